Background: an optimization exercise with open tools, aiming at small area, a short achievable clock period and few clock cycles per item. Do not read the settings as production practice. Only simulation tests tie the RTL to the original design; equivalence was not proved. Order is by start time. A run may have started before the one above it ended, and the first run may already hold edits. The series may have gaps, and a smaller design here may also do less where the tests do not look.

`flow/design.v`:
```
package mcm_pkg;
    localparam int unsigned TAPS   = 4;
    localparam int unsigned FRAC_W = 5;
    localparam int unsigned N_FRAC = 32;
    localparam int unsigned MAG_W  = 7;
    localparam int unsigned COEF_W = MAG_W + 1;
    function automatic logic [TAPS*COEF_W-1:0] decode_coef(input logic mode, input logic [FRAC_W-1:0] frac);
        logic [TAPS*COEF_W-1:0] s;
        logic [TAPS*8-1:0]      row;
        logic signed [7:0]      c;
        case ({mode, frac})
            6'd0 : row = {  8'sd0,   8'sd0,  8'sd64,   8'sd0};   
            6'd1 : row = {  8'sd0,   8'sd2,  8'sd63,  -8'sd1};   
            6'd2 : row = {  8'sd0,   8'sd4,  8'sd62,  -8'sd2};   
            6'd3 : row = { -8'sd1,   8'sd7,  8'sd60,  -8'sd2};   
            6'd4 : row = { -8'sd2,  8'sd10,  8'sd58,  -8'sd2};   
            6'd5 : row = { -8'sd2,  8'sd12,  8'sd57,  -8'sd3};   
            6'd6 : row = { -8'sd2,  8'sd14,  8'sd56,  -8'sd4};   
            6'd7 : row = { -8'sd2,  8'sd15,  8'sd55,  -8'sd4};   
            6'd8 : row = { -8'sd2,  8'sd16,  8'sd54,  -8'sd4};   
            6'd9 : row = { -8'sd2,  8'sd18,  8'sd53,  -8'sd5};   
            6'd10: row = { -8'sd2,  8'sd20,  8'sd52,  -8'sd6};   
            6'd11: row = { -8'sd3,  8'sd24,  8'sd49,  -8'sd6};   
            6'd12: row = { -8'sd4,  8'sd28,  8'sd46,  -8'sd6};   
            6'd13: row = { -8'sd4,  8'sd29,  8'sd44,  -8'sd5};   
            6'd14: row = { -8'sd4,  8'sd30,  8'sd42,  -8'sd4};   
            6'd15: row = { -8'sd4,  8'sd33,  8'sd39,  -8'sd4};   
            6'd16: row = { -8'sd4,  8'sd36,  8'sd36,  -8'sd4};   
            6'd17: row = { -8'sd4,  8'sd39,  8'sd33,  -8'sd4};   
            6'd18: row = { -8'sd4,  8'sd42,  8'sd30,  -8'sd4};   
            6'd19: row = { -8'sd5,  8'sd44,  8'sd29,  -8'sd4};   
            6'd20: row = { -8'sd6,  8'sd46,  8'sd28,  -8'sd4};   
            6'd21: row = { -8'sd6,  8'sd49,  8'sd24,  -8'sd3};   
            6'd22: row = { -8'sd6,  8'sd52,  8'sd20,  -8'sd2};   
            6'd23: row = { -8'sd5,  8'sd53,  8'sd18,  -8'sd2};   
            6'd24: row = { -8'sd4,  8'sd54,  8'sd16,  -8'sd2};   
            6'd25: row = { -8'sd4,  8'sd55,  8'sd15,  -8'sd2};   
            6'd26: row = { -8'sd4,  8'sd56,  8'sd14,  -8'sd2};   
            6'd27: row = { -8'sd3,  8'sd57,  8'sd12,  -8'sd2};   
            6'd28: row = { -8'sd2,  8'sd58,  8'sd10,  -8'sd2};   
            6'd29: row = { -8'sd2,  8'sd60,   8'sd7,  -8'sd1};   
            6'd30: row = { -8'sd2,  8'sd62,   8'sd4,   8'sd0};   
            6'd31: row = { -8'sd1,  8'sd63,   8'sd2,   8'sd0};   
            6'd32: row = {  8'sd0,  8'sd16,  8'sd32,  8'sd16};   
            6'd33: row = {  8'sd0,  8'sd16,  8'sd32,  8'sd16};   
            6'd34: row = {  8'sd1,  8'sd17,  8'sd31,  8'sd15};   
            6'd35: row = {  8'sd1,  8'sd17,  8'sd31,  8'sd15};   
            6'd36: row = {  8'sd2,  8'sd18,  8'sd30,  8'sd14};   
            6'd37: row = {  8'sd2,  8'sd18,  8'sd30,  8'sd14};   
            6'd38: row = {  8'sd3,  8'sd19,  8'sd29,  8'sd13};   
            6'd39: row = {  8'sd3,  8'sd19,  8'sd29,  8'sd13};   
            6'd40: row = {  8'sd4,  8'sd20,  8'sd28,  8'sd12};   
            6'd41: row = {  8'sd4,  8'sd20,  8'sd28,  8'sd12};   
            6'd42: row = {  8'sd5,  8'sd21,  8'sd27,  8'sd11};   
            6'd43: row = {  8'sd5,  8'sd21,  8'sd27,  8'sd11};   
            6'd44: row = {  8'sd6,  8'sd22,  8'sd26,  8'sd10};   
            6'd45: row = {  8'sd6,  8'sd22,  8'sd26,  8'sd10};   
            6'd46: row = {  8'sd7,  8'sd23,  8'sd25,   8'sd9};   
            6'd47: row = {  8'sd7,  8'sd23,  8'sd25,   8'sd9};   
            6'd48: row = {  8'sd8,  8'sd24,  8'sd24,   8'sd8};   
            6'd49: row = {  8'sd8,  8'sd24,  8'sd24,   8'sd8};   
            6'd50: row = {  8'sd9,  8'sd25,  8'sd23,   8'sd7};   
            6'd51: row = {  8'sd9,  8'sd25,  8'sd23,   8'sd7};   
            6'd52: row = { 8'sd10,  8'sd26,  8'sd22,   8'sd6};   
            6'd53: row = { 8'sd10,  8'sd26,  8'sd22,   8'sd6};   
            6'd54: row = { 8'sd11,  8'sd27,  8'sd21,   8'sd5};   
            6'd55: row = { 8'sd11,  8'sd27,  8'sd21,   8'sd5};   
            6'd56: row = { 8'sd12,  8'sd28,  8'sd20,   8'sd4};   
            6'd57: row = { 8'sd12,  8'sd28,  8'sd20,   8'sd4};   
            6'd58: row = { 8'sd13,  8'sd29,  8'sd19,   8'sd3};   
            6'd59: row = { 8'sd13,  8'sd29,  8'sd19,   8'sd3};   
            6'd60: row = { 8'sd14,  8'sd30,  8'sd18,   8'sd2};   
            6'd61: row = { 8'sd14,  8'sd30,  8'sd18,   8'sd2};   
            6'd62: row = { 8'sd15,  8'sd31,  8'sd17,   8'sd1};   
            6'd63: row = { 8'sd15,  8'sd31,  8'sd17,   8'sd1};   
            default: row = '0;
        endcase
        for (int t = 0; t < TAPS; t++) begin
            c                       = row[t*8 +: 8];
            s[t*COEF_W + MAG_W]     = c[7];
            s[t*COEF_W +: MAG_W]    = MAG_W'(c[7] ? -c : c);
        end
        decode_coef = s;
    endfunction
endpackage
import mcm_pkg::*;
module mcm_lane #(
    parameter int unsigned SAMPLE_W = 8,
    parameter int unsigned OUT_W    = 16
) (
    input  logic                     clk,
    input  logic                     rst,
    input  logic                     s1_en,
    input  logic                     s2_en,
    input  logic [SAMPLE_W-1:0]      x,
    input  logic [TAPS*COEF_W-1:0]   coef,
    output logic [TAPS*OUT_W-1:0]    y
);
    localparam int unsigned TERM_W = SAMPLE_W + MAG_W - 1;
    logic [TERM_W-1:0]      term_q [MAG_W];
    logic [TAPS*COEF_W-1:0] coef_q;
    logic [TAPS*OUT_W-1:0]  y_c;
    logic [OUT_W-1:0]       acc;
    always_ff @(posedge clk) begin
        if (rst) begin
            for (int i = 0; i < MAG_W; i++) term_q[i] <= '0;
            coef_q <= '0;
            y      <= '0;
        end else begin
            if (s1_en) begin
                for (int i = 0; i < MAG_W; i++) term_q[i] <= TERM_W'(x) << i;
                coef_q <= coef;
            end
            if (s2_en) y <= y_c;
        end
    end
    always_comb begin
        y_c = '0;
        acc = '0;
        for (int t = 0; t < TAPS; t++) begin
            acc = '0;
            for (int i = 0; i < MAG_W; i++) begin
                if (coef_q[t*COEF_W + i]) acc = acc + OUT_W'(term_q[i]);
            end
            y_c[t*OUT_W +: OUT_W] = coef_q[t*COEF_W + MAG_W] ? -acc : acc;
        end
    end
endmodule
import mcm_pkg::*;
module mcm_pipe #(
    parameter int unsigned SAMPLE_W = 8,
    parameter int unsigned N_CH     = 4,
    parameter int unsigned OUT_W    = 16
) (
    input  logic                        clk,
    input  logic                        rst,
    input  logic                        in_valid,
    output logic                        in_ready,
    input  logic [N_CH*SAMPLE_W-1:0]    in_x,
    input  logic [FRAC_W-1:0]           in_frac,
    input  logic                        in_mode,
    output logic                        out_valid,
    input  logic                        out_ready,
    output logic [N_CH*TAPS*OUT_W-1:0]  out_y
);
    if (OUT_W < SAMPLE_W + 8 || N_CH == 0) begin : g_bad_param
        $error("mcm_pipe: need OUT_W >= SAMPLE_W + 8 and N_CH >= 1");
    end
    logic      s1_valid;
    logic      s2_valid;
    logic      s2_load;
    logic      accept;
    logic [TAPS*COEF_W-1:0] coef_c;
    assign s2_load   = !s2_valid || out_ready;
    assign in_ready  = !s1_valid || s2_load;
    assign accept    = in_valid && in_ready;
    assign out_valid = s2_valid;
    assign coef_c    = mcm_pkg::decode_coef(in_mode, in_frac);
    always_ff @(posedge clk) begin
        if (rst) begin
            s1_valid <= 1'b0;
            s2_valid <= 1'b0;
        end else begin
            if (in_ready) s1_valid <= in_valid;
            if (s2_load)  s2_valid <= s1_valid;
        end
    end
    for (genvar c = 0; c < N_CH; c++) begin : g_lane
        mcm_lane #(
            .SAMPLE_W (SAMPLE_W),
            .OUT_W    (OUT_W)
        ) u_lane (
            .clk   (clk),
            .rst   (rst),
            .s1_en (accept),
            .s2_en (s2_load && s1_valid),
            .x     (in_x[c*SAMPLE_W +: SAMPLE_W]),
            .coef  (coef_c),
            .y     (out_y[c*TAPS*OUT_W +: TAPS*OUT_W])
        );
    end
endmodule
```
`flow/run.sh`:
```
#!/bin/bash
# synth_recipe.tcl (not shown) runs the flow's synth.tcl, then flattens the netlist and writes it again
# the make line also repeats each setting of config.mk as NAME=value (left out here)
make -C /OpenROAD-flow-scripts/flow DESIGN_CONFIG=/design/flow/config.mk WORK_HOME=/design/flow/orfs CLKGATE_MAP_FILE= SYNTH_SCRIPT=/design/flow/synth_recipe.tcl finish
```
`flow/config.mk`:
```
export PLATFORM = sky130hd
export DESIGN_NAME = mcm_pipe
export DESIGN_NICKNAME = mcm_pipe
export VERILOG_FILES = /design/flow/design.v
export SDC_FILE = /design/flow/constraint.sdc
export NUM_CORES = 4
export LEC_CHECK = 0
export CAP_MARGIN = 20
export CORE_MARGIN = 2
export CORE_UTILIZATION = 40
export SLEW_MARGIN = 20
```
`flow/constraint.sdc`:
```
create_clock -name core_clock -period 10.0 [get_ports {clk}]
set_input_delay 2.0000 -clock core_clock [delete_from_list [all_inputs] [get_ports {clk}]]
set_output_delay 2.0000 -clock core_clock [all_outputs]
set_load 0.01 [all_outputs]
```
==> flow_metrics.py, run 1 <==
metrics = {
    "routing": {
        "wire_per_inst_um": 22.5,
        "drtAntennaViolNets": 0,
        "dr.first_iter.drc_count": 4930,
        "via_count": 55900,
        "via_per_inst": 5.98,
        "drt-total-wl_mm": 210,
        "drtPass1Iterations": 8,
        "drc": 0,
    },
    "placement": {
        "pre_cts_ws_ns": -0.240,
        "dp_hpwl_mm": 161,
        "place_inst": 9252,
        "io_buffers": 287,
        "routabilityCongestion": 0.959,
    },
    "cells_and_area": {
        "final-instance-count-excl-fill": 9346,
        "seq_area_um2": 6210,
        "fin_nets": 8455,
        "drive_above_1_share_pct": 7.24,
        "layout_common_cells": "ha_1 (779), nand2_1 (777), a21oi_1 (709), o21ai_0 (534), nor2_1 (531)",
        "n_fill_cell": 13400,
        "final_common_cell": "ha_1",
        "area_growth_pct": 13.4,
        "utilization_pct": 45.6,
        "multiInputGateArea_um2": 44700,
    },
    "floorplan": {
        "io-pin-count": 300,
        "die_h_um": 370,
        "die_area_um2": 137000,
        "fp.dieW_um": 370,
        "start_util_pct": 40.2,
        "coreArea_um2": 133000,
        "rows": 134,
    },
    "synthesis": {
        "ys_seq_elements": 307,
        "ys_seq_area_share_pct": 11.5,
        "synth_cell_types": 90,
        "ys_warn_count": 3,
        "avgSynthCellArea_um2": 7.28,
        "synth.cell_area_um2": 53600,
        "synthFlopType": "dfxtp_1",
        "synth_enable_flop_cells": 0,
        "syn_inst": 7360,
        "synthArstFlopShare_pct": 0,
    },
    "critical_path": {
        "worstSetupStartpointType": "flop",
        "cpMostUsedCell": "ha_1",
        "crit_type": "flop to flop",
        "cpPeakStageDelay_ns": 0.47,
        "r2r-start": "g_lane[3].u_lane.coef_q[0]",
        "slowest_stage": "ha_1",
        "critPathBufInv": 4,
        "critical_path.max_fanout": 10,
        "worst_ep_required_time_ns": 10.48,
        "cp-startpoint": "g_lane[3].u_lane.coef_q[0]",
        "r2r_cells": 41,
        "critPathTopFamily": "compound AO/OA/AOI/OAI gates",
        "rrSetupSlack_ns": 0.48,
        "reg2reg_to": "g_lane[2].u_lane.y[14]",
        "cp-end-kind": "flop",
        "cp_data_arrival_time_ns": 10.00,
    },
    "clocking": {
        "htreeDepth": 2,
        "path_clk_slew_ns": 0.06,
        "cts_tree": "done",
        "cts.sinks": 307,
        "cts_buffer_depth": 3,
        "cts-root-buf": "clkbuf_16",
        "insertion_delay_ns": 0.64,
        "cts_made_buffers": 43,
    },
    "sta": {
        "max_freq_mhz": 105,
        "min_period_over_period_pct": 95.2,
        "fin_crit_ns": 9.52,
        "slew_viol_final": 0,
        "finClkSkew_ns": 0.0300,
        "finalSetupViolCount": 0,
        "fin_ws_ns": 0.482,
        "tightest_slew_ns": 1.23,
        "slew-limit-headroom_pct": 18.1,
        "hold_violations": 0,
    },
    "global_route": {
        "grt_max_degree": 145,
        "grt_remaining_overflow": 0,
        "use_met3_pct": 4.47,
        "grt_pass1_wl_mm": 315,
        "use_met1_pct": 42.4,
        "use_met2_pct": 45.4,
        "grt_pass1_vias": 51500,
        "busiest_layer": "met2",
        "antenna_found_initial": 9,
        "grt_use_total_pct": 29.4,
    },
    "hold_path": {
        "whs_path_depth": 2,
        "min_to": "g_lane[2].u_lane.y[49]",
        "hp-start": "g_lane[2].u_lane.y[49]",
        "holdCritPathClass": "flop to flop",
    },
    "status": {
        "status": "complete, no violations",
    },
    "run": {
        "maxCapViolations": 0,
    },
}
[kinds of logic (layout without fill, tap and decap cells)]
family,after synthesis,in the layout,share of synthesized area [%]
buffers and inverters,821,1023,5.85
xor gates and xnor gates,498,498,8.14
and+or+nand+nor,2219,2219,19.5
muxes,221,221,4.34
DFF,307,307,11.5
adders and majority gates,875,875,21.7
other,1,17,0.00700
AOI/OAI and AO/OA,2418,2418,28.9
[cells in the mapped netlist, types with 23 or more instances]
master,number,share of area (%)
a211o_1,40,0.65
a211oi_1,120,1.7
a21boi_0,43,0.60
a21o_1,178,2.5
a21oi_1,717,6.7
a221o_1,23,0.43
a221oi_1,24,0.39
a22oi_1,33,0.46
a311oi_1,25,0.41
a31oi_1,73,0.85
and2_1,132,1.5
and3_1,36,0.42
buf_1,46,0.32
clkbuf_1,295,2.1
dfxtp_1,307,11
fa_1,92,3.4
ha_1,780,18
inv_1,456,3.2
mux2_2,81,1.7
mux2i_1,139,2.6
nand2_1,780,5.5
nand2b_1,111,1.3
nand3_1,117,1.1
nand3b_1,29,0.41
nor2_1,533,3.7
nor2b_1,118,1.4
nor3_1,151,1.4
nor4_1,26,0.30
o211ai_1,72,1.0
o21a_1,133,1.9
o21ai_0,538,5.0
o21bai_1,81,1.1
o31a_1,24,0.39
o31ai_1,54,0.76
or2_2,31,0.36
or3_1,46,0.54
xnor2_1,344,5.6
xor2_1,154,2.5
[flip-flops by register name (all words and copies together) (netlist names)]
register,cells
g_lane.u_lane.y,244
g_lane.u_lane.coef_q,29
s1_valid,1
s2_valid,1
g_lane.u_lane.term_q,32
[how the worst max path moves through the flow]
stage	end	slack, ns	cells after the start
2_1_floorplan	g_lane[2].u_lane.y[14]	0.29	40
3_3_place_gp	g_lane[1].u_lane.y[62]	-0.08	43
3_5_place_dp	g_lane[1].u_lane.y[62]	-0.24	43
4_1_cts	g_lane[1].u_lane.y[62]	0.04	43
5_1_grt	g_lane[2].u_lane.y[62]	-0.03	41
6_report	g_lane[2].u_lane.y[14]	0.48	41
[worst register-to-register path: cells and delay by family, from the launching register on]
| family | cells | cell delay, ns |
|---|---|---|
| xor gates and xnor gates | 4 | 0.77 |
| AOI/OAI and AO/OA | 17 | 3.82 |
| muxes | 2 | 0.45 |
| and+or+nand+nor | 8 | 1.27 |
| buffers and inverters | 4 | 0.55 |
| DFF | 1 | 0.45 |
| adders and majority gates | 6 | 2.08 |
[metrics by stage]
| step | area (um^2) | setup TNS, ns | hold WS [ns] |
|---|---|---|---|
| detailed placement | 58800 | -0.258 | 0.444 |
| finish | 60800 | 0 | 0.449 |
| CTS | 60300 | 0 | 0.452 |
| global route | 60800 | -0.0550 | 0.476 |
| floorplan | 53600 | 0 | 0.463 |
| global placement | 58800 | -0.0839 | 0.438 |
[timing repair]
action	CTS	global route
endpoints found under the setup margin	3	34
resized for setup	5	71
setup buffers	0	12
pin swaps	1	12
hold buffers	0	0
[layout make-up]
type | count | share of cell area, %
antenna | 5 | 0.0206
clock buffer | 55 | 2.01
clock inverter | 22 | 0.393
inverter | 466 | 2.88
multi-input combinational | 6243 | 73.6
sequential | 307 | 10.2
tap | 1768 | 3.64
timing repair buffer | 480 | 7.23
[per-layer routing]
layer,wire length (um),share of wire (%),up-vias
met5,14,0.0067,-
met4,5530,2.6,2
met3,17500,8.3,268
met2,89600,43,2145
met1,97400,46,26600
li1,-,-,26900
Testbench counts, summed over its fixed seeds: cycles 9,616, items 9,600.
Power of run 1 is not shown: the default activity estimate is doubtful for this run.
==> run 2, diff against run 1 <==
==> flow/design.v (replaced) <==
package mcm_pkg;
    localparam int unsigned CW = 28;
    function automatic logic [CW-1:0] coef_row(input logic [5:0] idx);
        logic [CW-1:0] c;
        case (idx)
            6'd0: c = 28'b0000000000000010000000000000;
            6'd1: c = 28'b0000000010000010000000100001;
            6'd2: c = 28'b0000000100000010010001000010;
            6'd3: c = 28'b0000101001010110000001000010;
            6'd4: c = 28'b0001001011010010010100000010;
            6'd5: c = 28'b0001001001001010010100100011;
            6'd6: c = 28'b0001001011001010000100000100;
            6'd7: c = 28'b0001001001000110000100100100;
            6'd8: c = 28'b0001001001000010010101000100;
            6'd9: c = 28'b0001001011000010010101100101;
            6'd10: c = 28'b0001001101000010101000000110;
            6'd11: c = 28'b0001101000100010011000100110;
            6'd12: c = 28'b0010001000001010011001000110;
            6'd13: c = 28'b0010001010001110001001000101;
            6'd14: c = 28'b0010001010001010011010000100;
            6'd15: c = 28'b0010001010000110001010100100;
            6'd16: c = 28'b0010001100000001100000000100;
            6'd17: c = 28'b0010010001010101010000100100;
            6'd18: c = 28'b0010010011010001010001000100;
            6'd19: c = 28'b0010110001001001010001100100;
            6'd20: c = 28'b0011010011001001000001000100;
            6'd21: c = 28'b0011010011000101000100000011;
            6'd22: c = 28'b0011010101000001101000000010;
            6'd23: c = 28'b0010110010101101011000000010;
            6'd24: c = 28'b0010010010101001001000000010;
            6'd25: c = 28'b0010010000100101001000100010;
            6'd26: c = 28'b0010010000100001011001000010;
            6'd27: c = 28'b0001110010100101001001000010;
            6'd28: c = 28'b0001010010100001011010000010;
            6'd29: c = 28'b0001010000001001001010100001;
            6'd30: c = 28'b0001010010001000100000000000;
            6'd31: c = 28'b0000110000000100010000000000;
            6'd32: c = 28'b0000001001000001000000010000;
            6'd33: c = 28'b0000001001000001000000010000;
            6'd34: c = 28'b0111101011000101000000110001;
            6'd35: c = 28'b0111101011000101000000110001;
            6'd36: c = 28'b0111001011000001010001010010;
            6'd37: c = 28'b0111001011000001010001010010;
            6'd38: c = 28'b0110101101000101010001110011;
            6'd39: c = 28'b0110101101000101010001110011;
            6'd40: c = 28'b0110001101000001000001010100;
            6'd41: c = 28'b0110001101000001000001010100;
            6'd42: c = 28'b0101101010101101000001110101;
            6'd43: c = 28'b0101101010101101000001110101;
            6'd44: c = 28'b0101001010101001010100010110;
            6'd45: c = 28'b0101001010101001010100010110;
            6'd46: c = 28'b0100101000100101010100110111;
            6'd47: c = 28'b0100101000100101010100110111;
            6'd48: c = 28'b0100001000100001000100001000;
            6'd49: c = 28'b0100001000100001000100001000;
            6'd50: c = 28'b1011101010100101000100101001;
            6'd51: c = 28'b1011101010100101000100101001;
            6'd52: c = 28'b1011001010100001010101001010;
            6'd53: c = 28'b1011001010100001010101001010;
            6'd54: c = 28'b1010101000001101010101101011;
            6'd55: c = 28'b1010101000001101010101101011;
            6'd56: c = 28'b1010001000001001101000001100;
            6'd57: c = 28'b1010001000001001101000001100;
            6'd58: c = 28'b1001101010001101101000101101;
            6'd59: c = 28'b1001101010001101101000101101;
            6'd60: c = 28'b1001001010001001011000001110;
            6'd61: c = 28'b1001001010001001011000001110;
            6'd62: c = 28'b1000101000000101011000101111;
            6'd63: c = 28'b1000101000000101011000101111;
            default: c = '0;
        endcase
        coef_row = c;
    endfunction
endpackage
module mcm_lane #(
    parameter int unsigned CW = 28
) (
    input  logic [7:0]    x,
    input  logic [CW-1:0] c,
    output logic [63:0]   y
);
    wire n1;
    wire n2;
    wire n3;
    wire n4;
    wire n5;
    wire n6;
    wire n7;
    wire n8;
    wire n9;
    wire n10;
    wire n11;
    wire n12;
    wire n13;
    wire n14;
    wire n15;
    wire n16;
    wire n17;
    wire n18;
    wire n19;
    wire n20;
    wire n21;
    wire n22;
    wire n23;
    wire n24;
    wire n25;
    wire n26;
    wire n27;
    wire n28;
    wire n29;
    wire n30;
    wire n31;
    wire n32;
    wire n33;
    wire n34;
    wire n35;
    wire n36;
    wire n37;
    wire n38;
    wire n39;
    wire n40;
    wire n41;
    wire n42;
    wire n43;
    wire n44;
    wire n45;
    wire n46;
    wire n47;
    wire n48;
    wire n49;
    wire n50;
    wire n51;
    wire n52;
    wire n53;
    wire n54;
    wire n55;
    wire n56;
    wire n57;
    wire n58;
    wire n59;
    wire n60;
    wire n61;
    wire n62;
    wire n63;
    wire n64;
    wire n65;
    wire n69;
    wire n70;
    wire n71;
    wire n72;
    wire n73;
    wire n74;
    wire n75;
    wire n76;
    wire n77;
    wire n78;
    wire n79;
    wire n80;
    wire n81;
    wire n82;
    wire n83;
    wire n84;
    wire n85;
    wire n86;
    wire n87;
    wire n88;
    wire n89;
    wire n90;
    wire n91;
    wire n92;
    wire n93;
    wire n94;
    wire n95;
    wire n96;
    wire n97;
    wire n98;
    wire n99;
    wire n100;
    wire n101;
    wire n102;
    wire n103;
    wire n104;
    wire n105;
    wire n106;
    wire n107;
    wire n108;
    wire n109;
    wire n110;
    wire n111;
    wire n112;
    wire n113;
    wire n114;
    wire n115;
    wire n116;
    wire n117;
    wire n118;
    wire n119;
    wire n120;
    wire n121;
    wire n122;
    wire n123;
    wire n124;
    wire n125;
    wire n126;
    wire n127;
    wire n128;
    wire n129;
    wire n130;
    wire n131;
    wire n132;
    wire n133;
    wire n134;
    wire n135;
    wire n136;
    wire n137;
    wire n138;
    wire n139;
    wire n140;
    wire n141;
    wire n142;
    wire n143;
    wire n144;
    wire n145;
    wire n146;
    wire n147;
    wire n148;
    wire n149;
    wire n150;
    wire n151;
    wire n152;
    wire n153;
    wire n154;
    wire n155;
    wire n156;
    wire n157;
    wire n158;
    wire n159;
    wire n160;
    wire n161;
    wire n162;
    wire n163;
    wire n164;
    wire n165;
    wire n166;
    wire n167;
    wire n168;
    wire n169;
    wire n170;
    wire n171;
    wire n172;
    wire n176;
    wire n177;
    wire n178;
    wire n179;
    wire n180;
    wire n181;
    wire n182;
    wire n183;
    wire n184;
    wire n185;
    wire n186;
    wire n187;
    wire n188;
    wire n189;
    wire n190;
    wire n191;
    wire n192;
    wire n193;
    wire n194;
    wire n195;
    wire n196;
    wire n197;
    wire n198;
    wire n199;
    wire n200;
    wire n201;
    wire n202;
    wire n203;
    wire n204;
    wire n205;
    wire n206;
    wire n207;
    wire n208;
    wire n209;
    wire n210;
    wire n211;
    wire n212;
    wire n213;
    wire n214;
    wire n215;
    wire n216;
    wire n217;
    wire n218;
    wire n219;
    wire n220;
    wire n221;
    wire n222;
    wire n223;
    wire n224;
    wire n225;
    wire n226;
    wire n227;
    wire n228;
    wire n229;
    wire n230;
    wire n231;
    wire n232;
    wire n233;
    wire n234;
    wire n235;
    wire n236;
    wire n237;
    wire n238;
    wire n239;
    wire n240;
    wire n241;
    wire n242;
    wire n243;
    wire n244;
    wire n245;
    wire n246;
    wire n247;
    wire n248;
    wire n249;
    wire n250;
    wire n251;
    wire n252;
    wire n253;
    wire n254;
    wire n255;
    wire n256;
    wire n257;
    wire n258;
    wire n259;
    wire n260;
    wire n261;
    wire n262;
    wire n263;
    wire n264;
    wire n265;
    wire n266;
    wire n267;
    wire n268;
    wire n269;
    wire n270;
    wire n271;
    wire n272;
    wire n273;
    wire n274;
    wire n275;
    wire n276;
    wire n277;
    wire n278;
    wire n279;
    wire n283;
    wire n284;
    wire n285;
    wire n286;
    wire n287;
    wire n288;
    wire n289;
    wire n290;
    wire n291;
    wire n292;
    wire n293;
    wire n294;
    wire n295;
    wire n296;
    wire n297;
    wire n298;
    wire n299;
    wire n300;
    wire n301;
    wire n302;
    wire n303;
    wire n304;
    wire n305;
    wire n306;
    wire n307;
    wire n308;
    wire n309;
    wire n310;
    wire n311;
    wire n312;
    wire n313;
    wire n314;
    wire n315;
    wire n316;
    wire n317;
    wire n318;
    wire n319;
    wire n320;
    wire n321;
    wire n322;
    wire n323;
    wire n324;
    wire n325;
    wire n326;
    wire n327;
    wire n328;
    wire n329;
    wire n330;
    wire n331;
    wire n332;
    wire n333;
    wire n334;
    wire n335;
    wire n336;
    wire n337;
    wire n338;
    wire n339;
    wire n340;
    wire n341;
    wire n342;
    wire n343;
    wire n344;
    wire n345;
    wire n346;
    wire n347;
    assign n1 = (c[0] & x[0]);
    assign n2 = (c[0] & x[1]);
    assign n3 = (c[0] & x[2]);
    assign n4 = (c[0] & x[3]);
    assign n5 = (c[0] & x[4]);
    assign n6 = (c[0] & x[5]);
    assign n7 = (c[0] & x[6]);
    assign n8 = (c[0] & x[7]);
    assign n9 = (c[1] & x[0]);
    assign n10 = (c[1] & x[1]);
    assign n11 = (c[1] & x[2]);
    assign n12 = (c[1] & x[3]);
    assign n13 = (c[1] & x[4]);
    assign n14 = (c[1] & x[5]);
    assign n15 = (c[1] & x[6]);
    assign n16 = (c[1] & x[7]);
    assign n17 = (c[2] & x[0]);
    assign n18 = (c[2] & x[1]);
    assign n19 = (c[2] & x[2]);
    assign n20 = (c[2] & x[3]);
    assign n21 = (c[2] & x[4]);
    assign n22 = (c[2] & x[5]);
    assign n23 = (c[2] & x[6]);
    assign n24 = (c[2] & x[7]);
    assign n25 = ~((c[3] & x[0]));
    assign n26 = ~((c[3] & x[1]) | (c[4] & x[0]));
    assign n27 = ~((c[3] & x[2]) | (c[4] & x[1]));
    assign n28 = ~((c[3] & x[3]) | (c[4] & x[2]));
    assign n29 = ~((c[3] & x[4]) | (c[4] & x[3]));
    assign n30 = ~((c[3] & x[5]) | (c[4] & x[4]));
    assign n31 = ~((c[3] & x[6]) | (c[4] & x[5]));
    assign n32 = ~((c[3] & x[7]) | (c[4] & x[6]));
    assign n33 = ~((c[4] & x[7]));
    assign n34 = ~(n3 ^ n10);
    assign n35 = n3 | n10;
    assign n36 = n4 ^ n11 ^ n18;
    assign n37 = (n4 & n11) | (n18 & (n4 ^ n11));
    assign n38 = n5 ^ n12 ^ n19;
    assign n39 = (n5 & n12) | (n19 & (n5 ^ n12));
    assign n40 = n6 ^ n13 ^ n20;
    assign n41 = (n6 & n13) | (n20 & (n6 ^ n13));
    assign n42 = n7 ^ n14 ^ n21;
    assign n43 = (n7 & n14) | (n21 & (n7 ^ n14));
    assign n44 = n8 ^ n15 ^ n22;
    assign n45 = (n8 & n15) | (n22 & (n8 ^ n15));
    assign n46 = n16 ^ n23 ^ n30;
    assign n47 = (n16 & n23) | (n30 & (n16 ^ n23));
    assign n48 = ~(n2 ^ n9);
    assign n49 = n2 | n9;
    assign n50 = n34 ^ n17 ^ 1'b0;
    assign n51 = (n34 & n17) | (1'b0 & (n34 ^ n17));
    assign n52 = n35 ^ n36 ^ n25;
    assign n53 = (n35 & n36) | (n25 & (n35 ^ n36));
    assign n54 = n37 ^ n38 ^ n26;
    assign n55 = (n37 & n38) | (n26 & (n37 ^ n38));
    assign n56 = n39 ^ n40 ^ n27;
    assign n57 = (n39 & n40) | (n27 & (n39 ^ n40));
    assign n58 = n41 ^ n42 ^ n28;
    assign n59 = (n41 & n42) | (n28 & (n41 ^ n42));
    assign n60 = n43 ^ n44 ^ n29;
    assign n61 = (n43 & n44) | (n29 & (n43 ^ n44));
    assign n62 = n45 ^ n46 ^ 1'b0;
    assign n63 = (n45 & n46) | (1'b0 & (n45 ^ n46));
    assign n64 = n47 ^ n24 ^ n31;
    assign n65 = (n47 & n24) | (n31 & (n47 ^ n24));
    wire [12:0] n66 = {1'b0, n33, n65, n63, n61, n59, n57, n55, n53, n51, n49, n48, n1};
    wire [12:0] n67 = {1'b1, 1'b0, n32, n64, n62, n60, n58, n56, n54, n52, n50, 1'b0, 1'b0};
    wire [12:0] n68 = ~(n66 + n67 + 13'd1);
    assign y[15:0] = {{3{n68[12]}}, n68};
    assign n69 = (c[5] & x[0]);
    assign n70 = (c[5] & x[1]);
    assign n71 = (c[5] & x[2]);
    assign n72 = (c[5] & x[3]);
    assign n73 = (c[5] & x[4]);
    assign n74 = (c[5] & x[5]);
    assign n75 = (c[5] & x[6]);
    assign n76 = (c[5] & x[7]);
    assign n77 = (c[6] & x[0]);
    assign n78 = (c[6] & x[1]) | (c[7] & x[0]);
    assign n79 = (c[6] & x[2]) | (c[7] & x[1]);
    assign n80 = (c[6] & x[3]) | (c[7] & x[2]);
    assign n81 = (c[6] & x[4]) | (c[7] & x[3]);
    assign n82 = (c[6] & x[5]) | (c[7] & x[4]);
    assign n83 = (c[6] & x[6]) | (c[7] & x[5]);
    assign n84 = (c[6] & x[7]) | (c[7] & x[6]);
    assign n85 = (c[7] & x[7]);
    assign n86 = (c[8] & x[0]);
    assign n87 = (c[8] & x[1]) | (c[9] & x[0]);
    assign n88 = (c[8] & x[2]) | (c[9] & x[1]);
    assign n89 = (c[8] & x[3]) | (c[9] & x[2]);
    assign n90 = (c[8] & x[4]) | (c[9] & x[3]);
    assign n91 = (c[8] & x[5]) | (c[9] & x[4]);
    assign n92 = (c[8] & x[6]) | (c[9] & x[5]);
    assign n93 = (c[8] & x[7]) | (c[9] & x[6]);
    assign n94 = (c[9] & x[7]);
    assign n95 = ~((c[10] & x[0]));
    assign n96 = ~((c[10] & x[1]) | (c[11] & x[0]));
    assign n97 = ~((c[10] & x[2]) | (c[11] & x[1]));
    assign n98 = ~((c[10] & x[3]) | (c[11] & x[2]));
    assign n99 = ~((c[10] & x[4]) | (c[11] & x[3]));
    assign n100 = ~((c[10] & x[5]) | (c[11] & x[4]));
    assign n101 = ~((c[10] & x[6]) | (c[11] & x[5]));
    assign n102 = ~((c[10] & x[7]) | (c[11] & x[6]));
    assign n103 = ~((c[11] & x[7]));
    assign n104 = ~((c[12] & x[0]));
    assign n105 = ~((c[12] & x[1]) | (c[13] & x[0]));
    assign n106 = ~((c[12] & x[2]) | (c[13] & x[1]));
    assign n107 = ~((c[12] & x[3]) | (c[13] & x[2]));
    assign n108 = ~((c[12] & x[4]) | (c[13] & x[3]));
    assign n109 = ~((c[12] & x[5]) | (c[13] & x[4]));
    assign n110 = ~((c[12] & x[6]) | (c[13] & x[5]));
    assign n111 = ~((c[12] & x[7]) | (c[13] & x[6]));
    assign n112 = ~((c[13] & x[7]));
    assign n113 = ~(n72 ^ n78);
    assign n114 = n72 | n78;
    assign n115 = ~(n73 ^ n79);
    assign n116 = n73 | n79;
    assign n117 = n74 ^ n80 ^ n88;
    assign n118 = (n74 & n80) | (n88 & (n74 ^ n80));
    assign n119 = n75 ^ n81 ^ n89;
    assign n120 = (n75 & n81) | (n89 & (n75 ^ n81));
    assign n121 = n76 ^ n82 ^ n90;
    assign n122 = (n76 & n82) | (n90 & (n76 ^ n82));
    assign n123 = n83 ^ n91 ^ n102;
    assign n124 = (n83 & n91) | (n102 & (n83 ^ n91));
    assign n125 = n84 ^ n92 ^ n103;
    assign n126 = (n84 & n92) | (n103 & (n84 ^ n92));
    assign n127 = ~(n85 ^ n93);
    assign n128 = n85 | n93;
    assign n129 = ~(n71 ^ n77);
    assign n130 = n71 | n77;
    assign n131 = n113 ^ n86 ^ n97;
    assign n132 = (n113 & n86) | (n97 & (n113 ^ n86));
    assign n133 = n114 ^ n115 ^ n87;
    assign n134 = (n114 & n115) | (n87 & (n114 ^ n115));
    assign n135 = n116 ^ n117 ^ n99;
    assign n136 = (n116 & n117) | (n99 & (n116 ^ n117));
    assign n137 = n118 ^ n119 ^ n100;
    assign n138 = (n118 & n119) | (n100 & (n118 ^ n119));
    assign n139 = n120 ^ n121 ^ n101;
    assign n140 = (n120 & n121) | (n101 & (n120 ^ n121));
    assign n141 = n122 ^ n123 ^ n107;
    assign n142 = (n122 & n123) | (n107 & (n122 ^ n123));
    assign n143 = n124 ^ n125 ^ n108;
    assign n144 = (n124 & n125) | (n108 & (n124 ^ n125));
    assign n145 = n126 ^ n127 ^ n109;
    assign n146 = (n126 & n127) | (n109 & (n126 ^ n127));
    assign n147 = ~(n128 ^ n94);
    assign n148 = n128 | n94;
    assign n149 = ~(n129 ^ n96);
    assign n150 = n129 | n96;
    assign n151 = n130 ^ n131 ^ 1'b0;
    assign n152 = (n130 & n131) | (1'b0 & (n130 ^ n131));
    assign n153 = n132 ^ n133 ^ n98;
    assign n154 = (n132 & n133) | (n98 & (n132 ^ n133));
    assign n155 = n134 ^ n135 ^ n104;
    assign n156 = (n134 & n135) | (n104 & (n134 ^ n135));
    assign n157 = n136 ^ n137 ^ n105;
    assign n158 = (n136 & n137) | (n105 & (n136 ^ n137));
    assign n159 = n138 ^ n139 ^ n106;
    assign n160 = (n138 & n139) | (n106 & (n138 ^ n139));
    assign n161 = n140 ^ n141 ^ 1'b0;
    assign n162 = (n140 & n141) | (1'b0 & (n140 ^ n141));
    assign n163 = n142 ^ n143 ^ 1'b0;
    assign n164 = (n142 & n143) | (1'b0 & (n142 ^ n143));
    assign n165 = n144 ^ n145 ^ 1'b0;
    assign n166 = (n144 & n145) | (1'b0 & (n144 ^ n145));
    assign n167 = n146 ^ n147 ^ n110;
    assign n168 = (n146 & n147) | (n110 & (n146 ^ n147));
    assign n169 = ~(n148 ^ n111);
    assign n170 = n148 | n111;
    assign n171 = ~(n112 ^ 1'b0);
    assign n172 = n112 | 1'b0;
    wire [13:0] n173 = {n170, n168, n166, n164, n162, n160, n158, n156, n154, n152, n150, n149, n70, n69};
    wire [13:0] n174 = {n171, n169, n167, n165, n163, n161, n159, n157, n155, n153, n151, 1'b0, n95, 1'b0};
    wire [13:0] n175 = ~(n173 + n174 + 14'd1);
    assign y[31:16] = {2'd0, n175};
    assign n176 = (c[14] & x[0]);
    assign n177 = (c[14] & x[1]);
    assign n178 = (c[14] & x[2]);
    assign n179 = (c[14] & x[3]);
    assign n180 = (c[14] & x[4]);
    assign n181 = (c[14] & x[5]);
    assign n182 = (c[14] & x[6]);
    assign n183 = (c[14] & x[7]);
    assign n184 = (c[15] & x[0]);
    assign n185 = (c[15] & x[1]) | (c[16] & x[0]);
    assign n186 = (c[15] & x[2]) | (c[16] & x[1]);
    assign n187 = (c[15] & x[3]) | (c[16] & x[2]);
    assign n188 = (c[15] & x[4]) | (c[16] & x[3]);
    assign n189 = (c[15] & x[5]) | (c[16] & x[4]);
    assign n190 = (c[15] & x[6]) | (c[16] & x[5]);
    assign n191 = (c[15] & x[7]) | (c[16] & x[6]);
    assign n192 = (c[16] & x[7]);
    assign n193 = (c[17] & x[0]);
    assign n194 = (c[17] & x[1]) | (c[18] & x[0]);
    assign n195 = (c[17] & x[2]) | (c[18] & x[1]);
    assign n196 = (c[17] & x[3]) | (c[18] & x[2]);
    assign n197 = (c[17] & x[4]) | (c[18] & x[3]);
    assign n198 = (c[17] & x[5]) | (c[18] & x[4]);
    assign n199 = (c[17] & x[6]) | (c[18] & x[5]);
    assign n200 = (c[17] & x[7]) | (c[18] & x[6]);
    assign n201 = (c[18] & x[7]);
    assign n202 = ~((c[19] & x[0]));
    assign n203 = ~((c[19] & x[1]) | (c[20] & x[0]));
    assign n204 = ~((c[19] & x[2]) | (c[20] & x[1]));
    assign n205 = ~((c[19] & x[3]) | (c[20] & x[2]));
    assign n206 = ~((c[19] & x[4]) | (c[20] & x[3]));
    assign n207 = ~((c[19] & x[5]) | (c[20] & x[4]));
    assign n208 = ~((c[19] & x[6]) | (c[20] & x[5]));
    assign n209 = ~((c[19] & x[7]) | (c[20] & x[6]));
    assign n210 = ~((c[20] & x[7]));
    assign n211 = ~((c[21] & x[0]));
    assign n212 = ~((c[21] & x[1]) | (c[22] & x[0]));
    assign n213 = ~((c[21] & x[2]) | (c[22] & x[1]));
    assign n214 = ~((c[21] & x[3]) | (c[22] & x[2]));
    assign n215 = ~((c[21] & x[4]) | (c[22] & x[3]));
    assign n216 = ~((c[21] & x[5]) | (c[22] & x[4]));
    assign n217 = ~((c[21] & x[6]) | (c[22] & x[5]));
    assign n218 = ~((c[21] & x[7]) | (c[22] & x[6]));
    assign n219 = ~((c[22] & x[7]));
    assign n220 = ~(n179 ^ n185);
    assign n221 = n179 | n185;
    assign n222 = ~(n180 ^ n186);
    assign n223 = n180 | n186;
    assign n224 = n181 ^ n187 ^ n195;
    assign n225 = (n181 & n187) | (n195 & (n181 ^ n187));
    assign n226 = n182 ^ n188 ^ n196;
    assign n227 = (n182 & n188) | (n196 & (n182 ^ n188));
    assign n228 = n183 ^ n189 ^ n197;
    assign n229 = (n183 & n189) | (n197 & (n183 ^ n189));
    assign n230 = n190 ^ n198 ^ n209;
    assign n231 = (n190 & n198) | (n209 & (n190 ^ n198));
    assign n232 = n191 ^ n199 ^ n210;
    assign n233 = (n191 & n199) | (n210 & (n191 ^ n199));
    assign n234 = ~(n192 ^ n200);
    assign n235 = n192 | n200;
    assign n236 = ~(n178 ^ n184);
    assign n237 = n178 | n184;
    assign n238 = n220 ^ n193 ^ n204;
    assign n239 = (n220 & n193) | (n204 & (n220 ^ n193));
    assign n240 = n221 ^ n222 ^ n194;
    assign n241 = (n221 & n222) | (n194 & (n221 ^ n222));
    assign n242 = n223 ^ n224 ^ n206;
    assign n243 = (n223 & n224) | (n206 & (n223 ^ n224));
    assign n244 = n225 ^ n226 ^ n207;
    assign n245 = (n225 & n226) | (n207 & (n225 ^ n226));
    assign n246 = n227 ^ n228 ^ n208;
    assign n247 = (n227 & n228) | (n208 & (n227 ^ n228));
    assign n248 = n229 ^ n230 ^ n214;
    assign n249 = (n229 & n230) | (n214 & (n229 ^ n230));
    assign n250 = n231 ^ n232 ^ n215;
    assign n251 = (n231 & n232) | (n215 & (n231 ^ n232));
    assign n252 = n233 ^ n234 ^ n216;
    assign n253 = (n233 & n234) | (n216 & (n233 ^ n234));
    assign n254 = ~(n235 ^ n201);
    assign n255 = n235 | n201;
    assign n256 = ~(n236 ^ n203);
    assign n257 = n236 | n203;
    assign n258 = n237 ^ n238 ^ 1'b0;
    assign n259 = (n237 & n238) | (1'b0 & (n237 ^ n238));
    assign n260 = n239 ^ n240 ^ n205;
    assign n261 = (n239 & n240) | (n205 & (n239 ^ n240));
    assign n262 = n241 ^ n242 ^ n211;
    assign n263 = (n241 & n242) | (n211 & (n241 ^ n242));
    assign n264 = n243 ^ n244 ^ n212;
    assign n265 = (n243 & n244) | (n212 & (n243 ^ n244));
    assign n266 = n245 ^ n246 ^ n213;
    assign n267 = (n245 & n246) | (n213 & (n245 ^ n246));
    assign n268 = n247 ^ n248 ^ 1'b0;
    assign n269 = (n247 & n248) | (1'b0 & (n247 ^ n248));
    assign n270 = n249 ^ n250 ^ 1'b0;
    assign n271 = (n249 & n250) | (1'b0 & (n249 ^ n250));
    assign n272 = n251 ^ n252 ^ 1'b0;
    assign n273 = (n251 & n252) | (1'b0 & (n251 ^ n252));
    assign n274 = n253 ^ n254 ^ n217;
    assign n275 = (n253 & n254) | (n217 & (n253 ^ n254));
    assign n276 = ~(n255 ^ n218);
    assign n277 = n255 | n218;
    assign n278 = ~(n219 ^ 1'b0);
    assign n279 = n219 | 1'b0;
    wire [13:0] n280 = {n277, n275, n273, n271, n269, n267, n265, n263, n261, n259, n257, n256, n177, n176};
    wire [13:0] n281 = {n278, n276, n274, n272, n270, n268, n266, n264, n262, n260, n258, 1'b0, n202, 1'b0};
    wire [13:0] n282 = ~(n280 + n281 + 14'd1);
    assign y[47:32] = {2'd0, n282};
    assign n283 = (c[23] & x[0]);
    assign n284 = (c[23] & x[1]);
    assign n285 = (c[23] & x[2]);
    assign n286 = (c[23] & x[3]);
    assign n287 = (c[23] & x[4]);
    assign n288 = (c[23] & x[5]);
    assign n289 = (c[23] & x[6]);
    assign n290 = (c[23] & x[7]);
    assign n291 = (c[24] & x[0]);
    assign n292 = (c[24] & x[1]);
    assign n293 = (c[24] & x[2]);
    assign n294 = (c[24] & x[3]);
    assign n295 = (c[24] & x[4]);
    assign n296 = (c[24] & x[5]);
    assign n297 = (c[24] & x[6]);
    assign n298 = (c[24] & x[7]);
    assign n299 = (c[25] & x[0]);
    assign n300 = (c[25] & x[1]);
    assign n301 = (c[25] & x[2]);
    assign n302 = (c[25] & x[3]);
    assign n303 = (c[25] & x[4]);
    assign n304 = (c[25] & x[5]);
    assign n305 = (c[25] & x[6]);
    assign n306 = (c[25] & x[7]);
    assign n307 = ~((c[26] & x[0]));
    assign n308 = ~((c[26] & x[1]) | (c[27] & x[0]));
    assign n309 = ~((c[26] & x[2]) | (c[27] & x[1]));
    assign n310 = ~((c[26] & x[3]) | (c[27] & x[2]));
    assign n311 = ~((c[26] & x[4]) | (c[27] & x[3]));
    assign n312 = ~((c[26] & x[5]) | (c[27] & x[4]));
    assign n313 = ~((c[26] & x[6]) | (c[27] & x[5]));
    assign n314 = ~((c[26] & x[7]) | (c[27] & x[6]));
    assign n315 = ~((c[27] & x[7]));
    assign n316 = ~(n285 ^ n292);
    assign n317 = n285 | n292;
    assign n318 = n286 ^ n293 ^ n300;
    assign n319 = (n286 & n293) | (n300 & (n286 ^ n293));
    assign n320 = n287 ^ n294 ^ n301;
    assign n321 = (n287 & n294) | (n301 & (n287 ^ n294));
    assign n322 = n288 ^ n295 ^ n302;
    assign n323 = (n288 & n295) | (n302 & (n288 ^ n295));
    assign n324 = n289 ^ n296 ^ n303;
    assign n325 = (n289 & n296) | (n303 & (n289 ^ n296));
    assign n326 = n290 ^ n297 ^ n304;
    assign n327 = (n290 & n297) | (n304 & (n290 ^ n297));
    assign n328 = n298 ^ n305 ^ n312;
    assign n329 = (n298 & n305) | (n312 & (n298 ^ n305));
    assign n330 = ~(n284 ^ n291);
    assign n331 = n284 | n291;
    assign n332 = n316 ^ n299 ^ 1'b0;
    assign n333 = (n316 & n299) | (1'b0 & (n316 ^ n299));
    assign n334 = n317 ^ n318 ^ n307;
    assign n335 = (n317 & n318) | (n307 & (n317 ^ n318));
    assign n336 = n319 ^ n320 ^ n308;
    assign n337 = (n319 & n320) | (n308 & (n319 ^ n320));
    assign n338 = n321 ^ n322 ^ n309;
    assign n339 = (n321 & n322) | (n309 & (n321 ^ n322));
    assign n340 = n323 ^ n324 ^ n310;
    assign n341 = (n323 & n324) | (n310 & (n323 ^ n324));
    assign n342 = n325 ^ n326 ^ n311;
    assign n343 = (n325 & n326) | (n311 & (n325 ^ n326));
    assign n344 = n327 ^ n328 ^ 1'b0;
    assign n345 = (n327 & n328) | (1'b0 & (n327 ^ n328));
    assign n346 = n329 ^ n306 ^ n313;
    assign n347 = (n329 & n306) | (n313 & (n329 ^ n306));
    wire [12:0] n348 = {1'b0, n315, n347, n345, n343, n341, n339, n337, n335, n333, n331, n330, n283};
    wire [12:0] n349 = {1'b1, 1'b0, n314, n346, n344, n342, n340, n338, n336, n334, n332, 1'b0, 1'b0};
    wire [12:0] n350 = ~(n348 + n349 + 13'd1);
    assign y[63:48] = {{3{n350[12]}}, n350};
endmodule
import mcm_pkg::*;
module mcm_pipe (
    input  logic         clk,
    input  logic         rst,
    input  logic         in_valid,
    output logic         in_ready,
    input  logic [31:0]  in_x,
    input  logic [4:0]   in_frac,
    input  logic         in_mode,
    output logic         out_valid,
    input  logic         out_ready,
    output logic [255:0] out_y
);
    logic                    v_q;
    logic [31:0]             x_q;
    logic [mcm_pkg::CW-1:0]  c_q;
    assign in_ready  = !v_q || out_ready;
    assign out_valid = v_q;
    always_ff @(posedge clk) begin
        if (rst) v_q <= 1'b0;
        else if (in_ready) v_q <= in_valid;
    end
    always_ff @(posedge clk) begin
        if (in_ready) begin
            x_q <= in_x;
            c_q <= mcm_pkg::coef_row({in_mode, in_frac});
        end
    end
    for (genvar ch = 0; ch < 4; ch++) begin : g_lane
        mcm_lane #(.CW(mcm_pkg::CW)) u_lane (.x(x_q[ch*8 +: 8]), .c(c_q), .y(out_y[ch*64 +: 64]));
    end
endmodule
--- a/flow/config.mk
+++ b/flow/config.mk
@@ -9,3 +9,4 @@
 export CORE_MARGIN = 2
 export CORE_UTILIZATION = 40
+export SETUP_SLACK_MARGIN = 3
 export SLEW_MARGIN = 20
==> flow_metrics.py, run 2 <==
metrics = {
    "critical_path": {
        "worstSetupStartpointType": "flop",
        "cp_cell_sequence": "buf_12 > a22o_1 > fa_1 > fa_1 > inv_1 > fa_1 > inv_1 > ha_4 > a211oi_4 > o21bai_1 > a21o_1 > a221o_1 > or4_1 > and3_4 > dlygate4sd2_1",
        "cp-end-kind": "primary output",
        "worst_ep_required_time_ns": 8.00,
        "critPathBufInv": 4,
        "crit_type": "flop to primary output",
        "cp_data_arrival_time_ns": 4.92,
        "critical_path.max_fanout": 7,
        "cpPeakStageDelay_ns": 0.51,
        "critPathTopFamily": "adder cells",
        "slowest_stage": "fa_1",
        "cpMostUsedCell": "fa_1",
    },
    "global_route": {
        "grt_pass1_wl_mm": 107,
        "grt_remaining_overflow": 0,
        "busiest_layer": "met2",
        "use_met2_pct": 36.0,
        "grt_max_degree": 63,
        "use_met3_pct": 2.49,
        "grt_pass1_vias": 20800,
        "antenna_found_initial": 1,
        "use_met1_pct": 29.6,
        "grt_use_total_pct": 21.6,
    },
    "routing": {
        "wire_per_inst_um": 17.5,
        "drt-total-wl_mm": 66.0,
        "drtAntennaViolNets": 0,
        "via_per_inst": 5.50,
        "dr.first_iter.drc_count": 1260,
        "drc": 0,
        "drtPass1Iterations": 5,
        "via_count": 20700,
    },
    "cells_and_area": {
        "drive_above_1_share_pct": 5.27,
        "largest_register_ffs": 32,
        "reg_top3": "x_q x32, c_q x28, v_q x1",
        "top_register": "x_q",
        "final_common_cell": "inv_1",
        "antennaDiodeCount": 0,
        "area_growth_pct": 17.6,
        "fin_nets": 3589,
        "layout_common_cells": "inv_1 (412), ha_1 (302), clkdlybuf4s50_1 (273), nand2_1 (272), fa_1 (248)",
    },
    "synthesis": {
        "synth.cell_area_um2": 23200,
        "syn_inst": 2833,
        "ys_warn_count": 1,
        "ys_seq_area_share_pct": 7.85,
        "ys_seq_elements": 61,
        "synth_cell_types": 70,
        "synthTopCellsByArea": "fa_1 (21%), ha_1 (16%), edfxtp_1 (7.8%), inv_1 (6.7%), a22o_1 (5.8%)",
        "yosys-top-cells-count": "inv_1 (412), ha_1 (305), nand2_1 (272)",
        "synth_enable_flop_cells": 60,
        "yosysMostFrequentCell": "inv_1",
        "avgSynthCellArea_um2": 8.19,
        "synthArstFlopShare_pct": 0,
        "synthFlopType": "edfxtp_1",
        "synth_area_leader_cell": "fa_1",
        "synth_top_area_share_pct": 21.4,
    },
    "floorplan": {
        "coreArea_um2": 57500,
        "die_area_um2": 60000,
        "die_h_um": 245,
        "fp.dieW_um": 245,
        "rows": 88,
        "start_util_pct": 40.4,
        "io-pin-count": 300,
    },
    "placement": {
        "io_buffers": 283,
        "dp_hpwl_mm": 48.8,
        "routabilityCongestion": 0.863,
    },
    "sta": {
        "rsz0062_at_grt": "yes",
        "finalSetupViolCount": 0,
        "slew_viol_final": 0,
        "min_period_over_period_pct": 69.2,
        "fin_crit_ns": 6.92,
        "finClkSkew_ns": 0.00861,
        "slew-limit-headroom_pct": 28.4,
        "max_freq_mhz": 145,
        "timing.setup.tns_ns": 0,
        "tightest_slew_ns": 1.07,
        "hold_violations": 0,
    },
    "clocking": {
        "path_clk_slew_ns": 0.06,
        "cts_hold_buffers": 0,
        "htreeDepth": 3,
        "cts_made_buffers": 9,
        "cts-root-buf": "clkbuf_16",
        "insertion_delay_ns": 0.38,
        "cts_buffer_depth": 2,
        "cts_tree": "done",
        "cts.sinks": 61,
    },
    "run": {
        "maxCapViolations": 0,
    },
    "status": {
        "status": "complete, no violations",
    },
    "hold_path": {
        "holdCritPathClass": "flop to flop",
    },
}
[run 2: cell count changes in the layout (fill, tap and decap cells not counted), sizes merged, moves of 306 or more]
cell   before  now
nand2     780  273
o21ai     539   71
dfxtp     307    1
a21oi     717  103
ha        780  305
nor2      533  121
[run 2: cell families after synthesis]
family / count (synthesis) / share of synthesized area (%)
AND/OR/NAND/NOR: 693 / 14.5
buffers and inverters: 673 / 11.8
AO/OA/AOI/OAI: 669 / 21.0
adder cells (fa/ha/maj): 553 / 37.8
XOR/XNOR: 178 / 6.72
flip-flops: 61 / 7.85
multiplexers: 5 / 0.323
other: 1 / 0.0162
[run 2: path summary, 6_finish.rpt]
check	from	slack [ns]	cells past startpoint	end
worst max-delay path	x_q[19]	3.08	15	out_y[173]
worst min register to register	v_q	1.11	2	x_q[31]
worst max register to register	v_q	8.37	2	x_q[15]
worst min-delay path	v_q	1.11	2	x_q[31]
[run 2: per-stage QoR]
step / hold slack [ns] / setup slack, ns / instance area (um^2) / std cells / utilization [%]
global route: 1.20 / 2.87 / 27300 / 3764 / 47.5
global placement: 1.12 / 2.86 / 26300 / 3697 / 45.8
detailed placement: 1.15 / 2.70 / 26300 / 3697 / 45.8
finish: 1.11 / 3.08 / 27300 / 3764 / 47.5
floorplan: 1.91 / 3.63 / 23300 / 2848 / -
CTS: 1.17 / 2.90 / 26900 / 3740 / 46.8
[run 2: worst reg2reg max path, delay by kind of cell (launching register included)]
family | cells | cell delay (ns)
buffers and inverters | 1 | 0.74
flip-flops | 1 | 0.33
AND/OR/NAND/NOR | 1 | 0.06
[run 2: what timing repair did]
action                                  in CTS  in global routing
endpoints found under the setup margin      20                 25
pin swaps                                    2                  7
setup buffers                               27                 21
resized for setup                           14                 36
cloned                                       0                  3
[run 2: final cells by class]
cell class / instances / area (um^2)
Fill cell: 5609 / 30200
Multi-Input combinational cell: 2114 / 18800
Timing Repair Buffer: 393 / 3790
Sequential cell: 61 / 1820
Inverter: 415 / 1560
Tap cell: 765 / 957
Clock buffer: 9 / 225
Clock inverter: 7 / 98.8
[run 2: routing by layer]
| layer | routed length (um) | share of wire, % |
|---|---|---|
| met1 | 30000 | 45 |
| met2 | 31000 | 47 |
| met3 | 3310 | 5.0 |
| met4 | 1630 | 2.5 |
| met5 | 16 | 0.024 |
Testbench counts for the RTL of run 2, summed over its fixed seeds: cycles 9,608, items 9,600.
Power of run 2 is not shown: the default activity estimate is doubtful for this run.
==> run 3, diff against run 2 <==
--- a/flow/config.mk
+++ b/flow/config.mk
@@ -9,4 +9,4 @@
 export CORE_MARGIN = 2
 export CORE_UTILIZATION = 40
-export SETUP_SLACK_MARGIN = 3
+export SETUP_SLACK_MARGIN = 4.5
 export SLEW_MARGIN = 20
==> flow_metrics.py, run 3 <==
metrics = {
    "floorplan": {
        "io-pin-count": 300,
        "fp.dieW_um": 245,
        "die_area_um2": 60000,
        "rows": 88,
        "die_h_um": 245,
        "coreArea_um2": 57500,
        "start_util_pct": 40.4,
    },
    "critical_path": {
        "critPathCapture": "out_y[173]",
        "cp_data_arrival_time_ns": 4.66,
        "cpMostUsedCell": "fa_1",
        "cp-startpoint": "x_q[17]",
        "r2r-start": "v_q",
        "crit_type": "flop to primary output",
        "rrSetupSlack_ns": 8.40,
        "worst_ep_required_time_ns": 8.00,
        "cp_cell_sequence": "buf_12 > a22o_1 > fa_2 > fa_1 > fa_1 > ha_4 > and4_2 > and3_1 > a221o_1 > or4_4 > and3_4 > buf_2",
        "critical_path.max_fanout": 14,
        "slowest_stage": "fa_2",
        "r2r_cells": 2,
        "worstSetupStartpointType": "flop",
        "cpPeakStageDelay_ns": 0.58,
        "reg2reg_to": "x_q[5]",
        "cp-end-kind": "primary output",
    },
    "routing": {
        "drtPass1Iterations": 6,
        "via_per_inst": 5.57,
        "wire_per_inst_um": 19.6,
        "drt-total-wl_mm": 79.5,
        "drtAntennaViolNets": 0,
        "drc": 0,
        "via_count": 22600,
        "dr.first_iter.drc_count": 1453,
    },
    "sta": {
        "min_period_over_period_pct": 66.6,
        "tightest_slew_ns": 0.957,
        "slew-limit-headroom_pct": 36.2,
        "rsz0062_at_grt": "yes",
        "finClkSkew_ns": 0.00807,
        "hold_violations": 0,
        "fin_ws_ns": 3.34,
        "finalSetupViolCount": 0,
        "fin_crit_ns": 6.66,
        "timing.setup.tns_ns": 0,
        "slew_viol_final": 0,
        "max_freq_mhz": 150,
    },
    "synthesis": {
        "ys_seq_area_share_pct": 7.85,
        "yosysMostFrequentCell": "inv_1",
        "avgSynthCellArea_um2": 8.19,
        "synth.cell_area_um2": 23200,
        "synth_area_leader_cell": "fa_1",
        "synth_enable_flop_cells": 60,
        "synthTopCellsByArea": "fa_1 (21%), ha_1 (16%), edfxtp_1 (7.8%), inv_1 (6.7%), a22o_1 (5.8%)",
        "synthArstFlopShare_pct": 0,
        "syn_inst": 2833,
        "synthFlopType": "edfxtp_1",
        "synth_top_area_share_pct": 21.4,
        "ys_warn_count": 1,
        "ys_seq_elements": 61,
        "synth_cell_types": 70,
        "yosys-top-cells-count": "inv_1 (412), ha_1 (305), nand2_1 (272)",
    },
    "placement": {
        "place_inst": 3692,
        "io_buffers": 283,
        "dp_hpwl_mm": 48.3,
        "pre_cts_ws_ns": 2.68,
        "routabilityCongestion": 0.864,
    },
    "clocking": {
        "cts_tree": "done",
        "cts.sinks": 61,
        "cts_buffer_depth": 2,
        "cts_hold_buffers": 0,
        "cts-root-buf": "clkbuf_16",
        "cts_made_buffers": 9,
        "insertion_delay_ns": 0.38,
        "htreeDepth": 3,
        "path_clk_slew_ns": 0.07,
    },
    "cells_and_area": {
        "drive_above_1_share_pct": 33.6,
        "fin_nets": 3882,
        "area_growth_pct": 43.8,
        "final_common_cell": "inv_1",
        "n_fill_cell": 4926,
        "reg_top3": "x_q x32, c_q x28, v_q x1",
        "layout_common_cells": "inv_1 (356), nand2_1 (242), fa_1 (239), buf_4 (215), ha_1 (211)",
        "final-instance-count-excl-fill": 4057,
        "largest_register_ffs": 32,
        "antennaDiodeCount": 0,
        "utilization_pct": 58.1,
        "top_register": "x_q",
    },
    "run": {
        "maxCapViolations": 0,
    },
    "status": {
        "status": "complete, no violations",
    },
    "global_route": {
        "grt_max_degree": 60,
        "grt_pass1_vias": 23000,
        "grt_pass1_wl_mm": 122,
        "antenna_found_initial": 0,
        "grt_use_total_pct": 25.2,
        "grt_remaining_overflow": 0,
    },
    "hold_path": {
        "holdCritPathClass": "flop to flop",
    },
}
-- run 3: cell types whose count changed in the layout (fill, tap and decap cells not counted), sizes merged --
cell	delta
clkdlybuf4s50	-179
clkinv	-3
bufbuf	+8
dlymetal6s2s	+2
inv	+3
buf	+453
bufinv	-1
dlygate4sd2	+8
clkinvlp	+1
clkdlybuf4s15	+1
-- run 3: logic make-up after synthesis --
family	synth area share, %
AND/OR/NAND/NOR	14.5
buffers and inverters	11.8
AO/OA/AOI/OAI	21.0
adder cells (fa/ha/maj)	37.8
XOR/XNOR	6.72
flip-flops	7.85
multiplexers	0.323
other	0.0162
-- run 3: critical path, delay by kind of cell, from the launching register on --
kind	cells	cell delay, ns
adder cells (fa/ha/maj)	4	1.81
AND/OR/NAND/NOR	4	1.11
AO/OA/AOI/OAI	2	0.57
flip-flops	1	0.45
buffers and inverters	2	0.33
-- run 3: what timing repair did --
| action | CTS | global route |
|---|---|---|
| pin swaps | 266 | 343 |
| gates resized for setup | 1236 | 324 |
| setup buffers | 224 | 110 |
| cloned | 13 | 2 |
| endpoints found under the setup margin | 190 | 177 |
-- run 3: how the worst min path moves through the flow --
stage                     startpoint   to  slack [ns]  cells past startpoint
after floorplan                  v_q  v_q        1.32                      2
after global placement           v_q  v_q        0.53                      2
after detailed placement         v_q  v_q        0.55                      2
after CTS                        v_q  v_q        0.56                      2
after global routing             v_q  v_q        0.58                      2
final                            v_q  v_q        0.54                      2
-- run 3: metrics by stage --
| step | instance area (um^2) | hold slack [ns] |
|---|---|---|
| 6_report | 33400 | 0.541 |
| 5_1_grt | 33400 | 0.584 |
| 4_1_cts | 31200 | 0.563 |
| 3_5_place_dp | 26600 | 0.550 |
| 3_3_place_gp | 26600 | 0.534 |
| 2_1_floorplan | 23800 | 1.32 |
-- run 3: cell type report --
class                      count  area (um^2)  share of cell area [%]
clock buffer                   9          225                   0.675
clock inverter                 7         80.1                   0.240
inverter                     415         1560                    4.68
multi-input combinational   2114        22300                    66.7
sequential                    61         1820                    5.46
tap                          765          957                    2.87
timing repair buffer         686         6470                    19.4
-- run 3: per-layer routing --
metal / wire length, um / vias to the layer above / global-route usage, %
met5: 0 / - / 0
met3: 4850 / 113 / 3.47
met4: 1890 / 0 / 7.57
met2: 38900 / 768 / 42.6
met1: 33900 / 11300 / 33.3
li1: - / 10400 / -
Power of run 3 is not shown: the default activity estimate is doubtful for this run.
==> run 4, diff against run 3 <==
--- a/flow/config.mk
+++ b/flow/config.mk
@@ -9,4 +9,4 @@
 export CORE_MARGIN = 2
 export CORE_UTILIZATION = 40
-export SETUP_SLACK_MARGIN = 4.5
+export SETUP_SLACK_MARGIN = 0
 export SLEW_MARGIN = 20
==> flow_metrics.py, run 4 <==
metrics = {
    "status": {
        "status": "complete, no violations",
    },
    "cells_and_area": {
        "reg_top3": "x_q x32, c_q x28, v_q x1",
        "layout_common_cells": "inv_1 (412), ha_1 (305), clkdlybuf4s50_1 (283), nand2_1 (272), fa_1 (248)",
        "final_common_cell": "inv_1",
        "utilization_pct": 46.4,
        "fin_nets": 3538,
        "n_fill_cell": 5696,
        "drive_above_1_share_pct": 2.99,
        "top_register": "x_q",
        "largest_register_ffs": 32,
        "area_growth_pct": 14.8,
    },
    "synthesis": {
        "synth_xor_xnor_area_share_pct": 6.72,
        "synthMuxAreaShare_pct": 0.324,
        "ys_seq_area_share_pct": 7.85,
        "yosysMostFrequentCell": "inv_1",
        "avgSynthCellArea_um2": 8.19,
        "synth_area_leader_cell": "fa_1",
        "synth-simple-area-share_pct": 14.5,
        "synth_compound_area_share_pct": 21.0,
        "synth_fa_ha_area_share_pct": 37.8,
        "synth_comb_area_leader": "adder cells",
        "synth.cell_area_um2": 23200,
        "ys_seq_elements": 61,
        "synth_top_area_share_pct": 21.4,
        "synthArstFlopShare_pct": 0,
        "ys_warn_count": 1,
        "synthTopCellsByArea": "fa_1 (21%), ha_1 (16%), edfxtp_1 (7.8%), inv_1 (6.7%), a22o_1 (5.8%)",
        "yosys-top-cells-count": "inv_1 (412), ha_1 (305), nand2_1 (272)",
        "syn_inst": 2833,
        "synth_enable_flop_cells": 60,
        "synthFlopType": "edfxtp_1",
        "synth_cell_types": 70,
    },
    "routing": {
        "drtPass1Iterations": 6,
        "drc": 0,
        "via_per_inst": 5.46,
        "drtAntennaViolNets": 0,
        "wire_per_inst_um": 17.1,
        "dr.first_iter.drc_count": 1122,
        "via_count": 20300,
        "drt-total-wl_mm": 63.6,
    },
    "hold_path": {
        "holdCritPathClass": "flop to flop",
    },
    "sta": {
        "fin_ws_ns": 2.28,
        "timing.setup.tns_ns": 0,
        "tightest_slew_ns": 1.07,
        "rsz0062_at_grt": "no",
        "slew-limit-headroom_pct": 28.6,
        "finalSetupViolCount": 0,
        "fin_crit_ns": 7.72,
        "finClkSkew_ns": 0.00997,
        "slew_viol_final": 0,
        "min_period_over_period_pct": 77.2,
        "hold_violations": 0,
        "max_freq_mhz": 130,
    },
    "critical_path": {
        "critical_path.max_fanout": 28,
        "crit_type": "flop to primary output",
        "worstSetupStartpointType": "flop",
        "cp_data_arrival_time_ns": 5.72,
        "cpPeakStageDelay_ns": 0.97,
        "cp_cell_sequence": "a22o_1 > fa_1 > fa_1 > inv_1 > fa_1 > inv_1 > ha_1 > a211oi_2 > o21bai_1 > a21o_1 > a221o_1 > or4_1 > and3_1 > clkdlybuf4s50_1",
        "worst_ep_required_time_ns": 8.00,
        "cpMostUsedCell": "fa_1",
        "slowest_stage": "edfxtp_1",
        "rrSetupSlack_ns": 8.38,
        "cp-end-kind": "primary output",
    },
    "global_route": {
        "antenna_found_initial": 1,
        "grt_pass1_wl_mm": 105,
        "grt_use_total_pct": 21.3,
        "grt_max_degree": 63,
        "grt_remaining_overflow": 0,
        "grt_pass1_vias": 20600,
    },
    "placement": {
        "io_buffers": 283,
        "dp_hpwl_mm": 48.8,
        "routabilityCongestion": 0.863,
        "pre_cts_ws_ns": 2.70,
    },
    "clocking": {
        "insertion_delay_ns": 0.38,
        "cts_resized": 0,
        "path_clk_slew_ns": 0.06,
        "cts_buffer_depth": 2,
        "htreeDepth": 3,
        "postCtsSetupBuffers": 0,
        "cts_tree": "done",
        "cts_hold_buffers": 0,
        "cts.sinks": 61,
        "cts_made_buffers": 9,
        "cts-root-buf": "clkbuf_16",
    },
    "floorplan": {
        "fp.dieW_um": 245,
        "coreArea_um2": 57500,
        "die_area_um2": 60000,
        "die_h_um": 245,
        "io-pin-count": 300,
        "start_util_pct": 40.4,
        "rows": 88,
    },
    "run": {
        "maxCapViolations": 0,
    },
}
## run 4: area by class of cell
cell class	instances	area, um^2	share of cell area (%)
sequential	61	1820	6.84
tap	765	957	3.59
antenna	1	2.50	0.00939
timing repair buffer	342	3280	12.3
clock buffer	9	225	0.845
clock inverter	7	98.8	0.371
multi-input combinational	2114	18700	70.2
inverter	415	1560	5.85
## run 4: metal layers
| layer | global-route usage [%] | wire length (um) |
|---|---|---|
| met5 | 0 | 0 |
| met4 | 6.85 | 1610 |
| met3 | 1.96 | 2650 |
| met2 | 35.6 | 30100 |
| met1 | 28.9 | 29300 |
## run 4: through the flow
| stage | hold slack [ns] | instances | area, um^2 |
|---|---|---|---|
| 2_1_floorplan | 1.91 | 2848 | 23300 |
| 3_3_place_gp | 1.12 | 3697 | 26300 |
| 3_5_place_dp | 1.15 | 3697 | 26300 |
| 4_1_cts | 1.17 | 3713 | 26600 |
| 5_1_grt | 1.20 | 3713 | 26600 |
| 6_report | 1.10 | 3714 | 26600 |
## run 4: path summary, 6_finish.rpt
check          start         end  cells after the start
max          x_q[20]  out_y[173]                     14
min              v_q     x_q[30]                      2
max reg2reg      v_q     x_q[10]                      2
min reg2reg      v_q     x_q[30]                      2
## run 4: kinds of logic after synthesis
| kind of cell | Yosys count |
|---|---|
| AO/OA/AOI/OAI | 669 |
| XOR/XNOR | 178 |
| adder cells (fa/ha/maj) | 553 |
| buffers and inverters | 673 |
| flip-flops | 61 |
| multiplexers | 5 |
| other | 1 |
| AND/OR/NAND/NOR | 693 |
## run 4: critical path, delay by kind of cell, from the launching register on
family          cells  cell delay (ns)
fa+ha+maj           4             1.83
compound gates      5             1.29
flops               1             0.97
simple gates        2             0.66
buf+inv             3             0.58
Power of run 4 is not shown: the default activity estimate is doubtful for this run.
==> run 5, diff against run 4 <==
--- a/flow/config.mk
+++ b/flow/config.mk
@@ -9,4 +9,4 @@
 export CORE_MARGIN = 2
 export CORE_UTILIZATION = 40
-export SETUP_SLACK_MARGIN = 0
+export SETUP_SLACK_MARGIN = 2
 export SLEW_MARGIN = 20
==> flow_metrics.py, run 5 <==
metrics = {
    "status": {
        "status": "complete, no violations",
    },
    "routing": {
        "via_per_inst": 5.46,
        "drt-total-wl_mm": 63.6,
        "drc": 0,
        "drtPass1Iterations": 6,
        "dr.first_iter.drc_count": 1122,
        "via_count": 20300,
        "wire_per_inst_um": 17.1,
        "drtAntennaViolNets": 0,
    },
    "synthesis": {
        "avgSynthCellArea_um2": 8.19,
        "synthFlopType": "edfxtp_1",
        "ys_warn_count": 1,
        "synth.cell_area_um2": 23200,
        "ys_seq_elements": 61,
        "synth_enable_flop_cells": 60,
        "synth_cell_types": 70,
        "synthTopCellsByArea": "fa_1 (21%), ha_1 (16%), edfxtp_1 (7.8%), inv_1 (6.7%), a22o_1 (5.8%)",
        "ys_seq_area_share_pct": 7.85,
        "synth_top_area_share_pct": 21.4,
        "yosys-top-cells-count": "inv_1 (412), ha_1 (305), nand2_1 (272)",
        "yosysMostFrequentCell": "inv_1",
        "synthArstFlopShare_pct": 0,
        "synth_area_leader_cell": "fa_1",
        "syn_inst": 2833,
    },
    "cells_and_area": {
        "area_growth_pct": 14.8,
        "layout_common_cells": "inv_1 (412), ha_1 (305), clkdlybuf4s50_1 (283), nand2_1 (272), fa_1 (248)",
        "n_fill_cell": 5696,
        "drive_above_1_share_pct": 2.99,
        "utilization_pct": 46.4,
        "fin_nets": 3538,
        "top_register": "x_q",
        "design_area_um2": 26600,
        "reg_top3": "x_q x32, c_q x28, v_q x1",
        "largest_register_ffs": 32,
        "final-instance-count-excl-fill": 3714,
        "final_common_cell": "inv_1",
    },
    "clocking": {
        "htreeDepth": 3,
        "insertion_delay_ns": 0.38,
        "cts_hold_buffers": 0,
        "cts_resized": 0,
        "cts_tree": "done",
        "postCtsSetupBuffers": 0,
        "cts_made_buffers": 9,
        "cts-root-buf": "clkbuf_16",
        "cts_buffer_depth": 2,
        "cts.sinks": 61,
        "path_clk_slew_ns": 0.06,
    },
    "global_route": {
        "grt_use_total_pct": 21.3,
        "antenna_found_initial": 1,
        "grt_pass1_wl_mm": 105,
        "grt_max_degree": 63,
        "grt_remaining_overflow": 0,
        "grt_pass1_vias": 20600,
    },
    "floorplan": {
        "die_h_um": 245,
        "fp.dieW_um": 245,
        "rows": 88,
        "die_area_um2": 60000,
        "coreArea_um2": 57500,
        "io-pin-count": 300,
        "start_util_pct": 40.4,
    },
    "placement": {
        "routabilityCongestion": 0.863,
        "placed_area_um2": 26300,
        "io_buffers": 283,
        "place_inst": 3697,
        "dp_hpwl_mm": 48.8,
    },
    "critical_path": {
        "rrSetupSlack_ns": 8.38,
        "cp-end-kind": "primary output",
        "cp_data_arrival_time_ns": 5.72,
        "crit_type": "flop to primary output",
        "worst_ep_required_time_ns": 8.00,
        "critical_path.max_fanout": 28,
        "worstSetupStartpointType": "flop",
    },
    "sta": {
        "slew-limit-headroom_pct": 28.6,
        "slew_viol_final": 0,
        "max_freq_mhz": 130,
        "finalSetupViolCount": 0,
        "timing.setup.tns_ns": 0,
        "rsz0062_at_grt": "no",
        "min_period_over_period_pct": 77.2,
        "fin_crit_ns": 7.72,
        "finClkSkew_ns": 0.00997,
        "hold_violations": 0,
        "tightest_slew_ns": 1.07,
    },
    "run": {
        "maxCapViolations": 0,
    },
    "hold_path": {
        "holdCritPathClass": "flop to flop",
    },
}
[run 5: per-layer routing]
metal	part of all wire, %	global-route usage, %	up-vias
met5	0	0	-
met4	2.5	6.85	0
met3	4.2	1.96	79
met2	47	35.6	514
met1	46	28.9	10000
li1	-	-	9674
[run 5: cells by family after synthesis]
| group | Yosys count | synth area share (%) |
|---|---|---|
| muxes | 5 | 0.323 |
| and+or+nand+nor | 693 | 14.5 |
| other | 1 | 0.0162 |
| AOI/OAI and AO/OA | 669 | 21.0 |
| xor gates and xnor gates | 178 | 6.72 |
| buffers and inverters | 673 | 11.8 |
| adders and majority gates | 553 | 37.8 |
| DFF | 61 | 7.85 |
[run 5: worst paths after layout]
kind / end / depth (start not counted) / from
hold reg to reg: x_q[30] / 2 / v_q
setup / recovery: out_y[173] / 14 / x_q[20]
setup reg to reg: x_q[10] / 2 / v_q
hold / removal: x_q[30] / 2 / v_q
[run 5: final cells by class]
cell class | count | area, um^2 | area share (%)
clock buffer | 9 | 225 | 0.845
antenna | 1 | 2.50 | 0.00939
tap | 765 | 957 | 3.59
sequential | 61 | 1820 | 6.84
inverter | 415 | 1560 | 5.85
clock inverter | 7 | 98.8 | 0.371
timing repair buffer | 342 | 3280 | 12.3
multi-input combinational | 2114 | 18700 | 70.2
[run 5: stage by stage]
| step | setup slack [ns] | hold WS [ns] |
|---|---|---|
| 5_1_grt | 2.06 | 1.20 |
| 3_3_place_gp | 2.86 | 1.12 |
| 3_5_place_dp | 2.70 | 1.15 |
| 4_1_cts | 2.26 | 1.17 |
| 6_report | 2.28 | 1.10 |
| 2_1_floorplan | 3.63 | 1.91 |
[run 5: critical path: stages, from the launching register on]
cell and delay, ns:
edfxtp_1 0.97, a22o_1 0.27, fa_1 0.45, fa_1 0.51
inv_1 0.06, fa_1 0.51, inv_1 0.04, ha_1 0.36
a211oi_2 0.31, o21bai_1 0.14, a21o_1 0.19, a221o_1 0.38
or4_1 0.47, and3_1 0.19, clkdlybuf4s50_1 0.48
Power of run 5 is not shown: the default activity estimate is doubtful for this run.
==> run 6, diff against run 5 <==
==> flow/design.v (replaced) <==
package mcm_pkg;
    localparam int unsigned CW = 32;
    function automatic logic [CW-1:0] coef_row(input logic [5:0] idx);
        logic [CW-1:0] c;
        case (idx)
            6'd0: c = 32'b00000000000000000000000001000000;
            6'd1: c = 32'b00000010000010000000000011000001;
            6'd2: c = 32'b00000010000000000000000101000010;
            6'd3: c = 32'b00001100010001000000010001000010;
            6'd4: c = 32'b00010100001010000000010101000010;
            6'd5: c = 32'b00010100001000000010100001000011;
            6'd6: c = 32'b00010100000010000000100001000100;
            6'd7: c = 32'b00010100000001000000100011000100;
            6'd8: c = 32'b00010100000000000000100101000100;
            6'd9: c = 32'b00010010100010010010101001000101;
            6'd10: c = 32'b00010010100000010101000001000110;
            6'd11: c = 32'b00011000010000010011000001000110;
            6'd12: c = 32'b00100000001000011000000100100110;
            6'd13: c = 32'b00100001001000011000010000100101;
            6'd14: c = 32'b00100000000010011000010100100100;
            6'd15: c = 32'b00100001000000011000100010100100;
            6'd16: c = 32'b00100010000000010100000000100100;
            6'd17: c = 32'b00100100010001010010000000100100;
            6'd18: c = 32'b00100100001010010000000100100100;
            6'd19: c = 32'b00101100001000010010010000100100;
            6'd20: c = 32'b00110100000010010000010000100100;
            6'd21: c = 32'b00110001100000100000100000100011;
            6'd22: c = 32'b00110010100000100101000000100010;
            6'd23: c = 32'b00101001010100100101000100100010;
            6'd24: c = 32'b00100000010010101000000000000010;
            6'd25: c = 32'b00100000010001101000000010000010;
            6'd26: c = 32'b00100000010000101000000100000010;
            6'd27: c = 32'b00011001010000101000010000000010;
            6'd28: c = 32'b00010000001010101000010100000010;
            6'd29: c = 32'b00010000001000101000100010000001;
            6'd30: c = 32'b00010000000010100100000000000000;
            6'd31: c = 32'b00001000000001100100000100000000;
            6'd32: c = 32'b00000100000000000000000000110000;
            6'd33: c = 32'b00000100000000000000000000110000;
            6'd34: c = 32'b01111001100000010000000010110001;
            6'd35: c = 32'b01111001100000010000000010110001;
            6'd36: c = 32'b01110010100010010000000100110010;
            6'd37: c = 32'b01110010100010010000000100110010;
            6'd38: c = 32'b01101010100001010010010000110011;
            6'd39: c = 32'b01101010100001010010010000110011;
            6'd40: c = 32'b01100010100000010000010000110100;
            6'd41: c = 32'b01100010100000010000010000110100;
            6'd42: c = 32'b01011001010100010000010010110101;
            6'd43: c = 32'b01011001010100010000010010110101;
            6'd44: c = 32'b01010000010010010000010100110110;
            6'd45: c = 32'b01010000010010010000010100110110;
            6'd46: c = 32'b01001000010001010010100000110111;
            6'd47: c = 32'b01001000010001010010100000110111;
            6'd48: c = 32'b01000000010000010000100000101000;
            6'd49: c = 32'b01000000010000010000100000101000;
            6'd50: c = 32'b10111001010000010000100010101001;
            6'd51: c = 32'b10111001010000010000100010101001;
            6'd52: c = 32'b10110000001010010000100100101010;
            6'd53: c = 32'b10110000001010010000100100101010;
            6'd54: c = 32'b10101000001001010010101000101011;
            6'd55: c = 32'b10101000001001010010101000101011;
            6'd56: c = 32'b10100000001000010101000000101100;
            6'd57: c = 32'b10100000001000010101000000101100;
            6'd58: c = 32'b10011001001000010101000010101101;
            6'd59: c = 32'b10011001001000010101000010101101;
            6'd60: c = 32'b10010000000010010101000100101110;
            6'd61: c = 32'b10010000000010010101000100101110;
            6'd62: c = 32'b10001000000001010011000000101111;
            6'd63: c = 32'b10001000000001010011000000101111;
            default: c = '0;
        endcase
        coef_row = c;
    endfunction
endpackage
module mcm_lane #(
    parameter int unsigned CW = 32
) (
    input  logic [7:0]    x,
    input  logic [CW-1:0] c,
    output logic [63:0]   y
);
    wire n1;
    wire n2;
    wire n3;
    wire n4;
    wire n5;
    wire n6;
    wire n7;
    wire n8;
    wire n9;
    wire n10;
    wire n11;
    wire n12;
    wire n13;
    wire n14;
    wire n15;
    wire n16;
    wire n17;
    wire n18;
    wire n19;
    wire n20;
    wire n21;
    wire n22;
    wire n23;
    wire n24;
    wire n25;
    wire n26;
    wire n27;
    wire n28;
    wire n29;
    wire n30;
    wire n31;
    wire n32;
    wire n33;
    wire n34;
    wire n35;
    wire n36;
    wire n37;
    wire n38;
    wire n39;
    wire n40;
    wire n41;
    wire n42;
    wire n43;
    wire n44;
    wire n45;
    wire n46;
    wire n47;
    wire n48;
    wire n49;
    wire n50;
    wire n51;
    wire n52;
    wire n53;
    wire n54;
    wire n55;
    wire n56;
    wire n57;
    wire n58;
    wire n59;
    wire n60;
    wire n61;
    wire n62;
    wire n63;
    wire n64;
    wire n65;
    wire n69;
    wire n70;
    wire n71;
    wire n72;
    wire n73;
    wire n74;
    wire n75;
    wire n76;
    wire n77;
    wire n78;
    wire n79;
    wire n80;
    wire n81;
    wire n82;
    wire n83;
    wire n84;
    wire n85;
    wire n86;
    wire n87;
    wire n88;
    wire n89;
    wire n90;
    wire n91;
    wire n92;
    wire n93;
    wire n94;
    wire n95;
    wire n96;
    wire n97;
    wire n98;
    wire n99;
    wire n100;
    wire n101;
    wire n102;
    wire n103;
    wire n104;
    wire n105;
    wire n106;
    wire n107;
    wire n108;
    wire n109;
    wire n110;
    wire n111;
    wire n112;
    wire n113;
    wire n114;
    wire n115;
    wire n116;
    wire n117;
    wire n118;
    wire n119;
    wire n120;
    wire n121;
    wire n122;
    wire n123;
    wire n124;
    wire n125;
    wire n126;
    wire n127;
    wire n128;
    wire n129;
    wire n130;
    wire n131;
    wire n132;
    wire n133;
    wire n134;
    wire n135;
    wire n136;
    wire n137;
    wire n138;
    wire n139;
    wire n140;
    wire n141;
    wire n142;
    wire n143;
    wire n144;
    wire n145;
    wire n146;
    wire n147;
    wire n148;
    wire n149;
    wire n150;
    wire n151;
    wire n152;
    wire n153;
    wire n157;
    wire n158;
    wire n159;
    wire n160;
    wire n161;
    wire n162;
    wire n163;
    wire n164;
    wire n165;
    wire n166;
    wire n167;
    wire n168;
    wire n169;
    wire n170;
    wire n171;
    wire n172;
    wire n173;
    wire n174;
    wire n175;
    wire n176;
    wire n177;
    wire n178;
    wire n179;
    wire n180;
    wire n181;
    wire n182;
    wire n183;
    wire n184;
    wire n185;
    wire n186;
    wire n187;
    wire n188;
    wire n189;
    wire n190;
    wire n191;
    wire n192;
    wire n193;
    wire n194;
    wire n195;
    wire n196;
    wire n197;
    wire n198;
    wire n199;
    wire n200;
    wire n201;
    wire n202;
    wire n203;
    wire n204;
    wire n205;
    wire n206;
    wire n207;
    wire n208;
    wire n209;
    wire n210;
    wire n211;
    wire n212;
    wire n213;
    wire n214;
    wire n215;
    wire n216;
    wire n217;
    wire n218;
    wire n219;
    wire n220;
    wire n221;
    wire n222;
    wire n223;
    wire n224;
    wire n225;
    wire n226;
    wire n227;
    wire n228;
    wire n229;
    wire n230;
    wire n231;
    wire n232;
    wire n233;
    wire n234;
    wire n235;
    wire n236;
    wire n237;
    wire n238;
    wire n239;
    wire n240;
    wire n241;
    wire n245;
    wire n246;
    wire n247;
    wire n248;
    wire n249;
    wire n250;
    wire n251;
    wire n252;
    wire n253;
    wire n254;
    wire n255;
    wire n256;
    wire n257;
    wire n258;
    wire n259;
    wire n260;
    wire n261;
    wire n262;
    wire n263;
    wire n264;
    wire n265;
    wire n266;
    wire n267;
    wire n268;
    wire n269;
    wire n270;
    wire n271;
    wire n272;
    wire n273;
    wire n274;
    wire n275;
    wire n276;
    wire n277;
    wire n278;
    wire n279;
    wire n280;
    wire n281;
    wire n282;
    wire n283;
    wire n284;
    wire n285;
    wire n286;
    wire n287;
    wire n288;
    wire n289;
    wire n290;
    wire n291;
    wire n292;
    wire n293;
    wire n294;
    wire n295;
    wire n296;
    wire n297;
    wire n298;
    wire n299;
    wire n300;
    wire n301;
    wire n302;
    wire n303;
    wire n304;
    wire n305;
    wire n306;
    wire n307;
    wire n308;
    wire n309;
    assign n1 = ~((c[0] & x[0]));
    assign n2 = ~((c[0] & x[1]));
    assign n3 = ~((c[0] & x[2]));
    assign n4 = ~((c[0] & x[3]));
    assign n5 = ~((c[0] & x[4]));
    assign n6 = ~((c[0] & x[5]));
    assign n7 = ~((c[0] & x[6]));
    assign n8 = ~((c[0] & x[7]));
    assign n9 = ~((c[1] & x[0]));
    assign n10 = ~((c[1] & x[1]));
    assign n11 = ~((c[1] & x[2]));
    assign n12 = ~((c[1] & x[3]));
    assign n13 = ~((c[1] & x[4]));
    assign n14 = ~((c[1] & x[5]));
    assign n15 = ~((c[1] & x[6]));
    assign n16 = ~((c[1] & x[7]));
    assign n17 = ~((c[2] & x[0]));
    assign n18 = ~((c[2] & x[1]));
    assign n19 = ~((c[2] & x[2]));
    assign n20 = ~((c[2] & x[3]));
    assign n21 = ~((c[2] & x[4]));
    assign n22 = ~((c[2] & x[5]));
    assign n23 = ~((c[2] & x[6]));
    assign n24 = ~((c[2] & x[7]));
    assign n25 = (c[3] & x[0]);
    assign n26 = (c[3] & x[1]) | (c[4] & x[0]);
    assign n27 = (c[3] & x[2]) | (c[4] & x[1]);
    assign n28 = (c[3] & x[3]) | (c[4] & x[2]);
    assign n29 = (c[3] & x[4]) | (c[4] & x[3]);
    assign n30 = (c[3] & x[5]) | (c[4] & x[4]);
    assign n31 = (c[3] & x[6]) | (c[4] & x[5]);
    assign n32 = (c[3] & x[7]) | (c[4] & x[6]);
    assign n33 = (c[4] & x[7]);
    assign n34 = n3 ^ n10;
    assign n35 = n3 & n10;
    assign n36 = n4 ^ n11 ^ n18;
    assign n37 = (n4 & n11) | (n18 & (n4 ^ n11));
    assign n38 = n5 ^ n12 ^ n19;
    assign n39 = (n5 & n12) | (n19 & (n5 ^ n12));
    assign n40 = n6 ^ n13 ^ n20;
    assign n41 = (n6 & n13) | (n20 & (n6 ^ n13));
    assign n42 = n7 ^ n14 ^ n21;
    assign n43 = (n7 & n14) | (n21 & (n7 ^ n14));
    assign n44 = n8 ^ n15 ^ n22;
    assign n45 = (n8 & n15) | (n22 & (n8 ^ n15));
    assign n46 = n16 ^ n23 ^ n30;
    assign n47 = (n16 & n23) | (n30 & (n16 ^ n23));
    assign n48 = n2 ^ n9;
    assign n49 = n2 & n9;
    assign n50 = n34 ^ n17 ^ 1'b1;
    assign n51 = (n34 & n17) | (1'b1 & (n34 ^ n17));
    assign n52 = n35 ^ n36 ^ n25;
    assign n53 = (n35 & n36) | (n25 & (n35 ^ n36));
    assign n54 = n37 ^ n38 ^ n26;
    assign n55 = (n37 & n38) | (n26 & (n37 ^ n38));
    assign n56 = n39 ^ n40 ^ n27;
    assign n57 = (n39 & n40) | (n27 & (n39 ^ n40));
    assign n58 = n41 ^ n42 ^ n28;
    assign n59 = (n41 & n42) | (n28 & (n41 ^ n42));
    assign n60 = n43 ^ n44 ^ n29;
    assign n61 = (n43 & n44) | (n29 & (n43 ^ n44));
    assign n62 = n45 ^ n46 ^ 1'b1;
    assign n63 = (n45 & n46) | (1'b1 & (n45 ^ n46));
    assign n64 = n47 ^ n24 ^ n31;
    assign n65 = (n47 & n24) | (n31 & (n47 ^ n24));
    wire [12:0] n66 = {1'b1, n33, n65, n63, n61, n59, n57, n55, n53, n51, n49, n48, n1};
    wire [12:0] n67 = {1'b0, 1'b1, n32, n64, n62, n60, n58, n56, n54, n52, n50, 1'b1, 1'b0};
    wire [12:0] n68 = n66 + n67 + 13'd1;
    assign y[15:0] = {{3{n68[12]}}, n68};
    assign n69 = (c[5] & x[0]);
    assign n70 = (c[5] & x[1]) | (c[6] & x[0]);
    assign n71 = (c[5] & x[2]) | (c[6] & x[1]);
    assign n72 = (c[5] & x[3]) | (c[6] & x[2]);
    assign n73 = (c[5] & x[4]) | (c[6] & x[3]);
    assign n74 = (c[5] & x[5]) | (c[6] & x[4]);
    assign n75 = (c[5] & x[6]) | (c[6] & x[5]);
    assign n76 = (c[5] & x[7]) | (c[6] & x[6]);
    assign n77 = (c[6] & x[7]);
    assign n78 = ~((c[7] & x[0]));
    assign n79 = ~((c[7] & x[1]) | (c[8] & x[0]));
    assign n80 = ~((c[7] & x[2]) | (c[8] & x[1]) | (c[9] & x[0]));
    assign n81 = ~((c[7] & x[3]) | (c[8] & x[2]) | (c[9] & x[1]));
    assign n82 = ~((c[7] & x[4]) | (c[8] & x[3]) | (c[9] & x[2]));
    assign n83 = ~((c[7] & x[5]) | (c[8] & x[4]) | (c[9] & x[3]));
    assign n84 = ~((c[7] & x[6]) | (c[8] & x[5]) | (c[9] & x[4]));
    assign n85 = ~((c[7] & x[7]) | (c[8] & x[6]) | (c[9] & x[5]));
    assign n86 = ~((c[8] & x[7]) | (c[9] & x[6]));
    assign n87 = ~((c[9] & x[7]));
    assign n88 = ~((c[10] & x[0]));
    assign n89 = ~((c[10] & x[1]) | (c[11] & x[0]));
    assign n90 = ~((c[10] & x[2]) | (c[11] & x[1]) | (c[12] & x[0]));
    assign n91 = ~((c[10] & x[3]) | (c[11] & x[2]) | (c[12] & x[1]));
    assign n92 = ~((c[10] & x[4]) | (c[11] & x[3]) | (c[12] & x[2]));
    assign n93 = ~((c[10] & x[5]) | (c[11] & x[4]) | (c[12] & x[3]));
    assign n94 = ~((c[10] & x[6]) | (c[11] & x[5]) | (c[12] & x[4]));
    assign n95 = ~((c[10] & x[7]) | (c[11] & x[6]) | (c[12] & x[5]));
    assign n96 = ~((c[11] & x[7]) | (c[12] & x[6]));
    assign n97 = ~((c[12] & x[7]));
    assign n98 = (c[13] & x[0]);
    assign n99 = (c[13] & x[1]);
    assign n100 = (c[13] & x[2]) | (c[14] & x[0]);
    assign n101 = (c[13] & x[3]) | (c[14] & x[1]);
    assign n102 = (c[13] & x[4]) | (c[14] & x[2]) | (c[15] & x[0]);
    assign n103 = (c[13] & x[5]) | (c[14] & x[3]) | (c[15] & x[1]);
    assign n104 = (c[13] & x[6]) | (c[14] & x[4]) | (c[15] & x[2]);
    assign n105 = (c[13] & x[7]) | (c[14] & x[5]) | (c[15] & x[3]);
    assign n106 = (c[14] & x[6]) | (c[15] & x[4]);
    assign n107 = (c[14] & x[7]) | (c[15] & x[5]);
    assign n108 = (c[15] & x[6]);
    assign n109 = (c[15] & x[7]);
    assign n110 = n80 ^ n88;
    assign n111 = n80 & n88;
    assign n112 = n81 ^ n89;
    assign n113 = n81 & n89;
    assign n114 = n82 ^ n90;
    assign n115 = n82 & n90;
    assign n116 = n69 ^ n83 ^ n91;
    assign n117 = (n69 & n83) | (n91 & (n69 ^ n83));
    assign n118 = n70 ^ n84 ^ n92;
    assign n119 = (n70 & n84) | (n92 & (n70 ^ n84));
    assign n120 = n71 ^ n85 ^ n93;
    assign n121 = (n71 & n85) | (n93 & (n71 ^ n85));
    assign n122 = n72 ^ n86 ^ n94;
    assign n123 = (n72 & n86) | (n94 & (n72 ^ n86));
    assign n124 = n73 ^ n87 ^ n95;
    assign n125 = (n73 & n87) | (n95 & (n73 ^ n87));
    assign n126 = n74 ^ n96 ^ n108;
    assign n127 = (n74 & n96) | (n108 & (n74 ^ n96));
    assign n128 = n75 ^ n97 ^ n109;
    assign n129 = (n75 & n97) | (n109 & (n75 ^ n97));
    assign n130 = n110 ^ n100;
    assign n131 = n110 & n100;
    assign n132 = n111 ^ n112 ^ n101;
    assign n133 = (n111 & n112) | (n101 & (n111 ^ n112));
    assign n134 = n113 ^ n114 ^ n102;
    assign n135 = (n113 & n114) | (n102 & (n113 ^ n114));
    assign n136 = n115 ^ n116 ^ n103;
    assign n137 = (n115 & n116) | (n103 & (n115 ^ n116));
    assign n138 = n117 ^ n118 ^ n104;
    assign n139 = (n117 & n118) | (n104 & (n117 ^ n118));
    assign n140 = n119 ^ n120 ^ n105;
    assign n141 = (n119 & n120) | (n105 & (n119 ^ n120));
    assign n142 = n121 ^ n122 ^ n106;
    assign n143 = (n121 & n122) | (n106 & (n121 ^ n122));
    assign n144 = n123 ^ n124 ^ n107;
    assign n145 = (n123 & n124) | (n107 & (n123 ^ n124));
    assign n146 = n125 ^ n126 ^ 1'b1;
    assign n147 = (n125 & n126) | (1'b1 & (n125 ^ n126));
    assign n148 = n127 ^ n128 ^ 1'b1;
    assign n149 = (n127 & n128) | (1'b1 & (n127 ^ n128));
    assign n150 = n129 ^ n76;
    assign n151 = n129 & n76;
    assign n152 = n77 ^ 1'b1;
    assign n153 = n77 & 1'b1;
    wire [13:0] n154 = {n151, n149, n147, n145, n143, n141, n139, n137, n135, n133, n131, n130, n79, n78};
    wire [13:0] n155 = {n152, n150, n148, n146, n144, n142, n140, n138, n136, n134, n132, 1'b1, n99, n98};
    wire [13:0] n156 = n154 + n155 + 14'd1;
    assign y[31:16] = {2'd0, n156};
    assign n157 = (c[16] & x[0]);
    assign n158 = (c[16] & x[1]) | (c[17] & x[0]);
    assign n159 = (c[16] & x[2]) | (c[17] & x[1]);
    assign n160 = (c[16] & x[3]) | (c[17] & x[2]);
    assign n161 = (c[16] & x[4]) | (c[17] & x[3]);
    assign n162 = (c[16] & x[5]) | (c[17] & x[4]);
    assign n163 = (c[16] & x[6]) | (c[17] & x[5]);
    assign n164 = (c[16] & x[7]) | (c[17] & x[6]);
    assign n165 = (c[17] & x[7]);
    assign n166 = ~((c[18] & x[0]));
    assign n167 = ~((c[18] & x[1]) | (c[19] & x[0]));
    assign n168 = ~((c[18] & x[2]) | (c[19] & x[1]) | (c[20] & x[0]));
    assign n169 = ~((c[18] & x[3]) | (c[19] & x[2]) | (c[20] & x[1]));
    assign n170 = ~((c[18] & x[4]) | (c[19] & x[3]) | (c[20] & x[2]));
    assign n171 = ~((c[18] & x[5]) | (c[19] & x[4]) | (c[20] & x[3]));
    assign n172 = ~((c[18] & x[6]) | (c[19] & x[5]) | (c[20] & x[4]));
    assign n173 = ~((c[18] & x[7]) | (c[19] & x[6]) | (c[20] & x[5]));
    assign n174 = ~((c[19] & x[7]) | (c[20] & x[6]));
    assign n175 = ~((c[20] & x[7]));
    assign n176 = ~((c[21] & x[0]));
    assign n177 = ~((c[21] & x[1]) | (c[22] & x[0]));
    assign n178 = ~((c[21] & x[2]) | (c[22] & x[1]) | (c[23] & x[0]));
    assign n179 = ~((c[21] & x[3]) | (c[22] & x[2]) | (c[23] & x[1]));
    assign n180 = ~((c[21] & x[4]) | (c[22] & x[3]) | (c[23] & x[2]));
    assign n181 = ~((c[21] & x[5]) | (c[22] & x[4]) | (c[23] & x[3]));
    assign n182 = ~((c[21] & x[6]) | (c[22] & x[5]) | (c[23] & x[4]));
    assign n183 = ~((c[21] & x[7]) | (c[22] & x[6]) | (c[23] & x[5]));
    assign n184 = ~((c[22] & x[7]) | (c[23] & x[6]));
    assign n185 = ~((c[23] & x[7]));
    assign n186 = (c[24] & x[0]);
    assign n187 = (c[24] & x[1]);
    assign n188 = (c[24] & x[2]) | (c[25] & x[0]);
    assign n189 = (c[24] & x[3]) | (c[25] & x[1]);
    assign n190 = (c[24] & x[4]) | (c[25] & x[2]) | (c[26] & x[0]);
    assign n191 = (c[24] & x[5]) | (c[25] & x[3]) | (c[26] & x[1]);
    assign n192 = (c[24] & x[6]) | (c[25] & x[4]) | (c[26] & x[2]);
    assign n193 = (c[24] & x[7]) | (c[25] & x[5]) | (c[26] & x[3]);
    assign n194 = (c[25] & x[6]) | (c[26] & x[4]);
    assign n195 = (c[25] & x[7]) | (c[26] & x[5]);
    assign n196 = (c[26] & x[6]);
    assign n197 = (c[26] & x[7]);
    assign n198 = n168 ^ n176;
    assign n199 = n168 & n176;
    assign n200 = n169 ^ n177;
    assign n201 = n169 & n177;
    assign n202 = n170 ^ n178;
    assign n203 = n170 & n178;
    assign n204 = n157 ^ n171 ^ n179;
    assign n205 = (n157 & n171) | (n179 & (n157 ^ n171));
    assign n206 = n158 ^ n172 ^ n180;
    assign n207 = (n158 & n172) | (n180 & (n158 ^ n172));
    assign n208 = n159 ^ n173 ^ n181;
    assign n209 = (n159 & n173) | (n181 & (n159 ^ n173));
    assign n210 = n160 ^ n174 ^ n182;
    assign n211 = (n160 & n174) | (n182 & (n160 ^ n174));
    assign n212 = n161 ^ n175 ^ n183;
    assign n213 = (n161 & n175) | (n183 & (n161 ^ n175));
    assign n214 = n162 ^ n184 ^ n196;
    assign n215 = (n162 & n184) | (n196 & (n162 ^ n184));
    assign n216 = n163 ^ n185 ^ n197;
    assign n217 = (n163 & n185) | (n197 & (n163 ^ n185));
    assign n218 = n198 ^ n188;
    assign n219 = n198 & n188;
    assign n220 = n199 ^ n200 ^ n189;
    assign n221 = (n199 & n200) | (n189 & (n199 ^ n200));
    assign n222 = n201 ^ n202 ^ n190;
    assign n223 = (n201 & n202) | (n190 & (n201 ^ n202));
    assign n224 = n203 ^ n204 ^ n191;
    assign n225 = (n203 & n204) | (n191 & (n203 ^ n204));
    assign n226 = n205 ^ n206 ^ n192;
    assign n227 = (n205 & n206) | (n192 & (n205 ^ n206));
    assign n228 = n207 ^ n208 ^ n193;
    assign n229 = (n207 & n208) | (n193 & (n207 ^ n208));
    assign n230 = n209 ^ n210 ^ n194;
    assign n231 = (n209 & n210) | (n194 & (n209 ^ n210));
    assign n232 = n211 ^ n212 ^ n195;
    assign n233 = (n211 & n212) | (n195 & (n211 ^ n212));
    assign n234 = n213 ^ n214 ^ 1'b1;
    assign n235 = (n213 & n214) | (1'b1 & (n213 ^ n214));
    assign n236 = n215 ^ n216 ^ 1'b1;
    assign n237 = (n215 & n216) | (1'b1 & (n215 ^ n216));
    assign n238 = n217 ^ n164;
    assign n239 = n217 & n164;
    assign n240 = n165 ^ 1'b1;
    assign n241 = n165 & 1'b1;
    wire [13:0] n242 = {n239, n237, n235, n233, n231, n229, n227, n225, n223, n221, n219, n218, n167, n166};
    wire [13:0] n243 = {n240, n238, n236, n234, n232, n230, n228, n226, n224, n222, n220, 1'b1, n187, n186};
    wire [13:0] n244 = n242 + n243 + 14'd1;
    assign y[47:32] = {2'd0, n244};
    assign n245 = ~((c[27] & x[0]));
    assign n246 = ~((c[27] & x[1]));
    assign n247 = ~((c[27] & x[2]));
    assign n248 = ~((c[27] & x[3]));
    assign n249 = ~((c[27] & x[4]));
    assign n250 = ~((c[27] & x[5]));
    assign n251 = ~((c[27] & x[6]));
    assign n252 = ~((c[27] & x[7]));
    assign n253 = ~((c[28] & x[0]));
    assign n254 = ~((c[28] & x[1]));
    assign n255 = ~((c[28] & x[2]));
    assign n256 = ~((c[28] & x[3]));
    assign n257 = ~((c[28] & x[4]));
    assign n258 = ~((c[28] & x[5]));
    assign n259 = ~((c[28] & x[6]));
    assign n260 = ~((c[28] & x[7]));
    assign n261 = ~((c[29] & x[0]));
    assign n262 = ~((c[29] & x[1]));
    assign n263 = ~((c[29] & x[2]));
    assign n264 = ~((c[29] & x[3]));
    assign n265 = ~((c[29] & x[4]));
    assign n266 = ~((c[29] & x[5]));
    assign n267 = ~((c[29] & x[6]));
    assign n268 = ~((c[29] & x[7]));
    assign n269 = (c[30] & x[0]);
    assign n270 = (c[30] & x[1]) | (c[31] & x[0]);
    assign n271 = (c[30] & x[2]) | (c[31] & x[1]);
    assign n272 = (c[30] & x[3]) | (c[31] & x[2]);
    assign n273 = (c[30] & x[4]) | (c[31] & x[3]);
    assign n274 = (c[30] & x[5]) | (c[31] & x[4]);
    assign n275 = (c[30] & x[6]) | (c[31] & x[5]);
    assign n276 = (c[30] & x[7]) | (c[31] & x[6]);
    assign n277 = (c[31] & x[7]);
    assign n278 = n247 ^ n254;
    assign n279 = n247 & n254;
    assign n280 = n248 ^ n255 ^ n262;
    assign n281 = (n248 & n255) | (n262 & (n248 ^ n255));
    assign n282 = n249 ^ n256 ^ n263;
    assign n283 = (n249 & n256) | (n263 & (n249 ^ n256));
    assign n284 = n250 ^ n257 ^ n264;
    assign n285 = (n250 & n257) | (n264 & (n250 ^ n257));
    assign n286 = n251 ^ n258 ^ n265;
    assign n287 = (n251 & n258) | (n265 & (n251 ^ n258));
    assign n288 = n252 ^ n259 ^ n266;
    assign n289 = (n252 & n259) | (n266 & (n252 ^ n259));
    assign n290 = n260 ^ n267 ^ n274;
    assign n291 = (n260 & n267) | (n274 & (n260 ^ n267));
    assign n292 = n246 ^ n253;
    assign n293 = n246 & n253;
    assign n294 = n278 ^ n261 ^ 1'b1;
    assign n295 = (n278 & n261) | (1'b1 & (n278 ^ n261));
    assign n296 = n279 ^ n280 ^ n269;
    assign n297 = (n279 & n280) | (n269 & (n279 ^ n280));
    assign n298 = n281 ^ n282 ^ n270;
    assign n299 = (n281 & n282) | (n270 & (n281 ^ n282));
    assign n300 = n283 ^ n284 ^ n271;
    assign n301 = (n283 & n284) | (n271 & (n283 ^ n284));
    assign n302 = n285 ^ n286 ^ n272;
    assign n303 = (n285 & n286) | (n272 & (n285 ^ n286));
    assign n304 = n287 ^ n288 ^ n273;
    assign n305 = (n287 & n288) | (n273 & (n287 ^ n288));
    assign n306 = n289 ^ n290 ^ 1'b1;
    assign n307 = (n289 & n290) | (1'b1 & (n289 ^ n290));
    assign n308 = n291 ^ n268 ^ n275;
    assign n309 = (n291 & n268) | (n275 & (n291 ^ n268));
    wire [12:0] n310 = {1'b1, n277, n309, n307, n305, n303, n301, n299, n297, n295, n293, n292, n245};
    wire [12:0] n311 = {1'b0, 1'b1, n276, n308, n306, n304, n302, n300, n298, n296, n294, 1'b1, 1'b0};
    wire [12:0] n312 = n310 + n311 + 13'd1;
    assign y[63:48] = {{3{n312[12]}}, n312};
endmodule
import mcm_pkg::*;
module mcm_pipe (
    input  logic         clk,
    input  logic         rst,
    input  logic         in_valid,
    output logic         in_ready,
    input  logic [31:0]  in_x,
    input  logic [4:0]   in_frac,
    input  logic         in_mode,
    output logic         out_valid,
    input  logic         out_ready,
    output logic [255:0] out_y
);
    logic                    v_q;
    logic [31:0]             x_q;
    logic [mcm_pkg::CW-1:0]  c_q;
    assign in_ready  = !v_q || out_ready;
    assign out_valid = v_q;
    always_ff @(posedge clk) begin
        if (rst) v_q <= 1'b0;
        else if (in_ready) v_q <= in_valid;
    end
    always_ff @(posedge clk) begin
        if (in_ready) begin
            x_q <= in_x;
            c_q <= mcm_pkg::coef_row({in_mode, in_frac});
        end
    end
    for (genvar ch = 0; ch < 4; ch++) begin : g_lane
        mcm_lane #(.CW(mcm_pkg::CW)) u_lane (.x(x_q[ch*8 +: 8]), .c(c_q), .y(out_y[ch*64 +: 64]));
    end
endmodule
--- a/flow/config.mk
+++ b/flow/config.mk
@@ -9,4 +9,4 @@
 export CORE_MARGIN = 2
 export CORE_UTILIZATION = 40
-export SETUP_SLACK_MARGIN = 2
+export SETUP_SLACK_MARGIN = 3.5
 export SLEW_MARGIN = 20
==> flow_metrics.py, run 6 <==
metrics = {
    "status": {
        "status": "complete, no violations",
    },
    "routing": {
        "top_layer": "met4",
        "drtPass1Iterations": 14,
        "dr.first_iter.drc_count": 2212,
        "drt-met1-wl_mm": 32.1,
        "drtAntennaViolNets": 0,
        "wire_per_inst_um": 19.0,
        "drt-total-wl_mm": 70.3,
        "dr_wl_met2_mm": 31.9,
        "via_count": 21500,
        "drc": 0,
        "wl_met3_mm": 4.75,
        "via_per_inst": 5.79,
    },
    "critical_path": {
        "worst_ep_required_time_ns": 8.00,
        "critical_path.max_fanout": 32,
        "critPathBufInv": 4,
        "cp_data_arrival_time_ns": 4.39,
        "critPathTopFamily": "adder cells",
        "worstSetupStartpointType": "flop",
        "crit_type": "flop to primary output",
        "cp_cell_sequence": "buf_6 > a222oi_1 > inv_1 > fa_1 > fa_1 > inv_1 > ha_1 > a21oi_1 > o21ai_1 > o31a_1 > nor2_1 > xnor2_1 > clkdlybuf4s50_1",
        "cp-end-kind": "primary output",
        "cpPeakStageDelay_ns": 0.56,
        "slowest_stage": "clkdlybuf4s50_1",
    },
    "placement": {
        "pre_cts_ws_ns": 3.14,
        "routabilityCongestion": 0.879,
        "io_buffers": 283,
        "place_inst": 3633,
        "dp_hpwl_mm": 50.4,
    },
    "clocking": {
        "cts-root-buf": "clkbuf_16",
        "htreeDepth": 3,
        "cts_buffer_depth": 2,
        "cts_made_buffers": 9,
        "cts.sinks": 65,
        "path_clk_slew_ns": 0.06,
        "cts_tree": "done",
        "insertion_delay_ns": 0.37,
    },
    "sta": {
        "timing.setup.tns_ns": 0,
        "tightest_slew_ns": 0.962,
        "finClkSkew_ns": 0.00614,
        "fin_ws_ns": 3.61,
        "finalSetupViolCount": 0,
        "hold_violations": 0,
        "max_freq_mhz": 157,
        "slew_viol_final": 0,
        "min_period_over_period_pct": 63.9,
        "slew-limit-headroom_pct": 35.7,
        "fin_crit_ns": 6.39,
        "rsz0062_at_grt": "yes",
    },
    "run": {
        "maxCapViolations": 0,
    },
    "cells_and_area": {
        "layout_common_cells": "inv_1 (401), ha_1 (283), nand2_1 (260), clkdlybuf4s50_1 (252), fa_1 (216)",
        "drive_above_1_share_pct": 6.87,
        "area_growth_pct": 19.2,
        "reg_top3": "c_q x32, x_q x32, v_q x1",
        "final-instance-count-excl-fill": 3704,
        "final_common_cell": "inv_1",
        "fin_nets": 3495,
    },
    "synthesis": {
        "ys_seq_elements": 65,
        "synthTopCellsByArea": "fa_1 (19%), ha_1 (16%), edfxtp_1 (8.5%), inv_1 (6.7%), a222oi_1 (5.7%)",
        "synth_area_leader_cell": "fa_1",
        "synth.cell_area_um2": 22500,
        "yosys-top-cells-count": "inv_1 (402), ha_1 (287), nand2_1 (260)",
        "avgSynthCellArea_um2": 8.10,
        "syn_inst": 2780,
        "synth_top_area_share_pct": 19.2,
        "synth_cell_types": 76,
        "ys_seq_area_share_pct": 8.63,
        "synthFlopType": "edfxtp_1",
        "ys_warn_count": 1,
        "synthArstFlopShare_pct": 0,
        "synth_enable_flop_cells": 64,
        "yosysMostFrequentCell": "inv_1",
    },
    "floorplan": {
        "coreArea_um2": 55400,
        "fp.dieW_um": 241,
        "io-pin-count": 300,
        "start_util_pct": 40.6,
        "rows": 86,
        "die_area_um2": 58200,
        "die_h_um": 241,
    },
    "global_route": {
        "antenna_found_initial": 0,
        "grt_remaining_overflow": 0,
        "grt_use_total_pct": 23.3,
        "grt_pass1_wl_mm": 109,
        "grt_max_degree": 52,
        "grt_pass1_vias": 20300,
    },
    "hold_path": {
        "holdCritPathClass": "flop to flop",
    },
}
## run 6: logic make-up (layout without fill, tap and decap cells)
family	after synthesis	count (layout)	synth area share, %
fa+ha+maj	503	503	35.2
other cells	1	17	0.0167
xor+xnor	148	148	5.76
buf+inv	660	820	11.7
flops	65	65	8.63
mux	5	5	0.222
compound gates	739	739	24.7
simple gates	659	659	13.9
## run 6: path summary, 6_finish.rpt
path                            slack (ns)  depth (start not counted)  startpoint    endpoint
worst max register to register        8.28                          2         v_q      c_q[0]
worst min-delay path                  0.77                          2         v_q         v_q
worst min register to register        0.77                          2         v_q         v_q
worst max-delay path                  3.61                         13     x_q[29]  out_y[235]
## run 6: metrics by stage
step	area, um^2	hold slack [ns]	util (%)
6_report	26800	0.769	48.4
5_1_grt	26800	0.834	48.4
3_5_place_dp	25700	0.795	46.4
4_1_cts	26400	0.810	47.7
3_3_place_gp	25700	0.787	46.4
2_1_floorplan	22600	1.99	-
## run 6: cell type report
type | instances | area, um^2
fillers | 5393 | 28600
multi-input cells | 2070 | 18200
repair buffers | 401 | 3940
flip-flops and latches | 65 | 1940
inverters | 403 | 1510
well taps | 748 | 936
clock buffers | 9 | 225
clock inverters | 7 | 46.3
diodes | 1 | 2.50
## run 6: tightest hold or removal path: cells and delay by family, from the launching register on
| kind | cells | cell delay [ns] |
|---|---|---|
| flops | 1 | 0.33 |
| compound gates | 1 | 0.12 |
| simple gates | 1 | 0.28 |
## run 6: per-layer routing
layer  vias to the layer above  track usage, %
met5                         -               0
met4                         0            5.61
met3                        86            2.69
met2                       874            37.2
met1                     10500            33.5
li1                       9984               -
## run 6: what timing repair did
| action | CTS | global route |
|---|---|---|
| hold buffers | 0 | 0 |
| gates resized for setup | 48 | 99 |
| pin swaps | 15 | 40 |
| setup buffers | 44 | 9 |
| endpoints found under the setup margin | 70 | 55 |
| cloned | 0 | 1 |
Testbench counts for the RTL of run 6, summed over its fixed seeds: cycles 9,608, items 9,600.
Power of run 6 is not shown: the default activity estimate is doubtful for this run.
==> run 7, diff against run 6 <==
--- a/flow/config.mk
+++ b/flow/config.mk
@@ -9,4 +9,4 @@
 export CORE_MARGIN = 2
 export CORE_UTILIZATION = 40
-export SETUP_SLACK_MARGIN = 3.5
+export SETUP_SLACK_MARGIN = 4
 export SLEW_MARGIN = 20
==> flow_metrics.py, run 7 <==
metrics = {
    "status": {
        "status": "complete, no violations",
    },
    "cells_and_area": {
        "drive_above_1_share_pct": 19.0,
        "fin_nets": 3635,
        "reg_top3": "c_q x32, x_q x32, v_q x1",
        "area_growth_pct": 32.4,
        "layout_common_cells": "inv_1 (375), nand2_1 (256), ha_1 (231), fa_1 (214), buf_4 (158)",
        "antennaDiodeCount": 0,
        "final_common_cell": "inv_1",
    },
    "critical_path": {
        "crit_type": "flop to primary output",
        "critical_path.max_fanout": 4,
        "cp-end-kind": "primary output",
        "cpPeakStageDelay_ns": 0.55,
        "cp_data_arrival_time_ns": 4.32,
        "slowest_stage": "fa_1",
        "worst_ep_required_time_ns": 8.00,
        "cp_cell_sequence": "buf_6 > buf_12 > buf_12 > buf_8 > a222oi_1 > fa_1 > fa_1 > ha_4 > a21o_1 > a21o_4 > o31a_1 > or4b_1 > nand3_2 > buf_6",
        "worstSetupStartpointType": "flop",
    },
    "routing": {
        "via_per_inst": 5.87,
        "drt-total-wl_mm": 79.8,
        "dr.first_iter.drc_count": 2527,
        "drc": 0,
        "via_count": 22600,
        "drtPass1Iterations": 13,
        "drtAntennaViolNets": 0,
        "wire_per_inst_um": 20.8,
    },
    "synthesis": {
        "synth_area_leader_cell": "fa_1",
        "synthTopCellsByArea": "fa_1 (19%), ha_1 (16%), edfxtp_1 (8.5%), inv_1 (6.7%), a222oi_1 (5.7%)",
        "synth_enable_flop_cells": 64,
        "ys_warn_count": 1,
        "yosys-top-cells-count": "inv_1 (402), ha_1 (287), nand2_1 (260)",
        "syn_inst": 2780,
        "synth_top_area_share_pct": 19.2,
        "yosysMostFrequentCell": "inv_1",
        "ys_seq_area_share_pct": 8.63,
        "avgSynthCellArea_um2": 8.10,
        "synthArstFlopShare_pct": 0,
        "synthFlopType": "edfxtp_1",
        "synth_cell_types": 76,
        "ys_seq_elements": 65,
        "synth.cell_area_um2": 22500,
    },
    "clocking": {
        "path_clk_slew_ns": 0.07,
        "cts-root-buf": "clkbuf_16",
        "cts_tree": "done",
        "cts_made_buffers": 9,
        "insertion_delay_ns": 0.38,
        "cts_buffer_depth": 2,
        "htreeDepth": 3,
        "cts.sinks": 65,
    },
    "global_route": {
        "grt_max_degree": 53,
        "grt_use_total_pct": 25.6,
        "antenna_found_initial": 2,
        "grt_remaining_overflow": 0,
        "grt_pass1_wl_mm": 119,
        "grt_pass1_vias": 21800,
    },
    "sta": {
        "slew-limit-headroom_pct": 42.8,
        "finalSetupViolCount": 0,
        "slew_viol_final": 0,
        "timing.setup.tns_ns": 0,
        "rsz0062_at_grt": "yes",
        "tightest_slew_ns": 0.858,
        "min_period_over_period_pct": 63.2,
        "fin_crit_ns": 6.32,
        "finClkSkew_ns": 0.00555,
        "max_freq_mhz": 158,
        "hold_violations": 0,
    },
    "placement": {
        "routabilityCongestion": 0.888,
        "dp_hpwl_mm": 50.4,
        "io_buffers": 283,
    },
    "floorplan": {
        "die_area_um2": 58200,
        "rows": 86,
        "fp.dieW_um": 241,
        "die_h_um": 241,
        "start_util_pct": 40.6,
        "coreArea_um2": 55400,
        "io-pin-count": 300,
    },
    "hold_path": {
        "holdCritPathClass": "flop to flop",
    },
    "run": {
        "maxCapViolations": 0,
    },
}
-- run 7: changes by cell type in the layout (fill, tap and decap cells not counted), moves of 27 or more --
| cell | delta |
|---|---|
| clkdlybuf4s50_1 | -106 |
| dlymetal6s2s_1 | +34 |
| buf_2 | +32 |
| o21ai_0 | -36 |
| a21oi_1 | -28 |
| ha_1 | -52 |
| ha_4 | +41 |
| buf_12 | +27 |
| buf_4 | +79 |
-- run 7: cell families after synthesis --
group,count (synthesis),share of synthesized area (%)
and+or+nand+nor,659,13.9
other,1,0.0167
DFF,65,8.63
buffers and inverters,660,11.7
muxes,5,0.222
adders and majority gates,503,35.2
xor gates and xnor gates,148,5.76
AOI/OAI and AO/OA,739,24.7
-- run 7: per-stage QoR --
step / utilization, % / hold slack (ns) / setup slack [ns] / cells / instance area [um^2]
after floorplan: - / 1.99 / 4.13 / 2795 / 22600
after global placement: 46.4 / 0.746 / 3.26 / 3636 / 25700
after detailed placement: 46.4 / 0.754 / 3.14 / 3636 / 25700
after CTS: 51.0 / 0.765 / 3.65 / 3769 / 28300
after global routing: 53.8 / 0.782 / 3.52 / 3843 / 29800
final: 53.8 / 0.736 / 3.68 / 3843 / 29800
-- run 7: final cells by class --
class,count,area [um^2]
fillers,5037,25600
multi-input cells,2070,19400
repair buffers,541,5710
flip-flops and latches,65,1940
inverters,403,1510
well taps,748,936
clock buffers,9,225
clock inverters,7,76.3
-- run 7: what timing repair did --
action / 4_1_cts / 5_1_grt
resized for setup: 422 / 354
setup endpoints to repair: 151 / 135
endpoints found under the hold margin: 0 / 0
setup buffers: 103 / 64
cloned: 14 / 10
hold buffers: 0 / 0
pin swaps: 118 / 196
-- run 7: final timing paths --
check | from | endpoint | slack [ns] | cells after the start
worst min-delay path | v_q | v_q | 0.74 | 2
worst max-delay path | c_q[9] | out_y[27] | 3.68 | 14
worst max register to register | v_q | x_q[31] | 8.25 | 2
worst min register to register | v_q | v_q | 0.74 | 2
-- run 7: per-layer routing --
metal,track usage (%),share of wire (%)
met1,35.4,43
met2,42.7,47
met3,2.54,7.9
met4,7.05,2.3
met5,0,0.015
-- run 7: worst max-delay path, delay by kind of cell (launching register included) --
| family | cells | cell delay, ns |
|---|---|---|
| compound gates | 4 | 1.05 |
| fa+ha+maj | 3 | 1.26 |
| buf+inv | 5 | 0.62 |
| flops | 1 | 0.41 |
| simple gates | 2 | 0.58 |
Power of run 7 is not shown: the default activity estimate is doubtful for this run.
==> run 8, diff against run 7 <==
--- a/flow/config.mk
+++ b/flow/config.mk
@@ -9,4 +9,4 @@
 export CORE_MARGIN = 2
 export CORE_UTILIZATION = 40
-export SETUP_SLACK_MARGIN = 4
+export SETUP_SLACK_MARGIN = 3.7
 export SLEW_MARGIN = 20
==> flow_metrics.py, run 8 <==
metrics = {
    "critical_path": {
        "worst_ep_required_time_ns": 8.00,
        "slowest_stage": "edfxtp_1",
        "r2r-start": "v_q",
        "cp_data_arrival_time_ns": 4.39,
        "reg2reg_to": "c_q[0]",
        "critPathTopFamily": "compound AO/OA/AOI/OAI gates",
        "worstSetupStartpointType": "flop",
        "critical_path.max_fanout": 8,
        "critPathCapture": "out_y[219]",
        "crit_cells": 15,
        "r2r_cells": 2,
        "cp_cell_sequence": "buf_4 > clkbuf_16 > a222oi_1 > ha_1 > inv_1 > fa_1 > inv_1 > ha_1 > a21oi_1 > nor2b_1 > or3_4 > o311a_4 > o41ai_4 > xnor2_2 > buf_2",
        "crit_type": "flop to primary output",
        "cp-startpoint": "c_q[8]",
        "rrSetupSlack_ns": 8.29,
        "cp-end-kind": "primary output",
        "critPathBufInv": 5,
        "cpPeakStageDelay_ns": 0.45,
    },
    "placement": {
        "io_buffers": 283,
        "routabilityCongestion": 0.879,
        "dp_hpwl_mm": 50.4,
        "pre_cts_ws_ns": 3.14,
        "placed_area_um2": 25700,
    },
    "cells_and_area": {
        "fin_nets": 3548,
        "final_common_cell": "inv_1",
        "layout_common_cells": "inv_1 (395), ha_1 (270), nand2_1 (259), clkdlybuf4s50_1 (218), fa_1 (216)",
        "reg_top3": "c_q x32, x_q x32, v_q x1",
        "seq_area_um2": 1940,
        "antennaDiodeCount": 0,
        "multiInputGateArea_um2": 18500,
        "drive_above_1_share_pct": 10.4,
        "area_growth_pct": 24.2,
        "design_area_um2": 28000,
        "n_fill_cell": 5279,
    },
    "sta": {
        "slew_viol_final": 0,
        "slew-limit-headroom_pct": 34.3,
        "min_period_over_period_pct": 63.9,
        "timing.setup.tns_ns": 0,
        "max_freq_mhz": 157,
        "tightest_slew_ns": 0.983,
        "rsz0062_at_grt": "yes",
        "hold_violations": 0,
        "fin_ws_ns": 3.61,
        "finalSetupViolCount": 0,
        "fin_crit_ns": 6.39,
        "hold_ws_ns": 0.768,
        "finClkSkew_ns": 0.00552,
    },
    "clocking": {
        "path_clk_slew_ns": 0.07,
        "insertion_delay_ns": 0.37,
        "cts.sinks": 65,
        "cts_buffer_depth": 2,
        "htreeDepth": 3,
        "cts-root-buf": "clkbuf_16",
        "cts_tree": "done",
        "cts_made_buffers": 9,
    },
    "synthesis": {
        "avgSynthCellArea_um2": 8.10,
        "synth_cell_types": 76,
        "synth.cell_area_um2": 22500,
        "yosysMostFrequentCell": "inv_1",
        "synthFlopType": "edfxtp_1",
        "ys_seq_area_share_pct": 8.63,
        "ys_warn_count": 1,
        "syn_inst": 2780,
        "synth_area_leader_cell": "fa_1",
        "yosys-top-cells-count": "inv_1 (402), ha_1 (287), nand2_1 (260)",
        "synth_enable_flop_cells": 64,
        "synth_top_area_share_pct": 19.2,
        "synthArstFlopShare_pct": 0,
        "synthTopCellsByArea": "fa_1 (19%), ha_1 (16%), edfxtp_1 (8.5%), inv_1 (6.7%), a222oi_1 (5.7%)",
        "ys_seq_elements": 65,
    },
    "global_route": {
        "grt_max_degree": 52,
        "antenna_found_initial": 1,
        "grt_remaining_overflow": 0,
        "grt_pass1_wl_mm": 111,
        "grt_use_total_pct": 23.7,
        "grt_pass1_vias": 20500,
    },
    "run": {
        "maxCapViolations": 0,
    },
    "hold_path": {
        "holdCritPathClass": "flop to flop",
        "hp-start": "v_q",
    },
    "routing": {
        "drtPass1Iterations": 13,
        "drt-total-wl_mm": 73.1,
        "via_count": 21800,
        "drc": 0,
        "via_per_inst": 5.81,
        "wire_per_inst_um": 19.4,
        "drtAntennaViolNets": 0,
        "dr.first_iter.drc_count": 2273,
    },
    "floorplan": {
        "die_h_um": 241,
        "die_area_um2": 58200,
        "coreArea_um2": 55400,
        "start_util_pct": 40.6,
        "rows": 86,
        "fp.dieW_um": 241,
        "io-pin-count": 300,
    },
    "status": {
        "status": "complete, no violations",
    },
}
-- run 8: cell count changes in the layout (fill, tap and decap cells not counted), moves of 25 or more --
cell             delta
clkdlybuf4s50_1    +72
buf_4              -49
ha_1               +39
ha_4               -29
o21ai_0            +26
buf_6              -25
-- run 8: final cells by class --
type | instances | area share (%)
clock buffers | 9 | 0.806
clock inverters | 7 | 0.166
inverters | 403 | 5.41
multi-input cells | 2070 | 66.3
flip-flops and latches | 65 | 6.95
well taps | 748 | 3.35
repair buffers | 454 | 17.0
-- run 8: how the worst min path moves through the flow --
stage,slack (ns),depth (start not counted),endpoint
5_1_grt,0.83,2,v_q
3_3_place_gp,0.79,2,v_q
6_report,0.77,2,v_q
4_1_cts,0.81,2,v_q
3_5_place_dp,0.79,2,v_q
2_1_floorplan,1.99,2,v_q
-- run 8: cell families after synthesis --
kind of cell	share of synthesized area [%]
multiplexers	0.222
AND/OR/NAND/NOR	13.9
adder cells (fa/ha/maj)	35.2
XOR/XNOR	5.76
other	0.0167
AO/OA/AOI/OAI	24.7
buffers and inverters	11.7
flip-flops	8.63
-- run 8: per-stage QoR --
stage	std cells	utilization, %
after floorplan	2795	-
after global placement	3633	46.4
after detailed placement	3633	46.4
after CTS	3714	48.7
after global routing	3756	50.4
final	3756	50.4
-- run 8: worst reg2reg max path: stages, from the launching register on --
cell      delay (ns)
dfxtp_1         0.33
nand2b_4        0.28
buf_4           0.70
-- run 8: timing repair --
action / in CTS / in global routing
setup buffers: 60 / 34
gates resized for setup: 150 / 170
pin swaps: 36 / 72
hold buffers: 0 / 0
gates cloned: 5 / 8
setup endpoints to repair: 104 / 98
-- run 8: routing by layer --
metal	vias to the layer above	part of all wire [%]	global-route usage, %
met1	10600	45	34.2
met5	-	0	0
met4	0	2.1	5.95
li1	10100	-	-
met3	93	7.9	2.56
met2	1000	45	37.8
Power of run 8 is not shown: the default activity estimate is doubtful for this run.
==> run 9, diff against run 8 <==
--- a/flow/config.mk
+++ b/flow/config.mk
@@ -8,5 +8,5 @@
 export CAP_MARGIN = 20
 export CORE_MARGIN = 2
-export CORE_UTILIZATION = 40
-export SETUP_SLACK_MARGIN = 3.7
+export CORE_UTILIZATION = 55
+export SETUP_SLACK_MARGIN = 3.5
 export SLEW_MARGIN = 20
==> flow_metrics.py, run 9 <==
metrics = {
    "placement": {
        "dp_hpwl_mm": 47.6,
        "place_inst": 3415,
        "io_buffers": 283,
        "pre_cts_ws_ns": 3.27,
        "routabilityCongestion": 0.894,
    },
    "cells_and_area": {
        "final_common_cell": "inv_1",
        "antennaDiodeCount": 0,
        "area_growth_pct": 17.7,
        "fin_nets": 3480,
        "layout_common_cells": "inv_1 (402), ha_1 (285), nand2_1 (259), clkdlybuf4s50_1 (247), fa_1 (216)",
        "final-instance-count-excl-fill": 3472,
        "reg_top3": "c_q x32, x_q x32, v_q x1",
        "drive_above_1_share_pct": 6.22,
        "n_fill_cell": 3491,
    },
    "clocking": {
        "path_clk_slew_ns": 0.07,
        "htreeDepth": 3,
        "cts-root-buf": "clkbuf_16",
        "cts_made_buffers": 9,
        "insertion_delay_ns": 0.37,
        "cts_tree": "done",
        "cts_buffer_depth": 2,
        "cts.sinks": 65,
    },
    "synthesis": {
        "synth_cell_types": 76,
        "synth_enable_flop_cells": 64,
        "ys_seq_elements": 65,
        "synth_top_area_share_pct": 19.2,
        "ys_seq_area_share_pct": 8.63,
        "avgSynthCellArea_um2": 8.10,
        "synth_area_leader_cell": "fa_1",
        "yosys-top-cells-count": "inv_1 (402), ha_1 (287), nand2_1 (260)",
        "synth.cell_area_um2": 22500,
        "synthArstFlopShare_pct": 0,
        "synthTopCellsByArea": "fa_1 (19%), ha_1 (16%), edfxtp_1 (8.5%), inv_1 (6.7%), a222oi_1 (5.7%)",
        "synthFlopType": "edfxtp_1",
        "yosysMostFrequentCell": "inv_1",
        "ys_warn_count": 1,
        "syn_inst": 2780,
    },
    "critical_path": {
        "cpPeakStageDelay_ns": 0.57,
        "r2r-start": "v_q",
        "rrSetupSlack_ns": 8.20,
        "cp-end-kind": "primary output",
        "cp_data_arrival_time_ns": 4.46,
        "worst_ep_required_time_ns": 8.00,
        "r2r_cells": 2,
        "cp_cell_sequence": "buf_6 > a222oi_1 > inv_1 > fa_1 > inv_1 > fa_1 > ha_1 > o21ai_0 > nand2b_1 > a21o_1 > a211oi_1 > a21oi_1 > o211ai_1 > clkdlybuf4s50_1",
        "critical_path.max_fanout": 16,
        "crit_type": "flop to primary output",
        "critPathTopFamily": "adder cells",
        "slowest_stage": "clkdlybuf4s50_1",
        "worstSetupStartpointType": "flop",
        "critPathBufInv": 4,
        "reg2reg_to": "x_q[27]",
    },
    "sta": {
        "fin_crit_ns": 6.46,
        "fin_ws_ns": 3.54,
        "max_freq_mhz": 155,
        "rsz0062_at_grt": "yes",
        "tightest_slew_ns": 0.882,
        "timing.setup.tns_ns": 0,
        "hold_violations": 0,
        "finalSetupViolCount": 0,
        "slew-limit-headroom_pct": 41.0,
        "slew_viol_final": 0,
        "finClkSkew_ns": 0.0180,
        "min_period_over_period_pct": 64.6,
    },
    "floorplan": {
        "coreArea_um2": 40600,
        "fp.dieW_um": 206,
        "die_area_um2": 42600,
        "io-pin-count": 300,
        "die_h_um": 206,
        "rows": 74,
        "start_util_pct": 55.4,
    },
    "routing": {
        "drtPass1Iterations": 13,
        "drtAntennaViolNets": 0,
        "dr.first_iter.drc_count": 2375,
        "drt-total-wl_mm": 68.2,
        "via_per_inst": 6.25,
        "drc": 0,
        "wire_per_inst_um": 19.6,
        "via_count": 21700,
    },
    "hold_path": {
        "whs_path_depth": 1,
        "hp-start": "v_q",
        "holdCritPathClass": "flop to flop",
        "min_to": "x_q[22]",
    },
    "global_route": {
        "grt_pass1_vias": 20600,
        "grt_use_total_pct": 31.3,
        "grt_max_degree": 49,
        "grt_pass1_wl_mm": 107,
        "antenna_found_initial": 1,
        "grt_remaining_overflow": 0,
    },
    "run": {
        "maxCapViolations": 0,
    },
    "status": {
        "status": "complete, no violations",
    },
}
## run 9: stage by stage
step                hold slack, ns  cell area [um^2]  util (%)
detailed placement            1.02             25400      62.6
finish                       0.998             26500      65.2
global placement              1.01             25400      62.6
CTS                           1.03             26200      64.4
global route                  1.06             26500      65.2
floorplan                     1.99             22600         -
## run 9: kinds of logic after synthesis
| family | after synthesis | share of synthesized area (%) |
|---|---|---|
| muxes | 5 | 0.222 |
| xor gates and xnor gates | 148 | 5.76 |
| adders and majority gates | 503 | 35.2 |
| other | 1 | 0.0167 |
| DFF | 65 | 8.63 |
| and+or+nand+nor | 659 | 13.9 |
| AOI/OAI and AO/OA | 739 | 24.7 |
| buffers and inverters | 660 | 11.7 |
## run 9: final cells by class
| cell class | instances | area, um^2 | share of cell area (%) |
|---|---|---|---|
| inverters | 403 | 1510 | 5.71 |
| well taps | 532 | 666 | 2.51 |
| multi-input cells | 2070 | 18200 | 68.6 |
| clock buffers | 9 | 225 | 0.850 |
| repair buffers | 386 | 3900 | 14.7 |
| flip-flops and latches | 65 | 1940 | 7.33 |
| clock inverters | 7 | 76.3 | 0.288 |
## run 9: worst max path at each step
stage | start | to | depth (start not counted)
final | x_q[5] | out_y[45] | 14
after global routing | x_q[4] | out_y[45] | 14
after CTS | x_q[1] | out_y[45] | 14
after detailed placement | c_q[18] | out_y[109] | 13
after global placement | c_q[18] | out_y[107] | 13
after floorplan | c_q[0] | out_y[205] | 14
## run 9: layer usage
metal,vias to the layer above,GRT usage (%),part of all wire (%)
li1,9962,-,-
met1,10500,44.1,43
met3,124,3.34,9.1
met4,0,9.85,2.8
met5,-,0,0
met2,1123,50.6,45
## run 9: timing repair
item,CTS,global route
pin swaps,17,31
setup endpoints to repair,77,62
gates cloned,0,1
hold buffers,0,0
setup buffers,31,9
resized for setup,47,90
Power of run 9 is not shown: the default activity estimate is doubtful for this run.
==> run 10, diff against run 9 <==
==> flow/flow/run.sh (new file) <==
#!/bin/bash
set -euo pipefail
cd "$(dirname "$0")/.."
export BUFFER_PORTS_ARGS="-buffer_cell sky130_fd_sc_hd__buf_2"
bash standard.sh > standard_flow.log 2>&1
==> flow/standard.sh (new file) <==
#!/bin/bash
# synth_recipe.tcl (not shown) runs the flow's synth.tcl, then flattens the netlist and writes it again
# the make line also repeats each setting of config.mk as NAME=value (left out here)
make -C /OpenROAD-flow-scripts/flow DESIGN_CONFIG=/design/flow/config.mk WORK_HOME=/design/flow/orfs CLKGATE_MAP_FILE= SYNTH_SCRIPT=/design/flow/synth_recipe.tcl "${@:-finish}"
--- a/flow/config.mk
+++ b/flow/config.mk
@@ -8,5 +8,5 @@
 export CAP_MARGIN = 20
 export CORE_MARGIN = 2
-export CORE_UTILIZATION = 55
+export CORE_UTILIZATION = 40
 export SETUP_SLACK_MARGIN = 3.5
 export SLEW_MARGIN = 20
removed: flow/run.sh
==> flow_metrics.py, run 10 <==
metrics = {
    "routing": {
        "drtAntennaViolNets": 0,
        "via_per_inst": 5.81,
        "via_count": 21500,
        "dr.first_iter.drc_count": 2275,
        "wire_per_inst_um": 19.0,
        "drtPass1Iterations": 11,
        "drc": 0,
        "drt-total-wl_mm": 70.2,
    },
    "synthesis": {
        "avgSynthCellArea_um2": 8.10,
        "synthMuxAreaShare_pct": 0.222,
        "syn_inst": 2780,
        "ys_seq_elements": 65,
        "yosys-top-cells-count": "inv_1 (402), ha_1 (287), nand2_1 (260)",
        "ys_seq_area_share_pct": 8.63,
        "ys_warn_count": 1,
        "synth_xor_xnor_area_share_pct": 5.76,
        "synth-simple-area-share_pct": 13.9,
        "synth.cell_area_um2": 22500,
        "synthArstFlopShare_pct": 0,
        "synth_top_area_share_pct": 19.2,
        "synth_comb_area_leader": "adder cells",
        "synth_area_leader_cell": "fa_1",
        "synth_cell_types": 76,
        "synthTopCellsByArea": "fa_1 (19%), ha_1 (16%), edfxtp_1 (8.5%), inv_1 (6.7%), a222oi_1 (5.7%)",
        "synthFlopType": "edfxtp_1",
        "synth_fa_ha_area_share_pct": 35.2,
        "synth_compound_area_share_pct": 24.7,
        "synth_enable_flop_cells": 64,
        "yosysMostFrequentCell": "inv_1",
    },
    "cells_and_area": {
        "final_common_cell": "inv_1",
        "design_area_um2": 25100,
        "area_growth_pct": 11.3,
        "reg_top3": "c_q x32, x_q x32, v_q x1",
        "drive_above_1_share_pct": 15.2,
        "fin_nets": 3483,
        "n_fill_cell": 5514,
        "layout_common_cells": "inv_1 (402), ha_1 (286), buf_2 (282), nand2_1 (260), fa_1 (216)",
    },
    "floorplan": {
        "rows": 86,
        "io-pin-count": 300,
        "coreArea_um2": 55400,
        "die_h_um": 241,
        "start_util_pct": 40.6,
        "fp.dieW_um": 241,
        "die_area_um2": 58200,
    },
    "global_route": {
        "grt_use_total_pct": 23.5,
        "grt_remaining_overflow": 0,
        "grt_max_degree": 53,
        "grt_pass1_wl_mm": 110,
        "grt_pass1_vias": 20500,
        "antenna_found_initial": 2,
    },
    "sta": {
        "hold_violations": 0,
        "hold_ws_ns": 0.750,
        "timing.setup.tns_ns": 0,
        "slew_viol_final": 0,
        "finalSetupViolCount": 0,
        "fin_crit_ns": 6.34,
        "tightest_slew_ns": 0.833,
        "max_freq_mhz": 158,
        "slew-limit-headroom_pct": 44.5,
        "finClkSkew_ns": 0.00549,
        "rsz0062_at_grt": "yes",
        "min_period_over_period_pct": 63.4,
    },
    "placement": {
        "placed_area_um2": 24300,
        "routabilityCongestion": 0.880,
        "io_buffers": 283,
        "dp_hpwl_mm": 50.5,
    },
    "critical_path": {
        "cp-end-kind": "primary output",
        "reg2reg_to": "x_q[13]",
        "r2r_cells": 2,
        "rrSetupSlack_ns": 8.28,
        "worst_ep_required_time_ns": 8.00,
        "crit_type": "flop to primary output",
        "worstSetupStartpointType": "flop",
        "cp_data_arrival_time_ns": 4.34,
        "r2r-start": "v_q",
        "critical_path.max_fanout": 17,
    },
    "status": {
        "status": "complete, no violations",
    },
    "clocking": {
        "cts-root-buf": "clkbuf_16",
        "htreeDepth": 3,
        "cts_buffer_depth": 2,
        "insertion_delay_ns": 0.38,
        "cts_made_buffers": 9,
        "cts.sinks": 65,
        "cts_tree": "done",
        "path_clk_slew_ns": 0.07,
    },
    "hold_path": {
        "min_to": "v_q",
        "holdCritPathClass": "flop to flop",
        "whs_path_depth": 2,
        "hp-start": "v_q",
    },
    "run": {
        "maxCapViolations": 0,
    },
}
run 10: cell counts after synthesis:
No cell type changed its count.
run 10: repair_timing:
action	4_1_cts	5_1_grt
gates resized for setup	0	28
endpoints found under the setup margin	32	24
pin swaps	0	8
setup buffers	31	15
hold buffers	0	0
gates cloned	0	0
run 10: kinds of logic after synthesis:
logic type / count (synthesis)
adders and majority gates: 503
AOI/OAI and AO/OA: 739
buffers and inverters: 660
other: 1
DFF: 65
xor gates and xnor gates: 148
muxes: 5
and+or+nand+nor: 659
run 10: routing by layer:
metal,global-route usage (%),part of all wire [%]
met2,38.3,46
met1,32.9,44
met5,0,0.016
met4,6.98,2.4
met3,2.47,7.3
run 10: metrics by stage:
step / utilization (%) / setup WS (ns) / cells
2_1_floorplan: - / 3.93 / 2795
3_3_place_gp: 43.8 / 3.66 / 3629
3_5_place_dp: 43.8 / 3.48 / 3629
4_1_cts: 44.8 / 3.55 / 3676
5_1_grt: 45.2 / 3.48 / 3691
6_report: 45.2 / 3.66 / 3692
run 10: final cells by class:
type / instances / area, um^2 / area share (%)
Multi-Input combinational cell: 2070 / 18100 / 72.1
Timing Repair Buffer: 389 / 2300 / 9.19
Antenna cell: 1 / 2.50 / 0.00998
Clock inverter: 7 / 76.3 / 0.305
Sequential cell: 65 / 1940 / 7.75
Tap cell: 748 / 936 / 3.73
Inverter: 403 / 1510 / 6.04
Clock buffer: 9 / 225 / 0.899
run 10: critical path, stage by stage (launching register included):
cell,delay [ns]
edfxtp_1,0.71
a22o_1,0.38
fa_1,0.58
fa_1,0.44
ha_1,0.36
a21o_1,0.19
a21o_1,0.22
o31a_1,0.36
or4b_1,0.48
nand3_1,0.09
buf_2,0.15
run 10: how the worst max path moves through the flow:
stage	from	end	slack, ns	cells past startpoint
after floorplan	c_q[0]	out_y[205]	3.93	14
after detailed placement	c_q[21]	out_y[44]	3.48	13
after CTS	c_q[17]	out_y[236]	3.55	13
after global placement	c_q[21]	out_y[44]	3.66	13
final	c_q[6]	out_y[27]	3.66	10
after global routing	x_q[4]	out_y[44]	3.48	14
Power of run 10 is not shown: the default activity estimate is doubtful for this run.
==> run 11, diff against run 10 <==
--- a/flow/design.v
+++ b/flow/design.v
@@ -447,5 +447,5 @@
     wire [12:0] n66 = {1'b1, n33, n65, n63, n61, n59, n57, n55, n53, n51, n49, n48, n1};
     wire [12:0] n67 = {1'b0, 1'b1, n32, n64, n62, n60, n58, n56, n54, n52, n50, 1'b1, 1'b0};
-    wire [12:0] n68 = n66 + n67 + 13'd1;
+    wire [12:0] n68 = ~((~n66) + (~n67) + 13'd0);
     assign y[15:0] = {{3{n68[12]}}, n68};
     assign n69 = (c[5] & x[0]);
@@ -536,5 +536,5 @@
     wire [13:0] n154 = {n151, n149, n147, n145, n143, n141, n139, n137, n135, n133, n131, n130, n79, n78};
     wire [13:0] n155 = {n152, n150, n148, n146, n144, n142, n140, n138, n136, n134, n132, 1'b1, n99, n98};
-    wire [13:0] n156 = n154 + n155 + 14'd1;
+    wire [13:0] n156 = ~((~n154) + (~n155) + 14'd0);
     assign y[31:16] = {2'd0, n156};
     assign n157 = (c[16] & x[0]);
@@ -625,5 +625,5 @@
     wire [13:0] n242 = {n239, n237, n235, n233, n231, n229, n227, n225, n223, n221, n219, n218, n167, n166};
     wire [13:0] n243 = {n240, n238, n236, n234, n232, n230, n228, n226, n224, n222, n220, 1'b1, n187, n186};
-    wire [13:0] n244 = n242 + n243 + 14'd1;
+    wire [13:0] n244 = ~((~n242) + (~n243) + 14'd0);
     assign y[47:32] = {2'd0, n244};
     assign n245 = ~((c[27] & x[0]));
@@ -694,5 +694,5 @@
     wire [12:0] n310 = {1'b1, n277, n309, n307, n305, n303, n301, n299, n297, n295, n293, n292, n245};
     wire [12:0] n311 = {1'b0, 1'b1, n276, n308, n306, n304, n302, n300, n298, n296, n294, 1'b1, 1'b0};
-    wire [12:0] n312 = n310 + n311 + 13'd1;
+    wire [12:0] n312 = ~((~n310) + (~n311) + 13'd0);
     assign y[63:48] = {{3{n312[12]}}, n312};
 endmodule
==> flow_metrics.py, run 11 <==
metrics = {
    "critical_path": {
        "r2r_cells": 2,
        "critical_path.max_fanout": 7,
        "worst_ep_required_time_ns": 8.00,
        "r2r-start": "v_q",
        "cp_data_arrival_time_ns": 4.31,
        "crit_type": "flop to primary output",
        "slowest_stage": "edfxtp_1",
        "cpPeakStageDelay_ns": 0.56,
        "cpMostUsedCell": "inv_1",
        "rrSetupSlack_ns": 8.36,
        "cp_cell_sequence": "buf_4 > a222oi_1 > inv_1 > fa_1 > inv_1 > fa_1 > inv_1 > ha_1 > a21o_1 > a21oi_1 > o311ai_0 > a311oi_1 > buf_2",
        "worstSetupStartpointType": "flop",
        "reg2reg_to": "c_q[21]",
        "cp-end-kind": "primary output",
    },
    "clocking": {
        "cts_resized": 0,
        "insertion_delay_ns": 0.37,
        "cts.sinks": 65,
        "path_clk_slew_ns": 0.07,
        "cts_tree": "done",
        "cts_made_buffers": 9,
        "cts_buffer_depth": 2,
        "cts_hold_buffers": 0,
        "htreeDepth": 3,
        "cts-root-buf": "clkbuf_16",
    },
    "synthesis": {
        "syn_inst": 2776,
        "synthFlopType": "edfxtp_1",
        "ys_seq_elements": 65,
        "yosysMostFrequentCell": "inv_1",
        "ys_warn_count": 1,
        "synth_area_leader_cell": "fa_1",
        "ys_seq_area_share_pct": 8.50,
        "yosys-top-cells-count": "inv_1 (362), nand2_1 (290), ha_1 (287)",
        "avgSynthCellArea_um2": 8.23,
        "synth_top_area_share_pct": 18.9,
        "synthTopCellsByArea": "fa_1 (19%), ha_1 (16%), edfxtp_1 (8.4%), inv_1 (5.9%), a222oi_1 (5.6%)",
        "synthArstFlopShare_pct": 0,
        "synth.cell_area_um2": 22900,
        "synth_cell_types": 78,
        "synth_enable_flop_cells": 64,
    },
    "floorplan": {
        "fp.dieW_um": 243,
        "rows": 87,
        "die_area_um2": 59100,
        "die_h_um": 243,
        "start_util_pct": 40.5,
        "io-pin-count": 300,
        "coreArea_um2": 56500,
    },
    "sta": {
        "max_freq_mhz": 159,
        "rsz0062_at_grt": "no",
        "tightest_slew_ns": 1.01,
        "timing.setup.tns_ns": 0,
        "finalSetupViolCount": 0,
        "slew-limit-headroom_pct": 32.6,
        "fin_crit_ns": 6.31,
        "min_period_over_period_pct": 63.1,
        "slew_viol_final": 0,
        "hold_violations": 0,
        "finClkSkew_ns": 0.0156,
    },
    "cells_and_area": {
        "area_growth_pct": 10.6,
        "final_common_cell": "inv_1",
        "fin_nets": 3467,
        "layout_common_cells": "inv_1 (362), nand2_1 (290), ha_1 (287), buf_2 (283), fa_1 (216)",
        "drive_above_1_share_pct": 15.1,
        "reg_top3": "c_q x32, x_q x32, v_q x1",
    },
    "routing": {
        "drc": 0,
        "wire_per_inst_um": 19.8,
        "via_count": 21800,
        "drtAntennaViolNets": 0,
        "drt-total-wl_mm": 72.8,
        "via_per_inst": 5.92,
        "drtPass1Iterations": 10,
        "dr.first_iter.drc_count": 2250,
    },
    "hold_path": {
        "min_to": "v_q",
        "whs_path_depth": 3,
        "holdCritPathClass": "flop to flop",
        "hp-start": "v_q",
    },
    "placement": {
        "dp_hpwl_mm": 52.3,
        "routabilityCongestion": 0.908,
        "io_buffers": 283,
    },
    "global_route": {
        "antenna_found_initial": 6,
        "grt_pass1_wl_mm": 116,
        "grt_remaining_overflow": 0,
        "grt_pass1_vias": 21700,
        "grt_use_total_pct": 24.0,
        "grt_max_degree": 66,
    },
    "status": {
        "status": "complete, no violations",
    },
    "run": {
        "maxCapViolations": 0,
    },
}
[run 11: cell types whose count changed after synthesis, moves of 13 or more]
cell | previous run | this run
inv_1 | 402 | 362
xor2_1 | 41 | 74
xnor2_1 | 107 | 83
nand2_1 | 260 | 290
o31ai_1 | 5 | 18
o21ai_0 | 98 | 62
a21oi_1 | 121 | 138
nor2_1 | 149 | 114
a22oi_1 | 76 | 59
nor2b_1 | 34 | 17
[run 11: area by class of cell]
class	count	area (um^2)
Antenna cell	1	2.50
Clock buffer	9	225
Clock inverter	7	60.1
Fill cell	5654	31200
Inverter	366	1370
Multi-Input combinational cell	2100	18500
Sequential cell	65	1940
Tap cell	756	946
Timing Repair Buffer	380	2250
[run 11: metal layers]
metal / track usage (%) / share of wire (%)
met1: 31.0 / 42
met2: 41.8 / 49
met3: 3.04 / 6.7
met4: 6.96 / 2.4
met5: 0 / 0.091
[run 11: how the worst max path moves through the flow]
stage                     cells past startpoint  startpoint          to
after detailed placement                     11      x_q[6]   out_y[45]
after global routing                         12      c_q[7]  out_y[156]
after CTS                                    12     c_q[12]   out_y[29]
after global placement                       11      x_q[6]   out_y[45]
final                                        13     x_q[22]  out_y[172]
after floorplan                               1   out_ready    in_ready
[run 11: kinds of logic (layout without fill, tap and decap cells)]
| logic type | after synthesis | after routing | share of synthesized area, % |
|---|---|---|---|
| flip-flops | 65 | 65 | 8.50 |
| other | 1 | 17 | 0.0164 |
| adder cells (fa/ha/maj) | 503 | 503 | 34.6 |
| buffers and inverters | 626 | 762 | 11.0 |
| AND/OR/NAND/NOR | 638 | 638 | 13.2 |
| AO/OA/AOI/OAI | 769 | 769 | 25.9 |
| multiplexers | 17 | 17 | 0.755 |
| XOR/XNOR | 157 | 157 | 6.02 |
[run 11: metrics by stage]
step           cell area [um^2]  instances  setup slack, ns  utilization [%]  hold slack (ns)
2_1_floorplan             22900       2791             4.34                -             1.99
3_3_place_gp              24500       3622             3.87             43.4             1.13
3_5_place_dp              24600       3624             3.78             43.5             1.17
4_1_cts                   25000       3652             3.50             44.3             1.18
5_1_grt                   25300       3683             3.51             44.7             1.22
6_report                  25300       3684             3.69             44.7             1.12
[run 11: timing repair]
item                                    in CTS  in global routing
hold endpoints to repair                     0                  0
endpoints found under the setup margin       9                 16
pin swaps                                    0                  1
setup buffers                               12                 31
[run 11: critical path, delay by kind of cell (launching register included)]
family | cells | cell delay (ns)
adders and majority gates | 3 | 1.43
AOI/OAI and AO/OA | 5 | 1.32
buffers and inverters | 5 | 0.65
DFF | 1 | 0.56
Testbench counts for the RTL of run 11, summed over its fixed seeds: cycles 9,608, items 9,600.
Power of run 11 is not shown: the default activity estimate is doubtful for this run.
==> run 12, diff against run 11 <==
--- a/flow/config.mk
+++ b/flow/config.mk
@@ -9,4 +9,4 @@
 export CORE_MARGIN = 2
 export CORE_UTILIZATION = 40
-export SETUP_SLACK_MARGIN = 3.5
+export SETUP_SLACK_MARGIN = 4
 export SLEW_MARGIN = 20
==> flow_metrics.py, run 12 <==
metrics = {
    "status": {
        "status": "complete, no violations",
    },
    "clocking": {
        "cts-root-buf": "clkbuf_16",
        "cts.sinks": 65,
        "cts_buffer_depth": 2,
        "htreeDepth": 3,
        "insertion_delay_ns": 0.38,
        "cts_hold_buffers": 0,
        "cts_tree": "done",
        "cts_made_buffers": 9,
        "path_clk_slew_ns": 0.08,
    },
    "cells_and_area": {
        "final_common_cell": "inv_1",
        "area_growth_pct": 22.3,
        "reg_top3": "c_q x32, x_q x32, v_q x1",
        "fin_nets": 3550,
        "drive_above_1_share_pct": 24.0,
        "layout_common_cells": "inv_1 (345), nand2_1 (286), buf_2 (281), ha_1 (217), fa_1 (213)",
    },
    "routing": {
        "wire_per_inst_um": 20.9,
        "drtAntennaViolNets": 0,
        "dr.first_iter.drc_count": 2707,
        "via_count": 22600,
        "drt-total-wl_mm": 78.8,
        "via_per_inst": 5.99,
        "drc": 0,
        "drtPass1Iterations": 12,
    },
    "hold_path": {
        "holdCritPathClass": "flop to flop",
        "hp-start": "v_q",
        "min_to": "v_q",
        "whs_path_depth": 3,
    },
    "floorplan": {
        "rows": 87,
        "start_util_pct": 40.5,
        "die_h_um": 243,
        "fp.dieW_um": 243,
        "io-pin-count": 300,
        "coreArea_um2": 56500,
        "die_area_um2": 59100,
    },
    "synthesis": {
        "yosys-top-cells-count": "inv_1 (362), nand2_1 (290), ha_1 (287)",
        "synth_area_leader_cell": "fa_1",
        "synth_cell_types": 78,
        "synthMuxAreaShare_pct": 0.755,
        "yosysMostFrequentCell": "inv_1",
        "synthTopCellsByArea": "fa_1 (19%), ha_1 (16%), edfxtp_1 (8.4%), inv_1 (5.9%), a222oi_1 (5.6%)",
        "synth_compound_area_share_pct": 25.9,
        "synth.cell_area_um2": 22900,
        "synthArstFlopShare_pct": 0,
        "ys_seq_area_share_pct": 8.50,
        "synth_comb_area_leader": "adder cells",
        "synthFlopType": "edfxtp_1",
        "synth_fa_ha_area_share_pct": 34.6,
        "synth_xor_xnor_area_share_pct": 6.02,
        "syn_inst": 2776,
        "synth_top_area_share_pct": 18.9,
        "avgSynthCellArea_um2": 8.23,
        "synth_enable_flop_cells": 64,
        "ys_warn_count": 1,
        "synth-simple-area-share_pct": 13.2,
        "ys_seq_elements": 65,
    },
    "critical_path": {
        "cp_data_arrival_time_ns": 4.05,
        "r2r-start": "v_q",
        "rrSetupSlack_ns": 8.37,
        "worst_ep_required_time_ns": 8.00,
        "slowest_stage": "fa_1",
        "reg2reg_to": "c_q[1]",
        "r2r_cells": 2,
        "crit_type": "flop to primary output",
        "cp_cell_sequence": "buf_6 > buf_12 > buf_4 > a222oi_1 > ha_1 > inv_1 > fa_1 > ha_4 > nand2_1 > o31ai_4 > a221o_1 > buf_4 > buf_6 > a21oi_2 > a311oi_1 > buf_2",
        "cp-end-kind": "primary output",
        "critical_path.max_fanout": 6,
        "worstSetupStartpointType": "flop",
        "cpPeakStageDelay_ns": 0.45,
    },
    "global_route": {
        "grt_pass1_vias": 22100,
        "grt_max_degree": 66,
        "busiest_layer": "met2",
        "grt_pass1_wl_mm": 119,
        "use_met1_pct": 31.9,
        "grt_use_total_pct": 24.6,
        "grt_remaining_overflow": 0,
        "use_met2_pct": 42.5,
        "use_met3_pct": 3.10,
        "antenna_found_initial": 6,
    },
    "placement": {
        "io_buffers": 283,
        "routabilityCongestion": 0.908,
        "dp_hpwl_mm": 52.3,
    },
    "sta": {
        "hold_ws_ns": 1.12,
        "slew_viol_final": 0,
        "timing.setup.tns_ns": 0,
        "finalSetupViolCount": 0,
        "fin_crit_ns": 6.05,
        "rsz0062_at_grt": "yes",
        "tightest_slew_ns": 1.00,
        "max_freq_mhz": 165,
        "finClkSkew_ns": 0.0140,
        "slew-limit-headroom_pct": 33.1,
        "hold_violations": 0,
        "min_period_over_period_pct": 60.5,
    },
    "run": {
        "maxCapViolations": 0,
    },
}
run 12: cell counts after synthesis:
No cell type changed its count.
run 12: cells by family after synthesis:
| family | count (synthesis) |
|---|---|
| compound gates | 769 |
| xor+xnor | 157 |
| fa+ha+maj | 503 |
| buf+inv | 626 |
| flops | 65 |
| mux | 17 |
| other cells | 1 |
| simple gates | 638 |
run 12: layout make-up:
class,instances,area [um^2]
timing repair buffer,463,3560
multi-input combinational,2100,19900
antenna,1,2.50
tap,756,946
inverter,366,1370
fill,5381,28500
clock buffer,9,225
clock inverter,7,60.1
sequential,65,1940
run 12: worst max-delay path by stage:
stage / slack, ns / start / endpoint / cells after the start
final: 3.95 / c_q[22] / out_y[172] / 16
after CTS: 3.94 / c_q[20] / out_y[45] / 12
after global routing: 3.83 / c_q[11] / out_y[154] / 12
after detailed placement: 3.78 / x_q[6] / out_y[45] / 11
after global placement: 3.87 / x_q[6] / out_y[45] / 11
after floorplan: 4.34 / out_ready / in_ready / 1
run 12: layer usage:
metal	routed length (um)	up-vias
li1	-	10300
met1	32200	11200
met5	66	-
met2	38300	944
met3	5740	152
met4	2440	10
run 12: through the flow:
step | setup WS (ns) | util, % | instances | instance area [um^2]
2_1_floorplan | 4.34 | - | 2791 | 22900
3_3_place_gp | 3.87 | 43.4 | 3622 | 24500
3_5_place_dp | 3.78 | 43.5 | 3624 | 24600
4_1_cts | 3.94 | 46.0 | 3702 | 26000
5_1_grt | 3.83 | 49.5 | 3766 | 28000
6_report | 3.95 | 49.5 | 3767 | 28000
run 12: critical path: cells and delay by family, from the launching register on:
family                   cells  cell delay [ns]
AO/OA/AOI/OAI                5             1.11
adder cells (fa/ha/maj)      3             1.08
AND/OR/NAND/NOR              1             0.10
buffers and inverters        7             0.91
flip-flops                   1             0.44
run 12: what timing repair did:
action                                  CTS  global route
pin swaps                                47           198
endpoints found under the setup margin   83            79
endpoints found under the hold margin     0             0
cloned                                    3             9
resized for setup                        74           257
setup buffers                            59            55
Power of run 12 is not shown: the default activity estimate is doubtful for this run.
==> run 13, diff against run 12 <==
--- a/flow/design.v
+++ b/flow/design.v
@@ -447,5 +447,5 @@
     wire [12:0] n66 = {1'b1, n33, n65, n63, n61, n59, n57, n55, n53, n51, n49, n48, n1};
     wire [12:0] n67 = {1'b0, 1'b1, n32, n64, n62, n60, n58, n56, n54, n52, n50, 1'b1, 1'b0};
-    wire [12:0] n68 = ~((~n66) + (~n67) + 13'd0);
+    wire [12:0] n68 = ~((~n66) - n67 - 13'd1);
     assign y[15:0] = {{3{n68[12]}}, n68};
     assign n69 = (c[5] & x[0]);
@@ -536,5 +536,5 @@
     wire [13:0] n154 = {n151, n149, n147, n145, n143, n141, n139, n137, n135, n133, n131, n130, n79, n78};
     wire [13:0] n155 = {n152, n150, n148, n146, n144, n142, n140, n138, n136, n134, n132, 1'b1, n99, n98};
-    wire [13:0] n156 = ~((~n154) + (~n155) + 14'd0);
+    wire [13:0] n156 = ~((~n154) - n155 - 14'd1);
     assign y[31:16] = {2'd0, n156};
     assign n157 = (c[16] & x[0]);
@@ -625,5 +625,5 @@
     wire [13:0] n242 = {n239, n237, n235, n233, n231, n229, n227, n225, n223, n221, n219, n218, n167, n166};
     wire [13:0] n243 = {n240, n238, n236, n234, n232, n230, n228, n226, n224, n222, n220, 1'b1, n187, n186};
-    wire [13:0] n244 = ~((~n242) + (~n243) + 14'd0);
+    wire [13:0] n244 = ~((~n242) - n243 - 14'd1);
     assign y[47:32] = {2'd0, n244};
     assign n245 = ~((c[27] & x[0]));
@@ -694,5 +694,5 @@
     wire [12:0] n310 = {1'b1, n277, n309, n307, n305, n303, n301, n299, n297, n295, n293, n292, n245};
     wire [12:0] n311 = {1'b0, 1'b1, n276, n308, n306, n304, n302, n300, n298, n296, n294, 1'b1, 1'b0};
-    wire [12:0] n312 = ~((~n310) + (~n311) + 13'd0);
+    wire [12:0] n312 = ~((~n310) - n311 - 13'd1);
     assign y[63:48] = {{3{n312[12]}}, n312};
 endmodule
--- a/flow/config.mk
+++ b/flow/config.mk
@@ -9,4 +9,4 @@
 export CORE_MARGIN = 2
 export CORE_UTILIZATION = 40
-export SETUP_SLACK_MARGIN = 4
+export SETUP_SLACK_MARGIN = 3.5
 export SLEW_MARGIN = 20
==> flow_metrics.py, run 13 <==
metrics = {
    "status": {
        "status": "complete, no violations",
    },
    "synthesis": {
        "synthTopCellsByArea": "fa_1 (20%), ha_1 (16%), edfxtp_1 (8.7%), a222oi_1 (5.8%), inv_1 (5.8%)",
        "yosys-top-cells-count": "inv_1 (341), nand2_1 (297), ha_1 (285)",
        "synthFlopType": "edfxtp_1",
        "avgSynthCellArea_um2": 8.30,
        "ys_seq_elements": 65,
        "yosysMostFrequentCell": "inv_1",
        "synth_cell_types": 70,
        "ys_warn_count": 1,
        "synthArstFlopShare_pct": 0,
        "ys_seq_area_share_pct": 8.79,
        "synth.cell_area_um2": 22100,
        "syn_inst": 2662,
        "synth_area_leader_cell": "fa_1",
        "synth_top_area_share_pct": 19.6,
        "synth_enable_flop_cells": 64,
    },
    "global_route": {
        "grt_use_total_pct": 23.4,
        "grt_pass1_vias": 20200,
        "antenna_found_initial": 4,
        "grt_remaining_overflow": 0,
        "grt_pass1_wl_mm": 108,
        "grt_max_degree": 49,
    },
    "floorplan": {
        "rows": 86,
        "coreArea_um2": 54900,
        "die_h_um": 239,
        "fp.dieW_um": 239,
        "start_util_pct": 40.3,
        "io-pin-count": 300,
        "die_area_um2": 57100,
    },
    "sta": {
        "fin_crit_ns": 6.42,
        "max_freq_mhz": 156,
        "slew-limit-headroom_pct": 48.9,
        "min_period_over_period_pct": 64.2,
        "rsz0062_at_grt": "no",
        "tightest_slew_ns": 0.766,
        "timing.setup.tns_ns": 0,
        "slew_viol_final": 0,
        "finalSetupViolCount": 0,
        "hold_violations": 0,
        "finClkSkew_ns": 0.0132,
    },
    "cells_and_area": {
        "final_common_cell": "inv_1",
        "area_growth_pct": 11.5,
        "antennaDiodeCount": 0,
        "fin_nets": 3360,
        "reg_top3": "c_q x32, x_q x32, v_q x1",
        "layout_common_cells": "inv_1 (341), nand2_1 (297), buf_2 (283), ha_1 (281), fa_1 (216)",
        "drive_above_1_share_pct": 15.2,
        "n_fill_cell": 5429,
    },
    "routing": {
        "via_count": 21000,
        "drt-total-wl_mm": 69.0,
        "dr.first_iter.drc_count": 2156,
        "wl_met3_mm": 6.21,
        "drtAntennaViolNets": 0,
        "dr_wl_met2_mm": 31.0,
        "drt-met1-wl_mm": 30.5,
        "drc": 0,
        "wire_per_inst_um": 19.6,
        "drtPass1Iterations": 9,
        "top_layer": "met4",
        "via_per_inst": 5.94,
    },
    "critical_path": {
        "cp_data_arrival_time_ns": 4.42,
        "cp-end-kind": "primary output",
        "crit_type": "flop to primary output",
        "critical_path.max_fanout": 16,
        "worstSetupStartpointType": "flop",
        "worst_ep_required_time_ns": 8.00,
    },
    "clocking": {
        "cts_hold_buffers": 0,
        "cts-root-buf": "clkbuf_16",
        "cts.sinks": 65,
        "cts_tree": "done",
        "cts_buffer_depth": 2,
        "cts_made_buffers": 9,
        "htreeDepth": 3,
        "path_clk_slew_ns": 0.07,
        "insertion_delay_ns": 0.37,
    },
    "hold_path": {
        "holdCritPathClass": "flop to flop",
    },
    "placement": {
        "routabilityCongestion": 0.897,
        "io_buffers": 283,
        "dp_hpwl_mm": 49.5,
    },
    "run": {
        "maxCapViolations": 0,
    },
}
==> run 13: final cells by class <==
class	instances	area, um^2	area share [%]
inverter	343	1290	5.23
tap	704	881	3.58
clock inverter	7	93.8	0.381
sequential	65	1940	7.88
timing repair buffer	384	2250	9.14
multi-input combinational	2014	17900	72.9
clock buffer	9	225	0.914
==> run 13: worst paths after layout <==
path / endpoint / depth (start not counted) / slack, ns / startpoint
worst max-delay path: out_y[108] / 13 / 3.58 / x_q[9]
worst min-delay path: v_q / 2 / 0.78 / v_q
worst max register to register: x_q[26] / 2 / 8.32 / v_q
worst min register to register: v_q / 2 / 0.78 / v_q
==> run 13: critical path, cell delays in order, from the launching register on <==
cell and delay [ns]:
edfxtp_1 0.43, buf_12 0.18, a222oi_1 0.49, fa_1 0.49, inv_1 0.09, fa_1 0.42
ha_2 0.24, or3_4 0.41, o22ai_4 0.16, o22ai_1 0.13, a311o_1 0.33, a21oi_2 0.20
xor2_2 0.28, buf_2 0.19
==> run 13: what timing repair did <==
action	4_1_cts	5_1_grt
endpoints found under the setup margin	16	23
endpoints found under the hold margin	0	0
setup buffers	30	10
gates cloned	0	1
pin swaps	1	18
gates resized for setup	1	29
==> run 13: through the flow <==
| step | worst slack [ns] | hold WS, ns | util (%) | cell area [um^2] | instances |
|---|---|---|---|---|---|
| final | 3.58 | 0.780 | 44.9 | 24600 | 3526 |
| after CTS | 3.50 | 0.814 | 44.4 | 24400 | 3515 |
| after floorplan | 4.34 | 1.99 | - | 22200 | 2677 |
| after global placement | 3.55 | 0.784 | 43.4 | 23800 | 3469 |
| after detailed placement | 3.46 | 0.803 | 43.4 | 23800 | 3469 |
| after global routing | 3.45 | 0.845 | 44.9 | 24600 | 3526 |
==> run 13: metal layers <==
| metal | vias to the layer above | track usage, % |
|---|---|---|
| li1 | 9650 | - |
| met1 | 10300 | 33.7 |
| met2 | 953 | 37.2 |
| met3 | 93 | 2.82 |
| met4 | 0 | 5.47 |
| met5 | - | 0 |
==> run 13: logic make-up (layout without fill, tap and decap cells) <==
group | after synthesis | count (layout) | share of synthesized area, %
muxes | 5 | 5 | 0.283
AOI/OAI and AO/OA | 719 | 719 | 24.6
buffers and inverters | 598 | 743 | 10.9
xor gates and xnor gates | 177 | 177 | 7.02
DFF | 65 | 65 | 8.79
adders and majority gates | 501 | 501 | 35.7
and+or+nand+nor | 596 | 596 | 12.7
other | 1 | 16 | 0.0170
Testbench counts for the RTL of run 13, summed over its fixed seeds: cycles 9,608, items 9,600.
Power of run 13 is not shown: the default activity estimate is doubtful for this run.
==> run 14, diff against run 13 <==
--- a/flow/design.v
+++ b/flow/design.v
@@ -447,5 +447,5 @@
     wire [12:0] n66 = {1'b1, n33, n65, n63, n61, n59, n57, n55, n53, n51, n49, n48, n1};
     wire [12:0] n67 = {1'b0, 1'b1, n32, n64, n62, n60, n58, n56, n54, n52, n50, 1'b1, 1'b0};
-    wire [12:0] n68 = ~((~n66) - n67 - 13'd1);
+    wire [12:0] n68 = n66 + n67 + 13'd1;
     assign y[15:0] = {{3{n68[12]}}, n68};
     assign n69 = (c[5] & x[0]);
@@ -536,5 +536,5 @@
     wire [13:0] n154 = {n151, n149, n147, n145, n143, n141, n139, n137, n135, n133, n131, n130, n79, n78};
     wire [13:0] n155 = {n152, n150, n148, n146, n144, n142, n140, n138, n136, n134, n132, 1'b1, n99, n98};
-    wire [13:0] n156 = ~((~n154) - n155 - 14'd1);
+    wire [13:0] n156 = n154 + n155 + 14'd1;
     assign y[31:16] = {2'd0, n156};
     assign n157 = (c[16] & x[0]);
@@ -625,5 +625,5 @@
     wire [13:0] n242 = {n239, n237, n235, n233, n231, n229, n227, n225, n223, n221, n219, n218, n167, n166};
     wire [13:0] n243 = {n240, n238, n236, n234, n232, n230, n228, n226, n224, n222, n220, 1'b1, n187, n186};
-    wire [13:0] n244 = ~((~n242) - n243 - 14'd1);
+    wire [13:0] n244 = n242 + n243 + 14'd1;
     assign y[47:32] = {2'd0, n244};
     assign n245 = ~((c[27] & x[0]));
@@ -694,5 +694,5 @@
     wire [12:0] n310 = {1'b1, n277, n309, n307, n305, n303, n301, n299, n297, n295, n293, n292, n245};
     wire [12:0] n311 = {1'b0, 1'b1, n276, n308, n306, n304, n302, n300, n298, n296, n294, 1'b1, 1'b0};
-    wire [12:0] n312 = ~((~n310) - n311 - 13'd1);
+    wire [12:0] n312 = n310 + n311 + 13'd1;
     assign y[63:48] = {{3{n312[12]}}, n312};
 endmodule
--- a/flow/config.mk
+++ b/flow/config.mk
@@ -9,4 +9,4 @@
 export CORE_MARGIN = 2
 export CORE_UTILIZATION = 40
-export SETUP_SLACK_MARGIN = 3.5
+export SETUP_SLACK_MARGIN = 3.75
 export SLEW_MARGIN = 20
==> flow_metrics.py, run 14 <==
metrics = {
    "cells_and_area": {
        "layout_common_cells": "inv_1 (394), buf_2 (281), ha_1 (268), nand2_1 (259), fa_1 (215)",
        "reg_top3": "c_q x32, x_q x32, v_q x1",
        "multiInputGateArea_um2": 18400,
        "n_fill_cell": 5393,
        "seq_area_um2": 1940,
        "final_common_cell": "inv_1",
        "design_area_um2": 26400,
        "fin_nets": 3549,
        "drive_above_1_share_pct": 18.8,
        "area_growth_pct": 17.0,
    },
    "sta": {
        "finalSetupViolCount": 0,
        "finClkSkew_ns": 0.00802,
        "timing.setup.tns_ns": 0,
        "slew-limit-headroom_pct": 44.4,
        "tightest_slew_ns": 0.834,
        "min_period_over_period_pct": 62.7,
        "max_freq_mhz": 159,
        "slew_viol_final": 0,
        "rsz0062_at_grt": "yes",
        "hold_violations": 0,
        "fin_crit_ns": 6.27,
    },
    "synthesis": {
        "synth_top_area_share_pct": 19.2,
        "yosysMostFrequentCell": "inv_1",
        "yosys-top-cells-count": "inv_1 (402), ha_1 (287), nand2_1 (260)",
        "synth_enable_flop_cells": 64,
        "synth.cell_area_um2": 22500,
        "ys_seq_area_share_pct": 8.63,
        "syn_inst": 2780,
        "ys_seq_elements": 65,
        "synthFlopType": "edfxtp_1",
        "synth_cell_types": 76,
        "synthArstFlopShare_pct": 0,
        "synth_area_leader_cell": "fa_1",
        "synthTopCellsByArea": "fa_1 (19%), ha_1 (16%), edfxtp_1 (8.5%), inv_1 (6.7%), a222oi_1 (5.7%)",
        "avgSynthCellArea_um2": 8.10,
        "ys_warn_count": 1,
    },
    "clocking": {
        "cts_tree": "done",
        "htreeDepth": 3,
        "cts_buffer_depth": 2,
        "cts.sinks": 65,
        "cts_made_buffers": 9,
        "insertion_delay_ns": 0.38,
        "cts-root-buf": "clkbuf_16",
        "path_clk_slew_ns": 0.07,
    },
    "critical_path": {
        "rrSetupSlack_ns": 8.28,
        "crit_type": "flop to primary output",
        "cp_data_arrival_time_ns": 4.27,
        "worst_ep_required_time_ns": 8.00,
        "worstSetupStartpointType": "flop",
        "r2r-start": "v_q",
        "cp-end-kind": "primary output",
        "r2r_cells": 2,
        "critical_path.max_fanout": 6,
        "cp-startpoint": "c_q[9]",
        "reg2reg_to": "x_q[13]",
        "critPathCapture": "out_y[27]",
    },
    "global_route": {
        "grt_remaining_overflow": 0,
        "grt_use_total_pct": 24.3,
        "grt_max_degree": 53,
        "grt_pass1_wl_mm": 113,
        "antenna_found_initial": 1,
        "grt_pass1_vias": 20800,
    },
    "status": {
        "status": "complete, no violations",
    },
    "routing": {
        "drt-met1-wl_mm": 32.2,
        "drc": 0,
        "dr.first_iter.drc_count": 2302,
        "dr_wl_met2_mm": 34.2,
        "via_count": 22000,
        "wire_per_inst_um": 19.7,
        "top_layer": "met4",
        "drtAntennaViolNets": 0,
        "wl_met3_mm": 6.06,
        "drtPass1Iterations": 13,
        "via_per_inst": 5.84,
        "drt-total-wl_mm": 74.2,
    },
    "floorplan": {
        "die_area_um2": 58200,
        "die_h_um": 241,
        "coreArea_um2": 55400,
        "rows": 86,
        "fp.dieW_um": 241,
        "io-pin-count": 300,
        "start_util_pct": 40.6,
    },
    "placement": {
        "dp_hpwl_mm": 50.5,
        "placed_area_um2": 24300,
        "routabilityCongestion": 0.880,
        "io_buffers": 283,
    },
    "hold_path": {
        "holdCritPathClass": "flop to flop",
        "hp-start": "v_q",
    },
    "run": {
        "maxCapViolations": 0,
    },
}
-- run 14: how the worst min path moves through the flow --
stage,cells past startpoint,slack [ns],end
6_report,2,0.75,v_q
5_1_grt,2,0.77,v_q
4_1_cts,2,0.77,v_q
3_5_place_dp,2,0.76,v_q
3_3_place_gp,2,0.74,v_q
2_1_floorplan,2,1.99,v_q
-- run 14: stage by stage --
step | std cells | setup WS (ns) | hold slack, ns | utilization [%]
after floorplan | 2795 | 3.93 | 1.99 | -
after global placement | 3629 | 3.66 | 0.744 | 43.8
after detailed placement | 3629 | 3.48 | 0.761 | 43.8
after CTS | 3721 | 3.75 | 0.771 | 46.1
after global routing | 3757 | 3.62 | 0.770 | 47.5
final | 3760 | 3.73 | 0.751 | 47.6
-- run 14: routing by layer --
| metal | up-vias | track usage (%) |
|---|---|---|
| met1 | 10700 | 34.3 |
| met4 | 0 | 7.58 |
| met3 | 103 | 2.51 |
| met2 | 1027 | 39.0 |
| li1 | 10100 | - |
| met5 | - | 0 |
-- run 14: what timing repair did --
| action | in CTS | in global routing |
|---|---|---|
| cloned | 7 | 5 |
| gates resized for setup | 43 | 95 |
| setup buffers | 69 | 31 |
| pin swaps | 17 | 63 |
| endpoints found under the setup margin | 59 | 42 |
| hold buffers | 0 | 0 |
-- run 14: final cells by class --
cell class                      count  share of cell area, %
Inverter                          403                   5.74
Sequential cell                    65                   7.37
Antenna cell                        3                 0.0285
Multi-Input combinational cell   2070                   69.9
Tap cell                          748                   3.55
Clock inverter                      7                  0.290
Timing Repair Buffer              455                   12.2
Clock buffer                        9                  0.855
-- run 14: kinds of logic (layout without fill, tap and decap cells) --
logic type | after synthesis | after routing | share of synthesized area, %
other | 1 | 19 | 0.0167
and+or+nand+nor | 659 | 659 | 13.9
adders and majority gates | 503 | 503 | 35.2
muxes | 5 | 5 | 0.222
xor gates and xnor gates | 148 | 148 | 5.76
DFF | 65 | 65 | 8.63
AOI/OAI and AO/OA | 739 | 739 | 24.7
buffers and inverters | 660 | 874 | 11.7
-- run 14: critical path, stage by stage (launching register included) --
cell	delay, ns
edfxtp_1	0.45
buf_4	0.18
clkbuf_16	0.16
a222oi_1	0.40
fa_1	0.51
fa_1	0.56
ha_4	0.23
a21o_1	0.17
a21o_1	0.19
o31a_1	0.33
or4b_1	0.48
nand3_1	0.09
buf_2	0.15
Testbench counts for the RTL of run 14, summed over its fixed seeds: cycles 9,608, items 9,600.
Power of run 14 is not shown: the default activity estimate is doubtful for this run.
==> run 15, diff against run 14 <==
--- a/flow/design.v
+++ b/flow/design.v
@@ -447,5 +447,5 @@
     wire [12:0] n66 = {1'b1, n33, n65, n63, n61, n59, n57, n55, n53, n51, n49, n48, n1};
     wire [12:0] n67 = {1'b0, 1'b1, n32, n64, n62, n60, n58, n56, n54, n52, n50, 1'b1, 1'b0};
-    wire [12:0] n68 = n66 + n67 + 13'd1;
+    wire [12:0] n68 = ~((~n66) - n67 - 13'd1);
     assign y[15:0] = {{3{n68[12]}}, n68};
     assign n69 = (c[5] & x[0]);
@@ -536,5 +536,5 @@
     wire [13:0] n154 = {n151, n149, n147, n145, n143, n141, n139, n137, n135, n133, n131, n130, n79, n78};
     wire [13:0] n155 = {n152, n150, n148, n146, n144, n142, n140, n138, n136, n134, n132, 1'b1, n99, n98};
-    wire [13:0] n156 = n154 + n155 + 14'd1;
+    wire [13:0] n156 = ~((~n154) - n155 - 14'd1);
     assign y[31:16] = {2'd0, n156};
     assign n157 = (c[16] & x[0]);
@@ -625,5 +625,5 @@
     wire [13:0] n242 = {n239, n237, n235, n233, n231, n229, n227, n225, n223, n221, n219, n218, n167, n166};
     wire [13:0] n243 = {n240, n238, n236, n234, n232, n230, n228, n226, n224, n222, n220, 1'b1, n187, n186};
-    wire [13:0] n244 = n242 + n243 + 14'd1;
+    wire [13:0] n244 = ~((~n242) - n243 - 14'd1);
     assign y[47:32] = {2'd0, n244};
     assign n245 = ~((c[27] & x[0]));
@@ -694,5 +694,5 @@
     wire [12:0] n310 = {1'b1, n277, n309, n307, n305, n303, n301, n299, n297, n295, n293, n292, n245};
     wire [12:0] n311 = {1'b0, 1'b1, n276, n308, n306, n304, n302, n300, n298, n296, n294, 1'b1, 1'b0};
-    wire [12:0] n312 = n310 + n311 + 13'd1;
+    wire [12:0] n312 = ~((~n310) - n311 - 13'd1);
     assign y[63:48] = {{3{n312[12]}}, n312};
 endmodule
@@ -710,12 +710,23 @@
     output logic [255:0] out_y
 );
-    logic                    v_q;
+    localparam int unsigned NB = 54;
+    logic                    s1_valid;
+    logic                    s2_valid;
+    logic                    s2_load;
     logic [31:0]             x_q;
     logic [mcm_pkg::CW-1:0]  c_q;
-    assign in_ready  = !v_q || out_ready;
-    assign out_valid = v_q;
+    logic [63:0]             y_c [4];
+    logic [NB-1:0]           r_q [4];
+    assign s2_load   = !s2_valid || out_ready;
+    assign in_ready  = !s1_valid || s2_load;
+    assign out_valid = s2_valid;
     always_ff @(posedge clk) begin
-        if (rst) v_q <= 1'b0;
-        else if (in_ready) v_q <= in_valid;
+        if (rst) begin
+            s1_valid <= 1'b0;
+            s2_valid <= 1'b0;
+        end else begin
+            if (in_ready) s1_valid <= in_valid;
+            if (s2_load)  s2_valid <= s1_valid;
+        end
     end
     always_ff @(posedge clk) begin
@@ -726,5 +737,9 @@
     end
     for (genvar ch = 0; ch < 4; ch++) begin : g_lane
-        mcm_lane #(.CW(mcm_pkg::CW)) u_lane (.x(x_q[ch*8 +: 8]), .c(c_q), .y(out_y[ch*64 +: 64]));
+        mcm_lane #(.CW(mcm_pkg::CW)) u_lane (.x(x_q[ch*8 +: 8]), .c(c_q), .y(y_c[ch]));
+        always_ff @(posedge clk) begin
+            if (s2_load) r_q[ch] <= {y_c[ch][60:48], y_c[ch][45:32], y_c[ch][29:16], y_c[ch][12:0]};
+        end
+        assign out_y[ch*64 +: 64] = {{{3{r_q[ch][53]}}, r_q[ch][53:41]}, {2'd0, r_q[ch][40:27]}, {2'd0, r_q[ch][26:13]}, {{3{r_q[ch][12]}}, r_q[ch][12:0]}};
     end
 endmodule
--- a/flow/config.mk
+++ b/flow/config.mk
@@ -9,4 +9,4 @@
 export CORE_MARGIN = 2
 export CORE_UTILIZATION = 40
-export SETUP_SLACK_MARGIN = 3.75
+export SETUP_SLACK_MARGIN = 5
 export SLEW_MARGIN = 20
==> flow_metrics.py, run 15 <==
metrics = {
    "sta": {
        "hold_violations": 0,
        "fin_crit_ns": 4.53,
        "timing.setup.tns_ns": 0,
        "rsz0062_at_grt": "no",
        "min_period_over_period_pct": 45.3,
        "tightest_slew_ns": 0.992,
        "finClkSkew_ns": 0.0224,
        "slew_viol_final": 0,
        "slew-limit-headroom_pct": 33.9,
        "max_freq_mhz": 221,
        "finalSetupViolCount": 0,
    },
    "critical_path": {
        "r2r-start": "c_q[7]",
        "cp_cell_sequence": "buf_2 > nor2b_4 > nand2_4 > buf_2",
        "cp-end-kind": "primary output",
        "worstSetupStartpointType": "primary input",
        "crit_cells": 4,
        "critPathTopFamily": "simple AND/OR/NAND/NOR gates",
        "critical_path.max_fanout": 4,
        "cp-startpoint": "out_ready",
        "critPathBufInv": 2,
        "cpPeakStageDelay_ns": 0.19,
        "rrSetupSlack_ns": 5.79,
        "crit_type": "primary input to primary output",
        "slowest_stage": "nor2b_4",
        "r2r_cells": 11,
        "worst_ep_required_time_ns": 8.00,
        "cpMostUsedCell": "buf_2",
        "cp_data_arrival_time_ns": 2.53,
    },
    "routing": {
        "drtPass1Iterations": 13,
        "drc": 0,
        "wire_per_inst_um": 18.3,
        "dr.first_iter.drc_count": 2431,
        "drt-total-wl_mm": 76.4,
        "via_per_inst": 5.64,
        "via_count": 23500,
        "drtAntennaViolNets": 0,
    },
    "global_route": {
        "grt_remaining_overflow": 0,
        "antenna_found_initial": 5,
        "grt_use_total_pct": 20.1,
        "use_met3_pct": 3.12,
        "grt_pass1_wl_mm": 123,
        "use_met1_pct": 28.0,
        "use_met2_pct": 32.8,
        "busiest_layer": "met2",
        "grt_pass1_vias": 23100,
        "grt_max_degree": 67,
    },
    "synthesis": {
        "synthFlopType": "edfxtp_1",
        "synth_top_area_share_pct": 28.6,
        "syn_inst": 3030,
        "synthTopCellsByArea": "edfxtp_1 (29%), fa_1 (15%), ha_1 (12%), inv_1 (4.5%), a222oi_1 (4.4%)",
        "ys_seq_elements": 282,
        "yosysMostFrequentCell": "inv_1",
        "synth_cell_types": 83,
        "synthArstFlopShare_pct": 0,
        "avgSynthCellArea_um2": 9.69,
        "synth_area_leader_cell": "edfxtp_1",
        "ys_seq_area_share_pct": 28.8,
        "ys_warn_count": 4,
        "synth.cell_area_um2": 29400,
        "synth_enable_flop_cells": 280,
        "yosys-top-cells-count": "inv_1 (355), nand2_1 (324), ha_1 (285)",
    },
    "clocking": {
        "cts-root-buf": "clkbuf_16",
        "cts_made_buffers": 37,
        "cts_buffer_depth": 3,
        "cts_hold_buffers": 0,
        "path_clk_slew_ns": 0.06,
        "insertion_delay_ns": 0.58,
        "cts_resized": 0,
        "postCtsSetupBuffers": 0,
        "cts_tree": "done",
        "htreeDepth": 2,
        "cts.sinks": 282,
    },
    "cells_and_area": {
        "reg_top3": "r_q x216, c_q x32, x_q x32",
        "drive_above_1_share_pct": 13.5,
        "largest_register_ffs": 216,
        "area_growth_pct": 11.5,
        "top_register": "r_q",
        "final_common_cell": "inv_1",
        "fin_nets": 3727,
        "layout_common_cells": "inv_1 (354), nand2_1 (323), ha_1 (285), buf_2 (283), edfxtp_1 (280)",
        "n_fill_cell": 7075,
    },
    "floorplan": {
        "die_h_um": 275,
        "coreArea_um2": 72800,
        "fp.dieW_um": 275,
        "io-pin-count": 300,
        "die_area_um2": 75600,
        "start_util_pct": 40.3,
        "rows": 99,
    },
    "placement": {
        "io_buffers": 283,
        "routabilityCongestion": 0.856,
        "dp_hpwl_mm": 53.3,
    },
    "hold_path": {
        "hp-start": "s1_valid",
        "holdCritPathClass": "flop to flop",
        "whs_path_depth": 2,
    },
    "status": {
        "status": "complete, no violations",
    },
    "run": {
        "maxCapViolations": 0,
    },
}
## run 15: cell types whose count changed in the layout (fill, tap and decap cells not counted), moves of 40 or more
cell,change
buf_4,-59
xnor2_1,-48
nand2_1,+64
inv_1,-40
xor2_1,+51
edfxtp_1,+216
nor2_1,-43
## run 15: layout make-up
type	count	area, um^2	area share, %
Sequential cell	282	8450	25.8
Clock inverter	26	319	0.975
Tap cell	959	1200	3.67
Inverter	357	1340	4.11
Antenna cell	2	5.00	0.0153
Multi-Input combinational cell	2155	18600	56.7
Clock buffer	39	933	2.85
Timing Repair Buffer	351	1930	5.89
## run 15: path summary, 6_finish.rpt
| path | end |
|---|---|
| min | s2_valid |
| max | in_ready |
| max reg2reg | r_q[3][26] |
| min reg2reg | s2_valid |
## run 15: logic make-up after synthesis
kind of cell	synth area share, %
adder cells (fa/ha/maj)	26.9
flip-flops	28.8
AO/OA/AOI/OAI	19.5
multiplexers	0.388
other	0.0128
buffers and inverters	8.28
AND/OR/NAND/NOR	11.7
XOR/XNOR	4.47
## run 15: per-stage QoR
step | setup WS (ns) | utilization, % | instances | hold WS (ns) | cell area (um^2)
floorplan | 4.25 | - | 3045 | 0.463 | 29400
global placement | 5.46 | 43.2 | 4104 | 0.538 | 31500
detailed placement | 5.45 | 43.2 | 4104 | 0.538 | 31500
CTS | 5.45 | 44.9 | 4169 | 0.539 | 32700
global route | 5.42 | 44.9 | 4169 | 0.582 | 32700
finish | 5.47 | 44.9 | 4171 | 0.533 | 32700
## run 15: tightest hold or removal path, cell delays in order (launching register included)
cell and delay [ns]:
dfxtp_1 0.34, nor2_1 0.11, nor2_1 0.04
## run 15: per-layer routing
metal  up-vias  wire length, um
li1      11100                -
met1     11500            34400
met2       776            35200
met3        90             5290
met4         6             1480
met5         -               37
Testbench counts for the RTL of run 15, summed over its fixed seeds: cycles 9,616, items 9,600.
Power of run 15 is not shown: the default activity estimate is doubtful for this run.
==> run 16, diff against run 15 <==
--- a/flow/design.v
+++ b/flow/design.v
@@ -711,27 +711,48 @@
 );
     localparam int unsigned NB = 54;
+    logic                    sk_valid;
+    logic [31:0]             sk_x;
+    logic [5:0]              sk_idx;
     logic                    s1_valid;
     logic                    s2_valid;
+    logic                    s1_load;
     logic                    s2_load;
+    logic [31:0]             src_x;
+    logic [5:0]              src_idx;
     logic [31:0]             x_q;
     logic [mcm_pkg::CW-1:0]  c_q;
     logic [63:0]             y_c [4];
     logic [NB-1:0]           r_q [4];
+    assign in_ready  = !sk_valid;
     assign s2_load   = !s2_valid || out_ready;
-    assign in_ready  = !s1_valid || s2_load;
+    assign s1_load   = !s1_valid || s2_load;
     assign out_valid = s2_valid;
+    assign src_x     = sk_valid ? sk_x   : in_x;
+    assign src_idx   = sk_valid ? sk_idx : {in_mode, in_frac};
     always_ff @(posedge clk) begin
         if (rst) begin
+            sk_valid <= 1'b0;
             s1_valid <= 1'b0;
             s2_valid <= 1'b0;
         end else begin
-            if (in_ready) s1_valid <= in_valid;
-            if (s2_load)  s2_valid <= s1_valid;
+            if (sk_valid) begin
+                if (s1_load) sk_valid <= 1'b0;
+            end else begin
+                if (!s1_load) sk_valid <= in_valid;
+            end
+            if (s1_load) s1_valid <= sk_valid || in_valid;
+            if (s2_load) s2_valid <= s1_valid;
         end
     end
     always_ff @(posedge clk) begin
-        if (in_ready) begin
-            x_q <= in_x;
-            c_q <= mcm_pkg::coef_row({in_mode, in_frac});
+        if (!sk_valid) begin
+            sk_x   <= in_x;
+            sk_idx <= {in_mode, in_frac};
+        end
+    end
+    always_ff @(posedge clk) begin
+        if (s1_load) begin
+            x_q <= src_x;
+            c_q <= mcm_pkg::coef_row(src_idx);
         end
     end
==> flow_metrics.py, run 16 <==
metrics = {
    "clocking": {
        "cts_made_buffers": 39,
        "cts.sinks": 321,
        "path_clk_slew_ns": 0.06,
        "insertion_delay_ns": 0.58,
        "cts_buffer_depth": 3,
        "cts-root-buf": "clkbuf_16",
        "cts_tree": "done",
        "htreeDepth": 2,
        "cts_resized": 0,
        "cts_hold_buffers": 0,
        "postCtsSetupBuffers": 0,
    },
    "critical_path": {
        "critPathCapture": "r_q[2][40]",
        "worst_ep_required_time_ns": 10.33,
        "cp-startpoint": "c_q[23]",
        "crit_type": "flop to flop",
        "worstSetupStartpointType": "flop",
        "r2r-start": "c_q[23]",
        "rrSetupSlack_ns": 5.80,
        "critical_path.max_fanout": 17,
        "cp_data_arrival_time_ns": 4.52,
        "r2r_cells": 12,
        "reg2reg_to": "r_q[2][40]",
        "cp-end-kind": "flop",
    },
    "run": {
        "maxCapViolations": 0,
    },
    "synthesis": {
        "ys_seq_elements": 321,
        "synthFlopType": "edfxtp_1",
        "yosysMostFrequentCell": "inv_1",
        "ys_warn_count": 4,
        "yosys-top-cells-count": "inv_1 (342), nand2_1 (317), ha_1 (285)",
        "synth_cell_types": 90,
        "ys_seq_area_share_pct": 30.5,
        "avgSynthCellArea_um2": 9.90,
        "synthArstFlopShare_pct": 0,
        "synth_enable_flop_cells": 280,
        "synth_top_area_share_pct": 27.8,
        "syn_inst": 3058,
        "synth.cell_area_um2": 30300,
        "synthTopCellsByArea": "edfxtp_1 (28%), fa_1 (14%), ha_1 (12%), inv_1 (4.2%), a222oi_1 (4.2%)",
        "synth_area_leader_cell": "edfxtp_1",
    },
    "routing": {
        "wire_per_inst_um": 19.2,
        "dr.first_iter.drc_count": 2615,
        "top_layer": "met5",
        "drt-met1-wl_mm": 36.6,
        "via_count": 23900,
        "dr_wl_met2_mm": 36.1,
        "drt-total-wl_mm": 81.0,
        "drtAntennaViolNets": 0,
        "via_per_inst": 5.67,
        "drc": 0,
        "drtPass1Iterations": 19,
        "wl_met3_mm": 6.38,
    },
    "cells_and_area": {
        "antennaDiodeCount": 0,
        "area_growth_pct": 11.2,
        "top_register": "r_q",
        "drive_above_1_share_pct": 15.3,
        "final_common_cell": "inv_1",
        "design_area_um2": 33700,
        "layout_common_cells": "inv_1 (341), nand2_1 (316), ha_1 (285), buf_2 (283), edfxtp_1 (280)",
        "utilization_pct": 45.1,
        "fin_nets": 3755,
        "n_fill_cell": 7217,
        "largest_register_ffs": 216,
    },
    "floorplan": {
        "start_util_pct": 40.5,
        "rows": 100,
        "io-pin-count": 300,
        "die_area_um2": 77900,
        "coreArea_um2": 74700,
        "fp.dieW_um": 279,
        "die_h_um": 279,
    },
    "global_route": {
        "grt_max_degree": 76,
        "grt_pass1_wl_mm": 128,
        "grt_use_total_pct": 20.5,
        "antenna_found_initial": 2,
        "grt_remaining_overflow": 0,
        "grt_pass1_vias": 22600,
    },
    "sta": {
        "min_period_over_period_pct": 42.0,
        "finalSetupViolCount": 0,
        "hold_violations": 0,
        "hold_ws_ns": 0.472,
        "max_freq_mhz": 238,
        "slew-limit-headroom_pct": 35.1,
        "fin_crit_ns": 4.20,
        "tightest_slew_ns": 0.973,
        "timing.setup.tns_ns": 0,
        "rsz0062_at_grt": "no",
        "slew_viol_final": 0,
        "finClkSkew_ns": 0.0206,
    },
    "hold_path": {
        "holdCritPathClass": "flop to flop",
    },
    "status": {
        "status": "complete, no violations",
    },
    "placement": {
        "io_buffers": 283,
        "placed_area_um2": 32400,
        "routabilityCongestion": 0.894,
        "dp_hpwl_mm": 57.6,
    },
}
-- run 16: cell count changes after synthesis, moves of 11 or more --
cell,before,now
dfxtp_1,2,41
mux2_2,1,32
nand3_1,23,41
nor2_1,106,88
xnor2_1,58,75
and3_1,23,7
a21oi_1,137,151
o21a_1,25,11
o21bai_1,4,18
inv_1,355,342
buf_2,0,11
o21ai_0,74,85
-- run 16: worst min-delay path by stage --
stage	startpoint	end	depth (start not counted)
2_1_floorplan	s1_valid	s2_valid	2
3_3_place_gp	sk_x[10]	sk_x[10]	1
3_5_place_dp	sk_x[7]	sk_x[7]	1
4_1_cts	sk_x[7]	sk_x[7]	1
5_1_grt	sk_x[10]	sk_x[10]	1
6_report	sk_x[3]	sk_x[3]	1
-- run 16: logic make-up after synthesis --
| group | after synthesis | synth area share, % |
|---|---|---|
| flip-flops | 321 | 30.5 |
| adder cells (fa/ha/maj) | 501 | 26.1 |
| buffers and inverters | 601 | 8.03 |
| XOR/XNOR | 157 | 4.54 |
| multiplexers | 42 | 1.62 |
| other | 1 | 0.0124 |
| AND/OR/NAND/NOR | 659 | 10.1 |
| AO/OA/AOI/OAI | 776 | 19.2 |
-- run 16: critical path, stage by stage, from the launching register on --
cell and delay, ns:
edfxtp_1 0.67, buf_4 0.33, a222oi_1 0.44, fa_1 0.47, inv_1 0.09, fa_1 0.43, ha_1 0.37, a21o_1 0.20
a221oi_1 0.28, o21ai_1 0.19, nor3_1 0.23, o21bai_1 0.11, xnor2_1 0.13
-- run 16: per-stage QoR --
step           setup WS (ns)  cells
2_1_floorplan           4.26   3073
3_3_place_gp            5.53   4136
3_5_place_dp            5.48   4137
4_1_cts                 5.61   4209
5_1_grt                 5.56   4212
6_report                5.80   4212
-- run 16: area by class of cell --
class	count	area, um^2	share of cell area (%)
Inverter	346	1300	3.87
Timing Repair Buffer	353	1970	5.85
Multi-Input combinational cell	2151	18700	55.5
Clock buffer	50	1060	3.14
Tap cell	969	1210	3.60
Clock inverter	22	196	0.584
Sequential cell	321	9230	27.4
-- run 16: layer usage --
layer,vias up,GRT usage (%)
li1,11200,-
met1,11700,29.4
met2,892,31.8
met3,112,3.55
met4,4,5.28
met5,-,0
Testbench counts for the RTL of run 16, summed over its fixed seeds: cycles 9,616, items 9,600.
Power of run 16 is not shown: the default activity estimate is doubtful for this run.
==> run 17, diff against run 16 <==
==> flow/flow/run.sh (replaced) <==
#!/bin/bash
set -euo pipefail
cd "$(dirname "$0")/.."
export BUFFER_PORTS_ARGS="-buffer_cell sky130_fd_sc_hd__buf_2"
export SETUP_SLACK_MARGIN=5.8
bash standard.sh > standard_flow.log 2>&1
--- a/flow/config.mk
+++ b/flow/config.mk
@@ -9,4 +9,3 @@
 export CORE_MARGIN = 2
 export CORE_UTILIZATION = 40
-export SETUP_SLACK_MARGIN = 5
 export SLEW_MARGIN = 20
==> flow_metrics.py, run 17 <==
metrics = {
    "status": {
        "status": "complete, no violations",
    },
    "floorplan": {
        "rows": 100,
        "start_util_pct": 40.5,
        "fp.dieW_um": 279,
        "io-pin-count": 300,
        "die_area_um2": 77900,
        "die_h_um": 279,
        "coreArea_um2": 74700,
    },
    "routing": {
        "via_per_inst": 5.67,
        "drtPass1Iterations": 14,
        "dr.first_iter.drc_count": 2757,
        "drtAntennaViolNets": 0,
        "via_count": 24100,
        "wire_per_inst_um": 19.3,
        "drt-total-wl_mm": 82.0,
        "drc": 0,
    },
    "cells_and_area": {
        "area_growth_pct": 12.2,
        "drive_above_1_share_pct": 16.3,
        "largest_register_ffs": 216,
        "antennaDiodeCount": 0,
        "final_common_cell": "inv_1",
        "top_register": "r_q",
        "fin_nets": 3792,
        "n_fill_cell": 7194,
        "layout_common_cells": "inv_1 (341), nand2_1 (316), ha_1 (285), buf_2 (283), edfxtp_1 (280)",
    },
    "run": {
        "maxCapViolations": 0,
    },
    "synthesis": {
        "synthTopCellsByArea": "edfxtp_1 (28%), fa_1 (14%), ha_1 (12%), inv_1 (4.2%), a222oi_1 (4.2%)",
        "syn_inst": 3058,
        "synth_cell_types": 90,
        "ys_warn_count": 4,
        "synth_enable_flop_cells": 280,
        "synth_area_leader_cell": "edfxtp_1",
        "synthArstFlopShare_pct": 0,
        "yosysMostFrequentCell": "inv_1",
        "synth_top_area_share_pct": 27.8,
        "avgSynthCellArea_um2": 9.90,
        "ys_seq_area_share_pct": 30.5,
        "synth.cell_area_um2": 30300,
        "synthFlopType": "edfxtp_1",
        "yosys-top-cells-count": "inv_1 (342), nand2_1 (317), ha_1 (285)",
        "ys_seq_elements": 321,
    },
    "critical_path": {
        "worst_ep_required_time_ns": 10.33,
        "cp_data_arrival_time_ns": 4.30,
        "worstSetupStartpointType": "flop",
        "critical_path.max_fanout": 16,
        "cp-end-kind": "flop",
        "crit_type": "flop to flop",
    },
    "sta": {
        "finClkSkew_ns": 0.0183,
        "finalSetupViolCount": 0,
        "rsz0062_at_grt": "no",
        "tightest_slew_ns": 0.986,
        "slew_viol_final": 0,
        "fin_crit_ns": 3.97,
        "hold_violations": 0,
        "min_period_over_period_pct": 39.7,
        "max_freq_mhz": 252,
        "timing.setup.tns_ns": 0,
        "slew-limit-headroom_pct": 34.3,
    },
    "clocking": {
        "htreeDepth": 2,
        "cts-root-buf": "clkbuf_16",
        "cts_tree": "done",
        "path_clk_slew_ns": 0.06,
        "cts.sinks": 321,
        "insertion_delay_ns": 0.58,
        "cts_made_buffers": 39,
        "cts_buffer_depth": 3,
    },
    "hold_path": {
        "holdCritPathClass": "flop to flop",
    },
    "global_route": {
        "grt_pass1_vias": 22700,
        "grt_use_total_pct": 20.6,
        "grt_max_degree": 76,
        "grt_pass1_wl_mm": 128,
        "antenna_found_initial": 2,
        "grt_remaining_overflow": 0,
    },
    "placement": {
        "io_buffers": 283,
        "dp_hpwl_mm": 57.6,
        "routabilityCongestion": 0.894,
    },
}
[run 17: area by class of cell]
class | count | area (um^2) | share of cell area, %
multi-input cells | 2151 | 18700 | 55.0
flip-flops and latches | 321 | 9230 | 27.2
repair buffers | 390 | 2280 | 6.72
inverters | 346 | 1300 | 3.83
well taps | 969 | 1210 | 3.57
clock buffers | 50 | 1060 | 3.12
clock inverters | 22 | 196 | 0.578
[run 17: metrics by stage]
step	cells	hold slack, ns	worst slack (ns)	area [um^2]	util (%)
after CTS	4213	0.474	5.82	33700	45.1
after floorplan	3073	0.440	4.26	30300	-
final	4249	0.472	6.03	34000	45.5
after global placement	4136	0.454	5.53	32300	43.3
after detailed placement	4137	0.461	5.48	32400	43.3
after global routing	4249	0.489	5.84	34000	45.5
[run 17: timing repair]
item                                    4_1_cts  5_1_grt
endpoints found under the setup margin       11       18
resized for setup                             0        0
hold buffers                                  0        0
setup buffers                                 4       36
cloned                                        0        0
endpoints found under the hold margin         0        0
[run 17: final timing paths]
path / cells after the start / to / slack [ns] / start
worst max register to register: 12 / r_q[1][40] / 6.03 / c_q[23]
worst min-delay path: 1 / sk_x[3] / 0.47 / sk_x[3]
worst min register to register: 1 / sk_x[3] / 0.47 / sk_x[3]
worst max-delay path: 12 / r_q[1][40] / 6.03 / c_q[23]
[run 17: layer usage]
layer	GRT usage [%]	vias up	part of all wire (%)	routed length, um
met5	0	-	0.022	18
met4	5.40	4	2.3	1890
met3	3.61	109	8.2	6710
met2	32.0	948	45	36600
met1	29.5	11700	45	36800
li1	-	11300	-	-
[run 17: kinds of logic after synthesis]
logic type	after synthesis	share of synthesized area, %
DFF	321	30.5
buffers and inverters	601	8.03
and+or+nand+nor	659	10.1
AOI/OAI and AO/OA	776	19.2
xor gates and xnor gates	157	4.54
muxes	42	1.62
adders and majority gates	501	26.1
other	1	0.0124
[run 17: worst max-delay path, stage by stage (launching register included)]
cell and delay, ns:
edfxtp_1 0.44, buf_4 0.23, a222oi_1 0.50, fa_1 0.51
inv_1 0.09, fa_1 0.42, ha_1 0.38, a21o_1 0.25
a31oi_1 0.31, o21ai_0 0.14, a41o_1 0.22, a21oi_1 0.17
xnor2_1 0.08
Power of run 17 is not shown: the default activity estimate is doubtful for this run.
==> run 18, diff against run 17 <==
--- a/flow/design.v
+++ b/flow/design.v
@@ -722,4 +722,5 @@
     logic [31:0]             x_q;
     logic [mcm_pkg::CW-1:0]  c_q;
+    logic [mcm_pkg::CW-1:0]  c_qn;    
     logic [63:0]             y_c [4];
     logic [NB-1:0]           r_q [4];
@@ -755,8 +756,9 @@
             x_q <= src_x;
             c_q <= mcm_pkg::coef_row(src_idx);
+            c_qn <= ~mcm_pkg::coef_row(src_idx);
         end
     end
     for (genvar ch = 0; ch < 4; ch++) begin : g_lane
-        mcm_lane #(.CW(mcm_pkg::CW)) u_lane (.x(x_q[ch*8 +: 8]), .c(c_q), .y(y_c[ch]));
+        mcm_lane #(.CW(mcm_pkg::CW)) u_lane (.x(x_q[ch*8 +: 8]), .c((ch < 2) ? c_q : ~c_qn), .y(y_c[ch]));
         always_ff @(posedge clk) begin
             if (s2_load) r_q[ch] <= {y_c[ch][60:48], y_c[ch][45:32], y_c[ch][29:16], y_c[ch][12:0]};
==> flow/flow/run.sh (replaced) <==
#!/bin/bash
set -euo pipefail
cd "$(dirname "$0")/.."
export BUFFER_PORTS_ARGS="-buffer_cell sky130_fd_sc_hd__buf_2"
bash standard.sh > standard_flow.log 2>&1
--- a/flow/config.mk
+++ b/flow/config.mk
@@ -9,3 +9,4 @@
 export CORE_MARGIN = 2
 export CORE_UTILIZATION = 40
+export SETUP_SLACK_MARGIN = 5
 export SLEW_MARGIN = 20
==> flow_metrics.py, run 18 <==
metrics = {
    "global_route": {
        "grt_remaining_overflow": 0,
        "grt_max_degree": 142,
        "grt_use_total_pct": 20.9,
        "grt_pass1_wl_mm": 131,
        "antenna_found_initial": 4,
        "grt_pass1_vias": 23100,
    },
    "critical_path": {
        "cp_cell_sequence": "clkinv_1 > o22ai_1 > fa_1 > inv_1 > fa_1 > ha_1 > nand2_1 > o31ai_1 > o21ai_0 > a311oi_1 > a221oi_1",
        "critical_path.max_fanout": 23,
        "reg2reg_to": "r_q[3][40]",
        "critPathBufInv": 2,
        "rrSetupSlack_ns": 5.25,
        "cpPeakStageDelay_ns": 0.95,
        "worstSetupStartpointType": "flop",
        "cp_data_arrival_time_ns": 5.06,
        "worst_ep_required_time_ns": 10.31,
        "cp-end-kind": "flop",
        "critPathTopFamily": "compound AO/OA/AOI/OAI gates",
        "r2r-start": "x_q[26]",
        "crit_type": "flop to flop",
        "cpMostUsedCell": "fa_1",
        "slowest_stage": "edfxtp_1",
        "r2r_cells": 11,
    },
    "floorplan": {
        "rows": 101,
        "die_h_um": 282,
        "fp.dieW_um": 282,
        "coreArea_um2": 76100,
        "start_util_pct": 40.5,
        "die_area_um2": 79300,
        "io-pin-count": 300,
    },
    "routing": {
        "via_count": 23700,
        "dr.first_iter.drc_count": 2663,
        "via_per_inst": 5.55,
        "drtPass1Iterations": 10,
        "drc": 0,
        "drtAntennaViolNets": 0,
        "wire_per_inst_um": 19.6,
        "drt-total-wl_mm": 83.7,
    },
    "synthesis": {
        "synthArstFlopShare_pct": 0,
        "ys_warn_count": 4,
        "synthFlopType": "edfxtp_1",
        "synth.cell_area_um2": 30800,
        "syn_inst": 3049,
        "synthTopCellsByArea": "edfxtp_1 (30%), fa_1 (14%), ha_1 (11%), inv_1 (4.9%), a222oi_1 (4.0%)",
        "avgSynthCellArea_um2": 10.1,
        "yosys-top-cells-count": "inv_1 (406), edfxtp_1 (312), ha_1 (283)",
        "ys_seq_elements": 353,
        "ys_seq_area_share_pct": 33.1,
        "synth_enable_flop_cells": 312,
        "yosysMostFrequentCell": "inv_1",
        "synth_area_leader_cell": "edfxtp_1",
        "synth_top_area_share_pct": 30.4,
        "synth_cell_types": 74,
    },
    "cells_and_area": {
        "n_fill_cell": 7400,
        "design_area_um2": 34200,
        "drive_above_1_share_pct": 13.4,
        "top_register": "r_q",
        "fin_nets": 3744,
        "antennaDiodeCount": 0,
        "layout_common_cells": "inv_1 (405), edfxtp_1 (312), ha_1 (283), buf_2 (283), nand2_1 (232)",
        "largest_register_ffs": 216,
        "area_growth_pct": 11.0,
        "final_common_cell": "inv_1",
    },
    "sta": {
        "tightest_slew_ns": 1.08,
        "slew_viol_final": 0,
        "timing.setup.tns_ns": 0,
        "min_period_over_period_pct": 47.5,
        "fin_crit_ns": 4.75,
        "rsz0062_at_grt": "no",
        "max_freq_mhz": 210,
        "hold_violations": 0,
        "slew-limit-headroom_pct": 27.8,
        "finClkSkew_ns": 0.0300,
        "finalSetupViolCount": 0,
        "hold_ws_ns": 0.470,
    },
    "clocking": {
        "cts_resized": 0,
        "cts_hold_buffers": 0,
        "cts.sinks": 353,
        "path_clk_slew_ns": 0.06,
        "insertion_delay_ns": 0.59,
        "cts_buffer_depth": 3,
        "cts_tree": "done",
        "htreeDepth": 2,
        "cts_made_buffers": 42,
        "cts-root-buf": "clkbuf_16",
    },
    "hold_path": {
        "hp-start": "sk_x[30]",
        "holdCritPathClass": "flop to flop",
        "whs_path_depth": 1,
        "min_to": "sk_x[30]",
    },
    "run": {
        "maxCapViolations": 0,
    },
    "placement": {
        "placed_area_um2": 32800,
        "routabilityCongestion": 0.888,
        "dp_hpwl_mm": 60.1,
        "io_buffers": 283,
    },
    "status": {
        "status": "complete, no violations",
    },
}
-- run 18: cell types whose count changed after synthesis, sizes merged, moves of 43 or more --
| cell | delta |
|---|---|
| nand2b | +86 |
| nand2 | -85 |
| o22ai | +70 |
| inv | +61 |
| a22o | -60 |
| clkbuf | -43 |
-- run 18: worst max path at each step --
| stage | start | to | slack [ns] | depth (start not counted) |
|---|---|---|---|---|
| floorplan | out_ready | r_q[0][0] | 4.26 | 2 |
| global placement | x_q[18] | r_q[2][25] | 5.45 | 12 |
| detailed placement | x_q[18] | r_q[2][25] | 5.27 | 12 |
| CTS | x_q[18] | r_q[2][25] | 5.26 | 12 |
| global route | x_q[26] | r_q[3][40] | 5.06 | 11 |
| finish | x_q[26] | r_q[3][40] | 5.25 | 11 |
-- run 18: layout make-up --
cell class	count	area, um^2	area share (%)
Multi-Input combinational cell	2075	18100	53.1
Sequential cell	353	10200	29.8
Timing Repair Buffer	318	1710	5.01
Inverter	413	1550	4.55
Tap cell	1030	1290	3.77
Clock buffer	50	1090	3.19
Clock inverter	26	214	0.626
-- run 18: logic make-up (layout without fill, tap and decap cells) --
group / Yosys count / count (layout) / share of synthesized area [%]
AO/OA/AOI/OAI: 728 / 728 / 17.2
buffers and inverters: 636 / 807 / 8.31
AND/OR/NAND/NOR: 632 / 632 / 9.88
adder cells (fa/ha/maj): 499 / 499 / 25.5
flip-flops: 353 / 353 / 33.1
XOR/XNOR: 161 / 161 / 4.58
multiplexers: 39 / 39 / 1.48
other: 1 / 16 / 0.0122
-- run 18: through the flow --
step	std cells	setup WS [ns]	utilization, %
finish	4265	5.25	44.9
floorplan	3064	4.26	-
detailed placement	4187	5.27	43.2
CTS	4263	5.26	44.9
global placement	4187	5.45	43.2
global route	4265	5.06	44.9
-- run 18: timing repair --
item	4_1_cts	5_1_grt
setup buffers	0	1
hold endpoints to repair	0	0
endpoints found under the setup margin	0	1
-- run 18: per-layer routing --
metal  track usage (%)  vias up  part of all wire (%)
li1                  -    11100                     -
met1              29.8    11500                    45
met2              32.9      932                    45
met3              3.38      115                   7.9
met4              5.82        4                   2.2
met5                 0        -                 0.035
Testbench counts for the RTL of run 18, summed over its fixed seeds: cycles 9,616, items 9,600.
Power of run 18 is not shown: the default activity estimate is doubtful for this run.
==> run 19, diff against run 18 <==
--- a/flow/design.v
+++ b/flow/design.v
@@ -722,5 +722,4 @@
     logic [31:0]             x_q;
     logic [mcm_pkg::CW-1:0]  c_q;
-    logic [mcm_pkg::CW-1:0]  c_qn;    
     logic [63:0]             y_c [4];
     logic [NB-1:0]           r_q [4];
@@ -756,9 +755,8 @@
             x_q <= src_x;
             c_q <= mcm_pkg::coef_row(src_idx);
-            c_qn <= ~mcm_pkg::coef_row(src_idx);
         end
     end
     for (genvar ch = 0; ch < 4; ch++) begin : g_lane
-        mcm_lane #(.CW(mcm_pkg::CW)) u_lane (.x(x_q[ch*8 +: 8]), .c((ch < 2) ? c_q : ~c_qn), .y(y_c[ch]));
+        mcm_lane #(.CW(mcm_pkg::CW)) u_lane (.x(x_q[ch*8 +: 8]), .c(c_q), .y(y_c[ch]));
         always_ff @(posedge clk) begin
             if (s2_load) r_q[ch] <= {y_c[ch][60:48], y_c[ch][45:32], y_c[ch][29:16], y_c[ch][12:0]};
--- a/flow/config.mk
+++ b/flow/config.mk
@@ -9,4 +9,5 @@
 export CORE_MARGIN = 2
 export CORE_UTILIZATION = 40
+export CTS_BUF_LIST = sky130_fd_sc_hd__clkbuf_4 sky130_fd_sc_hd__clkbuf_8
 export SETUP_SLACK_MARGIN = 5
 export SLEW_MARGIN = 20
==> flow_metrics.py, run 19 <==
metrics = {
    "status": {
        "status": "complete, no violations",
    },
    "global_route": {
        "grt_max_degree": 76,
        "grt_pass1_vias": 22900,
        "grt_remaining_overflow": 0,
        "grt_use_total_pct": 20.5,
        "grt_pass1_wl_mm": 128,
        "antenna_found_initial": 4,
    },
    "routing": {
        "drc": 0,
        "dr.first_iter.drc_count": 2484,
        "via_count": 24000,
        "drtAntennaViolNets": 0,
        "drtPass1Iterations": 10,
        "drt-total-wl_mm": 81.6,
        "wire_per_inst_um": 19.2,
        "via_per_inst": 5.64,
    },
    "sta": {
        "finClkSkew_ns": 0.0225,
        "hold_ws_ns": 0.472,
        "fin_crit_ns": 4.22,
        "min_period_over_period_pct": 42.2,
        "rsz0062_at_grt": "no",
        "slew-limit-headroom_pct": 33.9,
        "fin_ws_ns": 5.78,
        "finalSetupViolCount": 0,
        "max_freq_mhz": 237,
        "slew_viol_final": 0,
        "hold_violations": 0,
        "timing.setup.tns_ns": 0,
        "tightest_slew_ns": 0.991,
    },
    "critical_path": {
        "critical_path.max_fanout": 17,
        "worstSetupStartpointType": "flop",
        "worst_ep_required_time_ns": 10.44,
        "r2r_cells": 12,
        "cp-end-kind": "flop",
        "cp_data_arrival_time_ns": 4.65,
        "crit_type": "flop to flop",
    },
    "cells_and_area": {
        "area_growth_pct": 11.6,
        "largest_register_ffs": 216,
        "final_common_cell": "inv_1",
        "fin_nets": 3774,
        "utilization_pct": 45.2,
        "drive_above_1_share_pct": 16.6,
        "layout_common_cells": "inv_1 (341), nand2_1 (316), ha_1 (285), buf_2 (283), edfxtp_1 (280)",
        "top_register": "r_q",
        "n_fill_cell": 7224,
    },
    "floorplan": {
        "die_area_um2": 77900,
        "fp.dieW_um": 279,
        "coreArea_um2": 74700,
        "start_util_pct": 40.5,
        "die_h_um": 279,
        "io-pin-count": 300,
        "rows": 100,
    },
    "synthesis": {
        "yosysMostFrequentCell": "inv_1",
        "synth_top_area_share_pct": 27.8,
        "ys_warn_count": 4,
        "synthFlopType": "edfxtp_1",
        "avgSynthCellArea_um2": 9.90,
        "synth_area_leader_cell": "edfxtp_1",
        "ys_seq_area_share_pct": 30.5,
        "yosys-top-cells-count": "inv_1 (342), nand2_1 (317), ha_1 (285)",
        "syn_inst": 3058,
        "synth_enable_flop_cells": 280,
        "synthArstFlopShare_pct": 0,
        "synthTopCellsByArea": "edfxtp_1 (28%), fa_1 (14%), ha_1 (12%), inv_1 (4.2%), a222oi_1 (4.2%)",
        "ys_seq_elements": 321,
        "synth.cell_area_um2": 30300,
        "synth_cell_types": 90,
    },
    "clocking": {
        "cts_buffer_depth": 3,
        "path_clk_slew_ns": 0.06,
        "insertion_delay_ns": 0.70,
        "cts_resized": 0,
        "htreeDepth": 2,
        "postCtsSetupBuffers": 0,
        "cts-root-buf": "clkbuf_8",
        "cts_made_buffers": 58,
        "cts_hold_buffers": 0,
        "cts_tree": "done",
        "cts.sinks": 321,
    },
    "placement": {
        "io_buffers": 283,
        "pre_cts_ws_ns": 5.48,
        "dp_hpwl_mm": 57.6,
        "routabilityCongestion": 0.894,
    },
    "run": {
        "maxCapViolations": 0,
    },
    "hold_path": {
        "holdCritPathClass": "flop to flop",
        "whs_path_depth": 1,
    },
}
run 19: cell types whose count changed after synthesis, sizes merged, moves of 20 or more:
cell    previous run  this run
nand2            233       318
nor2             128        89
o22ai             74         4
edfxtp           312       280
nand2b           106        20
nor3              24        44
o21a              35        11
a22o              68       128
clkbuf           153       196
and2              46        76
inv              407       346
a21oi            128       153
run 19: cell families after synthesis:
group                    after synthesis  share of synthesized area (%)
buffers and inverters                601                           8.03
AO/OA/AOI/OAI                        776                           19.2
multiplexers                          42                           1.62
XOR/XNOR                             157                           4.54
adder cells (fa/ha/maj)              501                           26.1
other                                  1                         0.0124
flip-flops                           321                           30.5
AND/OR/NAND/NOR                      659                           10.1
run 19: worst paths after layout:
check / from / end / slack, ns
min reg2reg: sk_x[3] / sk_x[3] / 0.47
max: c_q[23] / r_q[2][40] / 5.78
min: sk_x[3] / sk_x[3] / 0.47
max reg2reg: c_q[23] / r_q[2][40] / 5.78
run 19: final cells by class:
class	instances	area [um^2]	share of cell area [%]
Sequential cell	321	9230	27.3
Multi-Input combinational cell	2151	18700	55.3
Tap cell	969	1210	3.59
Inverter	346	1300	3.85
Antenna cell	2	5.00	0.0148
Clock inverter	30	380	1.13
Clock buffer	80	995	2.94
Timing Repair Buffer	353	1970	5.84
run 19: per-stage QoR:
step | cell area (um^2) | instances
4_1_cts | 33700 | 4247
2_1_floorplan | 30300 | 3073
3_5_place_dp | 32400 | 4137
5_1_grt | 33800 | 4251
3_3_place_gp | 32300 | 4136
6_report | 33800 | 4252
run 19: routing by layer:
layer / share of wire [%] / wire length (um) / track usage (%) / up-vias
li1: - / - / - / 11300
met2: 45 / 36400 / 31.6 / 923
met5: 0.022 / 18 / 0 / -
met4: 2.5 / 2060 / 5.97 / 4
met3: 8.7 / 7110 / 4.31 / 118
met1: 44 / 36000 / 29.0 / 11700
run 19: worst max-delay path, stage by stage, from the launching register on:
cell,delay (ns)
edfxtp_1,0.67
buf_4,0.34
a222oi_1,0.45
fa_1,0.47
inv_1,0.09
fa_1,0.43
ha_1,0.37
a21o_1,0.20
a221oi_1,0.28
o21ai_1,0.19
nor3_1,0.23
o21bai_1,0.11
xnor2_1,0.14
Testbench counts for the RTL of run 19, summed over its fixed seeds: cycles 9,616, items 9,600.
Power of run 19 is not shown: the default activity estimate is doubtful for this run.
==> run 20, diff against run 19 <==
==> flow/flow/run.sh (replaced) <==
#!/bin/bash
set -euo pipefail
cd "$(dirname "$0")/.."
export BUFFER_PORTS_ARGS="-buffer_cell sky130_fd_sc_hd__buf_1"
export SETUP_SLACK_MARGIN=6.3
bash standard.sh > standard_flow.log 2>&1
--- a/flow/config.mk
+++ b/flow/config.mk
@@ -9,5 +9,3 @@
 export CORE_MARGIN = 2
 export CORE_UTILIZATION = 40
-export CTS_BUF_LIST = sky130_fd_sc_hd__clkbuf_4 sky130_fd_sc_hd__clkbuf_8
-export SETUP_SLACK_MARGIN = 5
 export SLEW_MARGIN = 20
==> flow_metrics.py, run 20 <==
metrics = {
    "cells_and_area": {
        "utilization_pct": 47.1,
        "largest_register_ffs": 216,
        "antennaDiodeCount": 0,
        "area_growth_pct": 16.2,
        "final_common_cell": "inv_1",
        "fin_nets": 3843,
        "layout_common_cells": "inv_1 (335), nand2_1 (311), buf_1 (283), edfxtp_1 (280), ha_1 (245)",
        "n_fill_cell": 6993,
        "top_register": "r_q",
        "drive_above_1_share_pct": 12.6,
    },
    "floorplan": {
        "coreArea_um2": 74700,
        "start_util_pct": 40.5,
        "die_h_um": 279,
        "fp.dieW_um": 279,
        "die_area_um2": 77900,
        "io-pin-count": 300,
        "rows": 100,
    },
    "synthesis": {
        "ys_seq_area_share_pct": 30.5,
        "syn_inst": 3058,
        "yosysMostFrequentCell": "inv_1",
        "synth.cell_area_um2": 30300,
        "synth_top_area_share_pct": 27.8,
        "ys_seq_elements": 321,
        "avgSynthCellArea_um2": 9.90,
        "yosys-top-cells-count": "inv_1 (342), nand2_1 (317), ha_1 (285)",
        "synthFlopType": "edfxtp_1",
        "synthArstFlopShare_pct": 0,
        "synth_enable_flop_cells": 280,
        "synth_area_leader_cell": "edfxtp_1",
        "synth_cell_types": 90,
        "synthTopCellsByArea": "edfxtp_1 (28%), fa_1 (14%), ha_1 (12%), inv_1 (4.2%), a222oi_1 (4.2%)",
        "ys_warn_count": 4,
    },
    "routing": {
        "via_count": 24400,
        "wire_per_inst_um": 19.5,
        "dr.first_iter.drc_count": 2996,
        "drtAntennaViolNets": 0,
        "drc": 0,
        "drtPass1Iterations": 17,
        "via_per_inst": 5.69,
        "drt-total-wl_mm": 83.8,
    },
    "clocking": {
        "cts_hold_buffers": 0,
        "cts.sinks": 321,
        "cts_made_buffers": 38,
        "path_clk_slew_ns": 0.06,
        "cts-root-buf": "clkbuf_16",
        "cts_tree": "done",
        "cts_buffer_depth": 3,
        "htreeDepth": 2,
        "insertion_delay_ns": 0.57,
    },
    "critical_path": {
        "slowest_stage": "fa_1",
        "critPathBufInv": 4,
        "worst_ep_required_time_ns": 10.31,
        "cp-end-kind": "flop",
        "r2r_cells": 14,
        "cp_data_arrival_time_ns": 4.09,
        "critical_path.max_fanout": 7,
        "worstSetupStartpointType": "flop",
        "cpPeakStageDelay_ns": 0.48,
        "critPathTopFamily": "adder cells",
        "cp_cell_sequence": "buf_8 > buf_4 > a222oi_1 > fa_1 > inv_1 > fa_1 > ha_4 > nand2_1 > o32ai_4 > a221oi_4 > buf_4 > o21bai_1 > a21oi_1 > xor2_1",
        "crit_cells": 14,
        "crit_type": "flop to flop",
    },
    "global_route": {
        "grt_remaining_overflow": 0,
        "grt_max_degree": 76,
        "grt_pass1_wl_mm": 129,
        "antenna_found_initial": 1,
        "grt_pass1_vias": 23100,
        "grt_use_total_pct": 20.7,
    },
    "placement": {
        "io_buffers": 283,
        "routabilityCongestion": 0.907,
        "dp_hpwl_mm": 57.8,
    },
    "hold_path": {
        "whs_path_depth": 1,
        "holdCritPathClass": "flop to flop",
    },
    "run": {
        "maxCapViolations": 0,
    },
    "sta": {
        "min_period_over_period_pct": 37.8,
        "tightest_slew_ns": 1.07,
        "rsz0062_at_grt": "yes",
        "slew-limit-headroom_pct": 28.8,
        "max_freq_mhz": 265,
        "fin_crit_ns": 3.78,
        "timing.setup.tns_ns": 0,
        "hold_violations": 0,
        "slew_viol_final": 0,
        "finClkSkew_ns": 0.0182,
        "finalSetupViolCount": 0,
    },
    "status": {
        "status": "complete, no violations",
    },
}
run 20: cell counts after synthesis:
No cell type changed its count.
run 20: cell families after synthesis:
logic type / count (synthesis) / synth area share (%)
AND/OR/NAND/NOR: 659 / 10.1
AO/OA/AOI/OAI: 776 / 19.2
flip-flops: 321 / 30.5
XOR/XNOR: 157 / 4.54
other: 1 / 0.0124
buffers and inverters: 601 / 8.03
multiplexers: 42 / 1.62
adder cells (fa/ha/maj): 501 / 26.1
run 20: routing by layer:
layer / routed length [um] / share of wire [%] / vias to the layer above / track usage (%)
li1: - / - / 11400 / -
met1: 37100 / 44 / 11900 / 29.5
met2: 37200 / 44 / 1005 / 31.3
met3: 7160 / 8.5 / 120 / 4.23
met4: 2350 / 2.8 / 0 / 6.75
met5: 0 / 0 / - / 0
run 20: worst paths after layout:
| path | start | endpoint | slack, ns |
|---|---|---|---|
| worst max-delay path | c_q[11] | r_q[1][24] | 6.22 |
| worst min-delay path | sk_x[7] | sk_x[7] | 0.47 |
| worst max register to register | c_q[11] | r_q[1][24] | 6.22 |
| worst min register to register | sk_x[7] | sk_x[7] | 0.47 |
run 20: cell type report:
| class | instances | area [um^2] | share of cell area [%] |
|---|---|---|---|
| clock inverter | 25 | 248 | 0.704 |
| clock buffer | 45 | 1060 | 3.02 |
| tap | 969 | 1210 | 3.45 |
| inverter | 346 | 1300 | 3.70 |
| timing repair buffer | 441 | 2610 | 7.43 |
| sequential | 321 | 9230 | 26.2 |
| multi-input combinational | 2152 | 19500 | 55.5 |
run 20: metrics by stage:
stage               hold WS, ns  instance area (um^2)  cells  worst slack, ns
floorplan                 0.440                 30400   3073             4.26
CTS                       0.473                 34100   4267             6.16
global route              0.498                 35200   4299             6.02
detailed placement        0.459                 32000   4137             5.56
global placement          0.455                 32000   4135             5.57
finish                    0.471                 35200   4299             6.22
run 20: timing repair:
action | 4_1_cts | 5_1_grt
resized for setup | 41 | 171
gates cloned | 0 | 4
endpoints found under the setup margin | 145 | 78
setup buffers | 60 | 28
pin swaps | 24 | 133
Power of run 20 is not shown: the default activity estimate is doubtful for this run.
==> run 21, diff against run 20 <==
==> flow/flow/run.sh (replaced) <==
#!/bin/bash
set -euo pipefail
cd "$(dirname "$0")/.."
export BUFFER_PORTS_ARGS="-buffer_cell sky130_fd_sc_hd__buf_1"
export SETUP_SLACK_MARGIN=6.0
bash standard.sh > standard_flow.log 2>&1
==> flow_metrics.py, run 21 <==
metrics = {
    "clocking": {
        "cts.sinks": 321,
        "insertion_delay_ns": 0.59,
        "cts_tree": "done",
        "cts_buffer_depth": 3,
        "cts-root-buf": "clkbuf_16",
        "htreeDepth": 2,
        "cts_made_buffers": 41,
        "path_clk_slew_ns": 0.06,
        "cts_hold_buffers": 0,
    },
    "cells_and_area": {
        "largest_register_ffs": 216,
        "fin_nets": 3783,
        "drive_above_1_share_pct": 8.04,
        "final_common_cell": "inv_1",
        "antennaDiodeCount": 0,
        "layout_common_cells": "inv_1 (341), nand2_1 (316), buf_1 (283), ha_1 (281), edfxtp_1 (280)",
        "area_growth_pct": 11.6,
        "top_register": "r_q",
    },
    "status": {
        "status": "complete, no violations",
    },
    "global_route": {
        "antenna_found_initial": 1,
        "grt_pass1_vias": 22600,
        "grt_use_total_pct": 20.5,
        "grt_pass1_wl_mm": 128,
        "grt_max_degree": 148,
        "grt_remaining_overflow": 0,
    },
    "sta": {
        "max_freq_mhz": 261,
        "slew_viol_final": 0,
        "min_period_over_period_pct": 38.3,
        "tightest_slew_ns": 0.949,
        "finClkSkew_ns": 0.0200,
        "finalSetupViolCount": 0,
        "fin_crit_ns": 3.83,
        "timing.setup.tns_ns": 0,
        "rsz0062_at_grt": "yes",
        "slew-limit-headroom_pct": 36.7,
        "hold_violations": 0,
    },
    "routing": {
        "wire_per_inst_um": 19.2,
        "drt-total-wl_mm": 81.4,
        "dr.first_iter.drc_count": 2703,
        "drtAntennaViolNets": 0,
        "drc": 0,
        "via_count": 24000,
        "drtPass1Iterations": 13,
        "via_per_inst": 5.65,
    },
    "synthesis": {
        "ys_seq_area_share_pct": 30.5,
        "ys_warn_count": 4,
        "synthArstFlopShare_pct": 0,
        "syn_inst": 3058,
        "synthTopCellsByArea": "edfxtp_1 (28%), fa_1 (14%), ha_1 (12%), inv_1 (4.2%), a222oi_1 (4.2%)",
        "avgSynthCellArea_um2": 9.90,
        "yosysMostFrequentCell": "inv_1",
        "synthFlopType": "edfxtp_1",
        "synth_top_area_share_pct": 27.8,
        "ys_seq_elements": 321,
        "synth.cell_area_um2": 30300,
        "synth_area_leader_cell": "edfxtp_1",
        "synth_enable_flop_cells": 280,
        "synth_cell_types": 90,
        "yosys-top-cells-count": "inv_1 (342), nand2_1 (317), ha_1 (285)",
    },
    "critical_path": {
        "slowest_stage": "buf_4",
        "critPathBufInv": 3,
        "cp-end-kind": "primary output",
        "worstSetupStartpointType": "flop",
        "cpPeakStageDelay_ns": 0.53,
        "cp_data_arrival_time_ns": 1.83,
        "crit_type": "flop to primary output",
        "worst_ep_required_time_ns": 8.00,
        "cp_cell_sequence": "buf_4 > inv_1 > buf_1",
        "critPathTopFamily": "buffers and inverters",
        "critical_path.max_fanout": 45,
        "rrSetupSlack_ns": 6.19,
    },
    "floorplan": {
        "fp.dieW_um": 279,
        "rows": 100,
        "die_h_um": 279,
        "start_util_pct": 40.5,
        "io-pin-count": 300,
        "coreArea_um2": 74700,
        "die_area_um2": 77900,
    },
    "hold_path": {
        "holdCritPathClass": "flop to flop",
    },
    "run": {
        "maxCapViolations": 0,
    },
    "placement": {
        "dp_hpwl_mm": 57.0,
        "io_buffers": 283,
        "routabilityCongestion": 0.908,
    },
}
==> run 21: cell types whose count changed in the layout (fill, tap and decap cells not counted), sizes merged <==
cell      delta
buf         -60
inv          +4
clkinv       -3
clkinvlp     +2
clkbuf       +1
mux2i        -1
==> run 21: cell families after synthesis <==
kind of cell / after synthesis / synth area share (%)
other: 1 / 0.0124
DFF: 321 / 30.5
xor gates and xnor gates: 157 / 4.54
and+or+nand+nor: 659 / 10.1
AOI/OAI and AO/OA: 776 / 19.2
muxes: 42 / 1.62
buffers and inverters: 601 / 8.03
adders and majority gates: 501 / 26.1
==> run 21: timing repair <==
action                                  4_1_cts  5_1_grt
gates resized for setup                       0       30
setup buffers                                20        9
endpoints found under the setup margin       28       18
pin swaps                                     0       13
==> run 21: final cells by class <==
type / instances / area (um^2)
Sequential cell: 321 / 9230
Fill cell: 7142 / 40900
Clock inverter: 28 / 305
Clock buffer: 48 / 1100
Multi-Input combinational cell: 2151 / 18800
Inverter: 346 / 1300
Tap cell: 969 / 1210
Timing Repair Buffer: 379 / 1900
==> run 21: metrics by stage <==
stage	setup WS (ns)	std cells	hold WS [ns]	area (um^2)	utilization, %
global placement	5.71	4136	0.454	32000	42.8
global route	5.97	4242	0.492	33800	45.3
finish	6.17	4242	0.470	33800	45.3
floorplan	4.26	3073	0.440	30300	-
CTS	6.07	4233	0.474	33600	45.0
detailed placement	5.64	4137	0.459	32000	42.9
==> run 21: worst paths after layout <==
path | from | end | cells past startpoint
hold reg to reg | sk_x[10] | sk_x[10] | 1
setup reg to reg | x_q[2] | r_q[0][38] | 12
hold / removal | sk_x[10] | sk_x[10] | 1
setup / recovery | sk_valid | in_ready | 3
==> run 21: metal layers <==
metal | vias to the layer above | share of wire, % | global-route usage (%)
met4 | 0 | 1.7 | 4.62
li1 | 11300 | - | -
met2 | 858 | 45 | 31.9
met5 | - | 0 | 0
met1 | 11800 | 46 | 29.9
met3 | 79 | 6.8 | 2.95
Power of run 21 is not shown: the default activity estimate is doubtful for this run.
==> run 22, diff against run 21 <==
==> flow/flow/run.sh (replaced) <==
#!/bin/bash
set -euo pipefail
cd "$(dirname "$0")/.."
export BUFFER_PORTS_ARGS="-buffer_cell sky130_fd_sc_hd__buf_1"
export SETUP_SLACK_MARGIN=6.6
bash standard.sh > standard_flow.log 2>&1
==> flow_metrics.py, run 22 <==
metrics = {
    "global_route": {
        "grt_remaining_overflow": 0,
        "antenna_found_initial": 5,
        "grt_pass1_vias": 23700,
        "grt_max_degree": 71,
        "grt_use_total_pct": 21.7,
        "grt_pass1_wl_mm": 135,
    },
    "sta": {
        "fin_crit_ns": 3.78,
        "rsz0062_at_grt": "yes",
        "max_freq_mhz": 265,
        "hold_violations": 0,
        "slew-limit-headroom_pct": 36.0,
        "finalSetupViolCount": 0,
        "finClkSkew_ns": 0.0316,
        "slew_viol_final": 0,
        "min_period_over_period_pct": 37.8,
        "hold_ws_ns": 0.469,
        "timing.setup.tns_ns": 0,
        "tightest_slew_ns": 0.960,
    },
    "floorplan": {
        "rows": 100,
        "coreArea_um2": 74700,
        "die_area_um2": 77900,
        "start_util_pct": 40.5,
        "die_h_um": 279,
        "fp.dieW_um": 279,
        "io-pin-count": 300,
    },
    "cells_and_area": {
        "final_common_cell": "inv_1",
        "n_fill_cell": 6678,
        "drive_above_1_share_pct": 20.9,
        "utilization_pct": 50.9,
        "area_growth_pct": 25.5,
        "fin_nets": 3945,
        "largest_register_ffs": 216,
        "top_register": "r_q",
        "layout_common_cells": "inv_1 (306), nand2_1 (303), buf_1 (282), edfxtp_1 (280), fa_1 (213)",
    },
    "clocking": {
        "cts_tree": "done",
        "cts.sinks": 321,
        "htreeDepth": 2,
        "path_clk_slew_ns": 0.06,
        "cts_buffer_depth": 3,
        "cts_made_buffers": 40,
        "cts_hold_buffers": 0,
        "cts-root-buf": "clkbuf_16",
        "insertion_delay_ns": 0.60,
    },
    "synthesis": {
        "yosys-top-cells-count": "inv_1 (342), nand2_1 (317), ha_1 (285)",
        "syn_inst": 3058,
        "ys_seq_area_share_pct": 30.5,
        "synth_area_leader_cell": "edfxtp_1",
        "synth_fa_ha_area_share_pct": 26.1,
        "synthMuxAreaShare_pct": 1.62,
        "synth_compound_area_share_pct": 19.2,
        "synth_cell_types": 90,
        "ys_seq_elements": 321,
        "synth_comb_area_leader": "adder cells",
        "synth_top_area_share_pct": 27.8,
        "synth-simple-area-share_pct": 10.1,
        "synth.cell_area_um2": 30300,
        "synthArstFlopShare_pct": 0,
        "synthFlopType": "edfxtp_1",
        "yosysMostFrequentCell": "inv_1",
        "synth_enable_flop_cells": 280,
        "synth_xor_xnor_area_share_pct": 4.54,
        "ys_warn_count": 4,
        "synthTopCellsByArea": "edfxtp_1 (28%), fa_1 (14%), ha_1 (12%), inv_1 (4.2%), a222oi_1 (4.2%)",
        "avgSynthCellArea_um2": 9.90,
    },
    "routing": {
        "drtAntennaViolNets": 0,
        "wire_per_inst_um": 20.6,
        "drt-total-wl_mm": 90.6,
        "via_count": 25300,
        "drtPass1Iterations": 14,
        "via_per_inst": 5.75,
        "drc": 0,
        "dr.first_iter.drc_count": 2871,
    },
    "critical_path": {
        "cpPeakStageDelay_ns": 0.48,
        "worstSetupStartpointType": "flop",
        "cp_cell_sequence": "buf_6 > buf_8 > a222oi_1 > fa_1 > inv_1 > fa_1 > ha_4 > a211o_1 > a31oi_4 > o31ai_4 > nor3_2 > nor2_2 > o41a_1",
        "critical_path.max_fanout": 7,
        "cp-end-kind": "flop",
        "slowest_stage": "fa_1",
        "crit_type": "flop to flop",
        "cp_data_arrival_time_ns": 4.09,
        "worst_ep_required_time_ns": 10.31,
        "cpMostUsedCell": "fa_1",
    },
    "placement": {
        "io_buffers": 283,
        "dp_hpwl_mm": 55.8,
        "routabilityCongestion": 0.856,
    },
    "status": {
        "status": "complete, no violations",
    },
    "hold_path": {
        "holdCritPathClass": "flop to flop",
    },
    "run": {
        "maxCapViolations": 0,
    },
}
[run 22: cell counts after synthesis]
Identical to the previous run, type by type.
[run 22: kinds of logic after synthesis]
logic type | after synthesis
adders and majority gates | 501
buffers and inverters | 601
other | 1
AOI/OAI and AO/OA | 776
muxes | 42
DFF | 321
and+or+nand+nor | 659
xor gates and xnor gates | 157
[run 22: final cells by class]
class	count	area, um^2	area share [%]
clock inverter	22	245	0.645
timing repair buffer	539	3910	10.3
sequential	321	9230	24.3
multi-input combinational	2153	21000	55.2
antenna	2	5.00	0.0132
inverter	346	1310	3.44
timing repair inverter	1	5.00	0.0132
clock buffer	52	1090	2.86
tap	969	1210	3.19
[run 22: worst paths after layout]
path / start / to / slack [ns] / cells after the start
max: c_q[12] / r_q[0][26] / 6.22 / 13
min: sk_x[16] / sk_x[16] / 0.47 / 1
max reg2reg: c_q[12] / r_q[0][26] / 6.22 / 13
min reg2reg: sk_x[16] / sk_x[16] / 0.47 / 1
[run 22: metal layers]
metal / vias up / GRT usage, % / routed length [um]
li1: 11600 / - / -
met1: 12500 / 30.2 / 39200
met2: 1034 / 34.1 / 41900
met3: 154 / 3.87 / 6650
met4: 2 / 7.36 / 2830
met5: - / 0 / 12
[run 22: worst max-delay path: cells and delay by family (launching register included)]
family / cells / cell delay [ns]
compound gates: 5 / 1.28
fa+ha+maj: 3 / 1.12
buf+inv: 3 / 0.38
simple gates: 2 / 0.31
flops: 1 / 0.41
[run 22: repair_timing]
item,in CTS,in global routing
pin swaps,150,240
resized for setup,253,278
setup buffers,70,102
setup endpoints to repair,175,199
cloned,13,5
[run 22: through the flow]
step	area, um^2	instances	setup slack (ns)
after global routing	38000	4403	6.12
after detailed placement	32300	4138	5.75
after CTS	35800	4295	6.25
final	38000	4405	6.22
after global placement	32300	4138	5.73
after floorplan	30800	3073	4.26
Power of run 22 is not shown: the default activity estimate is doubtful for this run.
==> run 23, diff against run 22 <==
==> flow/flow/run.sh (replaced) <==
#!/bin/bash
set -euo pipefail
cd "$(dirname "$0")/.."
export BUFFER_PORTS_ARGS="-buffer_cell sky130_fd_sc_hd__buf_1"
export SETUP_SLACK_MARGIN=6.3
bash standard.sh > standard_flow.log 2>&1
--- a/flow/config.mk
+++ b/flow/config.mk
@@ -8,4 +8,4 @@
 export CAP_MARGIN = 20
 export CORE_MARGIN = 2
-export CORE_UTILIZATION = 40
+export CORE_UTILIZATION = 55
 export SLEW_MARGIN = 20
==> flow_metrics.py, run 23 <==
metrics = {
    "status": {
        "status": "complete, no violations",
    },
    "floorplan": {
        "rows": 86,
        "die_area_um2": 56900,
        "die_h_um": 239,
        "start_util_pct": 55.3,
        "io-pin-count": 300,
        "coreArea_um2": 54800,
        "fp.dieW_um": 239,
    },
    "global_route": {
        "grt_pass1_wl_mm": 129,
        "grt_use_total_pct": 28.3,
        "antenna_found_initial": 0,
        "grt_max_degree": 75,
        "grt_pass1_vias": 24100,
        "grt_remaining_overflow": 0,
    },
    "sta": {
        "finalSetupViolCount": 0,
        "finClkSkew_ns": 0.0256,
        "tightest_slew_ns": 0.995,
        "hold_violations": 0,
        "slew-limit-headroom_pct": 33.7,
        "fin_ws_ns": 6.22,
        "max_freq_mhz": 264,
        "rsz0062_at_grt": "yes",
        "slew_viol_final": 0,
        "min_period_over_period_pct": 37.8,
        "fin_crit_ns": 3.78,
        "timing.setup.tns_ns": 0,
    },
    "routing": {
        "dr.first_iter.drc_count": 2439,
        "via_count": 24900,
        "via_per_inst": 6.17,
        "drt-total-wl_mm": 84.7,
        "wire_per_inst_um": 20.9,
        "drc": 0,
        "drtPass1Iterations": 12,
        "drtAntennaViolNets": 0,
    },
    "synthesis": {
        "synthArstFlopShare_pct": 0,
        "synthTopCellsByArea": "edfxtp_1 (28%), fa_1 (14%), ha_1 (12%), inv_1 (4.2%), a222oi_1 (4.2%)",
        "ys_warn_count": 4,
        "synth_area_leader_cell": "edfxtp_1",
        "yosys-top-cells-count": "inv_1 (342), nand2_1 (317), ha_1 (285)",
        "synthFlopType": "edfxtp_1",
        "ys_seq_elements": 321,
        "yosysMostFrequentCell": "inv_1",
        "synth_cell_types": 90,
        "ys_seq_area_share_pct": 30.5,
        "synth.cell_area_um2": 30300,
        "synth_enable_flop_cells": 280,
        "syn_inst": 3058,
        "synth_top_area_share_pct": 27.8,
        "avgSynthCellArea_um2": 9.90,
    },
    "placement": {
        "dp_hpwl_mm": 56.1,
        "routabilityCongestion": 0.911,
        "io_buffers": 283,
        "pre_cts_ws_ns": 5.45,
    },
    "cells_and_area": {
        "fin_nets": 3856,
        "drive_above_1_share_pct": 12.8,
        "layout_common_cells": "inv_1 (331), nand2_1 (311), buf_1 (283), edfxtp_1 (280), ha_1 (244)",
        "antennaDiodeCount": 0,
        "utilization_pct": 64.1,
        "area_growth_pct": 16.0,
        "largest_register_ffs": 216,
        "top_register": "r_q",
        "n_fill_cell": 4511,
        "final_common_cell": "inv_1",
    },
    "clocking": {
        "cts-root-buf": "clkbuf_16",
        "cts_buffer_depth": 3,
        "cts_made_buffers": 36,
        "path_clk_slew_ns": 0.06,
        "htreeDepth": 2,
        "insertion_delay_ns": 0.57,
        "cts.sinks": 321,
        "cts_tree": "done",
    },
    "critical_path": {
        "critical_path.max_fanout": 16,
        "crit_type": "flop to flop",
        "rrSetupSlack_ns": 6.22,
        "cp-end-kind": "flop",
        "cp_data_arrival_time_ns": 4.09,
        "worst_ep_required_time_ns": 10.31,
        "worstSetupStartpointType": "flop",
    },
    "hold_path": {
        "holdCritPathClass": "flop to flop",
    },
    "run": {
        "maxCapViolations": 0,
    },
}
## run 23: cell counts after synthesis
No cell type changed its count.
## run 23: kinds of logic after synthesis
family,synth area share [%]
muxes,1.62
AOI/OAI and AO/OA,19.2
xor gates and xnor gates,4.54
buffers and inverters,8.03
and+or+nand+nor,10.1
other,0.0124
adders and majority gates,26.1
DFF,30.5
## run 23: layout make-up
| class | count | area, um^2 | area share, % |
|---|---|---|---|
| Clock inverter | 19 | 201 | 0.574 |
| Inverter | 346 | 1300 | 3.71 |
| Clock buffer | 44 | 972 | 2.77 |
| Tap cell | 704 | 881 | 2.51 |
| Multi-Input combinational cell | 2151 | 19600 | 55.7 |
| Sequential cell | 321 | 9230 | 26.3 |
| Timing Repair Buffer | 457 | 2970 | 8.45 |
## run 23: worst paths after layout
kind,startpoint,endpoint,depth (start not counted)
hold reg to reg,sk_x[25],sk_x[25],1
hold / removal,sk_x[25],sk_x[25],1
setup reg to reg,x_q[1],r_q[0][26],12
setup / recovery,x_q[1],r_q[0][26],12
## run 23: timing repair
| action | 4_1_cts | 5_1_grt |
|---|---|---|
| pin swaps | 41 | 132 |
| setup buffers | 50 | 44 |
| setup endpoints to repair | 142 | 69 |
| hold buffers | 0 | 0 |
| resized for setup | 66 | 167 |
| gates cloned | 2 | 10 |
## run 23: per-layer routing
metal  up-vias  global-route usage [%]  share of wire, %
met1     12400                    39.4                42
met5         -                       0                 0
li1      11400                       -                 -
met2      1003                    46.1                47
met4         0                    8.07               2.5
met3       135                    4.06               7.8
## run 23: critical path, stage by stage (launching register included)
cell      delay [ns]
edfxtp_1        0.43
buf_12          0.19
a222oi_1        0.47
fa_1            0.47
inv_1           0.09
fa_1            0.43
ha_2            0.24
a211o_1         0.28
a31oi_2         0.21
o31ai_4         0.09
nor3_2          0.15
nor2_1          0.09
o41a_1          0.37
## run 23: metrics by stage
step           cell area (um^2)  std cells  hold slack [ns]
3_5_place_dp              31700       3873            0.459
4_1_cts                   33700       3988            0.474
3_3_place_gp              31700       3870            0.453
5_1_grt                   35100       4042            0.487
2_1_floorplan             30400       3073            0.440
6_report                  35100       4042            0.472
Power of run 23 is not shown: the default activity estimate is doubtful for this run.
==> run 24, diff against run 23 <==
==> flow/flow/run.sh (replaced) <==
#!/bin/bash
set -euo pipefail
cd "$(dirname "$0")/.."
export BUFFER_PORTS_ARGS="-buffer_cell sky130_fd_sc_hd__buf_1"
export SETUP_SLACK_MARGIN=6.0
bash standard.sh > standard_flow.log 2>&1
--- a/flow/config.mk
+++ b/flow/config.mk
@@ -8,4 +8,6 @@
 export CAP_MARGIN = 20
 export CORE_MARGIN = 2
-export CORE_UTILIZATION = 55
+export CORE_UTILIZATION = 40
+export CTS_CLUSTER_DIAMETER = 100
+export CTS_CLUSTER_SIZE = 30
 export SLEW_MARGIN = 20
==> flow_metrics.py, run 24 <==
metrics = {
    "placement": {
        "routabilityCongestion": 0.908,
        "io_buffers": 283,
        "place_inst": 4137,
        "dp_hpwl_mm": 57.0,
    },
    "synthesis": {
        "synth_area_leader_cell": "edfxtp_1",
        "synth_enable_flop_cells": 280,
        "yosys-top-cells-count": "inv_1 (342), nand2_1 (317), ha_1 (285)",
        "synth-simple-area-share_pct": 10.1,
        "synth_compound_area_share_pct": 19.2,
        "synthFlopType": "edfxtp_1",
        "synth_fa_ha_area_share_pct": 26.1,
        "ys_seq_elements": 321,
        "ys_warn_count": 4,
        "avgSynthCellArea_um2": 9.90,
        "synthTopCellsByArea": "edfxtp_1 (28%), fa_1 (14%), ha_1 (12%), inv_1 (4.2%), a222oi_1 (4.2%)",
        "ys_seq_area_share_pct": 30.5,
        "synth.cell_area_um2": 30300,
        "synth_cell_types": 90,
        "synthMuxAreaShare_pct": 1.62,
        "synth_comb_area_leader": "adder cells",
        "synthArstFlopShare_pct": 0,
        "syn_inst": 3058,
        "synth_xor_xnor_area_share_pct": 4.54,
        "synth_top_area_share_pct": 27.8,
        "yosysMostFrequentCell": "inv_1",
    },
    "clocking": {
        "htreeDepth": 1,
        "cts_buffer_depth": 3,
        "cts_made_buffers": 20,
        "cts-root-buf": "clkbuf_16",
        "cts_tree": "done",
        "path_clk_slew_ns": 0.11,
        "cts_hold_buffers": 0,
        "insertion_delay_ns": 0.59,
        "cts.sinks": 321,
    },
    "critical_path": {
        "critical_path.max_fanout": 45,
        "worstSetupStartpointType": "flop",
        "cpPeakStageDelay_ns": 0.52,
        "critPathBufInv": 3,
        "r2r_cells": 12,
        "slowest_stage": "buf_4",
        "cp_data_arrival_time_ns": 1.80,
        "cp-end-kind": "primary output",
        "cp_cell_sequence": "buf_4 > inv_1 > buf_1",
        "r2r-start": "x_q[18]",
        "crit_type": "flop to primary output",
        "rrSetupSlack_ns": 6.21,
        "worst_ep_required_time_ns": 8.00,
        "critPathTopFamily": "buffers and inverters",
        "reg2reg_to": "r_q[2][38]",
    },
    "cells_and_area": {
        "fin_nets": 3764,
        "antennaDiodeCount": 0,
        "multiInputGateArea_um2": 18800,
        "final-instance-count-excl-fill": 4204,
        "top_register": "r_q",
        "seq_area_um2": 9230,
        "final_common_cell": "inv_1",
        "drive_above_1_share_pct": 7.20,
        "area_growth_pct": 9.63,
        "n_fill_cell": 7178,
        "layout_common_cells": "inv_1 (341), nand2_1 (316), buf_1 (283), ha_1 (280), edfxtp_1 (280)",
        "largest_register_ffs": 216,
    },
    "floorplan": {
        "io-pin-count": 300,
        "die_area_um2": 77900,
        "rows": 100,
        "fp.dieW_um": 279,
        "die_h_um": 279,
        "coreArea_um2": 74700,
        "start_util_pct": 40.5,
    },
    "global_route": {
        "grt_use_total_pct": 20.3,
        "grt_pass1_wl_mm": 127,
        "antenna_found_initial": 0,
        "grt_remaining_overflow": 0,
        "grt_pass1_vias": 22500,
        "grt_max_degree": 148,
    },
    "hold_path": {
        "hp-start": "sk_x[10]",
        "holdCritPathClass": "flop to flop",
        "min_to": "sk_x[10]",
        "whs_path_depth": 1,
    },
    "routing": {
        "via_per_inst": 5.66,
        "drtPass1Iterations": 11,
        "wire_per_inst_um": 19.2,
        "drtAntennaViolNets": 0,
        "dr_wl_met2_mm": 36.5,
        "wl_met3_mm": 6.18,
        "drc": 0,
        "drt-met1-wl_mm": 36.9,
        "top_layer": "met4",
        "drt-total-wl_mm": 80.9,
        "dr.first_iter.drc_count": 2678,
        "via_count": 23800,
    },
    "sta": {
        "fin_crit_ns": 3.80,
        "min_period_over_period_pct": 38.0,
        "slew-limit-headroom_pct": 37.2,
        "hold_violations": 0,
        "slew_viol_final": 0,
        "tightest_slew_ns": 0.942,
        "hold_ws_ns": 0.485,
        "timing.setup.tns_ns": 0,
        "finalSetupViolCount": 0,
        "rsz0062_at_grt": "yes",
        "max_freq_mhz": 263,
        "finClkSkew_ns": 0.0317,
    },
    "run": {
        "maxCapViolations": 0,
    },
    "status": {
        "status": "complete, no violations",
    },
}
## run 24: cell counts after synthesis
Identical to the previous run, type by type.
## run 24: layer usage
layer,vias up,GRT usage [%]
met5,-,0
met4,0,4.47
met3,81,3.05
met2,879,31.6
met1,11600,29.6
li1,11200,-
## run 24: through the flow
| step | area (um^2) | setup WS, ns | util (%) |
|---|---|---|---|
| 6_report | 33200 | 6.20 | 44.4 |
| 5_1_grt | 33200 | 5.95 | 44.4 |
| 4_1_cts | 33000 | 6.04 | 44.2 |
| 3_5_place_dp | 32000 | 5.64 | 42.9 |
| 3_3_place_gp | 32000 | 5.71 | 42.8 |
| 2_1_floorplan | 30300 | 4.26 | - |
## run 24: worst max path at each step
stage,startpoint,to,cells after the start
3_3_place_gp,c_q[9],r_q[1][26],11
6_report,sk_valid,in_ready,3
2_1_floorplan,out_ready,r_q[0][0],2
3_5_place_dp,in_frac[1],c_q[28],10
4_1_cts,c_q[22],r_q[2][38],12
5_1_grt,x_q[20],r_q[2][38],12
## run 24: logic make-up after synthesis
kind of cell / count (synthesis)
buf+inv: 601
flops: 321
simple gates: 659
fa+ha+maj: 501
other cells: 1
xor+xnor: 157
mux: 42
compound gates: 776
## run 24: cell type report
cell class	count	share of cell area, %
clock buffer	21	1.58
clock inverter	15	0.694
inverter	346	3.92
multi-input combinational	2151	56.5
sequential	321	27.8
tap	969	3.65
timing repair buffer	381	5.80
## run 24: what timing repair did
action                     CTS  global route
setup endpoints to repair   29            21
setup buffers               23             8
resized for setup            0            33
pin swaps                    0            16
Power of run 24 is not shown: the default activity estimate is doubtful for this run.
==> run 25, diff against run 24 <==
--- a/flow/design.v
+++ b/flow/design.v
@@ -447,5 +447,5 @@
     wire [12:0] n66 = {1'b1, n33, n65, n63, n61, n59, n57, n55, n53, n51, n49, n48, n1};
     wire [12:0] n67 = {1'b0, 1'b1, n32, n64, n62, n60, n58, n56, n54, n52, n50, 1'b1, 1'b0};
-    wire [12:0] n68 = ~((~n66) - n67 - 13'd1);
+    wire [12:0] n68 = ~((~n66) + (~n67) + 13'd0);
     assign y[15:0] = {{3{n68[12]}}, n68};
     assign n69 = (c[5] & x[0]);
@@ -536,5 +536,5 @@
     wire [13:0] n154 = {n151, n149, n147, n145, n143, n141, n139, n137, n135, n133, n131, n130, n79, n78};
     wire [13:0] n155 = {n152, n150, n148, n146, n144, n142, n140, n138, n136, n134, n132, 1'b1, n99, n98};
-    wire [13:0] n156 = ~((~n154) - n155 - 14'd1);
+    wire [13:0] n156 = ~((~n154) + (~n155) + 14'd0);
     assign y[31:16] = {2'd0, n156};
     assign n157 = (c[16] & x[0]);
@@ -625,5 +625,5 @@
     wire [13:0] n242 = {n239, n237, n235, n233, n231, n229, n227, n225, n223, n221, n219, n218, n167, n166};
     wire [13:0] n243 = {n240, n238, n236, n234, n232, n230, n228, n226, n224, n222, n220, 1'b1, n187, n186};
-    wire [13:0] n244 = ~((~n242) - n243 - 14'd1);
+    wire [13:0] n244 = ~((~n242) + (~n243) + 14'd0);
     assign y[47:32] = {2'd0, n244};
     assign n245 = ~((c[27] & x[0]));
@@ -694,5 +694,5 @@
     wire [12:0] n310 = {1'b1, n277, n309, n307, n305, n303, n301, n299, n297, n295, n293, n292, n245};
     wire [12:0] n311 = {1'b0, 1'b1, n276, n308, n306, n304, n302, n300, n298, n296, n294, 1'b1, 1'b0};
-    wire [12:0] n312 = ~((~n310) - n311 - 13'd1);
+    wire [12:0] n312 = ~((~n310) + (~n311) + 13'd0);
     assign y[63:48] = {{3{n312[12]}}, n312};
 endmodule
--- a/flow/config.mk
+++ b/flow/config.mk
@@ -9,5 +9,3 @@
 export CORE_MARGIN = 2
 export CORE_UTILIZATION = 40
-export CTS_CLUSTER_DIAMETER = 100
-export CTS_CLUSTER_SIZE = 30
 export SLEW_MARGIN = 20
==> flow_metrics.py, run 25 <==
metrics = {
    "floorplan": {
        "rows": 100,
        "start_util_pct": 40.3,
        "die_area_um2": 76800,
        "fp.dieW_um": 277,
        "die_h_um": 277,
        "coreArea_um2": 74100,
        "io-pin-count": 300,
    },
    "critical_path": {
        "critical_path.max_fanout": 32,
        "critPathCapture": "r_q[2][25]",
        "cp-end-kind": "flop",
        "r2r-start": "x_q[21]",
        "worst_ep_required_time_ns": 10.30,
        "worstSetupStartpointType": "flop",
        "rrSetupSlack_ns": 6.14,
        "cp_data_arrival_time_ns": 4.16,
        "crit_type": "flop to flop",
        "r2r_cells": 14,
        "cp-startpoint": "x_q[21]",
        "reg2reg_to": "r_q[2][25]",
    },
    "placement": {
        "routabilityCongestion": 0.911,
        "io_buffers": 283,
        "dp_hpwl_mm": 55.0,
    },
    "clocking": {
        "cts.sinks": 321,
        "htreeDepth": 2,
        "cts_tree": "done",
        "cts-root-buf": "clkbuf_16",
        "insertion_delay_ns": 0.59,
        "path_clk_slew_ns": 0.06,
        "cts_hold_buffers": 0,
        "cts_made_buffers": 41,
        "cts_buffer_depth": 3,
    },
    "sta": {
        "slew-limit-headroom_pct": 25.3,
        "hold_ws_ns": 0.471,
        "max_freq_mhz": 259,
        "min_period_over_period_pct": 38.6,
        "hold_violations": 0,
        "finClkSkew_ns": 0.0356,
        "rsz0062_at_grt": "yes",
        "timing.setup.tns_ns": 0,
        "tightest_slew_ns": 1.12,
        "slew_viol_final": 0,
        "fin_crit_ns": 3.86,
        "finalSetupViolCount": 0,
    },
    "routing": {
        "dr.first_iter.drc_count": 2460,
        "via_per_inst": 5.59,
        "drtPass1Iterations": 14,
        "drtAntennaViolNets": 0,
        "wire_per_inst_um": 19.1,
        "drc": 0,
        "via_count": 23200,
        "drt-total-wl_mm": 79.5,
    },
    "cells_and_area": {
        "fin_nets": 3695,
        "layout_common_cells": "inv_1 (335), nand2_1 (309), ha_1 (284), buf_1 (283), edfxtp_1 (280)",
        "final_common_cell": "inv_1",
        "drive_above_1_share_pct": 7.35,
        "largest_register_ffs": 216,
        "area_growth_pct": 11.6,
        "n_fill_cell": 7165,
        "top_register": "r_q",
        "antennaDiodeCount": 0,
    },
    "synthesis": {
        "syn_inst": 2979,
        "ys_seq_area_share_pct": 30.9,
        "ys_warn_count": 4,
        "ys_seq_elements": 321,
        "avgSynthCellArea_um2": 10.0,
        "synth_cell_types": 74,
        "yosysMostFrequentCell": "inv_1",
        "synth_top_area_share_pct": 28.2,
        "yosys-top-cells-count": "inv_1 (336), nand2_1 (310), ha_1 (285)",
        "synth.cell_area_um2": 29800,
        "synthArstFlopShare_pct": 0,
        "synthTopCellsByArea": "edfxtp_1 (28%), fa_1 (14%), ha_1 (12%), a222oi_1 (4.3%), inv_1 (4.2%)",
        "synthFlopType": "edfxtp_1",
        "synth_area_leader_cell": "edfxtp_1",
        "synth_enable_flop_cells": 280,
    },
    "global_route": {
        "grt_pass1_vias": 22900,
        "grt_use_total_pct": 20.2,
        "antenna_found_initial": 2,
        "grt_remaining_overflow": 0,
        "grt_max_degree": 160,
        "grt_pass1_wl_mm": 125,
    },
    "status": {
        "status": "complete, no violations",
    },
    "run": {
        "maxCapViolations": 0,
    },
    "hold_path": {
        "holdCritPathClass": "flop to flop",
    },
}
run 25: metal layers:
metal	GRT usage, %	vias to the layer above	wire [um]
met5	0	-	13
met2	34.4	800	38400
li1	-	10900	-
met3	2.81	99	5280
met1	26.8	11400	34100
met4	5.25	2	1790
run 25: through the flow:
step | instance area (um^2) | cells | setup slack, ns | utilization [%]
2_1_floorplan | 29900 | 2994 | 4.26 | -
3_3_place_gp | 31600 | 4060 | 5.74 | 42.7
3_5_place_dp | 31600 | 4060 | 5.69 | 42.7
4_1_cts | 33000 | 4144 | 6.00 | 44.6
5_1_grt | 33300 | 4154 | 5.94 | 45.0
6_report | 33300 | 4154 | 6.14 | 45.0
run 25: worst min-delay path by stage:
| stage | startpoint | endpoint | slack, ns | cells past startpoint |
|---|---|---|---|---|
| finish | sk_x[15] | sk_x[15] | 0.47 | 1 |
| global placement | sk_x[17] | sk_x[17] | 0.46 | 1 |
| CTS | sk_x[27] | sk_x[27] | 0.47 | 1 |
| detailed placement | sk_x[27] | sk_x[27] | 0.46 | 1 |
| global route | sk_x[0] | sk_x[0] | 0.49 | 1 |
| floorplan | s1_valid | s2_valid | 0.44 | 2 |
run 25: cell type report:
class	instances	area, um^2	share of cell area [%]
inverter	337	1270	3.81
clock inverter	22	154	0.462
timing repair buffer	372	1870	5.63
clock buffer	54	1200	3.60
tap	969	1210	3.64
multi-input combinational	2079	18400	55.1
sequential	321	9230	27.7
run 25: cells by family after synthesis:
| group | count (synthesis) | share of synthesized area (%) |
|---|---|---|
| other | 1 | 0.0126 |
| muxes | 42 | 1.54 |
| adders and majority gates | 501 | 26.5 |
| AOI/OAI and AO/OA | 734 | 18.4 |
| xor gates and xnor gates | 156 | 4.58 |
| buffers and inverters | 594 | 8.02 |
| DFF | 321 | 30.9 |
| and+or+nand+nor | 630 | 10.0 |
run 25: worst max-delay path, stage by stage (launching register included):
cell and delay (ns):
edfxtp_1 0.36, buf_4 0.28, a222oi_1 0.36, inv_1 0.10, fa_1 0.55, inv_1 0.06
fa_1 0.50, inv_1 0.04, ha_1 0.33, and3_1 0.25, nand3_1 0.09, nand2_1 0.06
a41oi_1 0.27, a31oi_1 0.16, xnor2_1 0.18
run 25: timing repair:
action	CTS	global route
pin swaps	1	11
setup buffers	8	10
endpoints found under the setup margin	6	35
gates resized for setup	3	47
Testbench counts for the RTL of run 25, summed over its fixed seeds: cycles 9,616, items 9,600.
Power of run 25 is not shown: the default activity estimate is doubtful for this run.
==> run 26, diff against run 25 <==
--- a/flow/config.mk
+++ b/flow/config.mk
@@ -9,3 +9,5 @@
 export CORE_MARGIN = 2
 export CORE_UTILIZATION = 40
+export CTS_CLUSTER_DIAMETER = 100
+export CTS_CLUSTER_SIZE = 24
 export SLEW_MARGIN = 20
==> flow_metrics.py, run 26 <==
metrics = {
    "critical_path": {
        "worstSetupStartpointType": "flop",
        "r2r-start": "x_q[17]",
        "r2r_cells": 11,
        "worst_ep_required_time_ns": 10.31,
        "reg2reg_to": "r_q[2][11]",
        "cp_data_arrival_time_ns": 4.13,
        "crit_type": "flop to flop",
        "rrSetupSlack_ns": 6.18,
        "critical_path.max_fanout": 32,
        "cp-end-kind": "flop",
    },
    "placement": {
        "io_buffers": 283,
        "dp_hpwl_mm": 55.0,
        "routabilityCongestion": 0.911,
        "pre_cts_ws_ns": 5.69,
    },
    "sta": {
        "fin_crit_ns": 3.82,
        "slew-limit-headroom_pct": 25.3,
        "finalSetupViolCount": 0,
        "min_period_over_period_pct": 38.2,
        "slew_viol_final": 0,
        "finClkSkew_ns": 0.0343,
        "timing.setup.tns_ns": 0,
        "tightest_slew_ns": 1.12,
        "rsz0062_at_grt": "yes",
        "fin_ws_ns": 6.18,
        "hold_violations": 0,
        "max_freq_mhz": 262,
    },
    "clocking": {
        "cts.sinks": 321,
        "path_clk_slew_ns": 0.09,
        "cts_tree": "done",
        "cts_buffer_depth": 3,
        "cts_made_buffers": 22,
        "insertion_delay_ns": 0.59,
        "htreeDepth": 1,
        "cts-root-buf": "clkbuf_16",
    },
    "synthesis": {
        "synth_comb_area_leader": "adder cells",
        "ys_warn_count": 4,
        "synthArstFlopShare_pct": 0,
        "synth_cell_types": 74,
        "syn_inst": 2979,
        "ys_seq_area_share_pct": 30.9,
        "synth_fa_ha_area_share_pct": 26.5,
        "synth-simple-area-share_pct": 10.0,
        "synth_xor_xnor_area_share_pct": 4.58,
        "synthMuxAreaShare_pct": 1.54,
        "synth_compound_area_share_pct": 18.4,
        "yosys-top-cells-count": "inv_1 (336), nand2_1 (310), ha_1 (285)",
        "synthTopCellsByArea": "edfxtp_1 (28%), fa_1 (14%), ha_1 (12%), a222oi_1 (4.3%), inv_1 (4.2%)",
        "ys_seq_elements": 321,
        "synthFlopType": "edfxtp_1",
        "yosysMostFrequentCell": "inv_1",
        "synth_area_leader_cell": "edfxtp_1",
        "avgSynthCellArea_um2": 10.0,
        "synth_top_area_share_pct": 28.2,
        "synth.cell_area_um2": 29800,
        "synth_enable_flop_cells": 280,
    },
    "global_route": {
        "grt_pass1_wl_mm": 124,
        "antenna_found_initial": 1,
        "grt_pass1_vias": 22600,
        "grt_remaining_overflow": 0,
        "grt_max_degree": 160,
        "grt_use_total_pct": 20.0,
    },
    "routing": {
        "via_per_inst": 5.61,
        "dr.first_iter.drc_count": 2323,
        "drtPass1Iterations": 11,
        "drtAntennaViolNets": 0,
        "wire_per_inst_um": 19.1,
        "drt-total-wl_mm": 78.9,
        "drc": 0,
        "via_count": 23100,
    },
    "cells_and_area": {
        "top_register": "r_q",
        "final_common_cell": "inv_1",
        "n_fill_cell": 7194,
        "drive_above_1_share_pct": 6.41,
        "largest_register_ffs": 216,
        "area_growth_pct": 9.74,
        "utilization_pct": 44.2,
        "layout_common_cells": "inv_1 (335), nand2_1 (309), ha_1 (283), buf_1 (283), edfxtp_1 (280)",
        "fin_nets": 3676,
    },
    "floorplan": {
        "fp.dieW_um": 277,
        "die_area_um2": 76800,
        "io-pin-count": 300,
        "rows": 100,
        "coreArea_um2": 74100,
        "die_h_um": 277,
        "start_util_pct": 40.3,
    },
    "status": {
        "status": "complete, no violations",
    },
    "hold_path": {
        "whs_path_depth": 1,
        "min_to": "sk_x[15]",
        "holdCritPathClass": "flop to flop",
        "hp-start": "sk_x[15]",
    },
    "run": {
        "maxCapViolations": 0,
    },
}
run 26: changes by cell type in the layout (fill, tap and decap cells not counted), sizes merged:
cell,delta
clkbuf,-26
buf,+1
clkinvlp,-3
diode,+1
inv,+2
clkinv,-10
run 26: routing by layer:
| layer | share of wire [%] | GRT usage [%] | wire length [um] | vias to the layer above |
|---|---|---|---|---|
| met5 | 0.016 | 0 | 13 | - |
| met1 | 43 | 27.1 | 34100 | 11300 |
| met4 | 1.9 | 4.38 | 1470 | 2 |
| met3 | 6.9 | 2.27 | 5420 | 74 |
| met2 | 48 | 34.3 | 37900 | 799 |
| li1 | - | - | - | 10900 |
run 26: per-stage QoR:
step	instance area, um^2	hold slack, ns	std cells
detailed placement	31600	0.458	4060
global route	32700	0.497	4118
CTS	32400	0.480	4108
global placement	31600	0.455	4060
floorplan	29900	0.440	2994
finish	32700	0.477	4119
run 26: worst max-delay path by stage:
stage,slack (ns),cells past startpoint,to,start
6_report,6.18,11,r_q[2][11],x_q[17]
5_1_grt,5.95,12,r_q[3][40],c_q[22]
4_1_cts,5.99,12,r_q[2][24],c_q[9]
3_5_place_dp,5.69,12,r_q[2][24],c_q[9]
3_3_place_gp,5.74,12,r_q[2][24],c_q[9]
2_1_floorplan,4.26,2,r_q[0][0],out_ready
run 26: critical path: stages, from the launching register on:
cell and delay (ns):
edfxtp_1 0.35, buf_6 0.31, nand2_1 0.14, fa_1 0.56, inv_1 0.06, fa_1 0.39
ha_1 0.37, a21oi_1 0.19, a21boi_1 0.12, o31a_1 0.31, and4_1 0.20, or4_1 0.53
run 26: cell families (layout without fill, tap and decap cells):
logic type,Yosys count,in the layout
AOI/OAI and AO/OA,734,734
and+or+nand+nor,630,630
buffers and inverters,594,749
adders and majority gates,501,501
DFF,321,321
xor gates and xnor gates,156,156
muxes,42,42
other,1,17
run 26: layout make-up:
cell class              count  area (um^2)  area share (%)
flip-flops and latches    321         9230            28.2
multi-input cells        2079        18400            56.1
repair buffers            372         1880            5.76
clock buffers              29          608            1.86
diodes                      1         2.50         0.00764
well taps                 969         1210            3.70
inverters                 337         1270            3.88
clock inverters            11          156           0.478
run 26: what timing repair did:
action	CTS	global route
hold buffers	0	0
setup endpoints to repair	7	36
resized for setup	4	54
pin swaps	2	14
setup buffers	8	10
Power of run 26 is not shown: the default activity estimate is doubtful for this run.
==> run 27, diff against run 26 <==
--- a/flow/config.mk
+++ b/flow/config.mk
@@ -10,4 +10,4 @@
 export CORE_UTILIZATION = 40
 export CTS_CLUSTER_DIAMETER = 100
-export CTS_CLUSTER_SIZE = 24
+export CTS_CLUSTER_SIZE = 30
 export SLEW_MARGIN = 20
==> flow_metrics.py, run 27 <==
metrics = {
    "cells_and_area": {
        "top_register": "r_q",
        "fin_nets": 3677,
        "final_common_cell": "inv_1",
        "drive_above_1_share_pct": 6.54,
        "antennaDiodeCount": 0,
        "largest_register_ffs": 216,
        "area_growth_pct": 10.0,
        "layout_common_cells": "inv_1 (335), nand2_1 (309), buf_1 (283), ha_1 (282), edfxtp_1 (280)",
    },
    "critical_path": {
        "cp_data_arrival_time_ns": 4.13,
        "crit_type": "flop to flop",
        "worstSetupStartpointType": "flop",
        "cpMostUsedCell": "fa_1",
        "cp_cell_sequence": "clkbuf_8 > nand2_1 > fa_1 > inv_1 > fa_1 > ha_1 > a21oi_1 > a21boi_1 > o31a_1 > and4_1 > or4_1",
        "critical_path.max_fanout": 32,
        "cpPeakStageDelay_ns": 0.55,
        "slowest_stage": "fa_1",
        "critPathTopFamily": "adder cells",
        "worst_ep_required_time_ns": 10.30,
        "cp-end-kind": "flop",
        "critPathBufInv": 2,
    },
    "synthesis": {
        "ys_seq_elements": 321,
        "yosysMostFrequentCell": "inv_1",
        "yosys-top-cells-count": "inv_1 (336), nand2_1 (310), ha_1 (285)",
        "ys_seq_area_share_pct": 30.9,
        "synthTopCellsByArea": "edfxtp_1 (28%), fa_1 (14%), ha_1 (12%), a222oi_1 (4.3%), inv_1 (4.2%)",
        "syn_inst": 2979,
        "ys_warn_count": 4,
        "synth_top_area_share_pct": 28.2,
        "synth.cell_area_um2": 29800,
        "synth_cell_types": 74,
        "synthArstFlopShare_pct": 0,
        "synth_enable_flop_cells": 280,
        "synthFlopType": "edfxtp_1",
        "avgSynthCellArea_um2": 10.0,
        "synth_area_leader_cell": "edfxtp_1",
    },
    "status": {
        "status": "complete, no violations",
    },
    "sta": {
        "finalSetupViolCount": 0,
        "fin_crit_ns": 3.83,
        "rsz0062_at_grt": "yes",
        "finClkSkew_ns": 0.0376,
        "max_freq_mhz": 261,
        "hold_violations": 0,
        "min_period_over_period_pct": 38.3,
        "tightest_slew_ns": 1.11,
        "slew_viol_final": 0,
        "slew-limit-headroom_pct": 26.2,
        "timing.setup.tns_ns": 0,
    },
    "floorplan": {
        "die_area_um2": 76800,
        "start_util_pct": 40.3,
        "coreArea_um2": 74100,
        "rows": 100,
        "fp.dieW_um": 277,
        "io-pin-count": 300,
        "die_h_um": 277,
    },
    "routing": {
        "dr.first_iter.drc_count": 2289,
        "via_count": 23000,
        "drtAntennaViolNets": 0,
        "drt-total-wl_mm": 78.7,
        "via_per_inst": 5.60,
        "drc": 0,
        "drtPass1Iterations": 15,
        "wire_per_inst_um": 19.1,
    },
    "global_route": {
        "grt_pass1_wl_mm": 124,
        "grt_remaining_overflow": 0,
        "grt_max_degree": 160,
        "antenna_found_initial": 1,
        "grt_pass1_vias": 22600,
        "grt_use_total_pct": 19.9,
    },
    "clocking": {
        "cts_tree": "done",
        "htreeDepth": 1,
        "cts_hold_buffers": 0,
        "cts_buffer_depth": 3,
        "cts_made_buffers": 21,
        "cts.sinks": 321,
        "insertion_delay_ns": 0.59,
        "cts-root-buf": "clkbuf_16",
        "path_clk_slew_ns": 0.11,
    },
    "placement": {
        "dp_hpwl_mm": 55.0,
        "io_buffers": 283,
        "routabilityCongestion": 0.911,
    },
    "run": {
        "maxCapViolations": 0,
    },
    "hold_path": {
        "holdCritPathClass": "flop to flop",
    },
}
## run 27: metal layers
layer  track usage (%)  vias up  routed length, um
li1                  -    10900                  -
met2              34.3      778              38100
met1              27.0    11300              34000
met4              4.24        2               1420
met5                 0        -                 13
met3              2.24       76               5090
## run 27: worst register-to-register path, delay by kind of cell (launching register included)
kind            cells  cell delay [ns]
compound gates      3             0.62
simple gates        3             0.88
flops               1             0.36
fa+ha+maj           3             1.33
buf+inv             2             0.37
## run 27: cell type report
| type | instances | area, um^2 |
|---|---|---|
| clock buffers | 25 | 583 |
| clock inverters | 12 | 248 |
| fillers | 7191 | 41300 |
| inverters | 337 | 1270 |
| multi-input cells | 2079 | 18400 |
| flip-flops and latches | 321 | 9230 |
| well taps | 969 | 1210 |
| repair buffers | 374 | 1910 |
## run 27: cell families (layout without fill, tap and decap cells)
family,Yosys count,after routing,synth area share (%)
compound gates,734,734,18.4
simple gates,630,630,10.0
buf+inv,594,748,8.02
fa+ha+maj,501,501,26.5
flops,321,321,30.9
xor+xnor,156,156,4.58
mux,42,42,1.54
other cells,1,16,0.0126
## run 27: final timing paths
check	slack, ns	endpoint	depth (start not counted)	from
hold reg to reg	0.48	sk_x[27]	1	sk_x[27]
setup reg to reg	6.17	r_q[2][11]	11	x_q[17]
hold / removal	0.48	sk_x[27]	1	sk_x[27]
setup / recovery	6.17	r_q[2][11]	11	x_q[17]
## run 27: per-stage QoR
step                      std cells  hold WS, ns  instance area (um^2)  utilization (%)  setup WS (ns)
after floorplan                2994        0.440                 29900                -           4.26
after global placement         4060        0.455                 31600             42.7           5.74
after detailed placement       4060        0.458                 31600             42.7           5.69
after CTS                      4105        0.483                 32500             43.9           5.98
after global routing           4117        0.499                 32800             44.3           5.94
final                          4117        0.482                 32800             44.3           6.17
## run 27: repair_timing
action                                  in CTS  in global routing
resized for setup                            4                 58
endpoints found under the setup margin       5                 36
pin swaps                                    2                 15
setup buffers                                8                 12
Power of run 27 is not shown: the default activity estimate is doubtful for this run.
==> run 28, diff against run 27 <==
==> flow/flow/run.sh (replaced) <==
#!/bin/bash
set -euo pipefail
cd "$(dirname "$0")/.."
export BUFFER_PORTS_ARGS="-buffer_cell sky130_fd_sc_hd__buf_1"
export SETUP_SLACK_MARGIN=5.8
bash standard.sh > standard_flow.log 2>&1
--- a/flow/config.mk
+++ b/flow/config.mk
@@ -10,4 +10,4 @@
 export CORE_UTILIZATION = 40
 export CTS_CLUSTER_DIAMETER = 100
-export CTS_CLUSTER_SIZE = 30
+export CTS_CLUSTER_SIZE = 24
 export SLEW_MARGIN = 20
==> flow_metrics.py, run 28 <==
metrics = {
    "routing": {
        "via_count": 23000,
        "drt-total-wl_mm": 78.7,
        "wire_per_inst_um": 19.1,
        "drc": 0,
        "drtAntennaViolNets": 0,
        "drtPass1Iterations": 12,
        "dr.first_iter.drc_count": 2394,
        "via_per_inst": 5.59,
    },
    "critical_path": {
        "worstSetupStartpointType": "flop",
        "crit_type": "flop to flop",
        "cp_data_arrival_time_ns": 4.37,
        "cp-end-kind": "flop",
        "cpMostUsedCell": "fa_1",
        "cp_cell_sequence": "buf_4 > a222oi_1 > fa_1 > inv_1 > fa_1 > ha_1 > nand2_1 > nor3_2 > o31a_1 > o21ai_0 > mux2i_1 > a2111oi_1",
        "slowest_stage": "a2111oi_1",
        "critical_path.max_fanout": 24,
        "cpPeakStageDelay_ns": 0.50,
        "worst_ep_required_time_ns": 10.31,
    },
    "synthesis": {
        "synthTopCellsByArea": "edfxtp_1 (28%), fa_1 (14%), ha_1 (12%), a222oi_1 (4.3%), inv_1 (4.2%)",
        "avgSynthCellArea_um2": 10.0,
        "synth_enable_flop_cells": 280,
        "ys_seq_area_share_pct": 30.9,
        "yosysMostFrequentCell": "inv_1",
        "ys_seq_elements": 321,
        "synth_area_leader_cell": "edfxtp_1",
        "synth_top_area_share_pct": 28.2,
        "ys_warn_count": 4,
        "syn_inst": 2979,
        "synthArstFlopShare_pct": 0,
        "yosys-top-cells-count": "inv_1 (336), nand2_1 (310), ha_1 (285)",
        "synth_cell_types": 74,
        "synth.cell_area_um2": 29800,
        "synthFlopType": "edfxtp_1",
    },
    "clocking": {
        "cts_hold_buffers": 0,
        "cts.sinks": 321,
        "htreeDepth": 1,
        "path_clk_slew_ns": 0.09,
        "cts-root-buf": "clkbuf_16",
        "insertion_delay_ns": 0.59,
        "cts_made_buffers": 22,
        "cts_buffer_depth": 3,
        "cts_tree": "done",
    },
    "cells_and_area": {
        "drive_above_1_share_pct": 5.79,
        "largest_register_ffs": 216,
        "fin_nets": 3668,
        "n_fill_cell": 7214,
        "multiInputGateArea_um2": 18300,
        "top_register": "r_q",
        "area_growth_pct": 8.83,
        "final_common_cell": "inv_1",
        "final-instance-count-excl-fill": 4112,
        "seq_area_um2": 9230,
        "layout_common_cells": "inv_1 (335), nand2_1 (309), ha_1 (285), buf_1 (283), edfxtp_1 (280)",
    },
    "global_route": {
        "antenna_found_initial": 1,
        "grt_remaining_overflow": 0,
        "grt_max_degree": 160,
        "grt_use_total_pct": 20.0,
        "grt_pass1_wl_mm": 124,
        "grt_pass1_vias": 22600,
    },
    "status": {
        "status": "complete, no violations",
    },
    "floorplan": {
        "rows": 100,
        "fp.dieW_um": 277,
        "start_util_pct": 40.3,
        "die_area_um2": 76800,
        "io-pin-count": 300,
        "coreArea_um2": 74100,
        "die_h_um": 277,
    },
    "hold_path": {
        "holdCritPathClass": "flop to flop",
    },
    "sta": {
        "slew-limit-headroom_pct": 24.8,
        "slew_viol_final": 0,
        "hold_violations": 0,
        "finalSetupViolCount": 0,
        "hold_ws_ns": 0.478,
        "min_period_over_period_pct": 40.5,
        "timing.setup.tns_ns": 0,
        "rsz0062_at_grt": "no",
        "tightest_slew_ns": 1.13,
        "max_freq_mhz": 247,
        "finClkSkew_ns": 0.0316,
        "fin_crit_ns": 4.05,
    },
    "placement": {
        "place_inst": 4060,
        "routabilityCongestion": 0.911,
        "dp_hpwl_mm": 55.0,
        "io_buffers": 283,
    },
    "run": {
        "maxCapViolations": 0,
    },
}
run 28: cell types whose count changed in the layout (fill, tap and decap cells not counted), sizes merged:
cell    change
buf         -8
clkbuf      +2
clkinv      -2
diode       +2
inv         +1
run 28: cell families (layout without fill, tap and decap cells):
logic type,after synthesis,in the layout,synth area share (%)
AOI/OAI and AO/OA,734,734,18.4
DFF,321,321,30.9
muxes,42,42,1.54
buffers and inverters,594,741,8.02
adders and majority gates,501,501,26.5
other,1,18,0.0126
and+or+nand+nor,630,630,10.0
xor gates and xnor gates,156,156,4.58
run 28: cell type report:
type / instances / share of cell area [%]
diodes: 2 / 0.0154
clock buffers: 29 / 1.87
clock inverters: 11 / 0.482
inverters: 337 / 3.91
multi-input cells: 2079 / 56.4
flip-flops and latches: 321 / 28.4
well taps: 969 / 3.73
repair buffers: 364 / 5.20
run 28: critical path, delay by kind of cell, from the launching register on:
family                   cells  cell delay (ns)
AND/OR/NAND/NOR              2             0.16
flip-flops                   1             0.43
buffers and inverters        2             0.36
adder cells (fa/ha/maj)      3             1.26
AO/OA/AOI/OAI                4             1.47
multiplexers                 1             0.11
run 28: worst paths after layout:
path | start | end | slack, ns | cells past startpoint
worst max register to register | c_q[9] | r_q[2][24] | 5.95 | 12
worst min register to register | sk_x[15] | sk_x[15] | 0.48 | 1
worst max-delay path | c_q[9] | r_q[2][24] | 5.95 | 12
worst min-delay path | sk_x[15] | sk_x[15] | 0.48 | 1
run 28: metal layers:
| metal | wire, um | GRT usage, % | up-vias |
|---|---|---|---|
| met2 | 38000 | 34.3 | 732 |
| met5 | 13 | 0 | - |
| met4 | 1340 | 4.47 | 2 |
| met1 | 34600 | 27.1 | 11300 |
| li1 | - | - | 10900 |
| met3 | 4750 | 2.28 | 66 |
run 28: per-stage QoR:
stage	worst slack, ns	utilization, %	instance area, um^2
after floorplan	4.26	-	29900
after global placement	5.74	42.7	31600
after detailed placement	5.69	42.7	31600
after CTS	5.80	43.7	32400
after global routing	5.77	43.8	32500
final	5.95	43.8	32500
run 28: timing repair:
item                                    in CTS  in global routing
cloned                                       0                  0
endpoints found under the setup margin       1                 12
resized for setup                            1                  5
setup buffers                                2                  8
pin swaps                                    0                  2
Power of run 28 is not shown: the default activity estimate is doubtful for this run.
==> run 29, diff against run 28 <==
==> flow/flow/run.sh (replaced) <==
#!/bin/bash
set -euo pipefail
cd "$(dirname "$0")/.."
export BUFFER_PORTS_ARGS="-buffer_cell sky130_fd_sc_hd__buf_1"
export SETUP_SLACK_MARGIN=6.15
bash standard.sh > standard_flow.log 2>&1
==> flow_metrics.py, run 29 <==
metrics = {
    "global_route": {
        "grt_pass1_wl_mm": 124,
        "grt_remaining_overflow": 0,
        "grt_use_total_pct": 20.0,
        "antenna_found_initial": 1,
        "grt_max_degree": 160,
        "grt_pass1_vias": 22700,
    },
    "hold_path": {
        "whs_path_depth": 1,
        "min_to": "sk_x[15]",
        "hp-start": "sk_x[15]",
        "holdCritPathClass": "flop to flop",
    },
    "critical_path": {
        "cp_data_arrival_time_ns": 4.12,
        "crit_type": "flop to flop",
        "r2r-start": "c_q[12]",
        "critical_path.max_fanout": 8,
        "reg2reg_to": "r_q[3][26]",
        "worstSetupStartpointType": "flop",
        "rrSetupSlack_ns": 6.21,
        "r2r_cells": 12,
        "cp-end-kind": "flop",
        "worst_ep_required_time_ns": 10.33,
    },
    "synthesis": {
        "yosys-top-cells-count": "inv_1 (336), nand2_1 (310), ha_1 (285)",
        "avgSynthCellArea_um2": 10.0,
        "synth_area_leader_cell": "edfxtp_1",
        "synth_top_area_share_pct": 28.2,
        "yosysMostFrequentCell": "inv_1",
        "synthMuxAreaShare_pct": 1.54,
        "synthArstFlopShare_pct": 0,
        "synthTopCellsByArea": "edfxtp_1 (28%), fa_1 (14%), ha_1 (12%), a222oi_1 (4.3%), inv_1 (4.2%)",
        "ys_seq_elements": 321,
        "synthFlopType": "edfxtp_1",
        "synth-simple-area-share_pct": 10.0,
        "synth_compound_area_share_pct": 18.4,
        "synth_fa_ha_area_share_pct": 26.5,
        "synth_cell_types": 74,
        "synth_comb_area_leader": "adder cells",
        "synth.cell_area_um2": 29800,
        "syn_inst": 2979,
        "ys_seq_area_share_pct": 30.9,
        "ys_warn_count": 4,
        "synth_xor_xnor_area_share_pct": 4.58,
        "synth_enable_flop_cells": 280,
    },
    "sta": {
        "finalSetupViolCount": 0,
        "timing.setup.tns_ns": 0,
        "slew-limit-headroom_pct": 25.5,
        "finClkSkew_ns": 0.0299,
        "max_freq_mhz": 264,
        "fin_crit_ns": 3.79,
        "tightest_slew_ns": 1.12,
        "rsz0062_at_grt": "yes",
        "hold_violations": 0,
        "min_period_over_period_pct": 37.9,
        "slew_viol_final": 0,
    },
    "cells_and_area": {
        "layout_common_cells": "inv_1 (335), nand2_1 (309), buf_1 (283), edfxtp_1 (280), ha_1 (268)",
        "antennaDiodeCount": 0,
        "n_fill_cell": 7107,
        "final-instance-count-excl-fill": 4160,
        "design_area_um2": 33700,
        "largest_register_ffs": 216,
        "top_register": "r_q",
        "final_common_cell": "inv_1",
        "seq_area_um2": 9230,
        "drive_above_1_share_pct": 8.74,
        "area_growth_pct": 13.0,
        "multiInputGateArea_um2": 18600,
        "fin_nets": 3718,
        "utilization_pct": 45.5,
    },
    "clocking": {
        "cts_made_buffers": 22,
        "cts_tree": "done",
        "cts.sinks": 321,
        "path_clk_slew_ns": 0.09,
        "insertion_delay_ns": 0.59,
        "cts-root-buf": "clkbuf_16",
        "cts_buffer_depth": 3,
        "htreeDepth": 1,
    },
    "floorplan": {
        "die_h_um": 277,
        "start_util_pct": 40.3,
        "rows": 100,
        "coreArea_um2": 74100,
        "io-pin-count": 300,
        "fp.dieW_um": 277,
        "die_area_um2": 76800,
    },
    "routing": {
        "wire_per_inst_um": 20.0,
        "drc": 0,
        "drtPass1Iterations": 10,
        "dr.first_iter.drc_count": 2583,
        "via_count": 23500,
        "drtAntennaViolNets": 0,
        "drt-total-wl_mm": 83.2,
        "via_per_inst": 5.65,
    },
    "placement": {
        "dp_hpwl_mm": 55.0,
        "placed_area_um2": 31600,
        "place_inst": 4060,
        "routabilityCongestion": 0.911,
        "io_buffers": 283,
    },
    "status": {
        "status": "complete, no violations",
    },
    "run": {
        "maxCapViolations": 0,
    },
}
## run 29: cell counts after synthesis
Identical to the previous run, type by type.
## run 29: kinds of logic after synthesis
logic type	count (synthesis)
xor+xnor	156
other cells	1
mux	42
fa+ha+maj	501
simple gates	630
compound gates	734
flops	321
buf+inv	594
## run 29: area by class of cell
class | instances | share of cell area (%)
sequential | 321 | 27.4
clock inverter | 11 | 0.464
clock buffer | 29 | 1.80
timing repair buffer | 414 | 7.69
tap | 969 | 3.60
inverter | 337 | 3.76
multi-input combinational | 2079 | 55.3
## run 29: layer usage
layer / GRT usage, % / share of wire, %
met5: 0 / 0.016
met4: 4.68 / 2.4
met3: 2.25 / 6.8
met2: 34.2 / 48
met1: 27.2 / 43
## run 29: worst max-delay path: stages, from the launching register on
cell      delay [ns]
edfxtp_1        0.45
buf_12          0.19
a222oi_1        0.40
fa_1            0.47
inv_1           0.08
fa_1            0.46
ha_4            0.27
and2_4          0.14
a221o_1         0.31
o31a_1          0.34
o21ai_2         0.16
o211ai_1        0.14
xnor2_1         0.15
## run 29: per-stage QoR
stage / hold slack, ns / setup WS (ns)
finish: 0.478 / 6.21
global route: 0.497 / 6.05
CTS: 0.480 / 6.09
detailed placement: 0.458 / 5.69
global placement: 0.455 / 5.74
floorplan: 0.440 / 4.26
## run 29: worst max path at each step
| stage | startpoint | to | slack, ns |
|---|---|---|---|
| after floorplan | out_ready | r_q[0][0] | 4.26 |
| after global placement | c_q[9] | r_q[2][24] | 5.74 |
| after detailed placement | c_q[9] | r_q[2][24] | 5.69 |
| after CTS | c_q[9] | r_q[2][24] | 6.09 |
| after global routing | x_q[27] | r_q[3][26] | 6.05 |
| final | c_q[12] | r_q[3][26] | 6.21 |
## run 29: timing repair
action / in CTS / in global routing
cloned: 0 / 12
hold buffers: 0 / 0
pin swaps: 5 / 57
resized for setup: 28 / 133
endpoints found under the setup margin: 40 / 49
setup buffers: 18 / 30
Power of run 29 is not shown: the default activity estimate is doubtful for this run.

## separate check: timing with driven ports
In the flow no input, the clock included, has a driving cell. The finished layouts below were timed again as built, in two steps. Step 1 sets driving cells, clkbuf_16 on the clock port and buf_2 on the other inputs (assumed; they add their load-dependent delay and slew). Step 2 times the ports against the registers' clock, not the clock port: input delays grow and output delays shrink by t, the midpoint of the rising clock arrivals with the driver on. Three values: ideal ports, drivers, drivers and shift; two values: the first two.
run	shift t [ns]	slack for setup (ns)	hold WS [ns]	worst setup path after step 2	cell pins on the clock port's net
run 1	0.703	0.482 / 0.482 / 0.482	0.449 / 0.449 / 0.449	register to register	1
run 2	0.421	3.084 / 3.034 / 3.456	1.114 / 1.114 / 1.114	register to output	1
run 3	0.422	3.341 / 3.293 / 3.715	0.541 / 0.541 / 0.541	register to output	1
run 4	0.427	2.278 / 2.229 / 2.657	1.100 / 1.100 / 1.100	register to output	1
run 5	0.427	2.278 / 2.229 / 2.657	1.100 / 1.100 / 1.100	register to output	1
run 6	0.419	3.614 / 3.566 / 3.985	0.769 / 0.769 / 0.769	register to output	1
run 7	0.431	3.682 / 3.632 / 4.063	0.736 / 0.736 / 0.736	register to output	1
run 8	0.418	3.614 / 3.566 / 3.984	0.768 / 0.768 / 0.768	register to output	1
run 9	0.418	3.535 / 3.481 / 3.900	0.998 / 0.998 / 0.998	register to output	1
run 10	0.422	3.657 / 3.608 / 4.030	0.750 / 0.750 / 0.750	register to output	1
run 11	0.423	3.693 / 3.638 / 4.061	1.118 / 1.118 / 1.118	register to output	1
run 12	0.430	3.949 / 3.894 / 4.324	1.120 / 1.120 / 1.120	register to output	1
run 13	0.412	3.578 / 3.531 / 3.944	0.780 / 0.780 / 0.780	register to output	1
run 14	0.420	3.726 / 3.676 / 4.097	0.751 / 0.751 / 0.751	register to output	1
run 15	0.625	5.471 / 5.450 / 5.450	0.533 / 0.533 / 0.533	input to output	1
run 16	0.633	5.802 / 5.802 / 5.499	0.472 / 0.472 / 0.472	input to register	1
run 17	0.638	6.029 / 6.027 / 5.489	0.472 / 0.472 / 0.472	input to register	1
run 18	0.637	5.249 / 5.249 / 5.249	0.470 / 0.470 / 0.470	register to register	1
run 19	0.752	5.783 / 5.783 / 5.496	0.472 / 0.472 / 0.472	input to register	1
run 20	0.629	6.220 / 6.220 / 5.854	0.471 / 0.471 / 0.471	input to register	1
run 21	0.641	6.175 / 6.112 / 5.630	0.470 / 0.470 / 0.470	input to register	1
run 22	0.649	6.223 / 6.223 / 6.033	0.469 / 0.469 / 0.469	input to register	1
run 23	0.615	6.217 / 6.217 / 5.873	0.472 / 0.472 / 0.472	input to register	1
run 24	0.639	6.196 / 6.133 / 5.643	0.485 / 0.485 / 0.485	input to register	1
run 25	0.637	6.141 / 6.141 / 5.651	0.471 / 0.471 / 0.471	input to register	1
run 26	0.637	6.177 / 6.158 / 5.733	0.477 / 0.477 / 0.477	input to register	1
run 27	0.639	6.170 / 6.138 / 5.730	0.482 / 0.482 / 0.482	input to register	1
run 28	0.638	5.947 / 5.947 / 5.726	0.478 / 0.478 / 0.478	input to register	1
run 29	0.639	6.208 / 6.208 / 5.714	0.478 / 0.478 / 0.478	input to register	1
After both steps every run listed still meets setup and hold. For run 24, which loses most, drivers alone change the setup slack by -0.063 ns; drivers and shift together by -0.553 ns.
